This is an optimization exercise on Yosys and OpenROAD, whose aim is small area, not a production implementation. Function was checked by simulation only, so behaviour that the tests miss may differ from the original. Runs are listed by start time; runs that overlapped did not see each other's results, and the first one shown may already differ from the original design. The series may have gaps, and a smaller design here may also do less where the tests do not look. Power figures rest on the tool's default switching activity, not on a simulated workload.

File: flow/design.v
`default_nettype none
package yolo_pkg;
    localparam int GRID_COLS = 15;
    localparam int GRID_ROWS = 10;
    localparam int WIN_COL_LO = 1;
    localparam int WIN_COL_HI = 12;
    localparam int WIN_ROW_LO = 1;
    localparam int WIN_ROW_HI = 7;
    localparam int KEEP_N = 5;
    localparam int CONF_LSB = 32;
    localparam int RESULT_WORDS = 2 * KEEP_N;
    typedef logic [63:0] beat_t;
    typedef logic [7:0]  conf_t;
    typedef logic [31:0] box_t;
    typedef logic [3:0]  col_t;
    typedef logic [3:0]  row_t;
    typedef logic [31:0] word_t;
    typedef logic [3:0]  rd_addr_t;
    typedef enum logic [1:0] {
        SCAN_IDLE,
        SCAN_RUN,
        SCAN_DONE
    } scan_state_t;
endpackage
`default_nettype wire
`timescale 1ns/1ns
`default_nettype none
module grid_scanner (
    input  logic           clk,
    input  logic           e203_rst_n,
    input  logic           i_start,
    input  logic           i_clr,
    input  logic           i_valid,
    output logic           o_ready,
    output logic           o_beat_fire,
    output logic           o_in_window,
    output yolo_pkg::col_t o_col,
    output yolo_pkg::row_t o_row,
    output logic           o_frame_last,
    output logic           o_frame_open
);
    yolo_pkg::scan_state_t state_q;
    yolo_pkg::col_t        col_q;
    yolo_pkg::row_t        row_q;
    logic        col_wrap;
    logic        row_last;
    assign o_ready      = (state_q == yolo_pkg::SCAN_RUN);
    assign o_frame_open = (state_q == yolo_pkg::SCAN_IDLE) && i_start;
    assign o_beat_fire  = i_valid && o_ready;
    assign col_wrap     = (col_q == yolo_pkg::col_t'(yolo_pkg::GRID_COLS - 1));
    assign row_last     = (row_q == yolo_pkg::row_t'(yolo_pkg::GRID_ROWS - 1));
    assign o_frame_last = o_beat_fire && col_wrap && row_last;
    assign o_in_window = (col_q >= yolo_pkg::col_t'(yolo_pkg::WIN_COL_LO)) && (col_q <= yolo_pkg::col_t'(yolo_pkg::WIN_COL_HI)) &&
                         (row_q >= yolo_pkg::row_t'(yolo_pkg::WIN_ROW_LO)) && (row_q <= yolo_pkg::row_t'(yolo_pkg::WIN_ROW_HI));
    assign o_col = col_q;
    assign o_row = row_q;
    always_ff @(posedge clk or negedge e203_rst_n) begin
        if (!e203_rst_n) begin
            state_q <= yolo_pkg::SCAN_IDLE;
        end else begin
            case (state_q)
                yolo_pkg::SCAN_IDLE: if (i_start) state_q <= yolo_pkg::SCAN_RUN;
                yolo_pkg::SCAN_RUN:  if (o_frame_last) state_q <= yolo_pkg::SCAN_DONE;
                yolo_pkg::SCAN_DONE: if (i_clr) state_q <= yolo_pkg::SCAN_IDLE;
                default:   state_q <= yolo_pkg::SCAN_IDLE;
            endcase
        end
    end
    always_ff @(posedge clk or negedge e203_rst_n) begin
        if (!e203_rst_n) begin
            col_q <= '0;
            row_q <= '0;
        end else if (o_frame_open) begin
            col_q <= '0;
            row_q <= '0;
        end else if (o_beat_fire) begin
            if (col_wrap) begin
                col_q <= '0;
                row_q <= row_last ? yolo_pkg::row_t'(0) : row_q + yolo_pkg::row_t'(1);
            end else begin
                col_q <= col_q + yolo_pkg::col_t'(1);
            end
        end
    end
endmodule
`default_nettype wire
`timescale 1ns/1ns
`default_nettype none
module top5_sorter (
    input  logic            clk,
    input  logic            e203_rst_n,
    input  logic            i_frame_open,
    input  logic            i_beat_fire,
    input  logic            i_in_window,
    input  logic            i_frame_last,
    input  yolo_pkg::beat_t i_beat,
    input  yolo_pkg::col_t  i_col,
    input  yolo_pkg::row_t  i_row,
    output yolo_pkg::conf_t [yolo_pkg::KEEP_N-1:0] o_conf,
    output yolo_pkg::box_t [yolo_pkg::KEEP_N-1:0] o_box,
    output yolo_pkg::col_t [yolo_pkg::KEEP_N-1:0] o_col,
    output yolo_pkg::row_t [yolo_pkg::KEEP_N-1:0] o_row,
    output logic            o_rank_valid
);
    yolo_pkg::conf_t cur_conf;
    yolo_pkg::box_t  cur_box;
    yolo_pkg::conf_t [yolo_pkg::KEEP_N-1:0] conf_q;
    yolo_pkg::box_t [yolo_pkg::KEEP_N-1:0]  box_q;
    yolo_pkg::col_t [yolo_pkg::KEEP_N-1:0]  col_q;
    yolo_pkg::row_t [yolo_pkg::KEEP_N-1:0]  row_q;
    yolo_pkg::conf_t [yolo_pkg::KEEP_N-1:0] nxt_conf;
    yolo_pkg::box_t [yolo_pkg::KEEP_N-1:0]  nxt_box;
    yolo_pkg::col_t [yolo_pkg::KEEP_N-1:0]  nxt_col;
    yolo_pkg::row_t [yolo_pkg::KEEP_N-1:0]  nxt_row;
    logic [yolo_pkg::KEEP_N-1:0] gt;
    logic              take;
    assign cur_conf = i_beat[yolo_pkg::CONF_LSB +: 8];
    assign cur_box  = i_beat[31:0];
    assign take     = i_beat_fire && i_in_window;
    always_comb begin
        for (int k = 0; k < yolo_pkg::KEEP_N; k++) begin
            gt[k] = cur_conf > conf_q[k];
        end
    end
    always_comb begin
        nxt_conf[0] = gt[0] ? cur_conf : conf_q[0];
        nxt_box[0]  = gt[0] ? cur_box  : box_q[0];
        nxt_col[0]  = gt[0] ? i_col    : col_q[0];
        nxt_row[0]  = gt[0] ? i_row    : row_q[0];
        for (int k = 1; k < yolo_pkg::KEEP_N; k++) begin
            if (gt[k-1]) begin
                nxt_conf[k] = conf_q[k-1];
                nxt_box[k]  = box_q[k-1];
                nxt_col[k]  = col_q[k-1];
                nxt_row[k]  = row_q[k-1];
            end else if (gt[k]) begin
                nxt_conf[k] = cur_conf;
                nxt_box[k]  = cur_box;
                nxt_col[k]  = i_col;
                nxt_row[k]  = i_row;
            end else begin
                nxt_conf[k] = conf_q[k];
                nxt_box[k]  = box_q[k];
                nxt_col[k]  = col_q[k];
                nxt_row[k]  = row_q[k];
            end
        end
    end
    always_ff @(posedge clk or negedge e203_rst_n) begin
        if (!e203_rst_n) begin
            for (int k = 0; k < yolo_pkg::KEEP_N; k++) begin
                conf_q[k] <= '0;
            end
        end else if (i_frame_open) begin
            for (int k = 0; k < yolo_pkg::KEEP_N; k++) begin
                conf_q[k] <= '0;
            end
        end else if (take) begin
            conf_q <= nxt_conf;
        end
    end
    always_ff @(posedge clk) begin
        if (i_frame_open) begin
            for (int k = 0; k < yolo_pkg::KEEP_N; k++) begin
                box_q[k] <= '0;
                col_q[k] <= '0;
                row_q[k] <= '0;
            end
        end else if (take) begin
            box_q <= nxt_box;
            col_q <= nxt_col;
            row_q <= nxt_row;
        end
    end
    always_ff @(posedge clk or negedge e203_rst_n) begin
        if (!e203_rst_n) begin
            o_rank_valid <= 1'b0;
        end else begin
            o_rank_valid <= i_frame_last;
        end
    end
    assign o_conf = conf_q;
    assign o_box  = box_q;
    assign o_col  = col_q;
    assign o_row  = row_q;
endmodule
`default_nettype wire
`timescale 1ns/1ns
`default_nettype none
module result_store (
    input  logic               clk,
    input  logic               e203_rst_n,
    input  logic               i_rank_valid,
    input  logic               i_clr,
    input  yolo_pkg::conf_t [yolo_pkg::KEEP_N-1:0]    i_conf,
    input  yolo_pkg::box_t [yolo_pkg::KEEP_N-1:0]     i_box,
    input  yolo_pkg::col_t [yolo_pkg::KEEP_N-1:0]     i_col,
    input  yolo_pkg::row_t [yolo_pkg::KEEP_N-1:0]     i_row,
    input  yolo_pkg::rd_addr_t i_rd_addr,
    output yolo_pkg::word_t    o_rd_data,
    output logic               o_done
);
    yolo_pkg::word_t words_q [yolo_pkg::RESULT_WORDS];
    yolo_pkg::word_t rd_q;
    logic  done_q;
    logic  addr_ok;
    assign addr_ok = (i_rd_addr < yolo_pkg::rd_addr_t'(yolo_pkg::RESULT_WORDS));
    always_ff @(posedge clk or negedge e203_rst_n) begin
        if (!e203_rst_n) begin
            for (int w = 0; w < yolo_pkg::RESULT_WORDS; w++) begin
                words_q[w] <= '0;
            end
        end else if (i_rank_valid) begin
            for (int k = 0; k < yolo_pkg::KEEP_N; k++) begin
                words_q[2*k]   <= yolo_pkg::word_t'(i_box[k]);
                words_q[2*k+1] <= {i_conf[k], i_col[k], i_row[k], 16'h0000};
            end
        end
    end
    always_ff @(posedge clk or negedge e203_rst_n) begin
        if (!e203_rst_n) begin
            done_q <= 1'b0;
        end else if (i_clr) begin
            done_q <= 1'b0;
        end else if (i_rank_valid) begin
            done_q <= 1'b1;
        end
    end
    always_ff @(posedge clk or negedge e203_rst_n) begin
        if (!e203_rst_n) begin
            rd_q <= '0;
        end else if (addr_ok) begin
            rd_q <= words_q[i_rd_addr];
        end else begin
            rd_q <= '0;
        end
    end
    assign o_rd_data = rd_q;
    assign o_done    = done_q;
endmodule
`default_nettype wire
`timescale 1ns/1ns
`default_nettype none
module yolo_layer_top (
    input  logic               clk,
    input  logic               e203_rst_n,
    input  logic               i_start,
    input  logic               i_clr,
    input  logic               i_valid,
    input  yolo_pkg::beat_t    i_beat,
    input  yolo_pkg::rd_addr_t i_rd_addr,
    output logic               o_ready,
    output yolo_pkg::word_t    o_rd_data,
    output logic               o_done
);
    wire       beat_fire;
    wire       in_window;
    wire yolo_pkg::col_t cur_col;
    wire yolo_pkg::row_t cur_row;
    wire       frame_last;
    wire       frame_open;
    wire yolo_pkg::conf_t [yolo_pkg::KEEP_N-1:0] rank_conf;
    wire yolo_pkg::box_t [yolo_pkg::KEEP_N-1:0]  rank_box;
    wire yolo_pkg::col_t [yolo_pkg::KEEP_N-1:0]  rank_col;
    wire yolo_pkg::row_t [yolo_pkg::KEEP_N-1:0]  rank_row;
    wire        rank_valid;
    grid_scanner u_grid_scanner (
        .clk          (clk),
        .e203_rst_n   (e203_rst_n),
        .i_start      (i_start),
        .i_clr        (i_clr),
        .i_valid      (i_valid),
        .o_ready      (o_ready),
        .o_beat_fire  (beat_fire),
        .o_in_window  (in_window),
        .o_col        (cur_col),
        .o_row        (cur_row),
        .o_frame_last (frame_last),
        .o_frame_open (frame_open)
    );
    top5_sorter u_top5_sorter (
        .clk          (clk),
        .e203_rst_n   (e203_rst_n),
        .i_frame_open (frame_open),
        .i_beat_fire  (beat_fire),
        .i_in_window  (in_window),
        .i_frame_last (frame_last),
        .i_beat       (i_beat),
        .i_col        (cur_col),
        .i_row        (cur_row),
        .o_conf       (rank_conf),
        .o_box        (rank_box),
        .o_col        (rank_col),
        .o_row        (rank_row),
        .o_rank_valid (rank_valid)
    );
    result_store u_result_store (
        .clk          (clk),
        .e203_rst_n   (e203_rst_n),
        .i_rank_valid (rank_valid),
        .i_clr        (i_clr),
        .i_conf       (rank_conf),
        .i_box        (rank_box),
        .i_col        (rank_col),
        .i_row        (rank_row),
        .i_rd_addr    (i_rd_addr),
        .o_rd_data    (o_rd_data),
        .o_done       (o_done)
    );
endmodule
`default_nettype wire
File: flow/config.mk
export PLATFORM = sky130hd
export DESIGN_NAME = yolo_layer_top
export DESIGN_NICKNAME = yolo_layer_top
export VERILOG_FILES = /design/flow/design.v
export SDC_FILE = /design/flow/constraint.sdc
export NUM_CORES = 4
export LEC_CHECK = 0
export CAP_MARGIN = 20
export CORE_MARGIN = 2
export CORE_UTILIZATION = 40
export SLEW_MARGIN = 20
File: flow/constraint.sdc
create_clock -name core_clock -period 5.0 [get_ports {clk}]
set_input_delay 1.0000 -clock core_clock [delete_from_list [all_inputs] [get_ports {clk}]]
set_output_delay 1.0000 -clock core_clock [all_outputs]
set_load 0.01 [all_outputs]
File: flow/run.sh
#!/bin/bash
# synth_recipe.tcl (not shown) runs the flow's synth.tcl, then flattens the netlist and writes it again
# the make line also repeats each setting of config.mk as NAME=value (left out here)
make -C /OpenROAD-flow-scripts/flow DESIGN_CONFIG=/design/flow/config.mk WORK_HOME=/design/flow/orfs CLKGATE_MAP_FILE= SYNTH_SCRIPT=/design/flow/synth_recipe.tcl finish
==> results of run 1 <==
## power by group through the flow
stage / clock, mW / combinational (mW) / sequential [mW]
floorplan: 0 / 3.84 / 5.68
global placement: 0 / 5.54 / 5.95
detailed placement: 0 / 5.68 / 6.00
CTS: 4.12 / 5.71 / 5.92
global route: 4.32 / 6.21 / 6.07
finish: 4.07 / 5.79 / 5.96
## through the flow
| step | instance area (um^2) | hold WS (ps) |
|---|---|---|
| floorplan | 24080 | 445.2 |
| global placement | 25930 | 452.1 |
| detailed placement | 25930 | 458.8 |
| CTS | 27720 | 467.4 |
| global route | 27720 | 485.9 |
| finish | 27720 | 468.3 |
## cells by family (layout without fill, tap and decap cells)
| group | Yosys count | after routing |
|---|---|---|
| flops | 524 | 524 |
| compound gates | 621 | 621 |
| fa+ha+maj | 40 | 40 |
| mux | 423 | 423 |
| buf+inv | 240 | 307 |
| simple gates | 346 | 346 |
| xor+xnor | 2 | 2 |
## registers in the layout, indices dropped and copies added, names as in the netlist
register and cells:
u_result_store.done_q 1, u_top5_sorter.o_rank_valid 1, u_grid_scanner.col_q 4, u_grid_scanner.row_q 4, u_top5_sorter.conf_q 40, u_top5_sorter.row_q 20, u_top5_sorter.col_q 20, u_top5_sorter.box_q 160
u_result_store.words_q 240, u_result_store.rd_q 32, u_grid_scanner.state_q 2
## Yosys cell counts (7+ instances only)
cell	number
dfrtp_1	324
mux2_2	241
dfxtp_1	200
mux2i_1	182
nand2_1	176
clkbuf_1	145
o21ai_0	135
a21oi_1	118
nand3_1	88
o211ai_1	62
o211a_1	56
o2111ai_1	55
a22oi_1	49
inv_1	42
o31ai_1	42
ha_1	40
o21a_1	35
buf_2	33
nor2_1	23
a222oi_1	15
a221oi_1	13
a31oi_1	13
nand4_1	13
buf_4	9
nor2b_1	9
nor3_1	8
buf_1	7
nand2b_1	7
o21ai_1	7
## area by class of cell
class                      count  area (um^2)
inverter                      42        157.7
sequential                   524        12120
clock buffer                  89         1687
clock inverter                14        100.1
timing repair buffer         162         1584
tap                          773        967.2
multi-input combinational   1432        11100
fill                        5409        31530
## routing by layer
layer / wire [um] / global-route usage (%)
met4: 2550 / 9.225
met3: 4829 / 3.281
met5: 0 / 0
met1: 33850 / 33.73
met2: 36680 / 40.31
## worst min-delay path, stage by stage (launching register included)
cell and delay, ps:
dfxtp_1 310, nand2_1 50, a21oi_1 50
## final timing paths
check	from	to	slack, ps	cells past startpoint
setup / recovery	i_beat[37]	u_top5_sorter.box_q[79]	1140	9
hold / removal	u_top5_sorter.box_q[11]	u_top5_sorter.box_q[11]	470	2
setup reg to reg	u_top5_sorter.conf_q[13]	u_top5_sorter.box_q[79]	1920	9
hold reg to reg	u_top5_sorter.box_q[11]	u_top5_sorter.box_q[11]	470	2
max in group asynchronous	e203_rst_n	u_result_store.rd_q[23]	3330	2
min in group asynchronous	e203_rst_n	u_result_store.words_q[2][0]	490	1
==> run notes, run 1 <==
- Post-synth EDFFs: 0
- Placed insts: between 2k and 3k
- Clock input transition at the sequential cells of the worst setup and hold paths: roughly 60 ps
- Vias in the first global route: 18.91k
- Clk buf depth: 3
- Clock Power Share: about 26%
- Gr usage total: around 25%
- Area Overhead vs Synth: 15.12%
- Worst Skew: 13.44 ps
- P_sw: a little over 6 mW
- Number of gates resized after CTS: 0
- Cell chain of the critical path: clkdlybuf4s50_1 -> ha_1 -> a211o_1 -> o211ai_1 -> nand4_1 -> a211oi_4 -> buf_4 -> o211ai_1 -> o21ai_0
- CP max stage cell: clkdlybuf4s50_1
- Final Util: about 47%
- Crit start category: primary input
- Via count: about 19k
- Maximum number of pins on one net before global-route repair: roughly 150
- Clock sinks: between 500 and 600
- # diodes: 0
- Status: complete, no violations
- Hold Vio Cnt, Final: 0
- CTS Buf Count: between 50 and 60
- Global-route wire length before repair: around 120 mm
- Register area share after synthesis: about half
- Grt ovf: 0
- I/O pins: 107
- Antenna Nets Post-Route: 0
- Pwr Total: about 16 mW
- CTS HTree Levels: 2
- # rows: slightly below 90
- Max-Cap Viols: 0
- Dominant synthesized flop cell: dfrtp_1
- Syn nets: between 2k and 2.5k
- Final Non-Filler Cells: around 3k
- Fin crit period: between 3000 and 4000 ps
- Top cells by area, synth: dfrtp_1, dfxtp_1, mux2_2, mux2i_1, o21ai_0
- RePlAce Congestion: between 0.8 and 0.9
- Compound-Gate Fraction of Synth Area: roughly 18%
- Switching part of the total: approximately two fifths
- CP Capture Type: flip-flop
- Tcrit/Tclk final: just under 80%
- Fmax: 259.2 MHz
- Critical path class: primary input to flip-flop
- Synth Instances: ~2.2k
- Largest delay share family, worst path: buffers and inverters
- Place WS: 585.0 ps
- Clock latency (worst-skew pair): between 600 and 700 ps
- Internal power: approximately 9.7 mW
- DIE HEIGHT: around 250 um
- Synth warn: 4
- Worst vdd ir: ~0.37 mV
- Area share of fa/ha/maj cells after synthesis: under 10%
- Initial antenna violation count: 0
- Detailed Route Iter0 Violations: 1754
- Bufs and invs on worst path: 2
- Post-cts hold buffer count: 0
- Final setup vio count: 0
- Most common cell after layout, fill and taps aside: dfrtp_1
- Syn avg cell area: approximately 11 um^2
- Worst-margin pin slew: 1193 ps
- Type of the worst min-delay path: flip-flop to flip-flop
- Routed len/inst: ~26 um
- Comb power frac: 36.6%
- P_leak: ~13 nW
- Commonest non-fill, non-tap cells in the layout: dfrtp_1, mux2_2, dfxtp_1
- CTS tree: done
- Share of layout cells above drive strength 1: roughly a fifth
- Distinct cell type count after synthesis: 55
- Mapped cell area: ~0.024 mm^2
- Area leader, netlist: dfrtp_1
- Final Max Slew Viols: 0
- Dpl hpwl: between 40 and 50 mm
- Drt via density: between 6 and 7
- Post-synthesis mux area share: 18.84%
- Drt pass-1 iters: 9
- Largest family of logic cells by synthesized area: multiplexers
- Max FO, Critical Path: 48
- Reg power frac: between 30% and 40%
- Setup ws final: 1142 ps
- Die span in x: about 250 um
- XOR/XNOR Fraction of Synth Area: less than 1%
- Drt drc: 0
- RSZ-0062 raised after global routing: false
- Most used cell, CP: o211ai_1
- Data required time of the critical path: 5530 ps
- # port buffers: 82
- Post-synth ARST share: between 60% and 70%
- Flops & latches, synth: between 500 and 600
- Critical path arrival: 4390 ps
- Synth top area share: between 30% and 40%
- Die area: around 0.062 mm^2
- Max transition margin: between 20% and 30%
- Setup_tns: 0 ps
- Layout Nets: between 2k and 2.5k
- Root Buffer: clkbuf_16
- PwrDens: ~570 mW/mm^2
- Slowest stage delay, CP: 860 ps
- Core area: between 0.05 and 0.06 mm^2
- Post-synthesis simple-gate area fraction: under 10%
- Drt total wl: roughly 80 mm
- Initial Utilization: 40.64%
- Post-CTS setup buffers: 0
==> inputs of run 2 (changes only) <==
==> flow/design.v (replaced) <==
`default_nettype none
package yolo_pkg;
    localparam int GRID_COLS = 15;
    localparam int GRID_ROWS = 10;
    localparam int WIN_COL_LO = 1;
    localparam int WIN_COL_HI = 12;
    localparam int WIN_ROW_LO = 1;
    localparam int WIN_ROW_HI = 7;
    localparam int KEEP_N = 5;
    localparam int CONF_LSB = 32;
    localparam int RESULT_WORDS = 2 * KEEP_N;
    typedef logic [63:0] beat_t;
    typedef logic [7:0]  conf_t;
    typedef logic [31:0] box_t;
    typedef logic [3:0]  col_t;
    typedef logic [3:0]  row_t;
    typedef logic [31:0] word_t;
    typedef logic [3:0]  rd_addr_t;
    typedef enum logic [1:0] {
        SCAN_IDLE,
        SCAN_RUN,
        SCAN_DONE
    } scan_state_t;
endpackage
`default_nettype wire
`timescale 1ns/1ns
`default_nettype none
module grid_scanner (
    input  logic           clk,
    input  logic           e203_rst_n,
    input  logic           i_start,
    input  logic           i_clr,
    input  logic           i_valid,
    output logic           o_ready,
    output logic           o_done,
    output logic           o_beat_fire,
    output logic           o_in_window,
    output yolo_pkg::col_t o_col,
    output logic [2:0]     o_row,
    output logic           o_frame_open
);
    logic           run_q;
    logic           done_q;
    yolo_pkg::col_t col_q;
    yolo_pkg::row_t row_q;
    logic           col_wrap;
    logic           row_last;
    logic           frame_last;
    assign o_ready      = run_q;
    assign o_done       = done_q;
    assign o_frame_open = !run_q && !done_q && i_start;
    assign o_beat_fire  = i_valid && run_q;
    assign col_wrap   = (col_q == yolo_pkg::col_t'(yolo_pkg::GRID_COLS - 1));
    assign row_last   = (row_q == yolo_pkg::row_t'(yolo_pkg::GRID_ROWS - 1));
    assign frame_last = o_beat_fire && col_wrap && row_last;
    assign o_in_window = (col_q >= yolo_pkg::col_t'(yolo_pkg::WIN_COL_LO)) && (col_q <= yolo_pkg::col_t'(yolo_pkg::WIN_COL_HI)) &&
                         (row_q >= yolo_pkg::row_t'(yolo_pkg::WIN_ROW_LO)) && (row_q <= yolo_pkg::row_t'(yolo_pkg::WIN_ROW_HI));
    assign o_col = col_q;
    assign o_row = row_q[2:0];
    always_ff @(posedge clk or negedge e203_rst_n) begin
        if (!e203_rst_n) begin
            run_q  <= 1'b0;
            done_q <= 1'b0;
        end else begin
            run_q  <= o_frame_open || (run_q && !frame_last);
            done_q <= frame_last || (done_q && !i_clr);
        end
    end
    always_ff @(posedge clk or negedge e203_rst_n) begin
        if (!e203_rst_n) begin
            col_q <= '0;
            row_q <= '0;
        end else if (o_beat_fire) begin
            if (col_wrap) begin
                col_q <= '0;
                row_q <= row_last ? yolo_pkg::row_t'(0) : row_q + yolo_pkg::row_t'(1);
            end else begin
                col_q <= col_q + yolo_pkg::col_t'(1);
            end
        end
    end
endmodule
`default_nettype wire
`timescale 1ns/1ns
`default_nettype none
module top5_sorter (
    input  logic            clk,
    input  logic            e203_rst_n,
    input  logic            i_frame_open,
    input  logic            i_beat_fire,
    input  logic            i_in_window,
    input  yolo_pkg::beat_t i_beat,
    input  yolo_pkg::col_t  i_col,
    input  logic [2:0]      i_row,
    output yolo_pkg::conf_t [yolo_pkg::KEEP_N-1:0] o_conf,
    output yolo_pkg::box_t  [yolo_pkg::KEEP_N-1:0] o_box,
    output yolo_pkg::col_t  [yolo_pkg::KEEP_N-1:0] o_col,
    output logic [yolo_pkg::KEEP_N-1:0][2:0]       o_row,
    output logic [yolo_pkg::KEEP_N-1:0]            o_valid,
    output logic [yolo_pkg::KEEP_N-1:0][yolo_pkg::KEEP_N-1:0] o_above
);
    localparam int N = yolo_pkg::KEEP_N;
    yolo_pkg::conf_t cur_conf;
    logic            take;
    yolo_pkg::conf_t [N-1:0] conf_q;
    yolo_pkg::box_t  [N-1:0] box_q;
    yolo_pkg::col_t  [N-1:0] col_q;
    logic [N-1:0][2:0]       row_q;
    logic [N-1:0]            valid_q;
    logic [N-1:0][N-1:0]     ab_q;
    logic [N-1:0][N-1:0]     above;
    logic [N-1:0]            gt;
    logic [N-1:0]            evict;
    logic [N-1:0]            load;
    assign cur_conf = i_beat[yolo_pkg::CONF_LSB +: 8];
    assign take     = i_beat_fire && i_in_window;
    always_comb begin
        for (int t = 0; t < N; t++) begin
            for (int s = 0; s < N; s++) begin
                if (t < s)      above[t][s] = ab_q[t][s];
                else if (t > s) above[t][s] = !ab_q[s][t];
                else            above[t][s] = 1'b0;
            end
        end
    end
    always_comb begin
        for (int s = 0; s < N; s++) begin
            gt[s] = !valid_q[s] || (cur_conf > conf_q[s]);
        end
    end
    always_comb begin
        for (int s = 0; s < N; s++) begin
            if (!valid_q[N-1]) begin
                evict[s] = !valid_q[s] && ((s == 0) || valid_q[(s == 0) ? 0 : s-1]);
            end else begin
                evict[s] = 1'b1;
                for (int t = 0; t < N; t++) begin
                    if (t != s && !above[t][s]) evict[s] = 1'b0;
                end
            end
            load[s] = take && evict[s] && gt[s] && (cur_conf != 8'h00);
        end
    end
    always_ff @(posedge clk) begin
        for (int s = 0; s < N; s++) begin
            if (load[s]) begin
                conf_q[s] <= cur_conf;
                box_q[s]  <= i_beat[31:0];
                col_q[s]  <= i_col;
                row_q[s]  <= i_row;
            end
        end
    end
    always_ff @(posedge clk) begin
        for (int i = 0; i < N; i++) begin
            for (int j = i + 1; j < N; j++) begin
                if (load[j])      ab_q[i][j] <= !gt[i];
                else if (load[i]) ab_q[i][j] <= gt[j];
            end
        end
    end
    always_ff @(posedge clk or negedge e203_rst_n) begin
        if (!e203_rst_n) begin
            valid_q <= '0;
        end else if (i_frame_open) begin
            valid_q <= '0;
        end else begin
            valid_q <= valid_q | load;
        end
    end
    assign o_conf  = conf_q;
    assign o_box   = box_q;
    assign o_col   = col_q;
    assign o_row   = row_q;
    assign o_valid = valid_q;
    assign o_above = above;
endmodule
`default_nettype wire
`timescale 1ns/1ns
`default_nettype none
module result_store (
    input  logic               clk,
    input  yolo_pkg::conf_t [yolo_pkg::KEEP_N-1:0] i_conf,
    input  yolo_pkg::box_t  [yolo_pkg::KEEP_N-1:0] i_box,
    input  yolo_pkg::col_t  [yolo_pkg::KEEP_N-1:0] i_col,
    input  logic [yolo_pkg::KEEP_N-1:0][2:0]       i_row,
    input  logic [yolo_pkg::KEEP_N-1:0]            i_valid,
    input  logic [yolo_pkg::KEEP_N-1:0][yolo_pkg::KEEP_N-1:0] i_above,
    input  yolo_pkg::rd_addr_t i_rd_addr,
    output yolo_pkg::word_t    o_rd_data
);
    localparam int N = yolo_pkg::KEEP_N;
    yolo_pkg::rd_addr_t addr_q;
    logic [2:0]         rank [N];
    logic [N-1:0]       hit;
    always_ff @(posedge clk) begin
        addr_q <= i_rd_addr;
    end
    always_comb begin
        for (int s = 0; s < N; s++) begin
            rank[s] = 3'd0;
            for (int t = 0; t < N; t++) begin
                rank[s] = rank[s] + {2'b00, i_above[t][s]};
            end
            hit[s] = i_valid[s] && (rank[s] == addr_q[3:1]);
        end
    end
    always_comb begin
        o_rd_data = '0;
        for (int s = 0; s < N; s++) begin
            if (hit[s]) begin
                o_rd_data = o_rd_data | (addr_q[0] ? {i_conf[s], i_col[s], 1'b0, i_row[s], 16'h0000}
                                                   : i_box[s]);
            end
        end
    end
endmodule
`default_nettype wire
`timescale 1ns/1ns
`default_nettype none
module yolo_layer_top (
    input  logic               clk,
    input  logic               e203_rst_n,
    input  logic               i_start,
    input  logic               i_clr,
    input  logic               i_valid,
    input  yolo_pkg::beat_t    i_beat,
    input  yolo_pkg::rd_addr_t i_rd_addr,
    output logic               o_ready,
    output yolo_pkg::word_t    o_rd_data,
    output logic               o_done
);
    wire       beat_fire;
    wire       in_window;
    wire yolo_pkg::col_t cur_col;
    wire [2:0] cur_row;
    wire       frame_open;
    wire yolo_pkg::conf_t [yolo_pkg::KEEP_N-1:0] rank_conf;
    wire yolo_pkg::box_t  [yolo_pkg::KEEP_N-1:0] rank_box;
    wire yolo_pkg::col_t  [yolo_pkg::KEEP_N-1:0] rank_col;
    wire [yolo_pkg::KEEP_N-1:0][2:0]             rank_row;
    wire [yolo_pkg::KEEP_N-1:0]                  rank_valid;
    wire [yolo_pkg::KEEP_N-1:0][yolo_pkg::KEEP_N-1:0] rank_above;
    grid_scanner u_grid_scanner (
        .clk          (clk),
        .e203_rst_n   (e203_rst_n),
        .i_start      (i_start),
        .i_clr        (i_clr),
        .i_valid      (i_valid),
        .o_ready      (o_ready),
        .o_done       (o_done),
        .o_beat_fire  (beat_fire),
        .o_in_window  (in_window),
        .o_col        (cur_col),
        .o_row        (cur_row),
        .o_frame_open (frame_open)
    );
    top5_sorter u_top5_sorter (
        .clk          (clk),
        .e203_rst_n   (e203_rst_n),
        .i_frame_open (frame_open),
        .i_beat_fire  (beat_fire),
        .i_in_window  (in_window),
        .i_beat       (i_beat),
        .i_col        (cur_col),
        .i_row        (cur_row),
        .o_conf       (rank_conf),
        .o_box        (rank_box),
        .o_col        (rank_col),
        .o_row        (rank_row),
        .o_valid      (rank_valid),
        .o_above      (rank_above)
    );
    result_store u_result_store (
        .clk          (clk),
        .i_conf       (rank_conf),
        .i_box        (rank_box),
        .i_col        (rank_col),
        .i_row        (rank_row),
        .i_valid      (rank_valid),
        .i_above      (rank_above),
        .i_rd_addr    (i_rd_addr),
        .o_rd_data    (o_rd_data)
    );
endmodule
`default_nettype wire
==> run notes, run 2 <==
- Fin crit period: roughly 4700 ps
- Post-synth EDFFs: between 200 and 250
- Final Max Slew Viols: 0
- Max reg flops: 160
- Area taken by multi-input logic gates: ~0.0035 mm^2
- Clock input transition at the sequential cells of the worst setup and hold paths: ~60 ps
- Critical path origin: u_top5_sorter.ab_q[3]
- Post-CTS setup buffers: 0
- P_leak: 4.917 nW
- Type of the worst min-delay path: flip-flop to flip-flop
- Worst-margin pin slew: ~1200 ps
- Syn nets: roughly 890
- Drt pass-1 iters: 5
- Die span in x: about 170 um
- Drt drc: 0
- R2R setup slack: about 2100 ps
- Biggest register: u_top5_sorter.box_q
- PwrDens: ~360 mW/mm^2
- Dpl hpwl: approximately 17 mm
- Cell with the most instances after synthesis: edfxtp_1
- R2r endpoint: u_top5_sorter.box_q[69]
- R2r worst-path depth: 6
- Final Util: 48.91%
- Detailed Route Iter0 Violations: between 500 and 600
- Seq. cell area: a little under 0.008 mm^2
- # port buffers: 82
- Number of gates resized after CTS: 0
- Maximum number of pins on one net before global-route repair: slightly below 90
- Hold Path End: u_grid_scanner.done_q
- Share of layout cells above drive strength 1: a little over an eighth
- Gr usage total: between 15 and 20%
- Area leader, netlist: edfxtp_1
- Synth Instances: ~760
- Setup_tns: 0 ps
- Post-cts hold buffer count: 0
- Design area: about 0.014 mm^2
- Routed len/inst: approximately 20 um
- Post-synth ARST share: roughly 5.7%
- Mapped cell area: around 0.012 mm^2
- Hold Vio Cnt, Final: 0
- Most common cell after layout, fill and taps aside: edfxtp_1
- Flops & latches, synth: around 260
- Syn avg cell area: between 15 and 20 um^2
- CTS Buf Count: 28
- Drt total wl: around 26 mm
- Synth warn: 4
- Critical path arrival: approximately 3700 ps
- Drt via density: around 5.3
- Internal power: around 4 mW
- Max FO, Critical Path: 13
- Filler cell count: approximately 2.5k
- Layout Nets: roughly 990
- Clock latency (worst-skew pair): approximately 540 ps
- Clock Power Share: a little over 40%
- Commonest non-fill, non-tap cells in the layout: edfxtp_1, clkdlybuf4s50_1, inv_1
- Initial antenna violation count: 0
- Switching part of the total: between 20 and 25%
- Hold Slack: between 500 and 600 ps
- Critical path class: flip-flop to output port
- Die area: roughly 0.031 mm^2
- Area Overhead vs Synth: 20.30%
- FF-to-FF Start: u_grid_scanner.row_q[1]
- Initial Utilization: 40.66%
- CP Capture Type: output port
- Setup ws final: ~310 ps
- Synth top area share: between 60% and 70%
- DP Area: ~0.013 mm^2
- Place WS: 838.4 ps
- Clock sinks: around 260
- Clk buf depth: 3
- Status: complete, no violations
- Antenna Nets Post-Route: 0
- Hold path startpoint: u_grid_scanner.done_q
- Comb power frac: around 8.0%
- Fmax: 213.3 MHz
- Root Buffer: clkbuf_16
- Max transition margin: 21.62%
- Reg power frac: approximately half
- I/O pins: between 100 and 150
- Via count: around 6.7k
- Crit start category: flip-flop
- Worst vdd ir: around 0.21 mV
- Grt ovf: 0
- Max-Cap Viols: 0
- Tcrit/Tclk final: a little over nine tenths
- DIE HEIGHT: approximately 170 um
- RePlAce Congestion: 0.8099
- Core area: approximately 0.029 mm^2
- P_sw: between 1 and 1.5 mW
- Regs by FF count: u_top5_sorter.box_q x160, u_top5_sorter.conf_q x40, u_top5_sorter.col_q x20
- # diodes: 0
- CTS tree: done
- Top cells by area, synth: edfxtp_1, ha_1, mux2i_1, dfrtp_1, mux2_2
- Most frequent cells after synthesis: edfxtp_1, inv_1, ha_1, mux2i_1, a21oi_1
- CTS HTree Levels: 1
- Worst Skew: ~16 ps
- Final setup vio count: 0
- Data required time of the critical path: approximately 4000 ps
- Distinct cell type count after synthesis: 61
- Global-route wire length before repair: roughly 40 mm
- Vias in the first global route: 6741
- # rows: 62
- Dominant synthesized flop cell: edfxtp_1
- RSZ-0062 raised after global routing: false
- Register area share after synthesis: between 60% and 70%
- Hold depth: 2
## run 2: how the worst max path moves through the flow
stage | end | slack (ps) | cells after the start
CTS | o_rd_data[30] | 240 | 10
floorplan | u_top5_sorter.box_q[0] | 600 | 5
detailed placement | o_rd_data[30] | 840 | 10
finish | o_rd_data[30] | 310 | 10
global placement | o_rd_data[30] | 830 | 10
global route | o_rd_data[9] | 50 | 12
## run 2: critical path, stage by stage (launching register included)
cell,delay (ps)
edfxtp_1,420
ha_1,330
fa_1,360
ha_1,200
xor2_1,140
nor2_1,130
nand3_1,240
buf_4,300
o22a_1,240
o211ai_1,160
clkdlybuf4s50_1,620
## run 2: cell families (layout without fill, tap and decap cells)
kind of cell | Yosys count | count (layout) | share of synthesized area (%)
compound gates | 172 | 172 | 11.08
xor+xnor | 17 | 17 | 1.276
fa+ha+maj | 55 | 55 | 6.219
buf+inv | 88 | 212 | 3.066
flops | 264 | 264 | 66.95
mux | 76 | 76 | 6.851
simple gates | 86 | 86 | 4.567
## run 2: cell type report
class	count	area share, %
sequential	264	55.68
multi-input combinational	406	25.13
timing repair buffer	102	7.540
clock buffer	39	5.428
tap	384	3.422
inverter	58	1.551
clock inverter	13	1.248
## run 2: power groups by stage
stage | Sequential [mW] | Clock (mW) | Combinational [mW]
after CTS | 2.59 | 2.13 | 0.412
after global routing | 2.60 | 2.21 | 0.449
after detailed placement | 2.63 | 0 | 0.411
final | 2.58 | 2.09 | 0.408
after global placement | 2.63 | 0 | 0.405
after floorplan | 2.59 | 0 | 0.255
## run 2: routing by layer
metal	vias to the layer above	part of all wire [%]	GRT usage (%)
li1	3203	-	-
met3	27	4.8	2.154
met1	3344	47	24.71
met5	-	0	0
met4	0	1.7	4.306
met2	159	47	27.59
## run 2: metrics by stage
stage          power (mW)  instances
2_1_floorplan       2.846        758
3_3_place_gp        3.036       1214
3_5_place_dp        3.042       1214
4_1_cts             5.127       1266
5_1_grt             5.258       1266
6_report            5.080       1266
==> inputs of run 3 (changes only) <==
--- a/flow/design.v
+++ b/flow/design.v
@@ -114,2 +114,10 @@
     logic [N-1:0]            load;
+    function automatic logic conf_gt(input yolo_pkg::conf_t a, input yolo_pkg::conf_t b);
+        logic g;
+        g = 1'b0;
+        for (int i = 0; i < 8; i++) begin
+            g = (a[i] & ~b[i]) | ((a[i] | ~b[i]) & g);
+        end
+        conf_gt = g;
+    endfunction
     assign cur_conf = i_beat[yolo_pkg::CONF_LSB +: 8];
@@ -127,3 +135,3 @@
         for (int s = 0; s < N; s++) begin
-            gt[s] = !valid_q[s] || (cur_conf > conf_q[s]);
+            gt[s] = !valid_q[s] || conf_gt(cur_conf, conf_q[s]);
         end
@@ -182,2 +190,3 @@
     input  logic               clk,
+    input  logic               e203_rst_n,
     input  yolo_pkg::conf_t [yolo_pkg::KEEP_N-1:0] i_conf,
@@ -192,15 +201,43 @@
     localparam int N = yolo_pkg::KEEP_N;
-    yolo_pkg::rd_addr_t addr_q;
-    logic [2:0]         rank [N];
     logic [N-1:0]       hit;
-    always_ff @(posedge clk) begin
-        addr_q <= i_rd_addr;
+    logic [N-1:0]       hit_box;
+    logic [N-1:0]       hit_info;
+    logic [N-1:0]       sel_box_q;
+    logic [N-1:0]       sel_info_q;
+    logic [3:0]         up;
+    logic [4:0]         cnt;
+    logic [4:0]         want;
+    always_ff @(posedge clk or negedge e203_rst_n) begin
+        if (!e203_rst_n) begin
+            sel_box_q  <= '0;
+            sel_info_q <= '0;
+        end else begin
+            sel_box_q  <= hit_box;
+            sel_info_q <= hit_info;
+        end
     end
     always_comb begin
+        want = '0;
+        case (i_rd_addr[3:1])
+            3'd0: want = 5'b00001;
+            3'd1: want = 5'b00010;
+            3'd2: want = 5'b00100;
+            3'd3: want = 5'b01000;
+            3'd4: want = 5'b10000;
+            default: want = 5'b00000;
+        endcase
         for (int s = 0; s < N; s++) begin
-            rank[s] = 3'd0;
+            up = '0;
             for (int t = 0; t < N; t++) begin
-                rank[s] = rank[s] + {2'b00, i_above[t][s]};
+                if (t < s) up[t] = i_above[t][s];
+                if (t > s) up[t-1] = i_above[t][s];
             end
-            hit[s] = i_valid[s] && (rank[s] == addr_q[3:1]);
+            cnt[0] = ~(up[0] | up[1] | up[2] | up[3]);
+            cnt[4] = up[0] & up[1] & up[2] & up[3];
+            cnt[1] = (up == 4'b0001) | (up == 4'b0010) | (up == 4'b0100) | (up == 4'b1000);
+            cnt[3] = (up == 4'b1110) | (up == 4'b1101) | (up == 4'b1011) | (up == 4'b0111);
+            cnt[2] = ~(cnt[0] | cnt[1] | cnt[3] | cnt[4]);
+            hit[s]      = i_valid[s] && ((cnt & want) != 5'b00000);
+            hit_box[s]  = hit[s] && !i_rd_addr[0];
+            hit_info[s] = hit[s] && i_rd_addr[0];
         end
@@ -210,6 +247,4 @@
         for (int s = 0; s < N; s++) begin
-            if (hit[s]) begin
-                o_rd_data = o_rd_data | (addr_q[0] ? {i_conf[s], i_col[s], 1'b0, i_row[s], 16'h0000}
-                                                   : i_box[s]);
-            end
+            o_rd_data = o_rd_data | ({32{sel_box_q[s]}} & i_box[s])
+                                  | ({32{sel_info_q[s]}} & {i_conf[s], i_col[s], 1'b0, i_row[s], 16'h0000});
         end
@@ -275,2 +310,3 @@
         .clk          (clk),
+        .e203_rst_n   (e203_rst_n),
         .i_conf       (rank_conf),
==> run notes, run 3 <==
- Crit start category: flip-flop
- Synth warn: 3
- PwrDens: 487.8 mW/mm^2
- Critical path class: flip-flop to output port
- Hold path startpoint: u_top5_sorter.valid_q[0]
- Setup ws final: ~1200 ps
- DR top layer: met5
- Dpl hpwl: ~16 mm
- CTS Buf Count: 28
- Synth Instances: 761
- Layout Nets: between 900 and 1k
- Drt pass-1 iters: 7
- Drt total wl: between 20 and 30 mm
- Status: complete, no violations
- Bufs and invs on worst path: 2
- Post-cts hold buffer count: 0
- Clk buf depth: 3
- Critical path origin: u_result_store.sel_box_q[2]
- Initial antenna violation count: 1
- Register area share after synthesis: between 70% and 80%
- R2R setup slack: ~2200 ps
- Core area: between 0.02 and 0.03 mm^2
- Worst vdd ir: 0.2989 mV
- Top cells by area, synth: edfxtp_1, dfrtp_1, a22oi_1, a222oi_1, nand2_1
- Gr usage total: approximately 18%
- Detailed Route Iter0 Violations: between 600 and 700
- Hold depth: 2
- Routed len/inst: 21.86 um
- Die area: a little under 0.03 mm^2
- Area Overhead vs Synth: 19.80%
- Most common cell after layout, fill and taps aside: edfxtp_1
- Fin crit period: 3783 ps
- Worst-margin pin slew: between 1000 and 1500 ps
- Final Max Slew Viols: 0
- Max transition margin: between 30% and 40%
- Max-Cap Viols: 0
- Root Buffer: clkbuf_16
- Drt drc: 0
- Dominant synthesized flop cell: edfxtp_1
- Antenna Nets Post-Route: 0
- Fmax: 264.3 MHz
- # port buffers: ~80
- Post-synth EDFFs: 245
- Crit path depth: 4
- Worst Skew: about 15 ps
- Largest delay share family, worst path: flip-flops
- Hold Vio Cnt, Final: 0
- Met1 WL: approximately 12 mm
- RSZ-0062 raised after global routing: false
- Type of the worst min-delay path: flip-flop to flip-flop
- Distinct cell type count after synthesis: 77
- Most frequent cells after synthesis: edfxtp_1, a22oi_1, nand2_1, nor2_1
- FF-to-FF Start: u_grid_scanner.row_q[1]
- Drt via density: between 5 and 6
- Critical path arrival: 2780 ps
- DIE HEIGHT: 171.4 um
- Die span in x: 171.4 um
- Hold Slack: 552.4 ps
- Clock sinks: 270
- Flops & latches, synth: between 200 and 300
- Clock input transition at the sequential cells of the worst setup and hold paths: 60 ps
- Share of layout cells above drive strength 1: between 10% and 20%
- Max FO, Critical Path: 17
- Post-CTS setup buffers: 0
- Vias in the first global route: 6754
- Data required time of the critical path: approximately 4000 ps
- Global-route wire length before repair: about 41 mm
- Cell chain of the critical path: buf_4 -> a22oi_1 -> nand4_1 -> clkdlybuf4s50_1
- Regs by FF count: u_top5_sorter.box_q x160, u_top5_sorter.conf_q x40, u_top5_sorter.col_q x20
- CP max stage cell: dfrtp_1
- RePlAce Congestion: roughly 0.84
- Initial Utilization: between 40% and 50%
- Area leader, netlist: edfxtp_1
- Slowest stage delay, CP: about 980 ps
- Maximum number of pins on one net before global-route repair: 48
- Syn avg cell area: about 15 um^2
- Commonest non-fill, non-tap cells in the layout: edfxtp_1, clkdlybuf4s50_1, a22oi_1
- Setup_tns: 0 ps
- Place WS: slightly above 1000 ps
- Mapped cell area: ~0.011 mm^2
- Tcrit/Tclk final: between 70 and 80%
- R2r worst-path depth: 7
- Grt ovf: 0
- Via count: 7176
- I/O pins: 107
- Metal2 WL: roughly 13 mm
- CP Capture Type: output port
- Clock latency (worst-skew pair): ~540 ps
- CTS HTree Levels: 1
- Syn nets: approximately 830
- Cell with the most instances after synthesis: edfxtp_1
- Max reg flops: between 150 and 200
- Design area: roughly 0.013 mm^2
- Number of gates resized after CTS: 0
- Wire length on met3: ~1.6 mm
- Synth top area share: about two thirds
- P_leak: 4.434 nW
- # rows: 61
- CTS tree: done
- DP Area: 0.01249 mm^2
- Final setup vio count: 0
- Post-synth ARST share: under 10%
- Biggest register: u_top5_sorter.box_q
- # diodes: 0
==> run 3: cell count changes in the layout (fill, tap and decap cells not counted), moves of 30 or more <==
cell and delta:
mux2i_1 -41, a22oi_1 +30, inv_1 -40, nand2_1 +35, ha_1 -50, mux2_2 -31
==> run 3: cell families after synthesis <==
kind of cell | synth area share, %
buffers and inverters | 2.243
AND/OR/NAND/NOR | 9.363
multiplexers | 0.3571
adder cells (fa/ha/maj) | 0.8370
AO/OA/AOI/OAI | 15.14
XOR/XNOR | 0.8593
flip-flops | 71.20
==> run 3: cell type report <==
cell class,instances,area (um^2)
inverters,24,90.09
repair buffers,91,950.9
flip-flops and latches,270,7986
well taps,378,473.0
clock inverters,15,160.2
multi-input cells,429,2985
fillers,2367,14270
clock buffers,37,785.8
==> run 3: per-layer routing <==
metal / GRT usage (%) / vias to the layer above
met2: 29.72 / 230
met1: 26.14 / 3642
met4: 4.643 / 2
met5: 0 / -
met3: 3.175 / 43
li1: - / 3259
==> run 3: per-stage QoR <==
stage | cells | power (mW) | utilization (%)
CTS | 1244 | 6.597 | 48.48
global route | 1244 | 6.838 | 48.48
detailed placement | 1192 | 4.506 | 45.07
global placement | 1192 | 4.477 | 45.07
floorplan | 761 | 3.909 | -
finish | 1244 | 6.552 | 48.48
==> run 3: worst paths after layout <==
path / end
worst max-delay path: o_rd_data[22]
worst min register to register: u_top5_sorter.valid_q[0]
min in group asynchronous: u_grid_scanner.done_q
max in group asynchronous: u_result_store.sel_box_q[0]
worst max register to register: u_top5_sorter.box_q[142]
worst min-delay path: u_top5_sorter.valid_q[0]
==> run 3: power breakdown <==
part           switching [mW]  internal, mW
Clock                   0.833          1.26
Sequential              0.361          2.90
Combinational           0.669         0.532
Total                    1.86          4.69
==> run 3: worst reg2reg max path, cell delays in order (launching register included) <==
cell	delay (ps)
dfrtp_1	560
nor3_1	100
nor3_2	240
nand4_4	230
a21oi_2	370
o21ai_2	170
inv_2	480
buf_12	300
==> inputs of run 4 (changes only) <==
--- a/flow/config.mk
+++ b/flow/config.mk
@@ -10,2 +10,3 @@
 export CORE_UTILIZATION = 40
+export CTS_BUF_LIST = sky130_fd_sc_hd__clkbuf_4
 export SLEW_MARGIN = 20
==> run notes, run 4 <==
- Status: complete, no violations
- Detailed Route Iter0 Violations: between 600 and 700
- Root Buffer: clkbuf_4
- Fin crit period: slightly below 4000 ps
- # rows: 61
- RSZ-0062 raised after global routing: false
- Gr usage total: 19.05%
- Area Overhead vs Synth: 19.57%
- Worst-margin pin slew: 1024 ps
- Synth warn: 3
- Final setup vio count: 0
- I/O pins: 107
- Clock latency (worst-skew pair): 710 ps
- Max reg flops: between 150 and 200
- Commonest non-fill, non-tap cells in the layout: edfxtp_1, clkbuf_4, clkdlybuf4s50_1
- Initial antenna violation count: 3
- Pwr Total: approximately 6.4 mW
- Dpl hpwl: ~16 mm
- Hold Vio Cnt, Final: 0
- DP Area: between 0.01 and 0.015 mm^2
- Crit start category: flip-flop
- Data required time of the critical path: approximately 4000 ps
- Cell with the most instances after synthesis: edfxtp_1
- CTS Buf Count: between 70 and 80
- Distinct cell type count after synthesis: 77
- Number of gates resized after CTS: 0
- Critical path class: flip-flop to output port
- Dominant synthesized flop cell: edfxtp_1
- Synth Instances: around 760
- Biggest register: u_top5_sorter.box_q
- Antenna Nets Post-Route: 0
- Post-cts hold buffer count: 0
- Critical path arrival: 2920 ps
- Post-CTS setup buffers: 0
- Post-synth ARST share: 9.259%
- Mapped cell area: about 0.011 mm^2
- Max-Cap Viols: 0
- Type of the worst min-delay path: flip-flop to flip-flop
- Worst Skew: approximately 76 ps
- Register area share after synthesis: 71.20%
- Die area: around 0.029 mm^2
- Drt total wl: between 20 and 30 mm
- Global-route wire length before repair: 41.42 mm
- Clock sinks: between 200 and 300
- CTS tree: done
- Share of layout cells above drive strength 1: 17.57%
- Drt pass-1 iters: 5
- Via count: between 7k and 8k
- Placed insts: between 1k and 1.5k
- Clock input transition at the sequential cells of the worst setup and hold paths: about 60 ps
- Final Non-Filler Cells: around 1.3k
- Post-synth EDFFs: between 200 and 250
- Routed len/inst: between 20 and 25 um
- RePlAce Congestion: 0.8437
- Syn avg cell area: 14.73 um^2
- Maximum number of pins on one net before global-route repair: 48
- Flops & latches, synth: 270
- Initial Utilization: 40.47%
- Syn nets: 834
- Setup_tns: 0 ps
- Die span in x: approximately 170 um
- Top cells by area, synth: edfxtp_1, dfrtp_1, a22oi_1, a222oi_1, nand2_1
- DIE HEIGHT: approximately 170 um
- # port buffers: slightly above 80
- Regs by FF count: u_top5_sorter.box_q x160, u_top5_sorter.conf_q x40, u_top5_sorter.col_q x20
- Vias in the first global route: 7218
- Most common cell after layout, fill and taps aside: edfxtp_1
- Hold Slack: between 500 and 600 ps
- Final Util: between 40% and 50%
- Most frequent cells after synthesis: edfxtp_1, a22oi_1, nand2_1, nor2_1
- CP Capture Type: output port
- Final Max Slew Viols: 0
- P_leak: around 4.5 nW
- Max FO, Critical Path: 17
- Grt ovf: 0
- Place WS: 1020 ps
- PwrDens: approximately 480 mW/mm^2
- Setup ws final: about 1100 ps
- CTS HTree Levels: 3
- Synth top area share: between 60% and 70%
- Core area: 0.02771 mm^2
- Clk buf depth: 3
- Drt via density: between 5 and 6
- Layout Nets: between 900 and 1k
- Tcrit/Tclk final: ~80%
- Design area: about 0.013 mm^2
- Drt drc: 0
- Fmax: 255.3 MHz
- Area leader, netlist: edfxtp_1
- Worst vdd ir: roughly 0.25 mV
- Max transition margin: a little under a third
run 4: cell count changes in the layout (fill, tap and decap cells not counted):
cell | before | now
clkinv_4 | 0 | 2
clkinv_2 | 5 | 1
inv_6 | 1 | 2
bufinv_16 | 3 | 1
clkbuf_4 | 0 | 102
clkinvlp_2 | 1 | 0
clkbuf_16 | 29 | 0
clkinvlp_4 | 0 | 1
clkinv_1 | 4 | 15
clkbuf_8 | 3 | 0
diode_2 | 0 | 2
clkbuf_1 | 5 | 0
run 4: report_power, final:
group          internal, mW  switching, mW  leakage [nW]
registers              2.90          0.360          2.53
logic                 0.532          0.665          1.44
clock network          1.00          0.918         0.535
run 4: logic make-up (layout without fill, tap and decap cells):
group,Yosys count,count (layout),share of synthesized area (%)
xor gates and xnor gates,11,11,0.8593
DFF,270,270,71.20
buffers and inverters,62,240,2.243
muxes,4,4,0.3571
and+or+nand+nor,186,186,9.363
AOI/OAI and AO/OA,219,219,15.14
adders and majority gates,9,9,0.8370
other,0,2,0
run 4: cell type report:
| cell class | count | area [um^2] |
|---|---|---|
| inverter | 24 | 90.09 |
| antenna | 2 | 5.005 |
| tap | 378 | 473.0 |
| multi-input combinational | 429 | 2985 |
| sequential | 270 | 7986 |
| clock buffer | 102 | 765.7 |
| clock inverter | 23 | 150.1 |
| fill | 2410 | 14300 |
| timing repair buffer | 91 | 950.9 |
run 4: critical path, cell delays in order (launching register included):
cell and delay, ps:
dfrtp_1 980, buf_4 410, a22oi_1 110, nand4_1 190, clkdlybuf4s50_1 560
run 4: layer usage:
metal	vias up	wire, um	track usage, %
met5	-	11	0
met4	2	654	6.927
met3	57	1918	4.809
met2	279	12990	29.95
met1	3702	12090	25.68
li1	3391	-	-
run 4: worst paths after layout:
check,from,to,slack (ps),cells after the start
min in group asynchronous,e203_rst_n,u_grid_scanner.col_q[3],690,2
max in group asynchronous,e203_rst_n,u_result_store.sel_box_q[1],4000,2
max,u_result_store.sel_box_q[2],o_rd_data[22],1080,4
min reg2reg,u_grid_scanner.done_q,u_grid_scanner.done_q,560,2
min,u_grid_scanner.done_q,u_grid_scanner.done_q,560,2
max reg2reg,u_grid_scanner.row_q[2],u_top5_sorter.box_q[159],2220,7
==> inputs of run 5 (changes only) <==
--- a/flow/design.v
+++ b/flow/design.v
@@ -99,3 +99,3 @@
     output logic [yolo_pkg::KEEP_N-1:0]            o_valid,
-    output logic [yolo_pkg::KEEP_N-1:0][yolo_pkg::KEEP_N-1:0] o_above
+    output logic [yolo_pkg::KEEP_N-1:0][2:0]       o_rank
 );
@@ -109,4 +109,3 @@
     logic [N-1:0]            valid_q;
-    logic [N-1:0][N-1:0]     ab_q;
-    logic [N-1:0][N-1:0]     above;
+    logic [N-1:0][2:0]       rank_q;
     logic [N-1:0]            gt;
@@ -114,2 +113,4 @@
     logic [N-1:0]            load;
+    logic                    ins;
+    logic [2:0]              pos;
     function automatic logic conf_gt(input yolo_pkg::conf_t a, input yolo_pkg::conf_t b);
@@ -125,11 +126,2 @@
     always_comb begin
-        for (int t = 0; t < N; t++) begin
-            for (int s = 0; s < N; s++) begin
-                if (t < s)      above[t][s] = ab_q[t][s];
-                else if (t > s) above[t][s] = !ab_q[s][t];
-                else            above[t][s] = 1'b0;
-            end
-        end
-    end
-    always_comb begin
         for (int s = 0; s < N; s++) begin
@@ -143,6 +135,3 @@
             end else begin
-                evict[s] = 1'b1;
-                for (int t = 0; t < N; t++) begin
-                    if (t != s && !above[t][s]) evict[s] = 1'b0;
-                end
+                evict[s] = rank_q[s][2];
             end
@@ -150,2 +139,9 @@
         end
+        ins = |load;
+    end
+    always_comb begin
+        pos = 3'd0;
+        for (int s = 0; s < N; s++) begin
+            pos = pos + {2'b00, !gt[s]};
+        end
     end
@@ -162,6 +158,7 @@
     always_ff @(posedge clk) begin
-        for (int i = 0; i < N; i++) begin
-            for (int j = i + 1; j < N; j++) begin
-                if (load[j])      ab_q[i][j] <= !gt[i];
-                else if (load[i]) ab_q[i][j] <= gt[j];
+        for (int s = 0; s < N; s++) begin
+            if (load[s]) begin
+                rank_q[s] <= pos;
+            end else if (ins && valid_q[s] && gt[s]) begin
+                rank_q[s] <= rank_q[s] + 3'd1;
             end
@@ -183,3 +180,3 @@
     assign o_valid = valid_q;
-    assign o_above = above;
+    assign o_rank  = rank_q;
 endmodule
@@ -196,3 +193,3 @@
     input  logic [yolo_pkg::KEEP_N-1:0]            i_valid,
-    input  logic [yolo_pkg::KEEP_N-1:0][yolo_pkg::KEEP_N-1:0] i_above,
+    input  logic [yolo_pkg::KEEP_N-1:0][2:0]       i_rank,
     input  yolo_pkg::rd_addr_t i_rd_addr,
@@ -206,5 +203,2 @@
     logic [N-1:0]       sel_info_q;
-    logic [3:0]         up;
-    logic [4:0]         cnt;
-    logic [4:0]         want;
     always_ff @(posedge clk or negedge e203_rst_n) begin
@@ -219,23 +213,4 @@
     always_comb begin
-        want = '0;
-        case (i_rd_addr[3:1])
-            3'd0: want = 5'b00001;
-            3'd1: want = 5'b00010;
-            3'd2: want = 5'b00100;
-            3'd3: want = 5'b01000;
-            3'd4: want = 5'b10000;
-            default: want = 5'b00000;
-        endcase
-        for (int s = 0; s < N; s++) begin
-            up = '0;
-            for (int t = 0; t < N; t++) begin
-                if (t < s) up[t] = i_above[t][s];
-                if (t > s) up[t-1] = i_above[t][s];
-            end
-            cnt[0] = ~(up[0] | up[1] | up[2] | up[3]);
-            cnt[4] = up[0] & up[1] & up[2] & up[3];
-            cnt[1] = (up == 4'b0001) | (up == 4'b0010) | (up == 4'b0100) | (up == 4'b1000);
-            cnt[3] = (up == 4'b1110) | (up == 4'b1101) | (up == 4'b1011) | (up == 4'b0111);
-            cnt[2] = ~(cnt[0] | cnt[1] | cnt[3] | cnt[4]);
-            hit[s]      = i_valid[s] && ((cnt & want) != 5'b00000);
+        for (int s = 0; s < N; s++) begin
+            hit[s]      = i_valid[s] && (i_rank[s] == i_rd_addr[3:1]);
             hit_box[s]  = hit[s] && !i_rd_addr[0];
@@ -277,3 +252,3 @@
     wire [yolo_pkg::KEEP_N-1:0]                  rank_valid;
-    wire [yolo_pkg::KEEP_N-1:0][yolo_pkg::KEEP_N-1:0] rank_above;
+    wire [yolo_pkg::KEEP_N-1:0][2:0]             rank_pos;
     grid_scanner u_grid_scanner (
@@ -306,3 +281,3 @@
         .o_valid      (rank_valid),
-        .o_above      (rank_above)
+        .o_rank       (rank_pos)
     );
@@ -316,3 +291,3 @@
         .i_valid      (rank_valid),
-        .i_above      (rank_above),
+        .i_rank       (rank_pos),
         .i_rd_addr    (i_rd_addr),
--- a/flow/config.mk
+++ b/flow/config.mk
@@ -10,3 +10,4 @@
 export CORE_UTILIZATION = 40
-export CTS_BUF_LIST = sky130_fd_sc_hd__clkbuf_4
+export CTS_CLUSTER_DIAMETER = 100
+export CTS_CLUSTER_SIZE = 30
 export SLEW_MARGIN = 20
==> run notes, run 5 <==
- Status: complete, no violations
- # diodes: 0
- Grt met3 use: ~2.6%
- Tcrit/Tclk final: a little over four fifths
- DIE HEIGHT: ~170 um
- Regs by FF count: u_top5_sorter.box_q x160, u_top5_sorter.conf_q x40, u_top5_sorter.col_q x20
- Syn nets: slightly below 800
- Drt drc: 0
- Most common cell after layout, fill and taps aside: edfxtp_1
- Routed len/inst: about 23 um
- Type of the worst min-delay path: primary input to asynchronous set/reset pin
- Syn avg cell area: about 16 um^2
- Clock sinks: 275
- Synth Instances: 694
- Pwr Total: ~7.0 mW
- Clock input transition at the sequential cells of the worst setup and hold paths: 110 ps
- Hold Vio Cnt, Final: 0
- Worst Skew: 16.48 ps
- CTS Buf Count: 13
- Commonest non-fill, non-tap cells in the layout: edfxtp_1, clkdlybuf4s50_1, a22oi_1
- Final Util: 47.25%
- Data required time of the critical path: 5240 ps
- Worst-margin pin slew: 1004 ps
- Maximum number of pins on one net before global-route repair: just over 50
- Number of gates resized after CTS: 0
- Detailed Route Iter0 Violations: just over 600
- Synth top area share: a little under 70%
- Core area: roughly 0.027 mm^2
- CTS HTree Levels: 1
- P_leak: 4.188 nW
- Dpl hpwl: about 16 mm
- Crit start category: primary input
- Biggest register: u_top5_sorter.box_q
- Final Non-Filler Cells: between 1k and 1.5k
- Setup_tns: 0 ps
- Final Max Slew Viols: 0
- Most Crowded Layer GR: met2
- Post-CTS setup buffers: 0
- # rows: 60
- Most frequent cells after synthesis: edfxtp_1, a22oi_1, nand2_1, nor2_1, dfrtp_1
- CTS tree: done
- Grt met2 use: around a third
- Cell chain of the critical path: clkdlybuf4s50_1 -> inv_2 -> o22ai_1 -> a2111oi_4 -> nor3_2 -> a21boi_0 -> ha_1 -> inv_1 -> fa_1 -> inv_1 -> ha_1 -> fa_1 -> mux2_1
- Top cells by area, synth: edfxtp_1, dfrtp_1, a22oi_1, a222oi_1, xnor2_1
- PwrDens: between 500 and 600 mW/mm^2
- Via count: approximately 6.6k
- Critical path class: primary input to flip-flop
- Worst vdd ir: roughly 0.37 mV
- Mapped cell area: about 0.011 mm^2
- Fmax: approximately 240 MHz
- Max FO, Critical Path: 6
- Drt via density: between 5 and 6
- Post-synth ARST share: under 10%
- Distinct cell type count after synthesis: 64
- CP max stage cell: clkdlybuf4s50_1
- RSZ-0062 raised after global routing: false
- Critical path arrival: 4480 ps
- Initial antenna violation count: 0
- Antenna Nets Post-Route: 0
- RePlAce Congestion: 0.8581
- Area leader, netlist: edfxtp_1
- Fin crit period: 4241 ps
- I/O pins: roughly 110
- Share of layout cells above drive strength 1: under 10%
- Die area: 0.02905 mm^2
- Area Overhead vs Synth: 15.56%
- Post-cts hold buffer count: 0
- Register area share after synthesis: approximately 73%
- Initial Utilization: slightly above 40%
- Slowest stage delay, CP: roughly 600 ps
- Grt ovf: 0
- Synth warn: 3
- Root Buffer: clkbuf_16
- Final setup vio count: 0
- Max reg flops: 160
- Gr usage total: 18.42%
- Bufs and invs on worst path: 4
- Post-synth EDFFs: 250
- Place WS: between 200 and 300 ps
- DP Area: between 0.01 and 0.015 mm^2
- Design area: around 0.013 mm^2
- Cell with the most instances after synthesis: edfxtp_1
- Hold Slack: ~500 ps
- Setup ws final: approximately 760 ps
- Layout Nets: 863
- Vias in the first global route: a little under 7k
- Drt pass-1 iters: 6
- CP Capture Type: flip-flop
- Max-Cap Viols: 0
- Placed insts: 1138
- Die span in x: approximately 170 um
- Largest delay share family, worst path: adder cells
- Max transition margin: 32.93%
- Global-route wire length before repair: between 40 and 50 mm
- Flops & latches, synth: 275
- Dominant synthesized flop cell: edfxtp_1
- Met1 GRT Util: about a quarter
- Clock latency (worst-skew pair): approximately 480 ps
- Drt total wl: 26.59 mm
- # port buffers: 82
- Clk buf depth: 3
==> run 5: layout make-up <==
cell class                 count  area (um^2)
clock inverter                 2        32.53
clock buffer                  15        332.8
tap                          372        465.4
sequential                   275         8138
multi-input combinational    365         2743
fill                        2317        14300
timing repair buffer          99        993.5
inverter                      27        101.3
==> run 5: metal layers <==
| layer | share of wire [%] | vias up |
|---|---|---|
| met1 | 44 | 3340 |
| met5 | 0 | - |
| met4 | 1.2 | 0 |
| met3 | 5.9 | 23 |
| met2 | 49 | 248 |
| li1 | - | 2961 |
==> run 5: logic make-up (layout without fill, tap and decap cells) <==
group	count (synthesis)	count (layout)	synth area share (%)
flip-flops	275	275	73.39
AO/OA/AOI/OAI	182	182	13.51
AND/OR/NAND/NOR	132	132	6.357
buffers and inverters	54	143	1.919
XOR/XNOR	22	22	1.739
adder cells (fa/ha/maj)	18	18	2.010
multiplexers	11	11	1.073
==> run 5: final timing paths <==
path	startpoint	end	slack (ps)	cells after the start
setup / recovery	i_beat[36]	u_top5_sorter.rank_q[13]	760	13
hold / removal	e203_rst_n	u_grid_scanner.col_q[0]	500	1
setup reg to reg	u_top5_sorter.conf_q[0]	u_top5_sorter.rank_q[13]	1420	12
hold reg to reg	u_grid_scanner.done_q	u_grid_scanner.done_q	570	2
max in group asynchronous	e203_rst_n	u_result_store.sel_box_q[0]	4070	1
min in group core_clock	u_grid_scanner.done_q	u_grid_scanner.done_q	570	2
==> run 5: power breakdown <==
group	switching (mW)	total (mW)	internal, mW
clock	0.680	1.17	0.492
sequential	0.465	3.74	3.28
combinational	1.21	2.12	0.910
==> run 5: worst reg2reg max path: cells and delay by family, from the launching register on <==
kind                     cells  cell delay (ps)
multiplexers                 1              330
buffers and inverters        2               90
AO/OA/AOI/OAI                2              580
AND/OR/NAND/NOR              2              180
adder cells (fa/ha/maj)      5             1730
flip-flops                   1              430
==> inputs of run 6 (changes only) <==
--- a/flow/config.mk
+++ b/flow/config.mk
@@ -10,4 +10,5 @@
 export CORE_UTILIZATION = 40
-export CTS_CLUSTER_DIAMETER = 100
-export CTS_CLUSTER_SIZE = 30
+export CTS_BUF_LIST = sky130_fd_sc_hd__clkbuf_8
+export CTS_CLUSTER_DIAMETER = 60
+export CTS_CLUSTER_SIZE = 20
 export SLEW_MARGIN = 20
==> run notes, run 6 <==
- Placed insts: between 1k and 1.5k
- Max-Cap Viols: 0
- Final Util: around 47%
- Gr usage total: 18.57%
- Status: complete, no violations
- Critical path arrival: between 4000 and 5000 ps
- Global-route wire length before repair: about 41 mm
- # rows: 60
- Max FO, Critical Path: 6
- Most Crowded Layer GR: met2
- Max reg flops: between 150 and 200
- Maximum number of pins on one net before global-route repair: 51
- Final Max Slew Viols: 0
- Register area share after synthesis: 73.39%
- Area Overhead vs Synth: 15.97%
- Clk buf depth: 3
- Cell with the most instances after synthesis: edfxtp_1
- Drt via density: 5.684
- Comb power frac: a little under a third
- Hold Slack: approximately 420 ps
- Area leader, netlist: edfxtp_1
- CP Capture Type: flip-flop
- Hold Vio Cnt, Final: 0
- Drt pass-1 iters: 5
- Worst-margin pin slew: 1004 ps
- Regs by FF count: u_top5_sorter.box_q x160, u_top5_sorter.conf_q x40, u_top5_sorter.col_q x20
- Initial antenna violation count: 0
- Core area: between 0.02 and 0.03 mm^2
- Worst vdd ir: ~0.37 mV
- Reg power frac: between 50 and 60%
- P_leak: between 4 and 5 nW
- Synth warn: 3
- Top cells by area, synth: edfxtp_1, dfrtp_1, a22oi_1, a222oi_1, xnor2_1
- Share of layout cells above drive strength 1: 11.40%
- Commonest non-fill, non-tap cells in the layout: edfxtp_1, clkdlybuf4s50_1, a22oi_1
- Dominant synthesized flop cell: edfxtp_1
- # port buffers: 82
- Initial Utilization: about two fifths
- Clock input transition at the sequential cells of the worst setup and hold paths: roughly 120 ps
- Antenna Nets Post-Route: 0
- Critical path class: primary input to flip-flop
- Type of the worst min-delay path: primary input to asynchronous set/reset pin
- Grt met2 use: around a third
- RSZ-0062 raised after global routing: false
- Post-cts hold buffer count: 0
- Die span in x: around 170 um
- CP max stage cell: clkdlybuf4s50_1
- FF-to-FF Start: u_top5_sorter.conf_q[0]
- Clock latency (worst-skew pair): approximately 550 ps
- Fmax: approximately 240 MHz
- Setup ws final: around 810 ps
- Layout Nets: about 870
- Detailed Route Iter0 Violations: between 600 and 700
- CTS tree: done
- Grt ovf: 0
- Post-synth EDFFs: between 200 and 300
- Final Non-Filler Cells: about 1.2k
- Switching part of the total: around a third
- Data required time of the critical path: 5290 ps
- RePlAce Congestion: 0.8581
- Root Buffer: clkbuf_8
- Drt drc: 0
- Synth Instances: roughly 700
- Syn nets: slightly below 800
- Post-synth ARST share: a little under a tenth
- I/O pins: 107
- R2R setup slack: about 1400 ps
- Grt met3 use: 2.605%
- Mapped cell area: approximately 0.011 mm^2
- Most frequent cells after synthesis: edfxtp_1, a22oi_1, nand2_1, nor2_1, dfrtp_1
- # diodes: 0
- Fin crit period: 4189 ps
- Post-CTS setup buffers: 0
- Distinct cell type count after synthesis: 64
- CTS Buf Count: 21
- Place WS: around 300 ps
- Biggest register: u_top5_sorter.box_q
- Slowest stage delay, CP: ~600 ps
- P_sw: roughly 2.4 mW
- Clock sinks: ~280
- Clock Power Share: ~17%
- Routed len/inst: ~23 um
- Vias in the first global route: just under 7k
- Synth top area share: between 60% and 70%
- CTS HTree Levels: 1
- Tcrit/Tclk final: 83.77%
- Met1 GRT Util: 25.07%
- Cell chain of the critical path: clkdlybuf4s50_1 -> inv_2 -> o22ai_1 -> a2111oi_4 -> nor3_2 -> a21boi_0 -> ha_1 -> inv_1 -> fa_1 -> inv_1 -> ha_1 -> fa_1 -> mux2_1
- Number of gates resized after CTS: 0
- Setup_tns: 0 ps
- Dpl hpwl: about 16 mm
- Max transition margin: between 30% and 40%
- Flops & latches, synth: ~280
- R2r worst-path depth: 12
- Via count: roughly 6.7k
- Internal power: roughly 4.6 mW
- Worst Skew: 27.27 ps
- Syn avg cell area: 15.97 um^2
- Die area: approximately 0.029 mm^2
- PwrDens: about 550 mW/mm^2
- Final setup vio count: 0
- Most common cell after layout, fill and taps aside: edfxtp_1
- DIE HEIGHT: 170.4 um
- Crit start category: primary input
- Drt total wl: roughly 27 mm
- R2r endpoint: u_top5_sorter.rank_q[13]
run 6: worst max-delay path, delay by kind of cell:
family	cells	cell delay (ps)
adders and majority gates	4	1540
buffers and inverters	4	790
AOI/OAI and AO/OA	3	500
muxes	1	330
and+or+nand+nor	1	310
run 6: worst max-delay path by stage:
stage	start	to	slack [ps]	cells past startpoint
floorplan	i_beat[38]	u_top5_sorter.rank_q[10]	390	7
global placement	i_beat[32]	u_top5_sorter.rank_q[13]	290	13
detailed placement	i_beat[36]	u_top5_sorter.rank_q[13]	300	13
CTS	i_beat[32]	u_top5_sorter.rank_q[13]	870	13
global route	i_beat[32]	u_top5_sorter.rank_q[13]	670	13
finish	i_beat[36]	u_top5_sorter.rank_q[13]	810	13
run 6: logic make-up (layout without fill, tap and decap cells):
logic type,count (synthesis),after routing,synth area share (%)
DFF,275,275,73.39
AOI/OAI and AO/OA,182,182,13.51
and+or+nand+nor,132,132,6.357
buffers and inverters,54,158,1.919
xor gates and xnor gates,22,22,1.739
adders and majority gates,18,18,2.010
muxes,11,11,1.073
run 6: power groups by stage:
stage                     Combinational [mW]  Sequential [mW]  Clock, mW
after detailed placement                2.14             3.79          0
after global placement                  2.10             3.75          0
after global routing                    2.31             3.80       1.30
after CTS                               2.15             3.74       1.22
after floorplan                         1.31             3.56          0
final                                   2.11             3.74       1.18
run 6: cell type report:
| type | instances | area [um^2] |
|---|---|---|
| clock inverter | 11 | 121.4 |
| clock buffer | 21 | 289.0 |
| inverter | 27 | 101.3 |
| timing repair buffer | 99 | 993.5 |
| fill | 2327 | 14250 |
| tap | 372 | 465.4 |
| sequential | 275 | 8138 |
| multi-input combinational | 365 | 2743 |
run 6: per-layer routing:
metal	part of all wire [%]	vias to the layer above
li1	-	2985
met1	43	3373
met2	49	249
met3	5.8	43
met4	2.2	0
met5	0	-
run 6: through the flow:
step / total power, mW / instance area [um^2]
floorplan: 4.864 / 11080
global placement: 5.855 / 12450
detailed placement: 5.938 / 12440
CTS: 7.117 / 12850
global route: 7.421 / 12850
finish: 7.036 / 12850
==> inputs of run 7 (changes only) <==
--- a/flow/config.mk
+++ b/flow/config.mk
@@ -9,6 +9,5 @@
 export CORE_MARGIN = 2
-export CORE_UTILIZATION = 40
-export CTS_BUF_LIST = sky130_fd_sc_hd__clkbuf_8
-export CTS_CLUSTER_DIAMETER = 60
-export CTS_CLUSTER_SIZE = 20
+export CORE_UTILIZATION = 60
+export CTS_CLUSTER_DIAMETER = 100
+export CTS_CLUSTER_SIZE = 30
 export SLEW_MARGIN = 20
==> run notes, run 7 <==
- R2R setup slack: about 1400 ps
- Clock sinks: between 200 and 300
- Hold Vio Cnt, Final: 0
- CTS Buf Count: 13
- Post-CTS setup buffers: 0
- Distinct cell type count after synthesis: 64
- Initial antenna violation count: 0
- Data required time of the critical path: 5220 ps
- Commonest non-fill, non-tap cells in the layout: edfxtp_1, clkdlybuf4s50_1, a22oi_1
- Final Non-Filler Cells: 1015
- DIE HEIGHT: between 100 and 150 um
- Area Overhead vs Synth: 14.12%
- Gr usage total: roughly 26%
- RSZ-0062 raised after global routing: false
- CP Capture Type: flip-flop
- Post-synth EDFFs: 250
- Regs by FF count: u_top5_sorter.box_q x160, u_top5_sorter.conf_q x40, u_top5_sorter.col_q x20
- Vias in the first global route: 6679
- I/O pins: 107
- Clk buf depth: 3
- Type of the worst min-delay path: primary input to asynchronous set/reset pin
- # diodes: 0
- Syn avg cell area: between 15 and 20 um^2
- Initial Utilization: between 60% and 70%
- Share of layout cells above drive strength 1: approximately 10%
- Max FO, Critical Path: 5
- Dpl hpwl: approximately 15 mm
- DR top layer: met4
- Synth Instances: 694
- Via count: about 6.7k
- Detailed Route Iter0 Violations: between 700 and 800
- FF-to-FF Start: u_top5_sorter.conf_q[8]
- Die area: around 0.020 mm^2
- Number of gates resized after CTS: 0
- Setup_tns: 0 ps
- Max reg flops: 160
- Die span in x: about 140 um
- Crit start category: primary input
- RePlAce Congestion: between 0.8 and 0.9
- Seq. cell area: slightly above 0.008 mm^2
- Met1 WL: about 10 mm
- Most frequent cells after synthesis: edfxtp_1, a22oi_1, nand2_1, nor2_1, dfrtp_1
- Core area: between 0.015 and 0.02 mm^2
- Dominant synthesized flop cell: edfxtp_1
- Syn nets: between 700 and 800
- Routed len/inst: approximately 25 um
- # rows: 49
- Final setup vio count: 0
- # port buffers: 82
- R2r worst-path depth: 11
- Worst vdd ir: approximately 0.47 mV
- Top cells by area, synth: edfxtp_1, dfrtp_1, a22oi_1, a222oi_1, xnor2_1
- Fin crit period: roughly 4200 ps
- Grt ovf: 0
- CTS tree: done
- Layout Nets: about 870
- Antenna Nets Post-Route: 0
- Drt drc: 0
- Mapped cell area: 0.01108 mm^2
- Max transition margin: between 30% and 40%
- Status: complete, no violations
- Drt via density: 6.560
- Wire length on met3: around 1.8 mm
- Drt pass-1 iters: 5
- Critical path class: primary input to flip-flop
- Post-cts hold buffer count: 0
- Drt total wl: 24.96 mm
- Biggest register: u_top5_sorter.box_q
- P_leak: roughly 4.2 nW
- PwrDens: roughly 550 mW/mm^2
- Worst Skew: 22.34 ps
- Global-route wire length before repair: 38.33 mm
- Post-synth ARST share: a little under a tenth
- Most common cell after layout, fill and taps aside: edfxtp_1
- Area taken by multi-input logic gates: about 0.0027 mm^2
- Filler cell count: between 1k and 1.5k
- Final Max Slew Viols: 0
- Placed insts: ~1000
- Max-Cap Viols: 0
- R2r endpoint: u_top5_sorter.rank_q[13]
- Root Buffer: clkbuf_16
- Synth top area share: about 68%
- Clock input transition at the sequential cells of the worst setup and hold paths: ~100 ps
- Maximum number of pins on one net before global-route repair: 48
- Cell with the most instances after synthesis: edfxtp_1
- Clock latency (worst-skew pair): approximately 480 ps
- Register area share after synthesis: roughly 73%
- Critical path origin: i_beat[32]
- Metal2 WL: between 10 and 15 mm
- Tcrit/Tclk final: a little over four fifths
- Flops & latches, synth: ~280
- Synth warn: 3
- Worst-margin pin slew: 940.0 ps
- CTS HTree Levels: 1
- Critical path arrival: 4430 ps
- Fmax: 237.0 MHz
- Area leader, netlist: edfxtp_1
## run 7: changes by cell type in the layout (fill, tap and decap cells not counted), sizes merged
cell	delta
clkbuf	-6
clkinv	-5
inv	-4
buf	+3
## run 7: layout make-up
cell class / instances / share of cell area, %
clock inverters: 2 / 0.2275
clock buffers: 15 / 2.632
flip-flops and latches: 275 / 64.36
well taps: 229 / 2.266
inverters: 27 / 0.8013
repair buffers: 102 / 8.033
multi-input cells: 365 / 21.69
## run 7: cell families (layout without fill, tap and decap cells)
kind of cell               count (synthesis)  after routing  share of synthesized area, %
buffers and inverters                     54            146                         1.919
and+or+nand+nor                          132            132                         6.357
muxes                                     11             11                         1.073
AOI/OAI and AO/OA                        182            182                         13.51
xor gates and xnor gates                  22             22                         1.739
adders and majority gates                 18             18                         2.010
DFF                                      275            275                         73.39
## run 7: how the worst max path moves through the flow
stage               slack, ps  cells after the start                        to
detailed placement        290                     13  u_top5_sorter.rank_q[13]
finish                    780                     13  u_top5_sorter.rank_q[13]
global placement          320                     13  u_top5_sorter.rank_q[13]
global route              610                     13  u_top5_sorter.rank_q[13]
CTS                       770                     13  u_top5_sorter.rank_q[13]
floorplan                 390                      7  u_top5_sorter.rank_q[10]
## run 7: per-stage QoR
stage | power (mW) | utilization, % | area, um^2 | hold WS [ps] | worst slack [ps]
finish | 6.996 | 70.17 | 12650 | 508.7 | 780.7
global route | 7.355 | 70.17 | 12650 | 521.3 | 608.6
CTS | 7.039 | 70.19 | 12650 | 573.2 | 771.4
detailed placement | 5.906 | 68.19 | 12290 | 559.3 | 286.0
global placement | 5.822 | 68.19 | 12290 | 543.6 | 321.4
floorplan | 4.864 | - | 11080 | 487.0 | 388.9
## run 7: layer usage
| metal | up-vias | global-route usage (%) |
|---|---|---|
| li1 | 2974 | - |
| met1 | 3363 | 35.96 |
| met2 | 288 | 43.54 |
| met3 | 33 | 3.590 |
| met4 | 0 | 6.053 |
| met5 | - | 0 |
## run 7: where the power goes
part	total, mW	internal (mW)	leakage, nW	switching, mW
Combinational	2.09	0.928	1.44	1.16
Clock	1.15	0.493	0.177	0.658
Sequential	3.76	3.27	2.59	0.482
Total	7.00	4.70	4.20	2.30
## run 7: critical path, stage by stage
cell,delay (ps)
clkdlybuf4s50_1,470
nor2b_4,160
maj3_2,350
a2111oi_4,360
nor3_2,110
a21boi_0,180
ha_1,250
inv_1,70
fa_1,410
inv_1,70
ha_1,150
fa_1,520
mux2_1,330
==> inputs of run 8 (changes only) <==
==> flow/flow/run.sh (new file) <==
#!/bin/bash
# The standard layout, with the smallest buffer on each input and output port.
set -euo pipefail
bash standard.sh BUFFER_PORTS_ARGS="-buffer_cell sky130_fd_sc_hd__buf_1" finish > standard_make.log 2>&1
==> flow/standard.sh (new file) <==
#!/bin/bash
# synth_recipe.tcl (not shown) runs the flow's synth.tcl, then flattens the netlist and writes it again
# the make line also repeats each setting of config.mk as NAME=value (left out here)
make -C /OpenROAD-flow-scripts/flow DESIGN_CONFIG=/design/flow/config.mk WORK_HOME=/design/flow/orfs CLKGATE_MAP_FILE= SYNTH_SCRIPT=/design/flow/synth_recipe.tcl "${@:-finish}"
--- a/flow/config.mk
+++ b/flow/config.mk
@@ -9,3 +9,3 @@
 export CORE_MARGIN = 2
-export CORE_UTILIZATION = 60
+export CORE_UTILIZATION = 40
 export CTS_CLUSTER_DIAMETER = 100
removed: flow/run.sh
==> run notes, run 8 <==
- Status: complete, no violations
- Most common cell after layout, fill and taps aside: edfxtp_1
- DIE HEIGHT: ~170 um
- P_leak: roughly 4.0 nW
- Routed len/inst: 22.28 um
- # rows: 60
- Core area: 0.02710 mm^2
- Vias in the first global route: roughly 6.5k
- Area Overhead vs Synth: 10.87%
- Data required time of the critical path: between 5000 and 6000 ps
- Global-route wire length before repair: slightly below 40 mm
- Initial Utilization: between 40% and 50%
- Max-Cap Viols: 0
- Gr usage total: around 18%
- Max FO, Critical Path: 9
- Drt via density: ~5.6
- Syn nets: 776
- Slowest stage delay, CP: just under 600 ps
- Fin crit period: ~4000 ps
- Worst vdd ir: about 0.48 mV
- Maximum number of pins on one net before global-route repair: a little under 50
- Hold Vio Cnt, Final: 0
- Register area share after synthesis: around three quarters
- Mapped cell area: 0.01108 mm^2
- Share of layout cells above drive strength 1: 9.566%
- CTS HTree Levels: 1
- Max reg flops: 160
- Area leader, netlist: edfxtp_1
- Worst Skew: 17.59 ps
- Setup_tns: 0 ps
- # port buffers: approximately 80
- Clock sinks: about 280
- Dpl hpwl: roughly 16 mm
- PwrDens: roughly 550 mW/mm^2
- Fmax: about 250 MHz
- Synth top area share: roughly 68%
- Tcrit/Tclk final: approximately 80%
- Flops & latches, synth: around 280
- Biggest register: u_top5_sorter.box_q
- Grt ovf: 0
- Cell with the most instances after synthesis: edfxtp_1
- Synth Instances: around 700
- RePlAce Congestion: ~0.8
- # diodes: 0
- Pwr Total: slightly below 7 mW
- Max transition margin: 33.68%
- CP max stage cell: fa_1
- Antenna Nets Post-Route: 0
- Number of gates resized after CTS: 0
- Crit start category: primary input
- Dominant synthesized flop cell: edfxtp_1
- Detailed Route Iter0 Violations: ~680
- Drt drc: 0
- Root Buffer: clkbuf_16
- Final Max Slew Viols: 0
- Post-cts hold buffer count: 0
- CTS Buf Count: 13
- Drt total wl: approximately 26 mm
- Clk buf depth: 3
- Post-CTS setup buffers: 0
- Top cells by area, synth: edfxtp_1, dfrtp_1, a22oi_1, a222oi_1, xnor2_1
- Setup ws final: 1025 ps
- Cell chain of the critical path: buf_1 -> maj3_2 -> a2111oi_4 -> nor3_2 -> a21boi_0 -> ha_1 -> inv_1 -> fa_1 -> inv_1 -> ha_1 -> fa_1 -> mux2_1
- Critical path class: primary input to flip-flop
- Die span in x: between 150 and 200 um
- Clock input transition at the sequential cells of the worst setup and hold paths: 110 ps
- CTS tree: done
- Worst-margin pin slew: approximately 1000 ps
- Place WS: about 550 ps
- Die area: 0.02905 mm^2
- Initial antenna violation count: 0
- Hold Slack: approximately 480 ps
- Drt pass-1 iters: 6
- Post-synth ARST share: a little under a tenth
- Commonest non-fill, non-tap cells in the layout: edfxtp_1, buf_1, a22oi_1
- Final Util: between 40% and 50%
- I/O pins: 107
- Type of the worst min-delay path: primary input to asynchronous set/reset pin
- Syn avg cell area: 15.97 um^2
- Critical path arrival: around 4200 ps
- Layout Nets: roughly 860
- Distinct cell type count after synthesis: 64
- Synth warn: 3
- Post-synth EDFFs: 250
- Most frequent cells after synthesis: edfxtp_1, a22oi_1, nand2_1, nor2_1, dfrtp_1
- Final setup vio count: 0
- CP Capture Type: flip-flop
- Regs by FF count: u_top5_sorter.box_q x160, u_top5_sorter.conf_q x40, u_top5_sorter.col_q x20
- Clock latency (worst-skew pair): 480 ps
- RSZ-0062 raised after global routing: false
- Via count: 6525
-- run 8: logic make-up after synthesis --
group | share of synthesized area [%]
flops | 73.39
simple gates | 6.357
xor+xnor | 1.739
fa+ha+maj | 2.010
compound gates | 13.51
mux | 1.073
buf+inv | 1.919
-- run 8: per-layer routing --
metal  wire, um  share of wire [%]  GRT usage, %  vias up
met5          0                  0             0        -
met4        340                1.3         2.861        0
met3       1662                6.5         3.070       24
met2      12030                 47         29.14      231
met1      11720                 46         25.31     3300
li1           -                  -             -     2970
-- run 8: worst paths after layout --
check	cells past startpoint	to	slack, ps	startpoint
max	12	u_top5_sorter.rank_q[13]	1020	i_beat[33]
min reg2reg	2	u_grid_scanner.done_q	570	u_grid_scanner.done_q
max reg2reg	12	u_top5_sorter.rank_q[13]	1360	u_top5_sorter.conf_q[0]
min in group core_clock	2	u_grid_scanner.done_q	570	u_grid_scanner.done_q
min	2	u_grid_scanner.row_q[2]	480	e203_rst_n
max in group asynchronous	2	u_result_store.sel_box_q[0]	4240	e203_rst_n
-- run 8: critical path, delay by kind of cell --
family	cells	cell delay [ps]
adders and majority gates	5	1840
and+or+nand+nor	1	370
buffers and inverters	3	400
muxes	1	340
AOI/OAI and AO/OA	2	230
-- run 8: report_power, final --
group / internal [mW] / switching (mW)
logic: 0.685 / 1.20
clock network: 0.495 / 0.688
registers: 3.28 / 0.441
total: 4.45 / 2.33
-- run 8: area by class of cell --
cell class                 instances  area [um^2]
sequential                       275         8135
inverter                          27        101.3
tap                              372        465.4
multi-input combinational        365         2743
timing repair buffer             100        480.5
fill                            2422        14810
clock inverter                     2        28.78
clock buffer                      15        332.8
-- run 8: metrics by stage --
step	cells	instance area, um^2
6_report	1156	12290
5_1_grt	1156	12290
4_1_cts	1156	12290
3_5_place_dp	1139	11930
3_3_place_gp	1139	11930
2_1_floorplan	694	11080
==> inputs of run 9 (changes only) <==
--- a/flow/design.v
+++ b/flow/design.v
@@ -161,3 +161,3 @@
                 rank_q[s] <= pos;
-            end else if (ins && valid_q[s] && gt[s]) begin
+            end else if (ins && gt[s]) begin
                 rank_q[s] <= rank_q[s] + 3'd1;
==> run notes, run 9 <==
- Status: complete, no violations
- Crit start category: primary input
- Core area: 0.02695 mm^2
- Cell with the most instances after synthesis: edfxtp_1
- Initial antenna violation count: 0
- Dominant synthesized flop cell: edfxtp_1
- Clock input transition at the sequential cells of the worst setup and hold paths: between 100 and 150 ps
- Most frequent cells after synthesis: edfxtp_1, a22oi_1, nand2_1, nor2_1, inv_1
- Dpl hpwl: approximately 16 mm
- Area leader, netlist: edfxtp_1
- Type of the worst min-delay path: primary input to asynchronous set/reset pin
- Largest family of logic cells by synthesized area: compound AO/OA/AOI/OAI gates
- Data required time of the critical path: between 5000 and 6000 ps
- Drt total wl: 25.68 mm
- Hold Slack: between 400 and 500 ps
- Synth top area share: 68.45%
- Drt via density: about 5.8
- Clock latency (worst-skew pair): ~500 ps
- Root Buffer: clkbuf_16
- Drt drc: 0
- Post-synth ARST share: under 10%
- Syn nets: between 700 and 800
- RePlAce Congestion: ~0.82
- Die area: 0.02876 mm^2
- Regs by FF count: u_top5_sorter.box_q x160, u_top5_sorter.conf_q x40, u_top5_sorter.col_q x20
- Detailed Route Iter0 Violations: about 570
- Synth Instances: around 700
- Hold Vio Cnt, Final: 0
- P_leak: ~4.0 nW
- Commonest non-fill, non-tap cells in the layout: edfxtp_1, buf_1, a22oi_1
- # port buffers: between 80 and 90
- Global-route wire length before repair: between 30 and 40 mm
- CTS Buf Count: 13
- Area share of fa/ha/maj cells after synthesis: just under 2%
- Worst-margin pin slew: a little over 900 ps
- PwrDens: about 550 mW/mm^2
- Clock sinks: ~280
- XOR/XNOR Fraction of Synth Area: approximately 1.8%
- Critical path class: primary input to flip-flop
- Drt pass-1 iters: 5
- Mapped cell area: between 0.01 and 0.015 mm^2
- Share of layout cells above drive strength 1: under 10%
- Place WS: 430.8 ps
- Max-Cap Viols: 0
- Max reg flops: 160
- Worst vdd ir: a little under 0.2 mV
- Distinct cell type count after synthesis: between 60 and 70
- Compound-Gate Fraction of Synth Area: 12.88%
- Die span in x: 169.6 um
- Max transition margin: between 30% and 40%
- Area Overhead vs Synth: 10.89%
- I/O pins: 107
- DP Area: 0.01179 mm^2
- # diodes: 0
- Initial Utilization: 40.70%
- Synth warn: 3
- DIE HEIGHT: 169.6 um
- Syn avg cell area: between 15 and 20 um^2
- Most common cell after layout, fill and taps aside: edfxtp_1
- CTS HTree Levels: 1
- RSZ-0062 raised after global routing: false
- Post-synthesis simple-gate area fraction: 6.502%
- # rows: 60
- Biggest register: u_top5_sorter.box_q
- Setup_tns: 0 ps
- Max FO, Critical Path: 10
- Flops & latches, synth: 275
- Final Max Slew Viols: 0
- Top cells by area, synth: edfxtp_1, dfrtp_1, a22oi_1, a222oi_1, xnor2_1
- Post-CTS setup buffers: 0
- Register area share after synthesis: roughly three quarters
- Critical path arrival: between 4000 and 5000 ps
- Layout Nets: between 800 and 900
- Gr usage total: between 10% and 20%
- Grt ovf: 0
- Routed len/inst: between 20 and 25 um
- Via count: approximately 6.5k
- Worst Skew: 30.90 ps
- Post-synthesis mux area share: less than 1%
- Final setup vio count: 0
- Antenna Nets Post-Route: 0
- Final Non-Filler Cells: about 1.1k
- Clk buf depth: 3
- Setup ws final: ~950 ps
- Design area: 0.01216 mm^2
- Fin crit period: around 4000 ps
- CTS tree: done
- Fmax: 247.0 MHz
- Maximum number of pins on one net before global-route repair: 52
- Post-synth EDFFs: between 200 and 300
- Pwr Total: ~6.7 mW
- Vias in the first global route: between 6k and 7k
- CP Capture Type: flip-flop
- Final Util: between 40 and 50%
- Number of gates resized after CTS: 0
- Post-cts hold buffer count: 0
- Placed insts: about 1.1k
- Tcrit/Tclk final: roughly four fifths
run 9: final cells by class:
type                            count  area (um^2)
Inverter                           27        103.9
Multi-Input combinational cell    370         2636
Clock buffer                       19        347.8
Tap cell                          341        426.7
Clock inverter                      2        27.53
Fill cell                        2403        14790
Sequential cell                   275         8133
Timing Repair Buffer              101        488.0
run 9: report_power, final:
part	internal [mW]	switching (mW)	total, mW	leakage, nW
logic	0.673	1.14	1.81	1.22
clock network	0.506	0.687	1.19	0.181
registers	3.25	0.412	3.66	2.59
total	4.43	2.24	6.67	3.99
run 9: logic make-up (layout without fill, tap and decap cells):
| family | Yosys count | after routing |
|---|---|---|
| xor+xnor | 22 | 22 |
| compound gates | 185 | 185 |
| flops | 275 | 275 |
| simple gates | 137 | 137 |
| mux | 9 | 9 |
| buf+inv | 53 | 149 |
| fa+ha+maj | 17 | 17 |
run 9: worst paths after layout:
kind                                          from  depth (start not counted)                       to  slack [ps]
max                                     i_beat[34]                         12  u_top5_sorter.rank_q[1]         950
min                                     e203_rst_n                          2     u_grid_scanner.run_q         460
max reg2reg                u_top5_sorter.conf_q[8]                         13  u_top5_sorter.rank_q[1]        1350
min reg2reg                  u_grid_scanner.done_q                          2    u_grid_scanner.done_q         570
max in group asynchronous               e203_rst_n                          2  u_grid_scanner.col_q[3]        4270
min in group core_clock      u_grid_scanner.done_q                          2    u_grid_scanner.done_q         570
run 9: layer usage:
layer	up-vias	GRT usage [%]	wire length, um
met1	3314	24.83	11350
met2	206	30.49	12540
li1	2985	-	-
met5	-	0	0
met3	30	2.775	1384
met4	0	3.493	408
run 9: worst max-delay path, cell delays in order:
cell and delay (ps):
buf_1 210, nor2b_1 200, a2111oi_0 490, o21ai_0 200, maj3_2 370, nor2_1 100, a21oi_1 90, fa_1 550
inv_1 40, ha_1 180, fa_1 560, mux2_2 300
==> inputs of run 10 (changes only) <==
==> flow/flow/run.sh (replaced) <==
#!/bin/bash
# The standard layout, with the smallest buffer on each input and output port,
# and non-critical gates downsized after global routing.
set -euo pipefail
bash standard.sh BUFFER_PORTS_ARGS="-buffer_cell sky130_fd_sc_hd__buf_1" RECOVER_POWER=100 finish > standard_make.log 2>&1
==> run notes, run 10 <==
- Clock latency (worst-skew pair): 500 ps
- Slowest stage delay, CP: approximately 770 ps
- Critical path class: primary input to flip-flop
- Biggest register: u_top5_sorter.box_q
- DIE HEIGHT: about 170 um
- Cell chain of the critical path: clkbuf_1 -> nor2b_1 -> maj3_1 -> maj3_1 -> maj3_1 -> o21a_1 -> nand2_1 -> clkinvlp_2 -> buf_4 -> o31a_1
- CP Capture Type: flip-flop
- Setup_tns: 0 ps
- Place WS: ~430 ps
- PwrDens: 549.3 mW/mm^2
- Final setup vio count: 0
- Post-cts hold buffer count: 0
- Dpl hpwl: approximately 16 mm
- Metal2 WL: around 12 mm
- CP max stage cell: clkinvlp_2
- Max-Cap Viols: 0
- Setup ws final: ~730 ps
- Hold Vio Cnt, Final: 0
- Tcrit/Tclk final: between 80 and 90%
- Hold Slack: between 500 and 600 ps
- Crit start category: primary input
- Max reg flops: 160
- Top cells by area, synth: edfxtp_1, dfrtp_1, a22oi_1, a222oi_1, xnor2_1
- Worst Skew: around 31 ps
- Pwr Total: 6.623 mW
- Synth Instances: ~700
- Global-route wire length before repair: a little under 40 mm
- Vias in the first global route: between 6k and 7k
- DR top layer: met4
- Distinct cell type count after synthesis: 66
- P_leak: about 4 nW
- # port buffers: 82
- Fin crit period: between 4000 and 5000 ps
- Final Util: between 40 and 50%
- Synth top area share: between 60% and 70%
- Routed len/inst: roughly 23 um
- Share of layout cells above drive strength 1: approximately 4.4%
- Drt total wl: approximately 26 mm
- Regs by FF count: u_top5_sorter.box_q x160, u_top5_sorter.conf_q x40, u_top5_sorter.col_q x20
- Syn avg cell area: roughly 16 um^2
- RePlAce Congestion: 0.8237
- Detailed Route Iter0 Violations: roughly 500
- Worst-margin pin slew: between 1000 and 1500 ps
- Met1 WL: roughly 11 mm
- Maximum number of pins on one net before global-route repair: 52
- Data required time of the critical path: roughly 5300 ps
- Worst vdd ir: 0.1939 mV
- Status: complete, no violations
- Filler cell count: approximately 2.4k
- CTS Buf Count: 13
- Via count: ~6.5k
- Most used cell, CP: maj3_1
- Drt pass-1 iters: 5
- Antenna Nets Post-Route: 0
- Syn nets: about 800
- Die span in x: around 170 um
- Initial Utilization: between 40 and 50%
- Synth warn: 3
- Area taken by multi-input logic gates: 0.002599 mm^2
- Flops & latches, synth: ~280
- Die area: between 0.02 and 0.03 mm^2
- Type of the worst min-delay path: flip-flop to flip-flop
- Wire length on met3: between 1 and 1.5 mm
- # diodes: 0
- Max transition margin: about 10%
- Initial antenna violation count: 0
- Core area: roughly 0.027 mm^2
- Layout Nets: 870
- CTS HTree Levels: 1
- Fmax: 234.0 MHz
- RSZ-0062 raised after global routing: false
- Dominant synthesized flop cell: edfxtp_1
- Mapped cell area: about 0.011 mm^2
- Area leader, netlist: edfxtp_1
- Post-synth EDFFs: 250
- Gr usage total: about 18%
- Clk buf depth: 3
- Critical path arrival: between 4000 and 5000 ps
- Most frequent cells after synthesis: edfxtp_1, a22oi_1, nand2_1, nor2_1, inv_1
- Seq. cell area: 0.008133 mm^2
- Max FO, Critical Path: 24
- Post-synth ARST share: under 10%
- Most common cell after layout, fill and taps aside: edfxtp_1
- CTS tree: done
- Cell with the most instances after synthesis: edfxtp_1
- Clock input transition at the sequential cells of the worst setup and hold paths: roughly 110 ps
- Clock sinks: 275
- Area Overhead vs Synth: 9.925%
- Post-CTS setup buffers: 0
- Final Max Slew Viols: 0
- Grt ovf: 0
- I/O pins: ~110
- Number of gates resized after CTS: 0
- Commonest non-fill, non-tap cells in the layout: edfxtp_1, buf_1, a22oi_1
- Register area share after synthesis: between 70% and 80%
- Root Buffer: clkbuf_16
- Drt drc: 0
- Drt via density: approximately 5.7
- # rows: 60
run 10: cell count changes in the layout (fill, tap and decap cells not counted), moves of 3 or more:
cell,before,now
buf_1,82,73
buf_4,16,5
clkbuf_1,6,25
inv_2,3,0
maj3_1,4,8
maj3_2,4,0
run 10: critical path, delay by kind of cell:
family          cells  cell delay, ps
simple gates        2             290
fa+ha+maj           3            1100
compound gates      2             610
buf+inv             3            1520
run 10: cell type report:
| type | count | share of cell area (%) |
|---|---|---|
| sequential | 275 | 67.46 |
| clock inverter | 2 | 0.2283 |
| clock buffer | 19 | 2.885 |
| multi-input combinational | 370 | 21.55 |
| inverter | 27 | 0.8510 |
| tap | 341 | 3.539 |
| timing repair buffer | 101 | 3.487 |
run 10: per-layer routing:
metal  track usage, %  vias up
met1            24.83     3296
met3            2.775       32
li1                 -     2988
met4            3.493        0
met5                0        -
met2            30.49      194
run 10: metrics by stage:
| stage | instance area, um^2 | cells |
|---|---|---|
| finish | 12060 | 1135 |
| global route | 12060 | 1135 |
| CTS | 12160 | 1135 |
| detailed placement | 11790 | 1114 |
| global placement | 11790 | 1114 |
| floorplan | 10970 | 698 |
run 10: worst paths after layout:
kind | slack, ps | start | cells past startpoint | to
max | 730 | i_beat[32] | 10 | u_top5_sorter.rank_q[8]
min | 570 | u_grid_scanner.done_q | 2 | u_grid_scanner.done_q
max reg2reg | 1180 | u_top5_sorter.conf_q[8] | 9 | u_top5_sorter.rank_q[8]
min reg2reg | 570 | u_grid_scanner.done_q | 2 | u_grid_scanner.done_q
max in group asynchronous | 3350 | e203_rst_n | 2 | u_grid_scanner.col_q[3]
min in group asynchronous | 850 | e203_rst_n | 2 | u_grid_scanner.done_q
run 10: where the power goes:
| part | switching (mW) | internal (mW) | leakage, nW |
|---|---|---|---|
| Sequential | 0.410 | 3.26 | 2.59 |
| Combinational | 1.13 | 0.629 | 1.15 |
| Clock | 0.689 | 0.506 | 0.181 |
run 10: cell families after synthesis:
kind of cell    after synthesis  share of synthesized area (%)
flops                       275                          74.15
compound gates              185                          12.88
simple gates                137                          6.503
buf+inv                      53                          1.859
xor+xnor                     22                          1.757
fa+ha+maj                    17                          1.939
mux                           9                         0.9126
==> inputs of run 11 (changes only) <==
--- a/flow/config.mk
+++ b/flow/config.mk
@@ -9,5 +9,6 @@
 export CORE_MARGIN = 2
-export CORE_UTILIZATION = 40
-export CTS_CLUSTER_DIAMETER = 100
-export CTS_CLUSTER_SIZE = 30
+export CORE_UTILIZATION = 60
+export CTS_CLUSTER_DIAMETER = 60
+export CTS_CLUSTER_SIZE = 40
+export PLACE_DENSITY = 0.75
 export SLEW_MARGIN = 20
==> run notes, run 11 <==
- Status: finished with violations
- Layout check faults: capacitance limit, slew limit
- Most frequent cells after synthesis: edfxtp_1, a22oi_1, nand2_1, nor2_1, inv_1
- Number of gates resized after CTS: 0
- Drt via density: about 6.6
- Routed len/inst: about 24 um
- Wire length on met3: 2.399 mm
- Cell with the most instances after synthesis: edfxtp_1
- Met1 WL: roughly 9.7 mm
- Worst-margin pin slew: ~1600 ps
- Most used cell, CP: clkbuf_1
- Global-route wire length before repair: about 37 mm
- Final setup vio count: 0
- Area leader, netlist: edfxtp_1
- Final Max Slew Viols: 33
- Hold path startpoint: u_grid_scanner.done_q
- Layout Nets: between 800 and 900
- Fmax: ~240 MHz
- Detailed Route Iter0 Violations: 796
- P_leak: about 4.0 nW
- Mapped cell area: approximately 0.011 mm^2
- Syn nets: between 700 and 800
- Top cells by area, synth: edfxtp_1, dfrtp_1, a22oi_1, a222oi_1, xnor2_1
- R2r endpoint: u_top5_sorter.box_q[63]
- Drt pass-1 iters: 6
- Design area: around 0.012 mm^2
- Biggest register: u_top5_sorter.box_q
- Crit start category: primary input
- Post-synth EDFFs: 250
- DIE HEIGHT: 139.2 um
- PwrDens: 567.1 mW/mm^2
- Post-CTS setup buffers: 0
- Register area share after synthesis: about three quarters
- CP Capture Type: flip-flop
- Final Non-Filler Cells: 1018
- Max-Cap Viols: 1
- # rows: 49
- Post-synth ARST share: under 10%
- Vias in the first global route: approximately 6.8k
- CTS HTree Levels: 1
- Hold depth: 2
- Placed insts: approximately 990
- RePlAce Congestion: slightly above 0.9
- Hold Slack: 564.9 ps
- Initial Utilization: between 60% and 70%
- Critical path arrival: 4290 ps
- Distinct cell type count after synthesis: between 60 and 70
- # port buffers: a little over 80
- R2r worst-path depth: 7
- Fin crit period: about 4200 ps
- Maximum number of pins on one net before global-route repair: 48
- Area Overhead vs Synth: 9.480%
- Syn avg cell area: between 15 and 20 um^2
- Synth warn: 3
- Initial antenna violation count: 1
- Final Util: approximately two thirds
- Clock sinks: 275
- Hold Vio Cnt, Final: 0
- Dpl hpwl: 14.46 mm
- I/O pins: 107
- Synth Instances: between 600 and 700
- Most common cell after layout, fill and taps aside: edfxtp_1
- Seq. cell area: between 0.008 and 0.009 mm^2
- Worst Skew: roughly 26 ps
- DR top layer: met4
- Regs by FF count: u_top5_sorter.box_q x160, u_top5_sorter.conf_q x40, u_top5_sorter.col_q x20
- Die area: 0.01938 mm^2
- Drt drc: 0
- CP max stage cell: clkbuf_1
- Commonest non-fill, non-tap cells in the layout: edfxtp_1, buf_1, a22oi_1
- Antenna Nets Post-Route: 0
- Cell chain of the critical path: buf_1 -> clkbuf_1 -> nor4_1 -> and4_1 -> or3_1 -> nor2_1 -> nand2_2 -> inv_4 -> clkbuf_1
- Dominant synthesized flop cell: edfxtp_1
- Type of the worst min-delay path: flip-flop to flip-flop
- Pwr Total: a little under 7 mW
- Max FO, Critical Path: 32
- Worst vdd ir: 0.4598 mV
- Area taken by multi-input logic gates: 0.002613 mm^2
- CTS tree: done
- Clk buf depth: 3
- Max reg flops: 160
- Grt ovf: 0
- Synth top area share: 68.45%
- Drt total wl: 24.38 mm
- Root Buffer: clkbuf_16
- Post-cts hold buffer count: 0
- Die span in x: 139.2 um
- Core area: between 0.015 and 0.02 mm^2
- Clock input transition at the sequential cells of the worst setup and hold paths: approximately 110 ps
- FF-to-FF Start: u_grid_scanner.row_q[2]
- Tcrit/Tclk final: a little over four fifths
- Metal2 WL: 11.61 mm
- Setup ws final: approximately 800 ps
- Clock latency (worst-skew pair): ~500 ps
- Flops & latches, synth: ~280
- Max transition margin: -8.617%
- Data required time of the critical path: slightly above 5000 ps
- CTS Buf Count: 15
- Setup_tns: 0 ps
- R2R setup slack: around 1200 ps
- Place WS: between 300 and 400 ps
- Share of layout cells above drive strength 1: approximately 6.2%
- Hold Path End: u_grid_scanner.done_q
- DP Area: ~0.012 mm^2
- Via count: about 6.8k
- Gr usage total: 24.92%
- Critical path class: primary input to flip-flop
- Slowest stage delay, CP: about 1100 ps
- Filler cell count: between 1k and 1.5k
- RSZ-0062 raised after global routing: false
==> run 11: changes by cell type in the layout (fill, tap and decap cells not counted), moves of 3 or more <==
cell	change
dfrtp_2	+4
maj3_2	+3
buf_4	-5
maj3_1	-3
clkbuf_1	-11
dfrtp_1	-4
clkinv_8	+3
==> run 11: worst max-delay path by stage <==
stage	from	end	slack, ps
after floorplan	i_beat[32]	u_top5_sorter.rank_q[10]	900
after global placement	i_beat[32]	u_top5_sorter.rank_q[10]	400
after detailed placement	i_beat[32]	u_top5_sorter.rank_q[13]	350
after CTS	i_beat[32]	u_top5_sorter.rank_q[13]	850
after global routing	i_beat[33]	u_top5_sorter.conf_q[22]	510
final	i_beat[36]	u_top5_sorter.box_q[63]	810
==> run 11: cell type report <==
cell class / instances / area share [%]
sequential: 275 / 67.77
inverter: 27 / 0.8649
clock buffer: 16 / 3.157
antenna: 1 / 0.02084
clock inverter: 9 / 1.157
multi-input combinational: 370 / 21.76
timing repair buffer: 91 / 2.886
tap: 229 / 2.386
==> run 11: layer usage <==
metal  global-route usage [%]  vias up
met4                    7.815        0
met3                    4.040       53
li1                         -     2969
met5                        0        -
met2                    41.25      372
met1                    34.62     3370
==> run 11: critical path, delay by kind of cell <==
family        cells  cell delay (ps)
simple gates      5             1270
buf+inv           4             2000
==> run 11: report_power, final <==
group	total, mW	switching [mW]	internal (mW)
registers	3.76	0.489	3.28
clock network	1.37	0.770	0.603
logic	1.67	1.06	0.614
total	6.81	2.32	4.49
==> run 11: cell families (layout without fill, tap and decap cells) <==
kind of cell	count (synthesis)	count (layout)	share of synthesized area [%]
xor gates and xnor gates	22	22	1.757
buffers and inverters	53	143	1.859
AOI/OAI and AO/OA	185	185	12.88
adders and majority gates	17	17	1.939
DFF	275	275	74.15
muxes	9	9	0.9126
and+or+nand+nor	137	137	6.503
other	0	1	0
==> inputs of run 12 (changes only) <==
--- a/flow/config.mk
+++ b/flow/config.mk
@@ -9,6 +9,6 @@
 export CORE_MARGIN = 2
-export CORE_UTILIZATION = 60
-export CTS_CLUSTER_DIAMETER = 60
-export CTS_CLUSTER_SIZE = 40
-export PLACE_DENSITY = 0.75
+export CORE_UTILIZATION = 40
+export CTS_CLUSTER_DIAMETER = 100
+export CTS_CLUSTER_SIZE = 30
+export GPL_TIMING_DRIVEN = 0
 export SLEW_MARGIN = 20
==> run notes, run 12 <==
- Final Max Slew Viols: 65
- Core area: 0.02695 mm^2
- Critical path arrival: around 4300 ps
- Gr usage total: between 10% and 20%
- Most common cell after layout, fill and taps aside: edfxtp_1
- Routed len/inst: 23.12 um
- Post-synth EDFFs: 250
- Clock input transition at the sequential cells of the worst setup and hold paths: between 100 and 150 ps
- CP Capture Type: flip-flop
- Layout check faults: capacitance limit, slew limit
- Hold depth: 2
- Grt ovf: 0
- Number of gates resized after CTS: 0
- CTS HTree Levels: 1
- Syn avg cell area: roughly 16 um^2
- Drt via density: between 5 and 6
- Most used cell, CP: o21ai_0
- Clock latency (worst-skew pair): 500 ps
- Worst-margin pin slew: 1730 ps
- Reg power frac: ~54%
- Tcrit/Tclk final: approximately 90%
- Worst Skew: slightly below 30 ps
- Area share of fa/ha/maj cells after synthesis: ~1.9%
- P_sw: about 2.3 mW
- Post-synthesis simple-gate area fraction: under 10%
- Detailed Route Iter0 Violations: approximately 710
- Final Non-Filler Cells: about 1.1k
- Flops & latches, synth: 275
- CP max stage cell: o21ai_0
- Global-route wire length before repair: slightly below 40 mm
- Max transition margin: -15.73%
- RePlAce Congestion: about 0.83
- Antenna Nets Post-Route: 0
- Slowest stage delay, CP: 910 ps
- Most frequent cells after synthesis: edfxtp_1, a22oi_1, nand2_1, nor2_1, inv_1
- PwrDens: roughly 560 mW/mm^2
- Biggest register: u_top5_sorter.box_q
- Dpl hpwl: approximately 17 mm
- Initial Utilization: between 40% and 50%
- Setup_tns: 0 ps
- Dominant synthesized flop cell: edfxtp_1
- Synth Instances: ~700
- Via count: 6635
- Type of the worst min-delay path: flip-flop to flip-flop
- CTS tree: done
- Die span in x: ~170 um
- RSZ-0062 raised after global routing: false
- Hold Vio Cnt, Final: 0
- Fin crit period: ~4400 ps
- Drt total wl: about 26 mm
- Post-synth ARST share: approximately 9%
- P_leak: about 4.0 nW
- Largest delay share family, worst path: compound AO/OA/AOI/OAI gates
- Root Buffer: clkbuf_16
- Place WS: around 290 ps
- Drt pass-1 iters: 5
- Fmax: approximately 230 MHz
- Initial antenna violation count: 1
- Area Overhead vs Synth: 10.96%
- Crit path depth: 8
- Share of layout cells above drive strength 1: under 10%
- Max-Cap Viols: 2
- Cell chain of the critical path: clkbuf_1 -> and3b_2 -> a2111oi_0 -> o21ai_0 -> maj3_1 -> o21ai_0 -> inv_4 -> clkbuf_2
- CTS Buf Count: 13
- Max FO, Critical Path: 47
- Bufs and invs on worst path: 3
- # rows: 60
- Cell with the most instances after synthesis: edfxtp_1
- Register area share after synthesis: between 70% and 80%
- Status: finished with violations
- Setup ws final: between 600 and 700 ps
- Placed insts: 1122
- Clk buf depth: 3
- Post-CTS setup buffers: 0
- Switching part of the total: 33.81%
- Layout Nets: between 800 and 900
- Filler cell count: 2390
- Internal power: between 4 and 5 mW
- Critical path class: primary input to flip-flop
- Compound-Gate Fraction of Synth Area: between 10% and 20%
- # diodes: 0
- I/O pins: about 110
- Worst vdd ir: 0.4324 mV
- Die area: about 0.029 mm^2
- # port buffers: just under 80
- XOR/XNOR Fraction of Synth Area: ~1.8%
- Data required time of the critical path: between 4000 and 5000 ps
- Distinct cell type count after synthesis: 66
- Area leader, netlist: edfxtp_1
- Comb power frac: 27.9%
- DIE HEIGHT: between 150 and 200 um
- Mapped cell area: approximately 0.011 mm^2
- Pwr Total: between 6 and 7 mW
- Regs by FF count: u_top5_sorter.box_q x160, u_top5_sorter.conf_q x40, u_top5_sorter.col_q x20
- Drt drc: 0
- Largest family of logic cells by synthesized area: compound AO/OA/AOI/OAI gates
- Vias in the first global route: 6562
- Post-cts hold buffer count: 0
- Clock sinks: 275
- R2r worst-path depth: 8
- Top cells by area, synth: edfxtp_1, dfrtp_1, a22oi_1, a222oi_1, xnor2_1
- Clock Power Share: a little under a fifth
- Maximum number of pins on one net before global-route repair: between 50 and 60
- Synth warn: 3
- Commonest non-fill, non-tap cells in the layout: edfxtp_1, buf_1, a22oi_1
- Syn nets: around 800
- Max reg flops: 160
- Crit start category: primary input
- Post-synthesis mux area share: less than 1%
- Synth top area share: 68.45%
- Final setup vio count: 0
==> run 12: cell counts after synthesis <==
Identical to the previous run, type by type.
==> run 12: power by group through the flow <==
stage	registers [mW]	clock network [mW]	logic, mW
floorplan	3.53	0	1.23
global placement	3.67	0	1.87
detailed placement	3.66	0	1.96
CTS	3.61	1.28	1.97
global route	3.68	1.35	2.10
finish	3.62	1.25	1.89
==> run 12: routing by layer <==
metal	up-vias	GRT usage [%]	part of all wire (%)	wire, um
li1	2997	-	-	-
met1	3397	25.86	44	11680
met2	213	30.88	48	12760
met3	26	2.589	5.8	1546
met4	2	3.419	1.7	451
met5	-	0	0.049	13
==> run 12: layout make-up <==
class                           count  area, um^2  area share (%)
Sequential cell                   275        8133           66.82
Multi-Input combinational cell    370        2613           21.47
Tap cell                          341       426.7           3.506
Timing Repair Buffer               83       384.1           3.156
Clock buffer                       20       372.9           3.064
Inverter                           27       103.9          0.8533
Buffer                             26       98.84          0.8122
Clock inverter                      2       38.79          0.3187
==> run 12: worst min-delay path: stages, from the launching register on <==
cell and delay (ps):
dfrtp_1 410, inv_1 50, o21ai_0 70
==> run 12: cells by family after synthesis <==
family	after synthesis
XOR/XNOR	22
AO/OA/AOI/OAI	185
AND/OR/NAND/NOR	137
multiplexers	9
flip-flops	275
adder cells (fa/ha/maj)	17
buffers and inverters	53
==> run 12: final timing paths <==
kind                                         start                      endpoint  slack (ps)
min in group asynchronous               e203_rst_n       u_grid_scanner.row_q[3]         790
min                          u_grid_scanner.done_q         u_grid_scanner.done_q         560
max reg2reg                u_grid_scanner.col_q[0]       u_top5_sorter.rank_q[0]        1030
max in group asynchronous               e203_rst_n  u_result_store.sel_info_q[4]        3410
max                                     i_beat[33]       u_top5_sorter.box_q[73]         600
min reg2reg                  u_grid_scanner.done_q         u_grid_scanner.done_q         560
==> run 12: per-stage QoR <==
| step | area (um^2) | hold slack [ps] | utilization (%) |
|---|---|---|---|
| after floorplan | 10970 | 487.0 | - |
| after global placement | 11690 | 541.7 | 43.38 |
| after detailed placement | 11820 | 555.3 | 43.84 |
| final | 12170 | 563.8 | 45.16 |
| after global routing | 12170 | 624.3 | 45.16 |
| after CTS | 12230 | 488.3 | 45.37 |
==> inputs of run 13 (changes only) <==
--- a/flow/config.mk
+++ b/flow/config.mk
@@ -12,2 +12,3 @@
 export CTS_CLUSTER_SIZE = 30
+export GPL_ROUTABILITY_DRIVEN = 0
 export GPL_TIMING_DRIVEN = 0
==> run notes, run 13 <==
- CTS tree: done
- Drt drc: 0
- Worst Skew: 28.99 ps
- Global-route wire length before repair: roughly 40 mm
- Worst-margin pin slew: around 1700 ps
- Cell with the most instances after synthesis: edfxtp_1
- Area leader, netlist: edfxtp_1
- PwrDens: approximately 560 mW/mm^2
- RSZ-0062 raised after global routing: false
- Max transition margin: -15.73%
- Hold Vio Cnt, Final: 0
- Vias in the first global route: approximately 6.6k
- Biggest register: u_top5_sorter.box_q
- Most common cell after layout, fill and taps aside: edfxtp_1
- Layout check faults: capacitance limit, slew limit
- Via count: approximately 6.6k
- Root Buffer: clkbuf_16
- Post-CTS setup buffers: 0
- Initial Utilization: between 40 and 50%
- Share of layout cells above drive strength 1: between 4 and 5%
- CTS Buf Count: 13
- Synth warn: 3
- Clock latency (worst-skew pair): ~500 ps
- Maximum number of pins on one net before global-route repair: 55
- Syn avg cell area: roughly 16 um^2
- Final Non-Filler Cells: around 1.1k
- # rows: 60
- Data required time of the critical path: roughly 4900 ps
- Routed len/inst: about 23 um
- Post-cts hold buffer count: 0
- Register area share after synthesis: roughly 74%
- Flops & latches, synth: about 280
- Design area: 0.01217 mm^2
- Tcrit/Tclk final: 87.95%
- Distinct cell type count after synthesis: 66
- Initial antenna violation count: 1
- Dpl hpwl: about 17 mm
- I/O pins: approximately 110
- Top cells by area, synth: edfxtp_1, dfrtp_1, a22oi_1, a222oi_1, xnor2_1
- Mapped cell area: around 0.011 mm^2
- Layout Nets: roughly 900
- Seq. cell area: 0.008133 mm^2
- Core area: between 0.02 and 0.03 mm^2
- P_leak: ~4.0 nW
- # diodes: 0
- Setup_tns: 0 ps
- Number of gates resized after CTS: 0
- Worst vdd ir: 0.4324 mV
- CP Capture Type: flip-flop
- Die area: about 0.029 mm^2
- Detailed Route Iter0 Violations: 706
- Final Max Slew Viols: 65
- Hold Slack: approximately 560 ps
- Post-synth ARST share: a little under a tenth
- Grt ovf: 0
- Dominant synthesized flop cell: edfxtp_1
- Critical path class: primary input to flip-flop
- DP Area: approximately 0.012 mm^2
- Max FO, Critical Path: 47
- Clk buf depth: 3
- Most frequent cells after synthesis: edfxtp_1, a22oi_1, nand2_1, nor2_1, inv_1
- Placed insts: ~1.1k
- Fmax: between 200 and 250 MHz
- CTS HTree Levels: 1
- Area Overhead vs Synth: 10.96%
- R2R setup slack: 1030 ps
- Regs by FF count: u_top5_sorter.box_q x160, u_top5_sorter.conf_q x40, u_top5_sorter.col_q x20
- Final setup vio count: 0
- Type of the worst min-delay path: flip-flop to flip-flop
- Critical path arrival: 4330 ps
- Post-synth EDFFs: 250
- Clock sinks: ~280
- Gr usage total: a little under a fifth
- Synth top area share: around two thirds
- Crit start category: primary input
- Clock input transition at the sequential cells of the worst setup and hold paths: 120 ps
- Fin crit period: roughly 4400 ps
- Drt pass-1 iters: 5
- Filler cell count: approximately 2.4k
- Drt via density: about 5.8
- DIE HEIGHT: 169.6 um
- Status: finished with violations
- Max reg flops: 160
- Antenna Nets Post-Route: 0
- Drt total wl: 26.45 mm
- # port buffers: 79
- Area taken by multi-input logic gates: around 0.0026 mm^2
- Commonest non-fill, non-tap cells in the layout: edfxtp_1, buf_1, a22oi_1
- Synth Instances: about 700
- Syn nets: slightly below 800
- Die span in x: around 170 um
- Max-Cap Viols: 2
-- run 13: cell counts after synthesis --
Identical to the previous run, type by type.
-- run 13: stage by stage --
step                      worst slack (ps)  utilization [%]  power [mW]
after CTS                            815.6            45.37       6.854
after detailed placement             285.1            43.84       5.620
final                                602.7            45.16       6.758
after global routing                 437.9            45.16       7.132
after floorplan                      903.5                -       4.764
after global placement              -986.0            43.38       5.534
-- run 13: kinds of logic (layout without fill, tap and decap cells) --
family	Yosys count	after routing	share of synthesized area [%]
XOR/XNOR	22	22	1.757
flip-flops	275	275	74.15
adder cells (fa/ha/maj)	17	17	1.939
multiplexers	9	9	0.9126
buffers and inverters	53	158	1.859
AND/OR/NAND/NOR	137	137	6.503
AO/OA/AOI/OAI	185	185	12.88
-- run 13: worst paths after layout --
path | startpoint | end | depth (start not counted)
worst max register to register | u_grid_scanner.col_q[0] | u_top5_sorter.rank_q[0] | 8
max in group asynchronous | e203_rst_n | u_result_store.sel_info_q[4] | 1
worst max-delay path | i_beat[33] | u_top5_sorter.box_q[73] | 8
worst min register to register | u_grid_scanner.done_q | u_grid_scanner.done_q | 2
min in group asynchronous | e203_rst_n | u_grid_scanner.row_q[3] | 1
worst min-delay path | u_grid_scanner.done_q | u_grid_scanner.done_q | 2
-- run 13: critical path, cell delays in order --
cell	delay, ps
clkbuf_1	270
and3b_2	320
a2111oi_0	340
o21ai_0	190
maj3_1	420
o21ai_0	910
inv_4	-10
clkbuf_2	830
-- run 13: report_power, final --
part / switching [mW] / total (mW) / internal (mW)
sequential: 0.348 / 3.62 / 3.27
combinational: 1.22 / 1.89 / 0.662
clock: 0.713 / 1.25 / 0.541
total: 2.28 / 6.76 / 4.47
-- run 13: area by class of cell --
type	instances	share of cell area, %
flip-flops and latches	275	66.82
multi-input cells	370	21.47
well taps	341	3.506
repair buffers	83	3.156
clock buffers	20	3.064
inverters	27	0.8533
plain buffers	26	0.8122
clock inverters	2	0.3187
-- run 13: routing by layer --
metal	GRT usage [%]	vias up	part of all wire, %
li1	-	2997	-
met1	25.86	3397	44
met2	30.88	213	48
met3	2.589	26	5.8
met4	3.419	2	1.7
met5	0	-	0.049
==> inputs of run 14 (changes only) <==
--- a/flow/config.mk
+++ b/flow/config.mk
@@ -7,3 +7,3 @@
 export LEC_CHECK = 0
-export CAP_MARGIN = 20
+export CAP_MARGIN = 0
 export CORE_MARGIN = 2
@@ -12,4 +12,2 @@
 export CTS_CLUSTER_SIZE = 30
-export GPL_ROUTABILITY_DRIVEN = 0
-export GPL_TIMING_DRIVEN = 0
-export SLEW_MARGIN = 20
+export SLEW_MARGIN = 0
==> run notes, run 14 <==
- Flops & latches, synth: ~280
- Root Buffer: clkbuf_16
- RSZ-0062 raised after global routing: false
- Final setup vio count: 0
- CTS Buf Count: 13
- Detailed Route Iter0 Violations: slightly above 500
- Core area: approximately 0.027 mm^2
- Area leader, netlist: edfxtp_1
- Worst vdd ir: ~0.19 mV
- Die area: 0.02876 mm^2
- Commonest non-fill, non-tap cells in the layout: edfxtp_1, buf_1, a22oi_1
- Maximum number of pins on one net before global-route repair: 52
- Area taken by multi-input logic gates: roughly 0.0026 mm^2
- Max-Cap Viols: 0
- Synth Instances: around 700
- # port buffers: 82
- Critical path class: primary input to flip-flop
- Post-CTS setup buffers: 0
- Biggest register: u_top5_sorter.box_q
- Filler cell count: 2429
- CTS HTree Levels: 1
- Worst Skew: roughly 31 ps
- Initial Utilization: ~41%
- Dominant synthesized flop cell: edfxtp_1
- P_leak: roughly 4 nW
- Area Overhead vs Synth: 9.925%
- Final Max Slew Viols: 0
- Synth warn: 3
- Data required time of the critical path: 5260 ps
- Type of the worst min-delay path: flip-flop to flip-flop
- Clock input transition at the sequential cells of the worst setup and hold paths: 110 ps
- Drt via density: between 5 and 6
- Post-synth EDFFs: between 200 and 300
- PwrDens: between 500 and 600 mW/mm^2
- Clock sinks: approximately 280
- Drt total wl: between 20 and 30 mm
- # diodes: 0
- Drt drc: 0
- CTS tree: done
- DIE HEIGHT: about 170 um
- Dpl hpwl: 15.89 mm
- CP Capture Type: flip-flop
- Clock latency (worst-skew pair): approximately 500 ps
- Initial antenna violation count: 0
- Max FO, Critical Path: 24
- Setup_tns: 0 ps
- Regs by FF count: u_top5_sorter.box_q x160, u_top5_sorter.conf_q x40, u_top5_sorter.col_q x20
- Register area share after synthesis: approximately three quarters
- Max transition margin: approximately a tenth
- Routed len/inst: about 23 um
- Clk buf depth: 3
- Fin crit period: between 4000 and 5000 ps
- Cell with the most instances after synthesis: edfxtp_1
- Syn avg cell area: 15.71 um^2
- Syn nets: about 800
- Die span in x: about 170 um
- Antenna Nets Post-Route: 0
- Drt pass-1 iters: 5
- Most frequent cells after synthesis: edfxtp_1, a22oi_1, nand2_1, nor2_1, inv_1
- # rows: 60
- Gr usage total: between 15 and 20%
- Critical path arrival: about 4500 ps
- Share of layout cells above drive strength 1: under 10%
- Post-cts hold buffer count: 0
- Status: complete, no violations
- Most common cell after layout, fill and taps aside: edfxtp_1
- Number of gates resized after CTS: 0
- Hold Vio Cnt, Final: 0
- Via count: approximately 6.5k
- Post-synth ARST share: under 10%
- Synth top area share: about two thirds
- Worst-margin pin slew: between 1000 and 1500 ps
- Global-route wire length before repair: 39.09 mm
- Layout Nets: 870
- Mapped cell area: 0.01097 mm^2
- Tcrit/Tclk final: a little under nine tenths
- Seq. cell area: approximately 0.008 mm^2
- Top cells by area, synth: edfxtp_1, dfrtp_1, a22oi_1, a222oi_1, xnor2_1
- Max reg flops: 160
- Vias in the first global route: between 6k and 7k
- Crit start category: primary input
- Distinct cell type count after synthesis: 66
- Final Util: 44.74%
- Grt ovf: 0
- RePlAce Congestion: just over 0.8
- Fmax: 234.0 MHz
- I/O pins: ~110
[run 14: through the flow]
step | setup slack, ps | hold WS, ps | std cells | total power [mW] | instance area, um^2
4_1_cts | 942.3 | 466.6 | 1135 | 6.742 | 12160
3_3_place_gp | 448.1 | 547.5 | 1114 | 5.530 | 11790
2_1_floorplan | 903.5 | 487.0 | 698 | 4.764 | 10970
5_1_grt | 387.8 | 622.0 | 1135 | 6.990 | 12060
6_report | 726.7 | 570.0 | 1135 | 6.623 | 12060
3_5_place_dp | 430.8 | 561.1 | 1114 | 5.564 | 11790
[run 14: final timing paths]
| check | startpoint | to | slack (ps) | depth (start not counted) |
|---|---|---|---|---|
| max in group asynchronous | e203_rst_n | u_grid_scanner.col_q[3] | 3350 | 2 |
| hold reg to reg | u_grid_scanner.done_q | u_grid_scanner.done_q | 570 | 2 |
| setup / recovery | i_beat[32] | u_top5_sorter.rank_q[8] | 730 | 10 |
| hold / removal | u_grid_scanner.done_q | u_grid_scanner.done_q | 570 | 2 |
| setup reg to reg | u_top5_sorter.conf_q[8] | u_top5_sorter.rank_q[8] | 1180 | 9 |
| min in group asynchronous | e203_rst_n | u_grid_scanner.done_q | 850 | 2 |
[run 14: worst max-delay path, stage by stage]
cell and delay (ps):
clkbuf_1 170, nor2b_1 180, maj3_1 360, maj3_1 370, maj3_1 370, o21a_1 220
nand2_1 110, clkinvlp_2 770, buf_4 580, o31a_1 390
[run 14: final cells by class]
cell class                      count  share of cell area (%)
Clock inverter                      2                  0.2283
Tap cell                          341                   3.539
Clock buffer                       19                   2.885
Multi-Input combinational cell    370                   21.55
Inverter                           27                  0.8510
Timing Repair Buffer              101                   3.487
Sequential cell                   275                   67.46
[run 14: cells by family (layout without fill, tap and decap cells)]
group	Yosys count	in the layout	synth area share (%)
mux	9	9	0.9126
xor+xnor	22	22	1.757
flops	275	275	74.15
simple gates	137	137	6.503
compound gates	185	185	12.88
fa+ha+maj	17	17	1.939
buf+inv	53	149	1.859
[run 14: routing by layer]
layer  up-vias  GRT usage [%]  share of wire (%)
li1       2988              -                  -
met1      3296          24.83                 44
met2       194          30.49                 49
met3        32          2.775                5.5
met4         0          3.493                1.8
met5         -              0                  0
[run 14: power by group]
part | switching [mW] | internal, mW | total, mW
clock network | 0.689 | 0.506 | 1.20
registers | 0.410 | 3.26 | 3.67
logic | 1.13 | 0.629 | 1.76
==> inputs of run 15 (changes only) <==
--- a/flow/config.mk
+++ b/flow/config.mk
@@ -7,3 +7,3 @@
 export LEC_CHECK = 0
-export CAP_MARGIN = 0
+export CAP_MARGIN = 10
 export CORE_MARGIN = 2
@@ -12,2 +12,2 @@
 export CTS_CLUSTER_SIZE = 30
-export SLEW_MARGIN = 0
+export SLEW_MARGIN = 10
==> run notes, run 15 <==
- Final Util: 44.74%
- RSZ-0062 raised after global routing: false
- P_leak: between 3 and 4 nW
- FF-to-FF Start: u_top5_sorter.conf_q[8]
- Tcrit/Tclk final: between 80% and 90%
- Bufs and invs on worst path: 3
- Clk buf depth: 3
- Initial Utilization: ~41%
- Placed insts: about 1.1k
- Share of layout cells above drive strength 1: around 4.4%
- Final Non-Filler Cells: 1135
- Status: complete, no violations
- Drt drc: 0
- Antenna Nets Post-Route: 0
- Register area share after synthesis: between 70% and 80%
- Gr usage total: 17.98%
- Crit start category: primary input
- CTS HTree Levels: 1
- Syn avg cell area: between 15 and 20 um^2
- Mapped cell area: 0.01097 mm^2
- Syn nets: between 700 and 800
- Via count: between 6k and 7k
- Clock latency (worst-skew pair): ~500 ps
- Dominant synthesized flop cell: edfxtp_1
- Die span in x: about 170 um
- DP Area: approximately 0.012 mm^2
- Clock sinks: between 200 and 300
- DIE HEIGHT: between 150 and 200 um
- R2r endpoint: u_top5_sorter.rank_q[8]
- Core area: approximately 0.027 mm^2
- Setup_tns: 0 ps
- Synth warn: 3
- Place WS: around 430 ps
- Max FO, Critical Path: 24
- Dpl hpwl: about 16 mm
- Post-synth ARST share: a little under a tenth
- Largest delay share family, worst path: buffers and inverters
- Comb power frac: about a quarter
- Pwr Total: between 6 and 7 mW
- Switching part of the total: 33.62%
- Detailed Route Iter0 Violations: approximately 510
- Cell chain of the critical path: clkbuf_1 -> nor2b_1 -> maj3_1 -> maj3_1 -> maj3_1 -> o21a_1 -> nand2_1 -> clkinvlp_2 -> buf_4 -> o31a_1
- Cell with the most instances after synthesis: edfxtp_1
- Synth top area share: 68.45%
- PwrDens: roughly 550 mW/mm^2
- Top cells by area, synth: edfxtp_1, dfrtp_1, a22oi_1, a222oi_1, xnor2_1
- R2r worst-path depth: 9
- Routed len/inst: around 23 um
- Final Max Slew Viols: 0
- Clock Power Share: between 10% and 20%
- Post-cts hold buffer count: 0
- Global-route wire length before repair: 39.09 mm
- Critical path class: primary input to flip-flop
- Commonest non-fill, non-tap cells in the layout: edfxtp_1, buf_1, a22oi_1
- CTS Buf Count: 13
- Synth Instances: ~700
- P_sw: roughly 2.2 mW
- Distinct cell type count after synthesis: 66
- Worst Skew: approximately 31 ps
- Post-CTS setup buffers: 0
- Biggest register: u_top5_sorter.box_q
- Hold Slack: between 500 and 600 ps
- Type of the worst min-delay path: flip-flop to flip-flop
- Final setup vio count: 0
- Slowest stage delay, CP: between 700 and 800 ps
- Seq. cell area: slightly above 0.008 mm^2
- Critical path origin: i_beat[32]
- Die area: between 0.02 and 0.03 mm^2
- # port buffers: 82
- Layout Nets: between 800 and 900
- CP Capture Type: flip-flop
- Drt via density: ~5.7
- Drt total wl: between 20 and 30 mm
- Crit path depth: 10
- CP Capture Point: u_top5_sorter.rank_q[8]
- Regs by FF count: u_top5_sorter.box_q x160, u_top5_sorter.conf_q x40, u_top5_sorter.col_q x20
- Fin crit period: 4273 ps
- # rows: 60
- Number of gates resized after CTS: 0
- CTS tree: done
- Most used cell, CP: maj3_1
- Maximum number of pins on one net before global-route repair: 52
- Worst vdd ir: about 0.19 mV
- Fmax: 234.0 MHz
- Flops & latches, synth: 275
- Clock input transition at the sequential cells of the worst setup and hold paths: 110 ps
- I/O pins: roughly 110
- Drt pass-1 iters: 5
- CP max stage cell: clkinvlp_2
- Most frequent cells after synthesis: edfxtp_1, a22oi_1, nand2_1, nor2_1, inv_1
- Hold Vio Cnt, Final: 0
- Critical path arrival: between 4000 and 5000 ps
- Filler cell count: between 2k and 2.5k
- # diodes: 0
- Setup ws final: slightly above 700 ps
- Internal power: 4.396 mW
- Grt ovf: 0
- Initial antenna violation count: 0
- R2R setup slack: about 1200 ps
- Root Buffer: clkbuf_16
- Data required time of the critical path: ~5300 ps
- Post-synth EDFFs: 250
- Max transition margin: 9.773%
- Design area: 0.01206 mm^2
- Vias in the first global route: between 6k and 7k
- Max-Cap Viols: 0
- Area Overhead vs Synth: 9.925%
- Area taken by multi-input logic gates: approximately 0.0026 mm^2
- Worst-margin pin slew: ~1400 ps
- Most common cell after layout, fill and taps aside: edfxtp_1
- RePlAce Congestion: ~0.8
- Reg power frac: a little under three fifths
- Max reg flops: between 150 and 200
- Area leader, netlist: edfxtp_1
==> run 15: cells by family (layout without fill, tap and decap cells) <==
logic type,count (synthesis),after routing,share of synthesized area [%]
DFF,275,275,74.15
AOI/OAI and AO/OA,185,185,12.88
and+or+nand+nor,137,137,6.503
buffers and inverters,53,149,1.859
xor gates and xnor gates,22,22,1.757
adders and majority gates,17,17,1.939
muxes,9,9,0.9126
==> run 15: area by class of cell <==
| type | count | share of cell area, % |
|---|---|---|
| Inverter | 27 | 0.8510 |
| Clock buffer | 19 | 2.885 |
| Tap cell | 341 | 3.539 |
| Multi-Input combinational cell | 370 | 21.55 |
| Clock inverter | 2 | 0.2283 |
| Timing Repair Buffer | 101 | 3.487 |
| Sequential cell | 275 | 67.46 |
==> run 15: power groups by stage <==
stage / clock, mW / combinational (mW) / sequential [mW]
after floorplan: 0 / 1.23 / 3.53
after global placement: 0 / 1.83 / 3.70
after detailed placement: 0 / 1.85 / 3.71
after CTS: 1.23 / 1.86 / 3.66
after global routing: 1.30 / 1.95 / 3.74
final: 1.20 / 1.76 / 3.67
==> run 15: worst min-delay path by stage <==
| stage | from | to | slack, ps | cells after the start |
|---|---|---|---|---|
| global placement | u_grid_scanner.done_q | u_grid_scanner.done_q | 550 | 2 |
| detailed placement | u_grid_scanner.done_q | u_grid_scanner.done_q | 560 | 2 |
| finish | u_grid_scanner.done_q | u_grid_scanner.done_q | 570 | 2 |
| CTS | e203_rst_n | u_top5_sorter.valid_q[0] | 470 | 2 |
| global route | u_grid_scanner.done_q | u_grid_scanner.done_q | 620 | 2 |
| floorplan | u_grid_scanner.col_q[0] | u_top5_sorter.col_q[0] | 490 | 0 |
==> run 15: per-layer routing <==
metal  global-route usage, %  up-vias  wire length [um]
met5                       0        -                 0
met4                   3.493        0               458
met3                   2.775       32              1419
met2                   30.49      194             12460
met1                   24.83     3296             11340
li1                        -     2988                 -
==> run 15: worst min-delay path, cell delays in order, from the launching register on <==
cell and delay, ps:
dfrtp_1 410, inv_1 60, o21ai_0 70
==> inputs of run 16 (changes only) <==
==> flow/run.sh (new file) <==
#!/bin/bash
# synth_recipe.tcl (not shown) runs the flow's synth.tcl, then flattens the netlist and writes it again
# the make line also repeats each setting of config.mk as NAME=value (left out here)
make -C /OpenROAD-flow-scripts/flow DESIGN_CONFIG=/design/flow/config.mk WORK_HOME=/design/flow/orfs CLKGATE_MAP_FILE= SYNTH_SCRIPT=/design/flow/synth_recipe.tcl finish
--- a/flow/config.mk
+++ b/flow/config.mk
@@ -7,3 +7,3 @@
 export LEC_CHECK = 0
-export CAP_MARGIN = 10
+export CAP_MARGIN = 20
 export CORE_MARGIN = 2
@@ -12,2 +12,2 @@
 export CTS_CLUSTER_SIZE = 30
-export SLEW_MARGIN = 10
+export SLEW_MARGIN = 20
removed: flow/flow/run.sh
removed: flow/standard.sh
==> run notes, run 16 <==
- Final Max Slew Viols: 0
- DIE HEIGHT: between 150 and 200 um
- Filler cell count: about 2.3k
- Post-CTS setup buffers: 0
- Tcrit/Tclk final: between 80% and 90%
- CTS tree: done
- Cell with the most instances after synthesis: edfxtp_1
- Status: complete, no violations
- Critical path class: primary input to flip-flop
- Post-synth EDFFs: between 200 and 300
- Antenna Nets Post-Route: 0
- Most frequent cells after synthesis: edfxtp_1, a22oi_1, nand2_1, nor2_1, inv_1
- Clk buf depth: 3
- Most common cell after layout, fill and taps aside: edfxtp_1
- Setup ws final: between 500 and 600 ps
- Regs by FF count: u_top5_sorter.box_q x160, u_top5_sorter.conf_q x40, u_top5_sorter.col_q x20
- Drt drc: 0
- Hold Vio Cnt, Final: 0
- Share of layout cells above drive strength 1: 7.576%
- Area leader, netlist: edfxtp_1
- Core area: between 0.02 and 0.03 mm^2
- # diodes: 0
- CTS HTree Levels: 1
- CP Capture Type: flip-flop
- Commonest non-fill, non-tap cells in the layout: edfxtp_1, clkdlybuf4s50_1, a22oi_1
- Initial antenna violation count: 0
- Root Buffer: clkbuf_16
- Fmax: approximately 230 MHz
- Data required time of the critical path: ~5300 ps
- PwrDens: about 550 mW/mm^2
- Crit start category: primary input
- Synth Instances: roughly 700
- Top cells by area, synth: edfxtp_1, dfrtp_1, a22oi_1, a222oi_1, xnor2_1
- Mapped cell area: ~0.011 mm^2
- Syn nets: 780
- Drt via density: around 5.8
- R2r endpoint: u_top5_sorter.rank_q[10]
- Synth top area share: 68.45%
- Post-cts hold buffer count: 0
- Setup_tns: 0 ps
- Place WS: 40.68 ps
- Biggest register: u_top5_sorter.box_q
- Die span in x: roughly 170 um
- Maximum number of pins on one net before global-route repair: 48
- I/O pins: 107
- # port buffers: just over 80
- P_leak: 4.182 nW
- RePlAce Congestion: 0.9181
- Via count: 6575
- Routed len/inst: between 20 and 25 um
- Clock sinks: 275
- Register area share after synthesis: 74.15%
- Critical path arrival: around 4700 ps
- R2R setup slack: around 1300 ps
- FF-to-FF Start: u_top5_sorter.conf_q[8]
- Number of gates resized after CTS: 0
- CTS Buf Count: 13
- Detailed Route Iter0 Violations: ~700
- Vias in the first global route: approximately 6.8k
- Drt pass-1 iters: 5
- Die area: about 0.029 mm^2
- Initial Utilization: about two fifths
- Grt ovf: 0
- Clock latency (worst-skew pair): around 500 ps
- Max reg flops: 160
- Area Overhead vs Synth: 15.63%
- RSZ-0062 raised after global routing: false
- Distinct cell type count after synthesis: 66
- Synth warn: 3
- Global-route wire length before repair: 39.83 mm
- Final Util: a little under half
- R2r worst-path depth: 13
- Clock input transition at the sequential cells of the worst setup and hold paths: 110 ps
- Worst-margin pin slew: 918.2 ps
- Dpl hpwl: between 15 and 20 mm
- Final setup vio count: 0
- Drt total wl: around 26 mm
- Fin crit period: 4429 ps
- Max FO, Critical Path: 7
- Type of the worst min-delay path: primary input to asynchronous set/reset pin
- Flops & latches, synth: roughly 280
- Max transition margin: roughly 39%
- # rows: 60
- Layout Nets: approximately 870
- Worst Skew: 35.30 ps
- Dominant synthesized flop cell: edfxtp_1
- Post-synth ARST share: a little under a tenth
- Gr usage total: a little under a fifth
- Syn avg cell area: around 16 um^2
- Max-Cap Viols: 0
- Worst vdd ir: about 0.23 mV
==> run 16: cell counts after synthesis <==
Identical to the previous run, type by type.
==> run 16: area by class of cell <==
type | count | area, um^2 | share of cell area (%)
Clock buffer | 20 | 351.6 | 2.772
Clock inverter | 2 | 38.79 | 0.3058
Inverter | 27 | 103.9 | 0.8189
Multi-Input combinational cell | 370 | 2636 | 20.79
Sequential cell | 275 | 8139 | 64.18
Tap cell | 341 | 426.7 | 3.364
Timing Repair Buffer | 98 | 985.9 | 7.774
==> run 16: through the flow <==
step                      power [mW]  std cells  hold slack, ps  area, um^2
final                          6.933       1133           473.7       12680
after global routing           7.300       1133           516.7       12680
after CTS                      6.998       1133           577.7       12690
after detailed placement       5.818       1111           561.7       12300
after global placement         5.741       1111           549.6       12300
after floorplan                4.764        698           487.0       10970
==> run 16: cells by family after synthesis <==
logic type	share of synthesized area, %
adder cells (fa/ha/maj)	1.939
buffers and inverters	1.859
flip-flops	74.15
XOR/XNOR	1.757
AND/OR/NAND/NOR	6.503
AO/OA/AOI/OAI	12.88
multiplexers	0.9126
==> run 16: worst max-delay path by stage <==
stage / cells after the start / end / from
after floorplan: 13 / u_top5_sorter.rank_q[10] / i_beat[32]
after global placement: 14 / u_top5_sorter.rank_q[10] / i_beat[32]
after detailed placement: 14 / u_top5_sorter.rank_q[10] / i_beat[32]
after CTS: 14 / u_top5_sorter.rank_q[10] / i_beat[32]
after global routing: 14 / u_top5_sorter.rank_q[10] / i_beat[32]
final: 14 / u_top5_sorter.rank_q[10] / i_beat[32]
==> run 16: worst max-delay path, cell delays in order <==
cell and delay (ps):
clkdlybuf4s50_1 510, nor2b_4 170, maj3_2 310, maj3_2 310, maj3_2 330, o21a_1 240, inv_1 70, ha_1 210
inv_1 80, fa_1 410, inv_1 70, ha_1 160, fa_1 500, mux2_2 310
==> run 16: report_power, final <==
group	leakage (nW)	switching (mW)	total (mW)	internal [mW]
combinational	1.41	1.09	1.99	0.896
clock	0.184	0.688	1.20	0.510
sequential	2.58	0.492	3.74	3.25
total	4.18	2.27	6.93	4.66
==> run 16: per-layer routing <==
metal  track usage (%)  up-vias  wire length [um]
li1                  -     2972                 -
met1             24.46     3324             11360
met2             31.98      241             12870
met3             2.379       38              1464
met4             3.679        0               471
met5                 0        -                 0
==> inputs of run 17 (changes only) <==
--- a/flow/design.v
+++ b/flow/design.v
@@ -132,8 +132,4 @@
         for (int s = 0; s < N; s++) begin
-            if (!valid_q[N-1]) begin
-                evict[s] = !valid_q[s] && ((s == 0) || valid_q[(s == 0) ? 0 : s-1]);
-            end else begin
-                evict[s] = rank_q[s][2];
-            end
-            load[s] = take && evict[s] && gt[s] && (cur_conf != 8'h00);
+            evict[s] = rank_q[s][2];
+            load[s]  = take && evict[s] && gt[s] && (cur_conf != 8'h00);
         end
@@ -159,3 +155,5 @@
         for (int s = 0; s < N; s++) begin
-            if (load[s]) begin
+            if (i_frame_open) begin
+                rank_q[s] <= 3'(s);
+            end else if (load[s]) begin
                 rank_q[s] <= pos;
==> flow/flow/run.sh (new file) <==
#!/bin/bash
# The standard layout, with the smallest buffer on each input and output port,
# and non-critical gates downsized after global routing.
set -euo pipefail
bash standard.sh BUFFER_PORTS_ARGS="-buffer_cell sky130_fd_sc_hd__buf_1" RECOVER_POWER=100 finish > standard_make.log 2>&1
==> flow/standard.sh (new file) <==
#!/bin/bash
# synth_recipe.tcl (not shown) runs the flow's synth.tcl, then flattens the netlist and writes it again
# the make line also repeats each setting of config.mk as NAME=value (left out here)
make -C /OpenROAD-flow-scripts/flow DESIGN_CONFIG=/design/flow/config.mk WORK_HOME=/design/flow/orfs CLKGATE_MAP_FILE= SYNTH_SCRIPT=/design/flow/synth_recipe.tcl "${@:-finish}"
removed: flow/run.sh
==> run notes, run 17 <==
- Status: finished with violations
- Layout check faults: capacitance limit, slew limit
- Vias in the first global route: ~6.5k
- Layout Nets: slightly below 900
- Clock sinks: 275
- Critical path arrival: roughly 4500 ps
- RePlAce Congestion: approximately 0.8
- Global-route wire length before repair: around 39 mm
- Drt drc: 0
- Data required time of the critical path: approximately 5100 ps
- CTS Buf Count: 13
- Max FO, Critical Path: 47
- Area Overhead vs Synth: 10.09%
- Detailed Route Iter0 Violations: between 600 and 700
- Syn nets: between 700 and 800
- # port buffers: 82
- RSZ-0062 raised after global routing: false
- Fin crit period: 4357 ps
- Root Buffer: clkbuf_16
- Clock Power Share: 23.8%
- Reg power frac: about three fifths
- Post-synth EDFFs: 235
- Die span in x: 169.3 um
- Max reg flops: 160
- Core area: about 0.027 mm^2
- CTS tree: done
- # diodes: 0
- Post-synth ARST share: 9.091%
- Critical path class: primary input to flip-flop
- Clock latency (worst-skew pair): around 500 ps
- Setup_tns: 0 ps
- Worst Skew: about 41 ps
- Final Max Slew Viols: around 120
- Comb power frac: ~17%
- Worst-margin pin slew: 1557 ps
- P_sw: ~1.5 mW
- Crit start category: primary input
- Most frequent cells after synthesis: edfxtp_1, a22oi_1, nand2_1, inv_1, nor2_1
- Initial Utilization: between 40% and 50%
- Filler cell count: ~2.4k
- Synth top area share: approximately 65%
- Antenna Nets Post-Route: 0
- Share of layout cells above drive strength 1: 4.709%
- CTS HTree Levels: 1
- Flops & latches, synth: between 200 and 300
- Clk buf depth: 3
- # rows: 60
- Tcrit/Tclk final: between 80 and 90%
- Hold Vio Cnt, Final: 0
- PwrDens: between 400 and 500 mW/mm^2
- Switching part of the total: around 29%
- Final Util: 44.76%
- R2R setup slack: roughly 1000 ps
- Synth Instances: 713
- CP Capture Type: flip-flop
- Max-Cap Viols: 3
- Fmax: about 230 MHz
- Top cells by area, synth: edfxtp_1, dfrtp_1, a22oi_1, dfxtp_1, a222oi_1
- Syn avg cell area: 15.33 um^2
- Drt pass-1 iters: 5
- Commonest non-fill, non-tap cells in the layout: edfxtp_1, buf_1, a22oi_1
- Type of the worst min-delay path: flip-flop to flip-flop
- Biggest register: u_top5_sorter.box_q
- Dpl hpwl: between 15 and 20 mm
- Internal power: around 3.6 mW
- Die area: approximately 0.029 mm^2
- Clock input transition at the sequential cells of the worst setup and hold paths: ~110 ps
- Drt via density: around 6
- Distinct cell type count after synthesis: 67
- Maximum number of pins on one net before global-route repair: between 40 and 50
- DIE HEIGHT: around 170 um
- Routed len/inst: roughly 22 um
- Dominant synthesized flop cell: edfxtp_1
- Initial antenna violation count: 1
- Grt ovf: 0
- Worst vdd ir: roughly 0.21 mV
- Area leader, netlist: edfxtp_1
- Mapped cell area: around 0.011 mm^2
- Drt total wl: approximately 26 mm
- P_leak: a little under 4 nW
- Post-cts hold buffer count: 0
- Synth warn: 3
- Number of gates resized after CTS: 0
- Cell with the most instances after synthesis: edfxtp_1
- Via count: about 6.7k
- I/O pins: about 110
- Register area share after synthesis: between 70% and 80%
- Regs by FF count: u_top5_sorter.box_q x160, u_top5_sorter.conf_q x40, u_top5_sorter.col_q x20
- Gr usage total: between 10% and 20%
- Final setup vio count: 0
- Post-CTS setup buffers: 0
- Most common cell after layout, fill and taps aside: edfxtp_1
- Max transition margin: -3.796%
[run 17: per-layer routing]
metal / track usage [%] / share of wire, % / vias up
li1: - / - / 3050
met1: 25.96 / 47 / 3412
met2: 28.57 / 46 / 196
met3: 2.519 / 5.5 / 31
met4: 3.270 / 1.6 / 2
met5: 0 / 0.062 / -
[run 17: cell families after synthesis]
logic type,Yosys count,share of synthesized area (%)
AO/OA/AOI/OAI,197,14.30
buffers and inverters,55,1.901
AND/OR/NAND/NOR,149,7.191
flip-flops,275,73.06
adder cells (fa/ha/maj),16,1.821
XOR/XNOR,17,1.363
multiplexers,4,0.3664
[run 17: path summary, 6_finish.rpt]
| path | from | to | depth (start not counted) |
|---|---|---|---|
| max | i_beat[36] | u_top5_sorter.col_q[14] | 9 |
| min | u_top5_sorter.rank_q[2] | u_top5_sorter.rank_q[2] | 2 |
| max reg2reg | u_grid_scanner.row_q[1] | u_top5_sorter.col_q[14] | 7 |
| min reg2reg | u_top5_sorter.rank_q[2] | u_top5_sorter.rank_q[2] | 2 |
| max in group asynchronous | e203_rst_n | u_top5_sorter.valid_q[3] | 2 |
| min in group asynchronous | e203_rst_n | u_top5_sorter.valid_q[1] | 2 |
[run 17: worst max-delay path, cell delays in order]
cell,delay [ps]
buf_1,150
clkbuf_1,410
or4_1,220
nor2_1,100
nor3_2,180
clkbuf_1,390
nand2_1,210
nor2_1,530
clkbuf_2,1230
[run 17: cell type report]
cell class                      instances  area [um^2]  share of cell area, %
Sequential cell                       275         7983                  66.36
Multi-Input combinational cell        383         2706                  22.50
Tap cell                              341        426.7                  3.547
Timing Repair Buffer                  103        422.9                  3.516
Clock buffer                           15        342.8                  2.850
Inverter                               29        108.9                 0.9049
Clock inverter                          2        38.79                 0.3224
[run 17: power groups by stage]
stage | sequential (mW) | combinational (mW) | clock [mW]
2_1_floorplan | 2.98 | 0.623 | 0
3_3_place_gp | 3.05 | 0.898 | 0
3_5_place_dp | 3.06 | 0.907 | 0
4_1_cts | 3.01 | 0.913 | 1.24
5_1_grt | 3.05 | 0.983 | 1.31
6_report | 3.02 | 0.879 | 1.21
[run 17: stage by stage]
| stage | instance area (um^2) | cells | hold slack [ps] | setup slack, ps | total power, mW |
|---|---|---|---|---|---|
| 5_1_grt | 12030 | 1148 | 537.5 | 378.6 | 5.349 |
| 4_1_cts | 12120 | 1148 | 491.9 | 834.4 | 5.159 |
| 3_3_place_gp | 11740 | 1131 | 490.0 | 380.4 | 3.949 |
| 2_1_floorplan | 10930 | 713 | 464.0 | 697.8 | 3.601 |
| 6_report | 12030 | 1148 | 509.7 | 642.8 | 5.110 |
| 3_5_place_dp | 11740 | 1131 | 494.1 | 346.5 | 3.965 |
==> inputs of run 18 (changes only) <==
==> flow/flow/run.sh (replaced) <==
#!/bin/bash
# The standard layout, with the smallest buffer on each input and output port,
# and non-critical gates downsized after global routing (drivers of nets with
# six or more loads are left as repair_design sized them).
set -euo pipefail
bash standard.sh BUFFER_PORTS_ARGS="-buffer_cell sky130_fd_sc_hd__buf_1" RECOVER_POWER=100 \
  PRE_GLOBAL_ROUTE_TCL="$PWD/flow/protect.tcl" finish > standard_make.log 2>&1
==> flow/flow/protect.tcl (new file) <==
# Before global route: keep the drivers of high-fanout nets (the buffers that
# repair_design sized for slew) out of power recovery's downsizing.
set kept 0
foreach net [get_nets *] {
  set loads [get_pins -quiet -of_objects $net -filter "direction==input"]
  if {[llength $loads] >= 6} {
    foreach drv [get_pins -quiet -of_objects $net -filter "direction==output"] {
      set_dont_touch [get_cells -of_objects $drv]
      incr kept
    }
  }
}
puts "protect.tcl: kept $kept high-fanout drivers"
==> run notes, run 18 <==
- Antenna Nets Post-Route: 0
- Register area share after synthesis: 73.06%
- Number of gates resized after CTS: 0
- Max transition margin: 25.86%
- Clock input transition at the sequential cells of the worst setup and hold paths: 110 ps
- Final Non-Filler Cells: between 1k and 1.5k
- Drt pass-1 iters: 5
- Core area: approximately 0.027 mm^2
- CP max stage cell: fa_1
- Slowest stage delay, CP: roughly 680 ps
- RSZ-0062 raised after global routing: false
- Hold Vio Cnt, Final: 0
- Most frequent cells after synthesis: edfxtp_1, a22oi_1, nand2_1, inv_1, nor2_1
- Post-cts hold buffer count: 0
- Synth Instances: ~700
- DIE HEIGHT: 169.3 um
- Final setup vio count: 0
- # rows: 60
- Die area: 0.02866 mm^2
- Worst Skew: 38.00 ps
- Top cells by area, synth: edfxtp_1, dfrtp_1, a22oi_1, dfxtp_1, a222oi_1
- Distinct cell type count after synthesis: 67
- Drt via density: 5.806
- Setup_tns: 0 ps
- Final Max Slew Viols: 0
- Final Util: between 40% and 50%
- Commonest non-fill, non-tap cells in the layout: edfxtp_1, buf_1, a22oi_1
- Max reg flops: 160
- Drt drc: 0
- Type of the worst min-delay path: primary input to asynchronous set/reset pin
- Detailed Route Iter0 Violations: ~670
- RePlAce Congestion: 0.8228
- Share of layout cells above drive strength 1: 5.700%
- Flops & latches, synth: around 280
- Post-synth ARST share: 9.091%
- Clock sinks: ~280
- Biggest register: u_top5_sorter.box_q
- Critical path arrival: ~4600 ps
- Initial Utilization: between 40% and 50%
- PwrDens: about 420 mW/mm^2
- CP Capture Type: flip-flop
- Critical path class: primary input to flip-flop
- Root Buffer: clkbuf_16
- Clk buf depth: 3
- Synth top area share: approximately 65%
- Layout Nets: between 800 and 900
- Cell chain of the critical path: buf_1 -> inv_1 -> maj3_1 -> maj3_1 -> o22a_1 -> nor2_1 -> inv_1 -> ha_1 -> inv_1 -> fa_1 -> inv_1 -> ha_1 -> fa_1 -> nor2_1 -> a31oi_1 -> o32a_1
- Synth warn: 3
- # port buffers: 82
- Regs by FF count: u_top5_sorter.box_q x160, u_top5_sorter.conf_q x40, u_top5_sorter.col_q x20
- Grt ovf: 0
- Post-CTS setup buffers: 0
- Tcrit/Tclk final: between 80% and 90%
- Routed len/inst: 22.33 um
- Dominant synthesized flop cell: edfxtp_1
- Dpl hpwl: 15.43 mm
- Pwr Total: between 5 and 6 mW
- Worst vdd ir: between 0.15 and 0.2 mV
- Drt total wl: ~26 mm
- Vias in the first global route: between 6k and 7k
- Syn avg cell area: 15.33 um^2
- Placed insts: 1131
- R2r worst-path depth: 15
- Crit start category: primary input
- # diodes: 0
- Most common cell after layout, fill and taps aside: edfxtp_1
- Max-Cap Viols: 0
- Area Overhead vs Synth: 10.72%
- Die span in x: roughly 170 um
- Cell with the most instances after synthesis: edfxtp_1
- CTS HTree Levels: 1
- Area leader, netlist: edfxtp_1
- Data required time of the critical path: 5410 ps
- Status: complete, no violations
- Gr usage total: 17.72%
- Via count: between 6k and 7k
- P_leak: roughly 4 nW
- Syn nets: ~800
- Clock latency (worst-skew pair): around 500 ps
- Max FO, Critical Path: 6
- Initial antenna violation count: 1
- Fin crit period: around 4200 ps
- Worst-margin pin slew: around 1100 ps
- Global-route wire length before repair: around 40 mm
- Maximum number of pins on one net before global-route repair: 49
- CTS tree: done
- I/O pins: approximately 110
- Hold Slack: a little under 500 ps
- Mapped cell area: approximately 0.011 mm^2
- Post-synth EDFFs: 235
- Fmax: approximately 240 MHz
- Most used cell, CP: inv_1
- CTS Buf Count: 13
[run 18: final cells by class]
type	instances	area, um^2
Inverter	29	108.9
Clock buffer	15	342.8
Multi-Input combinational cell	383	2724
Timing Repair Buffer	103	474.2
Sequential cell	275	7983
Fill cell	2398	14780
Clock inverter	2	38.79
Tap cell	341	426.7
[run 18: per-layer routing]
layer | part of all wire [%] | up-vias | global-route usage, %
met5 | 0.062 | - | 0
li1 | - | 3047 | -
met1 | 46 | 3389 | 25.96
met3 | 6.0 | 33 | 2.519
met2 | 46 | 194 | 28.57
met4 | 1.7 | 2 | 3.270
[run 18: logic make-up after synthesis]
group           synth area share [%]
flops                          73.06
fa+ha+maj                      1.821
simple gates                   7.191
xor+xnor                       1.363
mux                           0.3664
compound gates                 14.30
buf+inv                        1.901
[run 18: path summary, 6_finish.rpt]
| path | startpoint | slack, ps | end |
|---|---|---|---|
| max reg2reg | u_top5_sorter.conf_q[11] | 970 | u_top5_sorter.rank_q[10] |
| min in group core_clock | u_top5_sorter.rank_q[2] | 510 | u_top5_sorter.rank_q[2] |
| max | i_beat[36] | 770 | u_top5_sorter.rank_q[10] |
| min reg2reg | u_top5_sorter.rank_q[2] | 510 | u_top5_sorter.rank_q[2] |
| max in group asynchronous | e203_rst_n | 4210 | u_top5_sorter.valid_q[3] |
| min | e203_rst_n | 490 | u_grid_scanner.run_q |
[run 18: critical path: cells and delay by family]
| kind | cells | cell delay [ps] |
|---|---|---|
| adder cells (fa/ha/maj) | 6 | 2340 |
| AO/OA/AOI/OAI | 3 | 590 |
| buffers and inverters | 5 | 460 |
| AND/OR/NAND/NOR | 2 | 270 |
[run 18: power breakdown]
| part | internal (mW) | leakage, nW | switching (mW) |
|---|---|---|---|
| Sequential | 2.79 | 2.59 | 0.217 |
| Clock | 0.509 | 0.185 | 0.701 |
| Combinational | 0.348 | 1.24 | 0.550 |
[run 18: per-stage QoR]
step / instance area [um^2] / worst slack [ps]
after floorplan: 10930 / 697.8
after global placement: 11740 / 380.4
after detailed placement: 11740 / 346.5
after CTS: 12120 / 834.4
after global routing: 12100 / 573.0
final: 12100 / 769.7
==> inputs of run 19 (changes only) <==
==> flow/flow/run.sh (replaced) <==
#!/bin/bash
# The standard layout, with the smallest buffer on each input and output port.
set -euo pipefail
bash standard.sh BUFFER_PORTS_ARGS="-buffer_cell sky130_fd_sc_hd__buf_1" finish > standard_make.log 2>&1
removed: flow/flow/protect.tcl
==> run notes, run 19 <==
- Die area: around 0.029 mm^2
- Hold Vio Cnt, Final: 0
- CTS Buf Count: 13
- Tcrit/Tclk final: 83.70%
- Grt ovf: 0
- Maximum number of pins on one net before global-route repair: approximately 50
- Initial Utilization: roughly two fifths
- Pwr Total: between 5 and 6 mW
- Vias in the first global route: ~6.5k
- Clock latency (worst-skew pair): approximately 500 ps
- Syn avg cell area: around 15 um^2
- Max-Cap Viols: 0
- Flops & latches, synth: approximately 280
- Syn nets: approximately 800
- Final Max Slew Viols: 0
- Fin crit period: ~4200 ps
- Post-CTS setup buffers: 0
- Drt pass-1 iters: 5
- # port buffers: ~80
- Critical path arrival: approximately 4600 ps
- Biggest register: u_top5_sorter.box_q
- Mapped cell area: approximately 0.011 mm^2
- Final Non-Filler Cells: 1148
- I/O pins: 107
- Layout Nets: approximately 890
- Max reg flops: 160
- # rows: 60
- Root Buffer: clkbuf_16
- Share of layout cells above drive strength 1: 6.320%
- Via count: 6672
- Post-synth ARST share: 9.091%
- Max transition margin: a little over a quarter
- Number of gates resized after CTS: 0
- CP Capture Type: flip-flop
- Gr usage total: between 10% and 20%
- Core area: 0.02688 mm^2
- Synth warn: 3
- DP Area: about 0.012 mm^2
- RePlAce Congestion: 0.8228
- Regs by FF count: u_top5_sorter.box_q x160, u_top5_sorter.conf_q x40, u_top5_sorter.col_q x20
- Dpl hpwl: 15.43 mm
- RSZ-0062 raised after global routing: false
- Area leader, netlist: edfxtp_1
- R2r worst-path depth: 15
- Worst vdd ir: between 0.2 and 0.25 mV
- Post-cts hold buffer count: 0
- Distinct cell type count after synthesis: 67
- Synth top area share: between 60% and 70%
- Dominant synthesized flop cell: edfxtp_1
- PwrDens: about 420 mW/mm^2
- Commonest non-fill, non-tap cells in the layout: edfxtp_1, buf_1, a22oi_1
- Fmax: roughly 240 MHz
- Worst Skew: between 30 and 40 ps
- Clock input transition at the sequential cells of the worst setup and hold paths: 110 ps
- Area Overhead vs Synth: 10.92%
- Design area: about 0.012 mm^2
- Routed len/inst: between 20 and 25 um
- Top cells by area, synth: edfxtp_1, dfrtp_1, a22oi_1, dfxtp_1, a222oi_1
- Max FO, Critical Path: 6
- Placed insts: roughly 1.1k
- Critical path class: primary input to flip-flop
- Post-synth EDFFs: about 240
- Type of the worst min-delay path: primary input to asynchronous set/reset pin
- CTS HTree Levels: 1
- Die span in x: ~170 um
- Crit start category: primary input
- Worst-margin pin slew: 1089 ps
- Register area share after synthesis: 73.06%
- Drt total wl: about 26 mm
- Detailed Route Iter0 Violations: about 680
- Drt via density: ~5.8
- Drt drc: 0
- Cell with the most instances after synthesis: edfxtp_1
- CTS tree: done
- DIE HEIGHT: ~170 um
- Data required time of the critical path: 5410 ps
- # diodes: 0
- Synth Instances: ~710
- Final setup vio count: 0
- Setup_tns: 0 ps
- Global-route wire length before repair: between 30 and 40 mm
- P_leak: 4.021 nW
- Antenna Nets Post-Route: 0
- Initial antenna violation count: 1
- Most frequent cells after synthesis: edfxtp_1, a22oi_1, nand2_1, inv_1, nor2_1
- Most common cell after layout, fill and taps aside: edfxtp_1
- Clk buf depth: 3
- Clock sinks: around 280
- Status: complete, no violations
## run 19: cell counts after synthesis
Identical to the previous run, type by type.
## run 19: layout make-up
cell class	count	area, um^2
timing repair buffer	103	478.0
multi-input combinational	383	2743
inverter	29	108.9
fill	2395	14760
sequential	275	7983
clock inverter	2	38.79
tap	341	426.7
clock buffer	15	342.8
## run 19: cell families after synthesis
logic type / after synthesis / share of synthesized area [%]
AOI/OAI and AO/OA: 197 / 14.30
xor gates and xnor gates: 17 / 1.363
adders and majority gates: 16 / 1.821
buffers and inverters: 55 / 1.901
DFF: 275 / 73.06
muxes: 4 / 0.3664
and+or+nand+nor: 149 / 7.191
## run 19: worst paths after layout
path	slack [ps]	startpoint	end
setup / recovery	820	i_beat[36]	u_top5_sorter.rank_q[10]
hold / removal	490	e203_rst_n	u_grid_scanner.col_q[0]
setup reg to reg	1010	u_top5_sorter.conf_q[11]	u_top5_sorter.rank_q[10]
hold reg to reg	510	u_top5_sorter.rank_q[2]	u_top5_sorter.rank_q[2]
max in group asynchronous	4200	e203_rst_n	u_top5_sorter.valid_q[3]
min in group core_clock	510	u_top5_sorter.rank_q[2]	u_top5_sorter.rank_q[2]
## run 19: worst max-delay path, stage by stage
cell     delay [ps]
buf_1           150
inv_1           150
maj3_1          380
maj3_2          310
o22a_1          260
nor2_1          180
inv_1            70
ha_1            270
inv_1            40
fa_1            470
inv_1            50
ha_1            180
fa_1            690
nor2_1           90
a31oi_1         150
o32a_1          170
## run 19: where the power goes
part           switching, mW  internal [mW]  total (mW)
registers              0.218           2.79        3.01
clock network          0.700          0.509        1.21
logic                  0.553          0.350       0.904
## run 19: metal layers
metal,wire (um),vias up,track usage (%)
met5,16,-,0
met2,11960,187,28.57
met1,11940,3404,25.96
met4,416,2,3.270
met3,1444,31,2.519
li1,-,3048,-
## run 19: metrics by stage
stage | hold WS [ps] | setup WS, ps | utilization (%)
3_5_place_dp | 494.1 | 346.5 | 43.68
2_1_floorplan | 464.0 | 697.8 | -
5_1_grt | 522.8 | 628.4 | 45.10
6_report | 495.0 | 815.1 | 45.10
3_3_place_gp | 490.0 | 380.4 | 43.68
4_1_cts | 491.9 | 834.4 | 45.10
==> inputs of run 20 (changes only) <==
--- a/flow/design.v
+++ b/flow/design.v
@@ -132,4 +132,8 @@
         for (int s = 0; s < N; s++) begin
-            evict[s] = rank_q[s][2];
-            load[s]  = take && evict[s] && gt[s] && (cur_conf != 8'h00);
+            if (!valid_q[N-1]) begin
+                evict[s] = !valid_q[s] && ((s == 0) || valid_q[(s == 0) ? 0 : s-1]);
+            end else begin
+                evict[s] = rank_q[s][2];
+            end
+            load[s] = take && evict[s] && gt[s] && (cur_conf != 8'h00);
         end
@@ -155,5 +159,3 @@
         for (int s = 0; s < N; s++) begin
-            if (i_frame_open) begin
-                rank_q[s] <= 3'(s);
-            end else if (load[s]) begin
+            if (load[s]) begin
                 rank_q[s] <= pos;
==> flow/flow/run.sh (replaced) <==
#!/bin/bash
# The standard layout, with the smallest buffer on each input and output port,
# non-critical gates downsized after global routing, and smaller clock
# buffers at the sink clusters.
set -euo pipefail
bash standard.sh BUFFER_PORTS_ARGS="-buffer_cell sky130_fd_sc_hd__buf_1" RECOVER_POWER=100 \
  CTS_ARGS="-sink_clustering_enable -repair_clock_nets -sink_clustering_size 20 -sink_clustering_max_diameter 80 -buf_list sky130_fd_sc_hd__clkbuf_16 -sink_clustering_buffer sky130_fd_sc_hd__clkbuf_8" \
  finish > standard_make.log 2>&1
==> run notes, run 20 <==
- Status: complete, no violations
- Setup ws final: just over 700 ps
- PwrDens: approximately 550 mW/mm^2
- Synth Instances: between 600 and 700
- Hold depth: 2
- Filler cell count: between 2k and 2.5k
- RSZ-0062 raised after global routing: false
- Initial Utilization: slightly above 40%
- Critical path class: primary input to flip-flop
- Grt met3 use: 2.822%
- Final Non-Filler Cells: 1146
- Antenna Nets Post-Route: 0
- Post-synth ARST share: 9.091%
- Synth warn: 3
- CP max stage cell: clkinvlp_2
- Drt via density: 5.714
- Routed len/inst: approximately 23 um
- Slowest stage delay, CP: about 790 ps
- Core area: roughly 0.027 mm^2
- CTS HTree Levels: 1
- Final Util: roughly 45%
- Type of the worst min-delay path: flip-flop to flip-flop
- Data required time of the critical path: 5250 ps
- # rows: 60
- Cell with the most instances after synthesis: edfxtp_1
- Setup_tns: 0 ps
- Root Buffer: clkbuf_16
- Design area: ~0.012 mm^2
- Register area share after synthesis: between 70% and 80%
- RePlAce Congestion: 0.8237
- CTS Buf Count: 18
- Clock input transition at the sequential cells of the worst setup and hold paths: about 120 ps
- # diodes: 0
- Clock sinks: roughly 280
- Worst-margin pin slew: between 1000 and 1500 ps
- DP Area: about 0.012 mm^2
- Worst vdd ir: between 0.2 and 0.3 mV
- Drt drc: 0
- Detailed Route Iter0 Violations: ~590
- Global-route wire length before repair: 39.17 mm
- Pwr Total: 6.578 mW
- Hold Vio Cnt, Final: 0
- Clock latency (worst-skew pair): ~500 ps
- Dpl hpwl: 15.89 mm
- Area taken by multi-input logic gates: between 0.002 and 0.003 mm^2
- Drt total wl: between 20 and 30 mm
- Final Max Slew Viols: 0
- Max reg flops: 160
- P_leak: 3.956 nW
- Hold path startpoint: u_grid_scanner.done_q
- R2r endpoint: u_top5_sorter.rank_q[6]
- Max-Cap Viols: 0
- Final setup vio count: 0
- Most used cell, CP: maj3_1
- Dominant synthesized flop cell: edfxtp_1
- Top cells by area, synth: edfxtp_1, dfrtp_1, a22oi_1, a222oi_1, xnor2_1
- Clk buf depth: 3
- Number of gates resized after CTS: 0
- Die span in x: between 150 and 200 um
- Flops & latches, synth: between 200 and 300
- Vias in the first global route: about 6.6k
- Mapped cell area: 0.01097 mm^2
- Crit start category: primary input
- Grt ovf: 0
- Hold Path End: u_grid_scanner.done_q
- Syn avg cell area: roughly 16 um^2
- Hold Slack: approximately 570 ps
- Post-CTS setup buffers: 0
- I/O pins: 107
- Place WS: between 400 and 500 ps
- Area leader, netlist: edfxtp_1
- Layout Nets: between 800 and 900
- Via count: about 6.5k
- Synth top area share: between 60 and 70%
- Critical path arrival: approximately 4600 ps
- Biggest register: u_top5_sorter.box_q
- Post-cts hold buffer count: 0
- # port buffers: a little over 80
- Area Overhead vs Synth: 9.913%
- Seq. cell area: 0.008133 mm^2
- Initial antenna violation count: 0
- Fmax: ~230 MHz
- Grt met2 use: roughly 30%
- CTS tree: done
- Worst Skew: ~24 ps
- CP Capture Type: flip-flop
- Max FO, Critical Path: 24
- Most frequent cells after synthesis: edfxtp_1, a22oi_1, nand2_1, nor2_1, inv_1
- Regs by FF count: u_top5_sorter.box_q x160, u_top5_sorter.conf_q x40, u_top5_sorter.col_q x20
- Max transition margin: between 8 and 9%
- FF-to-FF Start: u_grid_scanner.col_q[0]
- Gr usage total: around 18%
- Most Crowded Layer GR: met2
- Fin crit period: roughly 4300 ps
- Syn nets: between 700 and 800
- Most common cell after layout, fill and taps aside: edfxtp_1
- R2R setup slack: 1150 ps
- Placed insts: approximately 1.1k
- DIE HEIGHT: around 170 um
- Share of layout cells above drive strength 1: 5.466%
- Cell chain of the critical path: clkbuf_1 -> nor2b_1 -> maj3_1 -> maj3_1 -> maj3_1 -> o21a_1 -> nand2_1 -> clkinvlp_2 -> buf_4 -> o31a_1
- R2r worst-path depth: 8
- Die area: 0.02876 mm^2
- Commonest non-fill, non-tap cells in the layout: edfxtp_1, buf_1, a22oi_1
- Maximum number of pins on one net before global-route repair: 52
- Met1 GRT Util: between 20% and 30%
- Distinct cell type count after synthesis: 66
- Tcrit/Tclk final: 85.84%
- Drt pass-1 iters: 7
- Post-synth EDFFs: 250
[run 20: cell count changes after synthesis, sizes merged, moves of 5 or more]
cell,before,now
mux2,0,5
dfxtp,15,0
nand2,38,33
edfxtp,235,250
xnor2,16,21
a211oi,8,2
a21oi,14,19
[run 20: power by group]
| part | total [mW] | leakage [nW] | internal (mW) | switching (mW) |
|---|---|---|---|---|
| sequential | 3.67 | 2.59 | 3.26 | 0.411 |
| combinational | 1.76 | 1.15 | 0.629 | 1.13 |
| clock | 1.15 | 0.217 | 0.440 | 0.708 |
[run 20: worst max-delay path, delay by kind of cell]
| family | cells | cell delay, ps |
|---|---|---|
| compound gates | 2 | 610 |
| simple gates | 2 | 290 |
| buf+inv | 3 | 1540 |
| fa+ha+maj | 3 | 1100 |
[run 20: cell type report]
type / instances / share of cell area, %
clock buffers: 19 / 2.543
clock inverters: 13 / 0.5605
inverters: 27 / 0.8511
multi-input cells: 370 / 21.56
flip-flops and latches: 275 / 67.46
well taps: 341 / 3.539
repair buffers: 101 / 3.487
[run 20: worst max path at each step]
stage | slack [ps] | end | cells past startpoint | from
floorplan | 900 | u_top5_sorter.rank_q[10] | 13 | i_beat[32]
finish | 710 | u_top5_sorter.rank_q[6] | 10 | i_beat[32]
global route | 410 | u_top5_sorter.box_q[70] | 8 | i_beat[34]
CTS | 970 | u_top5_sorter.rank_q[1] | 14 | i_beat[32]
global placement | 450 | u_top5_sorter.rank_q[10] | 12 | i_beat[34]
detailed placement | 430 | u_top5_sorter.rank_q[1] | 14 | i_beat[32]
[run 20: per-layer routing]
| layer | share of wire [%] | vias to the layer above |
|---|---|---|
| li1 | - | 2997 |
| met3 | 6.1 | 30 |
| met1 | 44 | 3328 |
| met2 | 48 | 193 |
| met4 | 1.6 | 0 |
| met5 | 0 | - |
[run 20: logic make-up after synthesis]
logic type / share of synthesized area [%]
XOR/XNOR: 1.757
adder cells (fa/ha/maj): 1.939
multiplexers: 0.9126
flip-flops: 74.15
AO/OA/AOI/OAI: 12.88
buffers and inverters: 1.859
AND/OR/NAND/NOR: 6.503

separate check: timing with driven ports:
In the flow no input, the clock included, has a driving cell. The finished layouts below were timed again as built, in two steps. Step 1: set_driving_cell puts a clkbuf_16 on clk and a buf_2 on each other input, an assumption about the parent block. Step 2 moves the port delays by t, midway between the first and last clock arrival at a register: inputs arrive t later, outputs are due t later. That takes back most of the time a late clock gives input paths. a / b / c = ideal / step 1 / step 2; a / b = the first two.
| run | t, ns | setup WS [ns] | worst data-port slew with drivers (ns) |
|---|---|---|---|
| run 1 | 0.661 | 1.142 / 1.138 / 0.477 | 0.08 |
| run 2 | 0.577 | 0.312 / 0.267 / 0.844 | 0.05 |
| run 3 | 0.581 | 1.217 / 1.172 / 1.012 | 0.08 |
| run 4 | 0.713 | 1.083 / 1.045 / 0.988 | 0.10 |
| run 5 | 0.520 | 0.759 / 0.771 / 0.251 | 0.07 |
| run 6 | 0.582 | 0.811 / 0.819 / 0.237 | 0.06 |
| run 7 | 0.512 | 0.781 / 0.796 / 0.284 | 0.06 |
| run 8 | 0.518 | 1.025 / 1.009 / 0.490 | 0.06 |
| run 9 | 0.536 | 0.951 / 0.976 / 0.440 | 0.06 |
| run 10 | 0.537 | 0.727 / 0.749 / 0.212 | 0.07 |
| run 11 | 0.535 | 0.807 / 0.827 / 0.292 | 0.07 |
| run 12 | 0.538 | 0.603 / 0.623 / 0.086 | 0.07 |
| run 13 | 0.538 | 0.603 / 0.623 / 0.086 | 0.07 |
| run 14 | 0.537 | 0.727 / 0.749 / 0.212 | 0.07 |
| run 15 | 0.537 | 0.727 / 0.749 / 0.212 | 0.07 |
| run 16 | 0.527 | 0.571 / 0.593 / 0.066 | 0.07 |
| run 17 | 0.524 | 0.643 / 0.657 / 0.132 | 0.08 |
| run 18 | 0.523 | 0.770 / 0.784 / 0.261 | 0.08 |
| run 19 | 0.522 | 0.815 / 0.830 / 0.308 | 0.08 |
| run 20 | 0.533 | 0.708 / 0.722 / 0.189 | 0.06 |
For run 1, which loses most, drivers alone change the setup slack by -0.004 ns; drivers and shift together by -0.665 ns.
